What follows belongs to an exercise in optimizing a design on an open flow for small area, a short achievable clock period and few clock cycles per item; a production flow would make more cautious choices. RTL that was checked went through simulation tests only; none was proved equivalent to the original. The runs stand in the order in which they began. Some may have run side by side, so a run need not build on the results above it, and the first need not be the original design. Not every run is shown, and edits may drop behaviour that the tests do not exercise. Function not checked in runs 2 and 4: the RTL went through the layout flow alone. Power and IR drop assume default switching activity.

$ cat run.sh
#!/bin/bash
# synth_recipe.tcl (not shown) runs the flow's synth.tcl, then flattens the netlist and writes it again
# the make line also repeats each setting of config.mk as NAME=value (left out here)
make -C /OpenROAD-flow-scripts/flow DESIGN_CONFIG=/design/flow/config.mk WORK_HOME=/design/flow/orfs CLKGATE_MAP_FILE= SYNTH_SCRIPT=/design/flow/synth_recipe.tcl finish
$ cat config.mk
export PLATFORM = sky130hd
export DESIGN_NAME = reservoir_sampler_core
export DESIGN_NICKNAME = reservoir_sampler_core
export VERILOG_FILES = /design/flow/design.v
export SDC_FILE = /design/flow/constraint.sdc
export NUM_CORES = 4
export LEC_CHECK = 0
export CAP_MARGIN = 20
export CORE_MARGIN = 2
export CORE_UTILIZATION = 45
export PLACE_DENSITY = 0.6
export SLEW_MARGIN = 20
$ cat constraint.sdc
create_clock -name core_clock -period 8.0 [get_ports {clk}]
set_input_delay 1.6000 -clock core_clock [delete_from_list [all_inputs] [get_ports {clk}]]
set_output_delay 1.6000 -clock core_clock [all_outputs]
set_load 0.01 [all_outputs]
$ cat design.v
package rs_pkg;
	localparam int DEPTH  = 64;                  
	localparam int ITEM_W = 32;                  
	localparam int SLOT_W = $clog2(DEPTH);       
	localparam int KW     = $clog2(DEPTH + 1);   
	localparam int CNT_W  = 32;                  
	localparam int RND_W  = 31;                  
	localparam int CFG_W  = 7;                   
	localparam int STEP_W = $clog2(RND_W);       
	localparam logic CMD_PUSH   = 1'b0;
	localparam logic CMD_FINISH = 1'b1;
	typedef enum logic [2:0] {
		S_IDLE,
		S_DECODE,
		S_MOD,
		S_DUMP_RD,
		S_DUMP_OUT
	} rs_state_t;
	typedef struct packed {
		logic latch_in;    
		logic fill_wr;     
		logic mod_start;   
		logic repl_wr;     
		logic rd_issue;    
		logic out_load;    
		logic dump_clr;    
	} rs_cmd_t;
	typedef struct packed {
		logic finish;       
		logic fill;         
		logic mod_done;     
		logic dump_empty;   
		logic dump_last;    
		logic out_free;     
	} rs_stat_t;
endpackage
module rs_modu
(
	input  logic             clk,
	input  logic             arst_n,
	input  logic             start,
	input  logic [rs_pkg::RND_W-1:0] dividend,
	input  logic [rs_pkg::CNT_W-1:0] divisor,
	output logic             done,
	output logic [rs_pkg::CNT_W-1:0] remainder
);
	logic              busy_q;
	logic              done_q;
	logic [rs_pkg::STEP_W-1:0] step_q;
	logic [rs_pkg::RND_W-1:0]  dvd_q;
	logic [rs_pkg::CNT_W-1:0]  dvs_q;
	logic [rs_pkg::CNT_W-1:0]  rem_q;
	logic [rs_pkg::CNT_W:0]    trial;
	logic [rs_pkg::CNT_W:0]    diff;
	always_comb begin
		trial = {rem_q, dvd_q[rs_pkg::RND_W-1]};
		diff  = trial - {1'b0, dvs_q};
	end
	always_ff @(posedge clk or negedge arst_n) begin
		if (!arst_n) begin
			busy_q <= 1'b0;
			done_q <= 1'b0;
			step_q <= '0;
		end else begin
			done_q <= busy_q && !start && (step_q == '0);
			if (start) begin
				busy_q <= 1'b1;
				step_q <= rs_pkg::STEP_W'(rs_pkg::RND_W - 1);
			end else if (busy_q) begin
				step_q <= step_q - 1'b1;
				if (step_q == '0) begin
					busy_q <= 1'b0;
				end
			end
		end
	end
	always_ff @(posedge clk) begin
		if (start) begin
			rem_q <= '0;
			dvd_q <= dividend;
			dvs_q <= divisor;
		end else if (busy_q) begin
			dvd_q <= {dvd_q[rs_pkg::RND_W-2:0], 1'b0};
			if (trial >= {1'b0, dvs_q}) begin
				rem_q <= diff[rs_pkg::CNT_W-1:0];
			end else begin
				rem_q <= trial[rs_pkg::CNT_W-1:0];
			end
		end
	end
	assign done      = done_q;
	assign remainder = rem_q;
endmodule
module rs_ctrl
(
	input  logic     clk,
	input  logic     arst_n,
	input  logic     in_valid,
	output logic     in_ready,
	input  rs_pkg::rs_stat_t stat,
	output rs_pkg::rs_cmd_t  cmd
);
	rs_pkg::rs_state_t state_q;
	rs_pkg::rs_state_t state_d;
	always_ff @(posedge clk or negedge arst_n) begin
		if (!arst_n) begin
			state_q <= rs_pkg::S_IDLE;
		end else begin
			state_q <= state_d;
		end
	end
	always_comb begin
		state_d = state_q;
		case (state_q)
			rs_pkg::S_IDLE: begin
				if (in_valid) begin
					state_d = rs_pkg::S_DECODE;
				end
			end
			rs_pkg::S_DECODE: begin
				if (stat.finish) begin
					state_d = stat.dump_empty ? rs_pkg::S_IDLE : rs_pkg::S_DUMP_RD;
				end else begin
					state_d = stat.fill ? rs_pkg::S_IDLE : rs_pkg::S_MOD;
				end
			end
			rs_pkg::S_MOD: begin
				if (stat.mod_done) begin
					state_d = rs_pkg::S_IDLE;
				end
			end
			rs_pkg::S_DUMP_RD: begin
				state_d = rs_pkg::S_DUMP_OUT;
			end
			rs_pkg::S_DUMP_OUT: begin
				if (stat.out_free) begin
					state_d = stat.dump_last ? rs_pkg::S_IDLE : rs_pkg::S_DUMP_RD;
				end
			end
			default: begin
				state_d = rs_pkg::S_IDLE;
			end
		endcase
	end
	always_comb begin
		cmd      = '0;
		in_ready = 1'b0;
		case (state_q)
			rs_pkg::S_IDLE: begin
				in_ready     = 1'b1;
				cmd.latch_in = in_valid;
			end
			rs_pkg::S_DECODE: begin
				if (stat.finish) begin
					cmd.dump_clr = stat.dump_empty;
				end else begin
					cmd.fill_wr   = stat.fill;
					cmd.mod_start = !stat.fill;
				end
			end
			rs_pkg::S_MOD: begin
				cmd.repl_wr = stat.mod_done;
			end
			rs_pkg::S_DUMP_RD: begin
				cmd.rd_issue = 1'b1;
			end
			rs_pkg::S_DUMP_OUT: begin
				cmd.out_load = stat.out_free;
				cmd.dump_clr = stat.out_free && stat.dump_last;
			end
			default: begin
				cmd = '0;
			end
		endcase
	end
endmodule
module rs_dpath
(
	input  logic             clk,
	input  logic             arst_n,
	input  rs_pkg::rs_cmd_t          cmd,
	output rs_pkg::rs_stat_t         stat,
	input  logic             in_command,
	input  logic [31:0]      in_item,
	input  logic [rs_pkg::RND_W-1:0] in_random,
	input  logic             cfg_we,
	input  logic [rs_pkg::CFG_W-1:0] cfg_wdata,
	output logic             out_valid,
	input  logic             out_ready,
	output logic [31:0]      out_value,
	output logic             out_last
);
	logic              cmd_q;
	logic [rs_pkg::ITEM_W-1:0] item_q;
	logic [rs_pkg::RND_W-1:0]  rnd_q;
	logic [rs_pkg::CNT_W-1:0]  count_q;
	logic [rs_pkg::CFG_W-1:0]  ssize_q;
	logic [rs_pkg::SLOT_W-1:0] ptr_q;
	logic [rs_pkg::ITEM_W-1:0] mem_q [rs_pkg::DEPTH];
	logic [rs_pkg::ITEM_W-1:0] rdata_q;
	logic              ovalid_q;
	logic [31:0]       odata_q;
	logic              olast_q;
	logic [rs_pkg::KW-1:0]     k_eff;
	logic [rs_pkg::KW-1:0]     n_dump;
	logic [rs_pkg::CNT_W-1:0]  count_inc;
	logic              below_k;
	logic              mod_done;
	logic [rs_pkg::CNT_W-1:0]  rem;
	logic              rem_hit;
	logic              mem_we;
	logic [rs_pkg::SLOT_W-1:0] mem_wa;
	always_comb begin
		if (ssize_q == '0) begin
			k_eff = rs_pkg::KW'(1);
		end else if ({{(rs_pkg::KW + rs_pkg::CFG_W){1'b0}}, ssize_q} > (rs_pkg::KW + 2 * rs_pkg::CFG_W)'(rs_pkg::DEPTH)) begin
			k_eff = rs_pkg::KW'(rs_pkg::DEPTH);
		end else begin
			k_eff = rs_pkg::KW'(ssize_q);
		end
	end
	always_comb begin
		below_k   = count_q < rs_pkg::CNT_W'(k_eff);
		n_dump    = below_k ? rs_pkg::KW'(count_q) : k_eff;
		count_inc = (count_q == '1) ? count_q : count_q + 1'b1;
		rem_hit   = rem < rs_pkg::CNT_W'(k_eff);
	end
	always_ff @(posedge clk or negedge arst_n) begin
		if (!arst_n) begin
			ssize_q <= rs_pkg::CFG_W'(1);
		end else if (cfg_we) begin
			ssize_q <= cfg_wdata;
		end
	end
	always_ff @(posedge clk) begin
		if (cmd.latch_in) begin
			cmd_q  <= in_command;
			item_q <= rs_pkg::ITEM_W'(in_item);
			rnd_q  <= in_random;
		end
	end
	always_ff @(posedge clk or negedge arst_n) begin
		if (!arst_n) begin
			count_q <= '0;
		end else if (cmd.dump_clr) begin
			count_q <= '0;
		end else if (cmd.fill_wr || cmd.mod_start) begin
			count_q <= count_inc;
		end
	end
	always_ff @(posedge clk or negedge arst_n) begin
		if (!arst_n) begin
			ptr_q <= '0;
		end else if (cmd.latch_in) begin
			ptr_q <= '0;
		end else if (cmd.out_load) begin
			ptr_q <= ptr_q + 1'b1;
		end
	end
	rs_modu u_modu (
		.clk       (clk),
		.arst_n    (arst_n),
		.start     (cmd.mod_start),
		.dividend  (rnd_q),
		.divisor   (count_inc),
		.done      (mod_done),
		.remainder (rem)
	);
	assign mem_we = cmd.fill_wr || (cmd.repl_wr && rem_hit);
	assign mem_wa = cmd.fill_wr ? count_q[rs_pkg::SLOT_W-1:0] : rem[rs_pkg::SLOT_W-1:0];
	always_ff @(posedge clk) begin
		if (mem_we) begin
			mem_q[mem_wa] <= item_q;
		end
	end
	always_ff @(posedge clk) begin
		if (cmd.rd_issue) begin
			rdata_q <= mem_q[ptr_q];
		end
	end
	always_ff @(posedge clk or negedge arst_n) begin
		if (!arst_n) begin
			ovalid_q <= 1'b0;
		end else if (cmd.out_load) begin
			ovalid_q <= 1'b1;
		end else if (out_ready) begin
			ovalid_q <= 1'b0;
		end
	end
	always_ff @(posedge clk) begin
		if (cmd.out_load) begin
			odata_q <= 32'(rdata_q);
			olast_q <= stat.dump_last;
		end
	end
	always_comb begin
		stat.finish     = cmd_q == rs_pkg::CMD_FINISH;
		stat.fill       = below_k;
		stat.mod_done   = mod_done;
		stat.dump_empty = n_dump == '0;
		stat.dump_last  = (rs_pkg::KW'(ptr_q) + 1'b1) == n_dump;
		stat.out_free   = !ovalid_q || out_ready;
	end
	assign out_valid = ovalid_q;
	assign out_value = odata_q;
	assign out_last  = olast_q;
endmodule
module reservoir_sampler_core
(
	input  logic             clk,
	input  logic             arst_n,
	input  logic             s_tvalid,
	output logic             s_tready,
	input  logic [63:0]      s_tdata,     
	input  logic             s_tuser,     
	output logic             m_tvalid,
	input  logic             m_tready,
	output logic [31:0]      m_tdata,     
	output logic             m_tlast,
	input  logic             cfg_valid,
	output logic             cfg_ready,
	input  logic [rs_pkg::CFG_W-1:0] cfg_data
);
	rs_pkg::rs_cmd_t  cmd;
	rs_pkg::rs_stat_t stat;
	assign cfg_ready = 1'b1;
	rs_ctrl u_ctrl (
		.clk      (clk),
		.arst_n   (arst_n),
		.in_valid (s_tvalid),
		.in_ready (s_tready),
		.stat     (stat),
		.cmd      (cmd)
	);
	rs_dpath u_dpath (
		.clk        (clk),
		.arst_n     (arst_n),
		.cmd        (cmd),
		.stat       (stat),
		.in_command (s_tuser),
		.in_item    (s_tdata[31:0]),
		.in_random  (s_tdata[32 +: rs_pkg::RND_W]),
		.cfg_we     (cfg_valid),
		.cfg_wdata  (cfg_data),
		.out_valid  (m_tvalid),
		.out_ready  (m_tready),
		.out_value  (m_tdata),
		.out_last   (m_tlast)
	);
endmodule
==> impl_results.md, run 1 <==
* Total track usage at 22.22%
* DR WL met2 at 111.8 mm
* Die Wd at 457.7 um
* Seq cells post-synth at 2,328
* Clock latency on the worst-skew pair at 0.86 ns
* Total Power at 30.39 mW
* Lkg Pwr at 32.38 nW
* Tcrit/Tclk final at 62.97%
* Initial Util at 45.28%
* Warnings from Yosys at 3
* Synth top area share at 72.62%
* Syn_area_per_cell at 18.42 um^2
* R2R Setup Slk at 2.96 ns
* CTS sink count at 2,328
* Peak supply drop at 201.6 uV
* RSZ-0062 raised after global routing: false
* Total Die Area at 209,500 um^2
* Startpoint Class: flop
* Worst Hold Class: reg2reg
* Worst EP required at 8.47 ns
* DP Area at 97,480 um^2
* Filler Cell Count at 16,319
* Worst Path Buf+Inv at 1
* Placeable Area at 204,600 um^2
* Top FF cell, synth: edfxtp_1
* Synth area leaders: edfxtp_1 (73%), mux4_2 (7.8%), mux2i_1 (5.1%)
* Max Slew Vio Count at 0
* Clk root buf: clkbuf_16
* H-tree depth at 4
* Sw frac at 27.03%
* Die span in y at 457.7 um
* Worst-path clk slew at 0.06 ns
* CP delay by family, top: simple AND/OR/NAND/NOR gates
* Worst Tran Pin Value at 1.306 ns
* Vias in the first global route at 47,915
* Slowest-stage cell, CP: buf_4
* Fraction of layout cells with a size suffix above 1 at 17.28%
* Nets@finish at 5,356
* Crit Path Category: reg2reg
* GR Overflow Total at 0
* DP HPWL at 127.1 mm
* DRT Pass-1 Iters at 6
* 1st-iter DRT viols at 4,990
* Antenna-violating nets left at 0
* Fin Hold WS at 0.4224 ns
* Net switching power at 8.216 mW
* Slew HR at 12.92%
* Largest area contributor in the netlist: edfxtp_1
* Status: no timing/DRC/antenna violations
* Power Density at 290.0 nW/um^2
* CP peak stage delay at 0.66 ns
* Metal-1 WL at 102.7 mm
* RD Place Congestion at 0.8101
* Skew final at 0.03030 ns
* Seq/Total Area, Yosys at 74.82%
* Clock power frac at 34.6%
* Unique cell type count in the Yosys netlist at 82
* Worst path cell trace: ha_1 -> nor4_1 -> nand3_1 -> or3_4 -> nor3_4 -> mux2i_1 -> nand2_1 -> nor3_2 -> buf_4
* CTS buffer count at 229
* Internal power at 22.18 mW
* Vias at 48,484
* Row count at 166
* Post-CTS sizing at 0
* Final wirelength at 235.1 mm
* Postcts setup bufs at 0
* Sequential Power Share at 48.3%
* Placed Cells at 7,686
* First-pass GRT wire length at 338.2 mm
* DRC at 0
* TNS Setup at 0 ns
* Final setup margin at 2.962 ns
* TritonCTS clock tree: built
* Fin. Hold Viols at 0
* Post-synth top cells: edfxtp_1 (2,240), mux2i_1 (471), mux4_2 (321)
* Largest net degree at the start of global routing at 139
* Cells after Synth at 5,028
* Cell area after layout at 104,800 um^2
* Endpoint class of the critical path: flop
* CP Max Fanout at 32
* Port-buffer cells at 110
* Period minus WS final at 5.038 ns
* Logic pwr share at 17.2%
* Initial antenna violation count at 19
* Achievable frequency at 198.5 MHz
* WP data arrival at 5.51 ns
* Hold Buf Count CTS at 0
* Clock buffer depth at 3
* Top layer reached by signal wires: met5
* Metal3 WL at 15.26 mm
* Synthesized area at 92,630 um^2
* Net Count, Synth at 5,154
* # IOs at 113
* Number of synthesized flops with an enable pin at 2,240
* Max-Cap Viols at 0
* Synth async-reset ratio at 2.405%
* Routed wire per std cell at 28.98 um
* Fin util at 51.23%
* Pre-CTS WS at 2.799 ns
* Final setup violation count at 0
* Area Overhead vs Synth at 13.15%
* Finished Layout Cells at 8,113
* Vias per Instance at 5.976
* Most frequent cell after synthesis: edfxtp_1
## registers in the layout (all words and copies together) (netlist names), 31 cells and up
signal	cells
u_dpath.item_q	32
u_dpath.odata_q	32
u_dpath.rdata_q	32
u_dpath.u_modu.rem_q	32
u_dpath.rnd_q	31
u_dpath.u_modu.dvd_q	31
u_dpath.count_q	32
u_dpath.mem_q	2048
u_dpath.u_modu.dvs_q	32
## metal layers
layer,GRT usage [%],vias up
met2,35.55,1603
met4,5.782,2
met5,0,-
met1,32.15,25585
li1,-,20978
met3,3.188,316
## worst register-to-register path: cells and delay by family (launching register included)
| family | cells | cell delay, ns |
|---|---|---|
| buffers and inverters | 1 | 0.66 |
| muxes | 1 | 0.51 |
| adders and majority gates | 1 | 0.29 |
| and+or+nand+nor | 6 | 2.58 |
| DFF | 1 | 0.56 |
## path summary, 6_finish.rpt
kind / from / to / cells after the start
hold reg to reg: u_dpath.rdata_q[31]$_DFFE_PP_ / u_dpath.odata_q[31]$_DFFE_PP_ / 0
setup / recovery: u_dpath.count_q[6]$_DFFE_PN0P_ / u_dpath.mem_q[45][20]$_DFFE_PP_ / 9
hold / removal: u_dpath.rdata_q[31]$_DFFE_PP_ / u_dpath.odata_q[31]$_DFFE_PP_ / 0
min in group asynchronous: arst_n / u_dpath.ssize_q[2]$_DFFE_PN0P_ / 2
setup reg to reg: u_dpath.count_q[6]$_DFFE_PN0P_ / u_dpath.mem_q[45][20]$_DFFE_PP_ / 9
max in group asynchronous: arst_n / u_dpath.ptr_q[5]$_DFFE_PN0P_ / 2
## power by group through the flow
stage	combinational (mW)	sequential (mW)	clock, mW
detailed placement	5.19	14.9	0
finish	5.21	14.7	10.5
floorplan	3.21	15.1	0
global placement	5.10	14.9	0
global route	5.62	14.7	11.2
CTS	5.20	14.7	10.7
## layout make-up
type                       count  area (um^2)  area share [%]
sequential                  2328        69330           66.15
multi-input combinational   2339        22160           21.14
clock buffer                 296         6025           5.748
tap                         2688         3363           3.209
timing repair buffer         269         2422           2.311
clock inverter               128         1269           1.211
inverter                      63        241.5          0.2304
antenna                        2        5.005        0.004775
## placed cells by master, fill, tap and decap left out, drive strengths merged, types with 26 or more instances in the layout
| master | n |
|---|---|
| o21ai | 60 |
| xor2 | 35 |
| o221ai | 229 |
| nor3 | 131 |
| nand2 | 297 |
| nor2 | 87 |
| clkdlybuf4s50 | 109 |
| o22ai | 121 |
| mux4 | 321 |
| dfxtp | 32 |
| clkbuf | 296 |
| dfrtp | 55 |
| buf | 160 |
| nand4 | 26 |
| a21oi | 170 |
| inv | 70 |
| mux2i | 471 |
| xnor2 | 54 |
| nand3 | 46 |
| clkinv | 97 |
| edfxtp | 2240 |
| ha | 48 |
## cell families (layout without fill, tap and decap cells)
kind of cell / count (synthesis) / after routing / share of synthesized area [%]
other: 1 / 3 / 0.004048
flip-flops: 2328 / 2328 / 74.82
AND/OR/NAND/NOR: 699 / 699 / 3.740
buffers and inverters: 361 / 756 / 1.659
AO/OA/AOI/OAI: 702 / 702 / 5.283
XOR/XNOR: 89 / 89 / 0.8415
adder cells (fa/ha/maj): 49 / 49 / 0.6700
multiplexers: 799 / 799 / 12.98
Testbench counts, summed over its fixed seeds: cycles 306,290, items 10,234.
==> inputs of run 2 (changes only) <==
==> design.v (replaced) <==
package rs_pkg;
	localparam int DEPTH  = 64;                  
	localparam int CFG_W  = 7;                   
	localparam int RND_W  = 31;                  
	localparam int FAST_W = 9;
	localparam int STEPS0 = 1;                   
	localparam int R4     = 1;                   
	localparam int R2     = 0;                   
	localparam int BPS    = 2 * R4 + R2;         
	localparam int NSTAGE = (RND_W - STEPS0 + BPS - 1) / BPS;
endpackage
module rs_modu #(
	parameter int W      = 9,
	parameter int STEPS0 = 1,
	parameter int R4     = 1,
	parameter int R2     = 0,
	parameter int NSTAGE = 15
) (
	input  logic          clk,
	input  logic          arst_n,
	input  logic          in_valid,
	input  logic [30:0]   in_rnd,
	input  logic [W-1:0]  in_n,
	input  logic [31:0]   in_item,
	output logic          out_valid,
	output logic [W-1:0]  out_rem,
	output logic [31:0]   out_item,
	output logic          busy
);
	localparam int BPS = 2 * R4 + R2;
	localparam int NS  = NSTAGE;
	function automatic logic [W+1:0] sub1(input logic [W:0] a, input logic [W:0] b);
		logic [W:0] g;
		logic [W:0] p;
		logic [W:0] gn;
		logic [W:0] pn;
		g = ~a & b;
		p = ~a | b;
		for (int s = 1; s <= W; s = s * 2) begin
			gn = g;
			pn = p;
			for (int i = s; i <= W; i++) begin
				gn[i] = g[i] | (p[i] & g[i-s]);
				pn[i] = p[i] & p[i-s];
			end
			g = gn;
			p = pn;
		end
		sub1 = {g[W], a ^ b ^ {g[W-1:0], 1'b0}};
	endfunction
	function automatic logic [W+2:0] sub2(input logic [W+1:0] a, input logic [W+1:0] b);
		logic [W+1:0] g;
		logic [W+1:0] p;
		logic [W+1:0] gn;
		logic [W+1:0] pn;
		g = ~a & b;
		p = ~a | b;
		for (int s = 1; s <= W + 1; s = s * 2) begin
			gn = g;
			pn = p;
			for (int i = s; i <= W + 1; i++) begin
				gn[i] = g[i] | (p[i] & g[i-s]);
				pn[i] = p[i] & p[i-s];
			end
			g = gn;
			p = pn;
		end
		sub2 = {g[W+1], a ^ b ^ {g[W:0], 1'b0}};
	endfunction
	function automatic logic [W-1:0] step2(input logic [W-1:0] x, input logic b,
			input logic [W-1:0] n);
		logic [W:0]   t;
		logic [W+1:0] d;
		t = {x, b};
		d = sub1(t, {1'b0, n});
		step2 = d[W+1] ? t[W-1:0] : d[W-1:0];
	endfunction
	function automatic logic [W-1:0] step4(input logic [W-1:0] x, input logic [1:0] b,
			input logic [W-1:0] n, input logic [W+1:0] n3);
		logic [W+1:0] u;
		logic [W+2:0] d1;
		logic [W+2:0] d2;
		logic [W+2:0] d3;
		u  = {x, b};
		d1 = sub2(u, {2'b0, n});
		d2 = sub2(u, {1'b0, n, 1'b0});
		d3 = sub2(u, n3);
		if (!d3[W+2]) begin
			step4 = d3[W-1:0];
		end else if (!d2[W+2]) begin
			step4 = d2[W-1:0];
		end else if (!d1[W+2]) begin
			step4 = d1[W-1:0];
		end else begin
			step4 = u[W-1:0];
		end
	endfunction
	function automatic logic [W-1:0] trim(input logic [W-1:0] x, input int t);
		trim = (t < W) ? (x & W'((1 << t) - 1)) : x;
	endfunction
	logic [NS:0]           v;
	logic [NS:0][W-1:0]    rem;
	logic [NS:0][30:0]     rnd;
	logic [NS:0][W-1:0]    dvs;
	logic [NS:0][W+1:0]    dvs3;
	logic [NS:0][31:0]     item;
	always_comb begin
		logic [W-1:0] x;
		x = '0;
		for (int i = 0; i < STEPS0; i++) begin
			x = trim(step2(x, in_rnd[30 - i], in_n), i + 1);
		end
		v[0]    = in_valid;
		rem[0]  = x;
		rnd[0]  = in_rnd;
		dvs[0]  = in_n;
		dvs3[0] = {2'b0, in_n} + {1'b0, in_n, 1'b0};
		item[0] = in_item;
	end
	for (genvar s = 0; s < NS; s++) begin : g_stage
		logic [W-1:0] nxt;
		always_comb begin
			logic [W-1:0] x;
			int           t;
			x = rem[s];
			t = STEPS0 + s * BPS;
			for (int i = 0; i < R4; i++) begin
				if (t + 2 <= 31) begin
					x = trim(step4(x, rnd[s][30 - t -: 2], dvs[s], dvs3[s]), t + 2);
					t = t + 2;
				end else if (t + 1 <= 31) begin
					x = trim(step2(x, rnd[s][30 - t], dvs[s]), t + 1);
					t = t + 1;
				end
			end
			for (int i = 0; i < R2; i++) begin
				if (t + 1 <= 31) begin
					x = trim(step2(x, rnd[s][30 - t], dvs[s]), t + 1);
					t = t + 1;
				end
			end
			nxt = x;
		end
		always_ff @(posedge clk or negedge arst_n) begin
			if (!arst_n) begin
				v[s+1] <= 1'b0;
			end else begin
				v[s+1] <= v[s];
			end
		end
		always_ff @(posedge clk) begin
			rem[s+1]  <= nxt;
			rnd[s+1]  <= rnd[s];
			dvs[s+1]  <= dvs[s];
			dvs3[s+1] <= dvs3[s];
			item[s+1] <= item[s];
		end
	end
	assign out_valid = v[NS];
	assign out_rem   = rem[NS];
	assign out_item  = item[NS];
	assign busy      = |v[NS:1];
endmodule
module rs_slow (
	input  logic        clk,
	input  logic        arst_n,
	input  logic        start,
	input  logic [30:0] dividend,
	input  logic [31:0] divisor,
	input  logic [6:0]  k,
	output logic        busy,
	output logic        done,
	output logic        hit,
	output logic [5:0]  slot
);
	function automatic logic [17:0] sub17(input logic [16:0] a, input logic [16:0] b,
			input logic c);
		logic [16:0] g;
		logic [16:0] p;
		logic [16:0] gn;
		logic [16:0] pn;
		logic [16:0] bi;
		g = ~a & b;
		p = ~a | b;
		for (int s = 1; s <= 16; s = s * 2) begin
			gn = g;
			pn = p;
			for (int i = s; i <= 16; i++) begin
				gn[i] = g[i] | (p[i] & g[i-s]);
				pn[i] = p[i] & p[i-s];
			end
			g = gn;
			p = pn;
		end
		bi[0] = c;
		for (int i = 1; i <= 16; i++) begin
			bi[i] = g[i-1] | (p[i-1] & c);
		end
		sub17 = {g[16] | (p[16] & c), a ^ b ^ bi};
	endfunction
	logic        run_q;
	logic        ph_q;
	logic        fin_q;
	logic        done_q;
	logic        hit_q;
	logic [4:0]  idx_q;
	logic        b_q;
	logic [31:0] rem_q;
	logic [16:0] dlo_q;
	logic        blo_q;
	logic [17:0] lo;
	logic [17:0] hi;
	always_comb begin
		lo = sub17({rem_q[15:0], b_q}, divisor[16:0], 1'b0);
		hi = sub17({1'b0, rem_q[31:16]}, {2'b0, divisor[31:17]}, blo_q);
	end
	always_ff @(posedge clk or negedge arst_n) begin
		if (!arst_n) begin
			run_q  <= 1'b0;
			ph_q   <= 1'b0;
			fin_q  <= 1'b0;
			done_q <= 1'b0;
			idx_q  <= 5'd0;
		end else begin
			fin_q  <= run_q && ph_q && (idx_q == 5'd0);
			done_q <= fin_q;
			if (start) begin
				run_q <= 1'b1;
				ph_q  <= 1'b0;
				idx_q <= 5'd30;
			end else if (run_q) begin
				ph_q <= !ph_q;
				if (ph_q) begin
					idx_q <= idx_q - 1'b1;
					if (idx_q == 5'd0) begin
						run_q <= 1'b0;
					end
				end
			end
		end
	end
	always_ff @(posedge clk) begin
		if (start) begin
			rem_q <= '0;
			b_q   <= dividend[30];
		end else if (run_q) begin
			if (!ph_q) begin
				dlo_q <= lo[16:0];
				blo_q <= lo[17];
			end else begin
				rem_q <= hi[17] ? {rem_q[30:0], b_q} : {hi[14:0], dlo_q};
				b_q   <= (idx_q == 5'd0) ? 1'b0 : dividend[5'(idx_q - 5'd1)];
			end
		end
		if (fin_q) begin
			hit_q <= (rem_q[31:7] == '0) && (rem_q[6:0] < k);
		end
	end
	assign busy = run_q || fin_q || done_q;
	assign done = done_q;
	assign hit  = hit_q;
	assign slot = rem_q[5:0];
endmodule
module rs_ctrl
(
	input  logic        clk,
	input  logic        arst_n,
	input  logic        s_tvalid,
	output logic        s_tready,
	input  logic [63:0] s_tdata,
	input  logic        s_tuser,
	output logic        m_tvalid,
	input  logic        m_tready,
	output logic [31:0] m_tdata,
	output logic        m_tlast,
	input  logic        cfg_valid,
	output logic        cfg_ready,
	input  logic [6:0]  cfg_data
);
	localparam int W  = rs_pkg::FAST_W;
	localparam int NS = rs_pkg::NSTAGE;
	logic [6:0] k_q;
	always_ff @(posedge clk or negedge arst_n) begin
		if (!arst_n) begin
			k_q <= 7'd1;
		end else if (cfg_valid) begin
			if (cfg_data == 7'd0) begin
				k_q <= 7'd1;
			end else if (cfg_data > 7'd64) begin
				k_q <= 7'd64;
			end else begin
				k_q <= cfg_data;
			end
		end
	end
	assign cfg_ready = 1'b1;
	logic        rdy_q;
	logic        acc;
	logic        acc_push;
	logic        acc_fin;
	logic [31:0] cnt_q;
	logic        below_k;
	logic        fast;
	logic        slow_zone;
	logic [6:0]  m_now;
	assign s_tready = rdy_q;
	assign acc      = s_tvalid && rdy_q;
	assign acc_push = acc && !s_tuser;
	assign acc_fin  = acc && s_tuser;
	always_comb begin
		below_k   = (cnt_q[31:7] == '0) && (cnt_q[6:0] < k_q);
		fast      = cnt_q < 32'((64'd1 << W) - 1);
		slow_zone = cnt_q >= 32'((64'd1 << W) - 2);
		m_now     = below_k ? cnt_q[6:0] : k_q;
	end
	always_ff @(posedge clk or negedge arst_n) begin
		if (!arst_n) begin
			cnt_q <= '0;
		end else if (acc_fin) begin
			cnt_q <= '0;
		end else if (acc_push && !(&cnt_q)) begin
			cnt_q <= cnt_q + 1'b1;
		end
	end
	logic        e_fill;
	logic        e_pipe;
	logic        e_slow;
	logic [5:0]  e_slot;
	logic [31:0] e_item;
	logic [30:0] e_rnd;
	always_ff @(posedge clk or negedge arst_n) begin
		if (!arst_n) begin
			e_fill <= 1'b0;
			e_pipe <= 1'b0;
			e_slow <= 1'b0;
		end else begin
			e_fill <= acc_push && below_k;
			e_pipe <= acc_push && !below_k && fast;
			e_slow <= acc_push && !below_k && !fast;
		end
	end
	always_ff @(posedge clk) begin
		if (rdy_q) begin
			e_slot <= cnt_q[5:0];
			e_item <= s_tdata[31:0];
			e_rnd  <= s_tdata[62:32];
		end
	end
	logic          p_v;
	logic [W-1:0]  p_rem;
	logic [31:0]   p_item;
	logic [NS:1]   p_vall;
	logic          p_busy;
	rs_modu #(
		.W      (W),
		.STEPS0 (rs_pkg::STEPS0),
		.R4     (rs_pkg::R4),
		.R2     (rs_pkg::R2),
		.NSTAGE (NS)
	) u_modu (
		.clk       (clk),
		.arst_n    (arst_n),
		.in_valid  (e_pipe),
		.in_rnd    (e_rnd),
		.in_n      (cnt_q[W-1:0]),
		.in_item   (e_item),
		.out_valid (p_v),
		.out_rem   (p_rem),
		.out_item  (p_item),
		.busy      (p_busy)
	);
	logic        sl_busy;
	logic        sl_done;
	logic        sl_hit;
	logic [5:0]  sl_slot;
	rs_slow u_slow (
		.clk       (clk),
		.arst_n    (arst_n),
		.start     (e_slow),
		.dividend  (e_rnd),
		.divisor   (cnt_q),
		.k         (k_q),
		.busy      (sl_busy),
		.done      (sl_done),
		.hit       (sl_hit),
		.slot      (sl_slot)
	);
	logic        fin_pend;
	logic [6:0]  m_pend;
	logic [$clog2(NS+1)-1:0] drain_q;
	logic        p_hit;
	logic [63:0] we;
	logic [31:0] wdata;
	logic [63:0] rsel_q;
	logic [31:0] rdata;
	assign p_hit = p_v && (p_rem < W'(k_q));
	always_comb begin
		for (int i = 0; i < 64; i++) begin
			we[i] = (e_fill && (e_slot == 6'(i)))
				|| (p_hit && (p_rem[5:0] == 6'(i)))
				|| (sl_done && sl_hit && (sl_slot == 6'(i)));
		end
		wdata = p_v ? p_item : e_item;
	end
	rs_dpath u_dpath (
		.clk   (clk),
		.we    (we),
		.wdata (wdata),
		.rsel  (rsel_q),
		.rdata (rdata)
	);
	logic        dump_q;
	logic        primed_q;
	logic [6:0]  m_q;
	logic [6:0]  ptr_q;
	logic        ov_q;
	logic [31:0] od_q;
	logic        ol_q;
	logic        rd;
	logic        rd_last;
	assign rd      = dump_q && (primed_q || (drain_q == '0)) && (!ov_q || m_tready);
	assign rd_last = (ptr_q + 7'd1) == m_q;
	always_ff @(posedge clk or negedge arst_n) begin
		if (!arst_n) begin
			fin_pend <= 1'b0;
			m_pend   <= '0;
			drain_q  <= '0;
			dump_q   <= 1'b0;
			primed_q <= 1'b0;
			m_q      <= '0;
			ptr_q    <= '0;
			rsel_q   <= '0;
			ov_q     <= 1'b0;
		end else begin
			if (acc_fin) begin
				fin_pend <= 1'b1;
				m_pend   <= m_now;
				drain_q  <= NS;
			end else if (drain_q != '0) begin
				drain_q <= drain_q - 1'b1;
			end
			if (fin_pend && !dump_q) begin
				fin_pend <= 1'b0;
				dump_q   <= (m_pend != '0);
				primed_q <= 1'b0;
				m_q      <= m_pend;
				ptr_q    <= '0;
				rsel_q   <= 64'd1;
			end else if (rd) begin
				primed_q <= 1'b1;
				ptr_q    <= ptr_q + 1'b1;
				rsel_q   <= {rsel_q[62:0], 1'b0};
				if (rd_last) begin
					dump_q <= 1'b0;
				end
			end
			if (rd) begin
				ov_q <= 1'b1;
			end else if (m_tready) begin
				ov_q <= 1'b0;
			end
		end
	end
	always_ff @(posedge clk) begin
		if (rd) begin
			od_q <= rdata;
			ol_q <= rd_last;
		end
	end
	assign m_tvalid = ov_q;
	assign m_tdata  = od_q;
	assign m_tlast  = ol_q;
	logic push_safe;
	logic rdy_d;
	assign push_safe = ((cnt_q[31:6] == '0) && ({1'b0, cnt_q[5:0]} + 7'd2 <= ptr_q))
		|| (k_q <= ptr_q);
	always_comb begin
		rdy_d = 1'b1;
		if (acc_fin || fin_pend) rdy_d = 1'b0;
		if (dump_q && !push_safe && !(rd && rd_last)) rdy_d = 1'b0;
		if (dump_q && cfg_valid) rdy_d = 1'b0;
		if (slow_zone && (acc || e_fill || e_pipe || e_slow || p_busy || sl_busy)) rdy_d = 1'b0;
	end
	always_ff @(posedge clk or negedge arst_n) begin
		if (!arst_n) begin
			rdy_q <= 1'b1;
		end else begin
			rdy_q <= rdy_d;
		end
	end
endmodule
module rs_dpath
(
	input  logic        clk,
	input  logic [63:0] we,
	input  logic [31:0] wdata,
	input  logic [63:0] rsel,
	output logic [31:0] rdata
);
	logic [31:0] slot_q [64];
	for (genvar i = 0; i < 64; i++) begin : g_slot
		always_ff @(posedge clk) begin
			if (we[i]) begin
				slot_q[i] <= wdata;
			end
		end
	end
	always_comb begin
		rdata = '0;
		for (int i = 0; i < 64; i++) begin
			rdata = rdata | (slot_q[i] & {32{rsel[i]}});
		end
	end
endmodule
module reservoir_sampler_core
(
	input  logic             clk,
	input  logic             arst_n,
	input  logic             s_tvalid,
	output logic             s_tready,
	input  logic [63:0]      s_tdata,     
	input  logic             s_tuser,     
	output logic             m_tvalid,
	input  logic             m_tready,
	output logic [31:0]      m_tdata,     
	output logic             m_tlast,
	input  logic             cfg_valid,
	output logic             cfg_ready,
	input  logic [rs_pkg::CFG_W-1:0] cfg_data
);
	rs_ctrl u_ctrl (
		.clk       (clk),
		.arst_n    (arst_n),
		.s_tvalid  (s_tvalid),
		.s_tready  (s_tready),
		.s_tdata   (s_tdata),
		.s_tuser   (s_tuser),
		.m_tvalid  (m_tvalid),
		.m_tready  (m_tready),
		.m_tdata   (m_tdata),
		.m_tlast   (m_tlast),
		.cfg_valid (cfg_valid),
		.cfg_ready (cfg_ready),
		.cfg_data  (cfg_data)
	);
endmodule
--- a/config.mk
+++ b/config.mk
@@ -9,4 +9,5 @@
 export CORE_MARGIN = 2
 export CORE_UTILIZATION = 45
 export PLACE_DENSITY = 0.6
+export SETUP_SLACK_MARGIN = 4.8
 export SLEW_MARGIN = 20
==> impl_results.md, run 2 <==
* Final setup violation count at 0 (unchanged)
* Most frequent cell after synthesis: edfxtp_1
* Largest area contributor in the netlist: edfxtp_1
* GR Overflow Total at 0 (unchanged)
* Vias at 85,437 (+76%)
* TNS Setup at 0 ns (unchanged)
* Crit Path Category: reg2out
* # IOs at 113 (unchanged)
* Worst EP required at 6.40 ns (-2.07 ns)
* Max-Cap Viols at 0 (unchanged)
* Endpoint class of the critical path: output port
* Antenna-violating nets left at 0 (unchanged)
* Number of synthesized flops with an enable pin at 2,170 (-3.1%)
* Achievable frequency at 300.3 MHz (+51%)
* Period minus WS final at 3.330 ns (-1.707 ns)
* Synth top area share at 48.85% (-24 points)
* Syn_area_per_cell at 14.48 um^2 (-21%)
* Largest regs: u_ctrl.u_dpath.slot_q: 2048 flops, u_ctrl.u_modu.item: 480 flops, u_ctrl.u_modu.rnd: 210 flops
* Total track usage at 29.26% (+7.0 points)
* Slew HR at 17.03% (+4.1 points)
* Initial Util at 45.29% (about the same)
* Largest net degree at the start of global routing at 72 (-48%)
* Vias in the first global route at 81,434 (+70%)
* CP delay by family, top: flip-flops
* Tcrit/Tclk final at 41.63% (-21 points)
* Port-buffer cells at 110 (unchanged)
* R2R depth at 4 (-5)
* Unique cell type count in the Yosys netlist at 89 (+8.5%)
* Fraction of layout cells with a size suffix above 1 at 11.48% (-5.8 points)
* Row count at 199 (+20%)
* Vias per Instance at 6.196 (+3.7%)
* Filler Cell Count at 24,096 (+48%)
* Most frequent cells in the layout: edfxtp_1 (2,170), dfxtp_1 (1,103), ha_1 (755), inv_1 (664), a221oi_1 (533)
* Top reg by flops: u_ctrl.u_dpath.slot_q
* Nets@finish at 10,449 (+95%)
* Total Die Area at 300,800 um^2 (+44%)
* CTS sink count at 3,441 (+48%)
* Worst Tran Pin Value at 1.245 ns (-0.06163 ns)
* RR Endpoint: u_ctrl.u_dpath.slot_q[17][10]$_DFFE_PP_
* TritonCTS clock tree: built
* R2R Setup Slk at 4.81 ns (+1.85 ns)
* Commonest non-fill, non-tap cell in the layout: edfxtp_1
* Hold Path End: u_ctrl.u_modu.item[446]$_DFF_P_
* Net Count, Synth at 10,099 (+96%)
* Seq cells post-synth at 3,441 (+48%)
* CTS buffer count at 353 (+54%)
* Top FF cell, synth: edfxtp_1
* Peak supply drop at 193.8 uV (-3.8%)
* RD Place Congestion at 0.8735 (+7.8%)
* RSZ-0062 raised after global routing: true
* Slowest-stage cell, CP: dfstp_4
* Seq/Total Area, Yosys at 68.52% (-6.3 points)
* Synth async-reset ratio at 4.650% (+2.2 points)
* Die Wd at 548.5 um (+20%)
* Placeable Area at 294,600 um^2 (+44%)
* Hold path startpoint: u_ctrl.u_modu.item[414]$_DFF_P_
* Worst-path clk slew at 0.06 ns (about the same)
* First-pass GRT wire length at 621.6 mm (+84%)
* Setup crit start: u_ctrl.rdy_q$_DFF_PN1_
* WP data arrival at 1.73 ns (-3.78 ns)
* Final setup margin at 4.670 ns (+1.707 ns)
* Worst path cell trace: buf_8
* Fin. Hold Viols at 0 (unchanged)
* Crit Reg-Reg Startpoint: u_ctrl.u_slow.rem_q[2]$_SDFFE_PP0P_
* CP Max Fanout at 2 (-94%)
* Hold depth at 0 (unchanged)
* Worst Path Buf+Inv at 1 (unchanged)
* Hold Buf Count CTS at 0 (unchanged)
* DRT Pass-1 Iters at 7 (+1)
* Finished Layout Cells at 13,790 (+70%)
* Initial antenna violation count at 22 (+3)
* Power Density at 338.1 nW/um^2 (+17%)
* Worst Hold Class: reg2reg
* Clk root buf: clkbuf_16
* Status: no timing/DRC/antenna violations
* Max Slew Vio Count at 0 (unchanged)
* Startpoint Class: flop
* CP peak stage delay at 0.70 ns (+0.04 ns)
* DRC at 0 (unchanged)
* Placed Cells at 13,053 (+70%)
* Area Overhead vs Synth at 15.53%
* Synth area leaders: edfxtp_1 (49%), dfxtp_1 (17%), ha_1 (7.2%)
* 1st-iter DRT viols at 14,424 (+190%)
* Die span in y at 548.5 um (+20%)
* Max FFs per register at 2,048 (unchanged)
* Cells after Synth at 9,212 (+83%)
* Routed wire per std cell at 32.73 um (+13%)
* Synthesized area at 133,400 um^2 (+44%)
* Post-synth top cells: edfxtp_1 (2,170), dfxtp_1 (1,111), ha_1 (763)
* Clock buffer depth at 4 (+1)
* Skew final at 0.1133 ns (+0.08298 ns)
* H-tree depth at 5 (+1)
* Lkg Pwr at 55.64 nW (+72%)
* DP HPWL at 247.1 mm (+94%)
* Warnings from Yosys at 5 (+2)
* Clock latency on the worst-skew pair at 0.99 ns (+0.13 ns)
* Final wirelength at 451.3 mm (+92%)
* Pre-CTS WS at 3.524 ns (+0.7249 ns)
-- run 2: changes by cell type after synthesis, moves of 129 or more --
cell      change
dfxtp_1    +1079
ha_1        +715
inv_1       +608
a221oi_1    +533
a22o_1      +512
nor2_1      +377
mux4_2      -313
mux2i_1     -265
o221ai_1    -189
a21oi_1     +155
xnor2_1     +155
clkbuf_1    +144
nand4_1     +129
-- run 2: layout make-up --
class                   instances  area [um^2]  area share (%)
well taps                    3919         4903           3.182
inverters                     670         2522           1.637
multi-input cells            4736        39600           25.69
diodes                         10        25.02         0.01624
clock buffers                 469         9759           6.332
flip-flops and latches       3441        91610           59.44
repair buffers                360         3649           2.367
clock inverters               185         2049           1.330
-- run 2: per-stage QoR --
stage	cell area, um^2	hold slack (ns)	utilization, %	power (mW)
6_report	154100	0.2571	52.32	52.10
5_1_grt	154100	0.2638	52.31	54.34
4_1_cts	153500	0.2522	52.13	51.99
3_5_place_dp	140600	0.3121	47.73	35.20
3_3_place_gp	140500	0.3096	47.71	34.96
2_1_floorplan	133600	0.3096	-	30.54
-- run 2: what timing repair did --
item,in CTS,in global routing
setup buffers,49,20
gates cloned,1,2
endpoints found under the hold margin,0,0
endpoints found under the setup margin,2090,1352
pin swaps,27,16
gates resized for setup,340,82
-- run 2: logic make-up after synthesis --
kind of cell,synth area share [%]
multiplexers,2.111
other,0.002811
AND/OR/NAND/NOR,4.855
flip-flops,68.52
XOR/XNOR,2.232
AO/OA/AOI/OAI,11.32
adder cells (fa/ha/maj),8.034
buffers and inverters,2.928
-- run 2: how the worst max path moves through the flow --
| stage | endpoint | cells after the start |
|---|---|---|
| 3_3_place_gp | u_ctrl.od_q[28]$_DFFE_PP_ | 5 |
| 3_5_place_dp | u_ctrl.od_q[28]$_DFFE_PP_ | 5 |
| 6_report | s_tready | 1 |
| 5_1_grt | s_tready | 1 |
| 2_1_floorplan | u_ctrl.u_dpath.slot_q[13][0]$_DFFE_PP_ | 9 |
| 4_1_cts | s_tready | 1 |
-- run 2: where the power goes --
group          switching (mW)  internal, mW  total (mW)  leakage (nW)
registers                1.79          21.2        22.9          30.9
clock network            7.10          9.60        16.7          5.76
logic                    7.56          4.89        12.4          19.0
-- run 2: per-layer routing --
metal	GRT usage, %	part of all wire [%]	up-vias
met4	12.50	5.2	10
li1	-	-	35346
met5	0	0.017	-
met3	7.154	14	1215
met2	43.75	43	6249
met1	40.64	38	42617
==> inputs of run 3 (changes only) <==
--- a/design.v
+++ b/design.v
@@ -1,19 +1,17 @@
 package rs_pkg;
 	localparam int DEPTH  = 64;                  
+	localparam int SLOT_W = $clog2(DEPTH);       
 	localparam int CFG_W  = 7;                   
 	localparam int RND_W  = 31;                  
 	localparam int FAST_W = 9;
-	localparam int STEPS0 = 1;                   
-	localparam int R4     = 1;                   
-	localparam int R2     = 0;                   
-	localparam int BPS    = 2 * R4 + R2;         
-	localparam int NSTAGE = (RND_W - STEPS0 + BPS - 1) / BPS;
+	localparam int STEPS0 = 2;                   
+	localparam int STEPS  = 2;                   
+	localparam int NSTAGE = (RND_W - STEPS0 + STEPS - 1) / STEPS;
 endpackage
 module rs_modu #(
 	parameter int W      = 9,
-	parameter int STEPS0 = 1,
-	parameter int R4     = 1,
-	parameter int R2     = 0,
+	parameter int STEPS0 = 2,
+	parameter int STEPS  = 2,
 	parameter int NSTAGE = 15
 ) (
 	input  logic          clk,
@@ -27,15 +25,20 @@
 	output logic [31:0]   out_item,
 	output logic          busy
 );
-	localparam int BPS = 2 * R4 + R2;
-	localparam int NS  = NSTAGE;
-	function automatic logic [W+1:0] sub1(input logic [W:0] a, input logic [W:0] b);
+	function automatic logic [W-1:0] step(input logic [W-1:0] x, input logic b,
+			input logic [W-1:0] n);
+		logic [W:0] t;
+		logic [W:0] m;
 		logic [W:0] g;
 		logic [W:0] p;
 		logic [W:0] gn;
 		logic [W:0] pn;
-		g = ~a & b;
-		p = ~a | b;
+		logic [W:0] bo;
+		logic [W:0] r;
+		t = {x, b};
+		m = {1'b0, n};
+		g = ~t & m;
+		p = ~t | m;
 		for (int s = 1; s <= W; s = s * 2) begin
 			gn = g;
 			pn = p;
@@ -46,97 +49,42 @@
 			g = gn;
 			p = pn;
 		end
-		sub1 = {g[W], a ^ b ^ {g[W-1:0], 1'b0}};
-	endfunction
-	function automatic logic [W+2:0] sub2(input logic [W+1:0] a, input logic [W+1:0] b);
-		logic [W+1:0] g;
-		logic [W+1:0] p;
-		logic [W+1:0] gn;
-		logic [W+1:0] pn;
-		g = ~a & b;
-		p = ~a | b;
-		for (int s = 1; s <= W + 1; s = s * 2) begin
-			gn = g;
-			pn = p;
-			for (int i = s; i <= W + 1; i++) begin
-				gn[i] = g[i] | (p[i] & g[i-s]);
-				pn[i] = p[i] & p[i-s];
-			end
-			g = gn;
-			p = pn;
-		end
-		sub2 = {g[W+1], a ^ b ^ {g[W:0], 1'b0}};
-	endfunction
-	function automatic logic [W-1:0] step2(input logic [W-1:0] x, input logic b,
-			input logic [W-1:0] n);
-		logic [W:0]   t;
-		logic [W+1:0] d;
-		t = {x, b};
-		d = sub1(t, {1'b0, n});
-		step2 = d[W+1] ? t[W-1:0] : d[W-1:0];
-	endfunction
-	function automatic logic [W-1:0] step4(input logic [W-1:0] x, input logic [1:0] b,
-			input logic [W-1:0] n, input logic [W+1:0] n3);
-		logic [W+1:0] u;
-		logic [W+2:0] d1;
-		logic [W+2:0] d2;
-		logic [W+2:0] d3;
-		u  = {x, b};
-		d1 = sub2(u, {2'b0, n});
-		d2 = sub2(u, {1'b0, n, 1'b0});
-		d3 = sub2(u, n3);
-		if (!d3[W+2]) begin
-			step4 = d3[W-1:0];
-		end else if (!d2[W+2]) begin
-			step4 = d2[W-1:0];
-		end else if (!d1[W+2]) begin
-			step4 = d1[W-1:0];
-		end else begin
-			step4 = u[W-1:0];
-		end
-	endfunction
-	function automatic logic [W-1:0] trim(input logic [W-1:0] x, input int t);
-		trim = (t < W) ? (x & W'((1 << t) - 1)) : x;
+		bo = {g[W-1:0], 1'b0};
+		r = t ^ ({(W+1){~g[W]}} & (m ^ bo));
+		step = r[W-1:0];
 	endfunction
+	localparam int NS = NSTAGE;
 	logic [NS:0]           v;
 	logic [NS:0][W-1:0]    rem;
 	logic [NS:0][30:0]     rnd;
 	logic [NS:0][W-1:0]    dvs;
-	logic [NS:0][W+1:0]    dvs3;
 	logic [NS:0][31:0]     item;
 	always_comb begin
 		logic [W-1:0] x;
 		x = '0;
 		for (int i = 0; i < STEPS0; i++) begin
-			x = trim(step2(x, in_rnd[30 - i], in_n), i + 1);
+			x = step(x, in_rnd[30 - i], in_n);
+			if (i + 1 < W) begin
+				x = x & W'((1 << (i + 1)) - 1);
+			end
 		end
 		v[0]    = in_valid;
 		rem[0]  = x;
 		rnd[0]  = in_rnd;
 		dvs[0]  = in_n;
-		dvs3[0] = {2'b0, in_n} + {1'b0, in_n, 1'b0};
 		item[0] = in_item;
 	end
 	for (genvar s = 0; s < NS; s++) begin : g_stage
 		logic [W-1:0] nxt;
 		always_comb begin
 			logic [W-1:0] x;
-			int           t;
 			x = rem[s];
-			t = STEPS0 + s * BPS;
-			for (int i = 0; i < R4; i++) begin
-				if (t + 2 <= 31) begin
-					x = trim(step4(x, rnd[s][30 - t -: 2], dvs[s], dvs3[s]), t + 2);
-					t = t + 2;
-				end else if (t + 1 <= 31) begin
-					x = trim(step2(x, rnd[s][30 - t], dvs[s]), t + 1);
-					t = t + 1;
-				end
-			end
-			for (int i = 0; i < R2; i++) begin
-				if (t + 1 <= 31) begin
-					x = trim(step2(x, rnd[s][30 - t], dvs[s]), t + 1);
-					t = t + 1;
+			for (int i = 0; i < STEPS; i++) begin
+				if (STEPS0 + s * STEPS + i < 31) begin
+					x = step(x, rnd[s][30 - (STEPS0 + s * STEPS + i)], dvs[s]);
+					if (STEPS0 + s * STEPS + i + 1 < W) begin
+						x = x & W'((1 << (STEPS0 + s * STEPS + i + 1)) - 1);
+					end
 				end
 			end
 			nxt = x;
@@ -152,7 +100,6 @@
 			rem[s+1]  <= nxt;
 			rnd[s+1]  <= rnd[s];
 			dvs[s+1]  <= dvs[s];
-			dvs3[s+1] <= dvs3[s];
 			item[s+1] <= item[s];
 		end
 	end
@@ -167,74 +114,34 @@
 	input  logic        start,
 	input  logic [30:0] dividend,
 	input  logic [31:0] divisor,
-	input  logic [6:0]  k,
 	output logic        busy,
 	output logic        done,
-	output logic        hit,
-	output logic [5:0]  slot
+	output logic [31:0] remainder
 );
-	function automatic logic [17:0] sub17(input logic [16:0] a, input logic [16:0] b,
-			input logic c);
-		logic [16:0] g;
-		logic [16:0] p;
-		logic [16:0] gn;
-		logic [16:0] pn;
-		logic [16:0] bi;
-		g = ~a & b;
-		p = ~a | b;
-		for (int s = 1; s <= 16; s = s * 2) begin
-			gn = g;
-			pn = p;
-			for (int i = s; i <= 16; i++) begin
-				gn[i] = g[i] | (p[i] & g[i-s]);
-				pn[i] = p[i] & p[i-s];
-			end
-			g = gn;
-			p = pn;
-		end
-		bi[0] = c;
-		for (int i = 1; i <= 16; i++) begin
-			bi[i] = g[i-1] | (p[i-1] & c);
-		end
-		sub17 = {g[16] | (p[16] & c), a ^ b ^ bi};
-	endfunction
 	logic        run_q;
-	logic        ph_q;
-	logic        fin_q;
 	logic        done_q;
-	logic        hit_q;
 	logic [4:0]  idx_q;
-	logic        b_q;
 	logic [31:0] rem_q;
-	logic [16:0] dlo_q;
-	logic        blo_q;
-	logic [17:0] lo;
-	logic [17:0] hi;
+	logic [32:0] trial;
+	logic [32:0] diff;
 	always_comb begin
-		lo = sub17({rem_q[15:0], b_q}, divisor[16:0], 1'b0);
-		hi = sub17({1'b0, rem_q[31:16]}, {2'b0, divisor[31:17]}, blo_q);
+		trial = {rem_q, dividend[idx_q]};
+		diff  = trial - {1'b0, divisor};
 	end
 	always_ff @(posedge clk or negedge arst_n) begin
 		if (!arst_n) begin
 			run_q  <= 1'b0;
-			ph_q   <= 1'b0;
-			fin_q  <= 1'b0;
 			done_q <= 1'b0;
 			idx_q  <= 5'd0;
 		end else begin
-			fin_q  <= run_q && ph_q && (idx_q == 5'd0);
-			done_q <= fin_q;
+			done_q <= run_q && (idx_q == 5'd0);
 			if (start) begin
 				run_q <= 1'b1;
-				ph_q  <= 1'b0;
 				idx_q <= 5'd30;
 			end else if (run_q) begin
-				ph_q <= !ph_q;
-				if (ph_q) begin
-					idx_q <= idx_q - 1'b1;
-					if (idx_q == 5'd0) begin
-						run_q <= 1'b0;
-					end
+				idx_q <= idx_q - 1'b1;
+				if (idx_q == 5'd0) begin
+					run_q <= 1'b0;
 				end
 			end
 		end
@@ -242,24 +149,13 @@
 	always_ff @(posedge clk) begin
 		if (start) begin
 			rem_q <= '0;
-			b_q   <= dividend[30];
 		end else if (run_q) begin
-			if (!ph_q) begin
-				dlo_q <= lo[16:0];
-				blo_q <= lo[17];
-			end else begin
-				rem_q <= hi[17] ? {rem_q[30:0], b_q} : {hi[14:0], dlo_q};
-				b_q   <= (idx_q == 5'd0) ? 1'b0 : dividend[5'(idx_q - 5'd1)];
-			end
-		end
-		if (fin_q) begin
-			hit_q <= (rem_q[31:7] == '0) && (rem_q[6:0] < k);
+			rem_q <= diff[32] ? trial[31:0] : diff[31:0];
 		end
 	end
-	assign busy = run_q || fin_q || done_q;
-	assign done = done_q;
-	assign hit  = hit_q;
-	assign slot = rem_q[5:0];
+	assign busy      = run_q || done_q;
+	assign done      = done_q;
+	assign remainder = rem_q;
 endmodule
 module rs_ctrl
 (
@@ -354,8 +250,7 @@
 	rs_modu #(
 		.W      (W),
 		.STEPS0 (rs_pkg::STEPS0),
-		.R4     (rs_pkg::R4),
-		.R2     (rs_pkg::R2),
+		.STEPS  (rs_pkg::STEPS),
 		.NSTAGE (NS)
 	) u_modu (
 		.clk       (clk),
@@ -371,36 +266,38 @@
 	);
 	logic        sl_busy;
 	logic        sl_done;
-	logic        sl_hit;
-	logic [5:0]  sl_slot;
+	logic [31:0] sl_rem;
 	rs_slow u_slow (
 		.clk       (clk),
 		.arst_n    (arst_n),
 		.start     (e_slow),
 		.dividend  (e_rnd),
 		.divisor   (cnt_q),
-		.k         (k_q),
 		.busy      (sl_busy),
 		.done      (sl_done),
-		.hit       (sl_hit),
-		.slot      (sl_slot)
+		.remainder (sl_rem)
 	);
 	logic        fin_pend;
 	logic [6:0]  m_pend;
+	logic [6:0]  k_old;
 	logic [$clog2(NS+1)-1:0] drain_q;
+	logic [6:0]  k_exit;
+	assign k_exit = (drain_q != '0) ? k_old : k_q;
 	logic        p_hit;
+	logic        sl_hit;
 	logic [63:0] we;
 	logic [31:0] wdata;
 	logic [63:0] rsel_q;
 	logic [31:0] rdata;
-	assign p_hit = p_v && (p_rem < W'(k_q));
+	assign p_hit  = p_v && (p_rem < W'(k_exit));
+	assign sl_hit = sl_done && (sl_rem < 32'(k_q));
 	always_comb begin
 		for (int i = 0; i < 64; i++) begin
 			we[i] = (e_fill && (e_slot == 6'(i)))
 				|| (p_hit && (p_rem[5:0] == 6'(i)))
-				|| (sl_done && sl_hit && (sl_slot == 6'(i)));
+				|| (sl_hit && (sl_rem[5:0] == 6'(i)));
 		end
-		wdata = p_v ? p_item : e_item;
+		wdata = p_hit ? p_item : e_item;
 	end
 	rs_dpath u_dpath (
 		.clk   (clk),
@@ -424,6 +321,7 @@
 		if (!arst_n) begin
 			fin_pend <= 1'b0;
 			m_pend   <= '0;
+			k_old    <= 7'd1;
 			drain_q  <= '0;
 			dump_q   <= 1'b0;
 			primed_q <= 1'b0;
@@ -435,6 +333,7 @@
 			if (acc_fin) begin
 				fin_pend <= 1'b1;
 				m_pend   <= m_now;
+				k_old    <= k_q;
 				drain_q  <= NS;
 			end else if (drain_q != '0) begin
 				drain_q <= drain_q - 1'b1;
--- a/config.mk
+++ b/config.mk
@@ -9,5 +9,4 @@
 export CORE_MARGIN = 2
 export CORE_UTILIZATION = 45
 export PLACE_DENSITY = 0.6
-export SETUP_SLACK_MARGIN = 4.8
 export SLEW_MARGIN = 20
==> impl_results.md, run 3 <==
* Top reg by flops: u_ctrl.u_dpath.slot_q
* Most frequent cell on the critical path: o21ai_0
* Seq cells post-synth at 3,275 (-4.8%)
* Total Power at 51.57 mW (-1.0%)
* DRT Pass-1 Iters at 8 (+1)
* CTS buffer count at 334 (-5.4%)
* Largest net degree at the start of global routing at 133 (+85%)
* Total track usage at 29.55% (+0.29 points)
* Synthesized area at 119,300 um^2 (-11%)
* Largest area contributor in the netlist: edfxtp_1
* Routed wire per std cell at 33.87 um (+3.5%)
* TritonCTS clock tree: built
* Row count at 189 (-5.0%)
* Max Slew Vio Count at 0 (unchanged)
* CP Max Fanout at 28 (+26)
* Worst path cell trace: mux4_2 -> mux4_2 -> mux2i_1 -> ha_1 -> fa_1 -> nor2b_1 -> o21ai_0 -> a21boi_0 -> o21ai_0 -> a21boi_0 -> o21ai_0 -> a21boi_0 -> o21ai_0 -> a31oi_1 -> o21ai_0 -> a31oi_1 -> o21ai_0 -> xor2_4 -> buf_4 -> nand2_1 -> o31a_1 -> a211oi_1
* 1st-iter DRT viols at 13,298 (-7.8%)
* Net Count, Synth at 8,193 (-19%)
* Placed Cells at 11,447 (-12%)
* Slew HR at 12.94% (-4.1 points)
* Largest regs: u_ctrl.u_dpath.slot_q: 2048 flops, u_ctrl.u_modu.item: 480 flops, u_ctrl.u_modu.rnd: 196 flops
* Seq/Total Area, Yosys at 73.67% (+5.1 points)
* DP HPWL at 219.2 mm (-11%)
* Cells after Synth at 8,044 (-13%)
* Total Die Area at 269,300 um^2 (-10%)
* Endpoint class of the critical path: flop
* WP data arrival at 7.88 ns (+6.15 ns)
* Top FF cell, synth: edfxtp_1
* Post-synthesis xor/xnor area fraction at 3.156% (+0.92 points)
* Worst Tran Pin Value at 1.306 ns (+0.06132 ns)
* # IOs at 113 (unchanged)
* Clk root buf: clkbuf_16
* Synth area leaders: edfxtp_1 (54%), dfxtp_1 (16%), a221oi_1 (3.8%)
* Fraction of layout cells with a size suffix above 1 at 11.18% (-0.30 points)
* Lkg Pwr at 47.12 nW (-15%)
* Main combinational cell family by area after synthesis: compound AO/OA/AOI/OAI gates
* Initial Util at 45.14% (-0.15 points)
* Simple-gate share of the synthesized area at 6.696% (+1.8 points)
* Area Overhead vs Synth at 15.16%
* Clock buffer depth at 4 (unchanged)
* RSZ-0062 raised after global routing: false
* First-pass GRT wire length at 561.7 mm (-9.6%)
* Worst Hold Class: reg2reg
* DP Area at 126,000 um^2 (-10%)
* Warnings from Yosys at 5 (unchanged)
* Postcts setup bufs at 0 (-100%)
* Skew final at 0.1447 ns (+0.03145 ns)
* Status: no timing/DRC/antenna violations
* RD Place Congestion at 0.8782 (+0.54%)
* Vias per Instance at 6.418 (+3.6%)
* Tcrit/Tclk final at 88.97% (+47 points)
* CTS sink count at 3,275 (-4.8%)
* Die Wd at 519.0 um (-5.4%)
* Max-Cap Viols at 0 (unchanged)
* Filler Cell Count at 21,711 (-9.9%)
* Synth async-reset ratio at 5.038% (+0.39 points)
* Pre-CTS WS at 0.8881 ns (-2.636 ns)
* Final setup violation count at 0 (unchanged)
* Max FFs per register at 2,048 (unchanged)
* Final wirelength at 408.9 mm (-9.4%)
* Power Density at 375.2 nW/um^2 (+11%)
* DRC at 0 (unchanged)
* Antenna-violating nets left at 0 (unchanged)
* TNS Setup at 0 ns (unchanged)
* Clock latency on the worst-skew pair at 0.99 ns (about the same)
* Initial antenna violation count at 19 (-14%)
* Slowest-stage cell, CP: xor2_4
* Compound-Gate Fraction of Synth Area at 12.26% (+0.94 points)
* Post-CTS sizing at 0 (-100%)
* Syn_area_per_cell at 14.84 um^2 (+2.4%)
* Adder-cell share of the synthesized area at 1.429% (-6.6 points)
* Placeable Area at 264,400 um^2 (-10%)
* Most frequent cell after synthesis: edfxtp_1
* Period minus WS final at 7.117 ns (+3.787 ns)
* Peak supply drop at 290.9 uV (+50%)
* Number of synthesized flops with an enable pin at 2,150 (-0.92%)
* Port-buffer cells at 110 (unchanged)
* Cell area after layout at 137,400 um^2 (-11%)
* Most frequent cells in the layout: edfxtp_1 (2,150), dfxtp_1 (960), nand2_1 (553), a221oi_1 (523), a22o_1 (516)
* Crit Path Category: reg2reg
* CP delay by family, top: compound AO/OA/AOI/OAI gates
* CP peak stage delay at 0.72 ns (+0.02 ns)
* Startpoint Class: flop
* Vias in the first global route at 72,205 (-11%)
* Worst Path Buf+Inv at 1 (unchanged)
* H-tree depth at 5 (unchanged)
* Commonest non-fill, non-tap cell in the layout: edfxtp_1
* Worst EP required at 8.77 ns (+2.37 ns)
* Worst-path clk slew at 0.06 ns (about the same)
* Finished Layout Cells at 12,071 (-12%)
* GR Overflow Total at 0 (unchanged)
* Fin. Hold Viols at 0 (unchanged)
* Vias at 77,466 (-9.3%)
* Post-synth top cells: edfxtp_1 (2,150), dfxtp_1 (960), nand2_1 (553)
* Unique cell type count in the Yosys netlist at 106 (+19%)
* Hold Buf Count CTS at 0 (unchanged)
* Nets@finish at 8,403 (-20%)
* Die span in y at 519.0 um (-5.4%)
* Post-synthesis mux area share at 0.7958% (-1.3 points)
* Synth top area share at 54.10% (+5.3 points)
* Achievable frequency at 140.5 MHz (-53%)
* Final setup margin at 0.8828 ns (-3.787 ns)
run 3: cell types whose count changed after synthesis, sizes merged, moves of 46 or more:
| cell | change |
|---|---|
| ha | -692 |
| inv | -457 |
| nand2 | +245 |
| mux2i | -173 |
| a21oi | -164 |
| nor2 | -161 |
| dfxtp | -151 |
| nand3 | +114 |
| xnor2 | +97 |
| o21bai | -79 |
| maj3 | +54 |
| fa | -46 |
run 3: stage by stage:
step | util [%] | hold slack [ns]
after floorplan | - | 0.3096
after global routing | 51.97 | 0.2811
after detailed placement | 47.67 | 0.3121
after global placement | 47.62 | 0.3096
final | 51.98 | 0.2774
after CTS | 51.90 | 0.2800
run 3: layer usage:
| layer | GRT usage (%) | vias to the layer above | part of all wire [%] | wire [um] |
|---|---|---|---|---|
| met1 | 39.67 | 38612 | 36 | 149200 |
| met4 | 13.91 | 6 | 5.9 | 24080 |
| met5 | 0 | - | 0.010 | 42 |
| li1 | - | 31633 | - | - |
| met3 | 7.635 | 1268 | 14 | 56830 |
| met2 | 44.93 | 5947 | 44 | 178700 |
run 3: layout make-up:
| type | instances | area [um^2] | share of cell area, % |
|---|---|---|---|
| antenna | 8 | 20.02 | 0.01457 |
| clock buffer | 452 | 9492 | 6.907 |
| clock inverter | 160 | 1704 | 1.240 |
| inverter | 216 | 813.3 | 0.5918 |
| multi-input combinational | 4142 | 30310 | 22.05 |
| sequential | 3275 | 88060 | 64.07 |
| tap | 3533 | 4420 | 3.217 |
| timing repair buffer | 285 | 2619 | 1.906 |
run 3: final timing paths:
check,slack (ns),startpoint,cells past startpoint,end
setup / recovery,0.88,u_ctrl.u_slow.idx_q[0]$_DFFE_PN0P_,22,u_ctrl.u_slow.rem_q[6]$_SDFFE_PP0P_
hold / removal,0.28,u_ctrl.u_modu.item[323]$_DFF_P_,0,u_ctrl.u_modu.item[355]$_DFF_P_
setup reg to reg,0.88,u_ctrl.u_slow.idx_q[0]$_DFFE_PN0P_,22,u_ctrl.u_slow.rem_q[6]$_SDFFE_PP0P_
hold reg to reg,0.28,u_ctrl.u_modu.item[323]$_DFF_P_,0,u_ctrl.u_modu.item[355]$_DFF_P_
max in group asynchronous,5.97,arst_n,2,u_ctrl.rsel_q[24]$_DFFE_PN0P_
min in group asynchronous,0.62,arst_n,1,u_ctrl.cnt_q[17]$_DFFE_PN0P_
run 3: power breakdown:
group	internal (mW)	leakage (nW)	switching, mW
clock network	9.10	5.47	6.66
registers	20.8	29.5	2.08
logic	4.78	12.1	8.11
run 3: cells by family (layout without fill, tap and decap cells):
family,after synthesis,after routing
flip-flops,3275,3275
AO/OA/AOI/OAI,1840,1840
AND/OR/NAND/NOR,1642,1642
buffers and inverters,627,1113
XOR/XNOR,430,430
adder cells (fa/ha/maj),149,149
multiplexers,80,80
other,1,9
Testbench counts for the RTL of run 3, summed over its fixed seeds: cycles 11,292, items 10,234.
==> inputs of run 4 (changes only) <==
--- a/design.v
+++ b/design.v
@@ -1,17 +1,19 @@
 package rs_pkg;
 	localparam int DEPTH  = 64;                  
-	localparam int SLOT_W = $clog2(DEPTH);       
 	localparam int CFG_W  = 7;                   
 	localparam int RND_W  = 31;                  
 	localparam int FAST_W = 9;
-	localparam int STEPS0 = 2;                   
-	localparam int STEPS  = 2;                   
-	localparam int NSTAGE = (RND_W - STEPS0 + STEPS - 1) / STEPS;
+	localparam int STEPS0 = 3;                   
+	localparam int R4     = 1;                   
+	localparam int R2     = 0;                   
+	localparam int BPS    = 2 * R4 + R2;         
+	localparam int NSTAGE = (RND_W - STEPS0 + BPS - 1) / BPS;
 endpackage
 module rs_modu #(
 	parameter int W      = 9,
-	parameter int STEPS0 = 2,
-	parameter int STEPS  = 2,
+	parameter int STEPS0 = 1,
+	parameter int R4     = 1,
+	parameter int R2     = 0,
 	parameter int NSTAGE = 15
 ) (
 	input  logic          clk,
@@ -25,66 +27,114 @@
 	output logic [31:0]   out_item,
 	output logic          busy
 );
-	function automatic logic [W-1:0] step(input logic [W-1:0] x, input logic b,
-			input logic [W-1:0] n);
-		logic [W:0] t;
-		logic [W:0] m;
-		logic [W:0] g;
-		logic [W:0] p;
-		logic [W:0] gn;
-		logic [W:0] pn;
-		logic [W:0] bo;
-		logic [W:0] r;
-		t = {x, b};
-		m = {1'b0, n};
-		g = ~t & m;
-		p = ~t | m;
-		for (int s = 1; s <= W; s = s * 2) begin
+	localparam int BPS = 2 * R4 + R2;
+	localparam int NS  = NSTAGE;
+	function automatic logic [W+2:0] bprefix(input logic [W+1:0] a, input logic [W+1:0] b,
+			input int nb);
+		logic [W+1:0] g;
+		logic [W+1:0] p;
+		logic [W+1:0] gn;
+		logic [W+1:0] pn;
+		g = ~a & b;
+		p = ~a | b;
+		for (int s = 1; s < nb; s = s * 2) begin
 			gn = g;
 			pn = p;
-			for (int i = s; i <= W; i++) begin
+			for (int i = s; i < nb; i++) begin
 				gn[i] = g[i] | (p[i] & g[i-s]);
 				pn[i] = p[i] & p[i-s];
 			end
 			g = gn;
 			p = pn;
 		end
-		bo = {g[W-1:0], 1'b0};
-		r = t ^ ({(W+1){~g[W]}} & (m ^ bo));
-		step = r[W-1:0];
+		bprefix = {g[nb-1], g[W:0], 1'b0};
+	endfunction
+	function automatic logic [W-1:0] step2(input logic [W-1:0] x, input logic b,
+			input logic [W-1:0] n);
+		logic [W+1:0] t;
+		logic [W+1:0] m;
+		logic [W+2:0] bp;
+		t  = {1'b0, x, b};
+		m  = {2'b0, n};
+		bp = bprefix(t, m, W + 1);
+		step2 = t[W-1:0] ^ ({W{~bp[W+2]}} & (m[W-1:0] ^ bp[W-1:0]));
+	endfunction
+	function automatic logic [W-1:0] step4(input logic [W-1:0] x, input logic [1:0] b,
+			input logic [W-1:0] n, input logic [W+1:0] n3);
+		logic [W+1:0] u;
+		logic [W+1:0] m1;
+		logic [W+1:0] m2;
+		logic [W+2:0] p1;
+		logic [W+2:0] p2;
+		logic [W+2:0] p3;
+		logic         s1;
+		logic         s2;
+		logic         s3;
+		u  = {x, b};
+		m1 = {2'b0, n};
+		m2 = {1'b0, n, 1'b0};
+		p1 = bprefix(u, m1, W + 2);
+		p2 = bprefix(u, m2, W + 2);
+		p3 = bprefix(u, n3, W + 2);
+		s3 = ~p3[W+2];
+		s2 = p3[W+2] & ~p2[W+2];
+		s1 = p2[W+2] & ~p1[W+2];
+		step4 = u[W-1:0] ^ (({W{s1}} & (m1[W-1:0] ^ p1[W-1:0]))
+			| ({W{s2}} & (m2[W-1:0] ^ p2[W-1:0]))
+			| ({W{s3}} & (n3[W-1:0] ^ p3[W-1:0])));
+	endfunction
+	function automatic logic [W-1:0] trim(input logic [W-1:0] x, input int t);
+		trim = (t < W) ? (x & W'((1 << t) - 1)) : x;
 	endfunction
-	localparam int NS = NSTAGE;
 	logic [NS:0]           v;
 	logic [NS:0][W-1:0]    rem;
 	logic [NS:0][30:0]     rnd;
 	logic [NS:0][W-1:0]    dvs;
+	logic [NS:0][W+1:0]    dvs3;
 	logic [NS:0][31:0]     item;
+	logic [W-1:0] x0;
 	always_comb begin
 		logic [W-1:0] x;
 		x = '0;
 		for (int i = 0; i < STEPS0; i++) begin
-			x = step(x, in_rnd[30 - i], in_n);
-			if (i + 1 < W) begin
-				x = x & W'((1 << (i + 1)) - 1);
-			end
+			x = trim(step2(x, in_rnd[30 - i], in_n), i + 1);
+		end
+		x0 = x;
+	end
+	always_ff @(posedge clk or negedge arst_n) begin
+		if (!arst_n) begin
+			v[0] <= 1'b0;
+		end else begin
+			v[0] <= in_valid;
 		end
-		v[0]    = in_valid;
-		rem[0]  = x;
-		rnd[0]  = in_rnd;
-		dvs[0]  = in_n;
-		item[0] = in_item;
+	end
+	always_ff @(posedge clk) begin
+		rem[0]  <= x0;
+		rnd[0]  <= in_rnd;
+		dvs[0]  <= in_n;
+		dvs3[0] <= {2'b0, in_n} + {1'b0, in_n, 1'b0};
+		item[0] <= in_item;
 	end
 	for (genvar s = 0; s < NS; s++) begin : g_stage
 		logic [W-1:0] nxt;
 		always_comb begin
 			logic [W-1:0] x;
+			int           t;
 			x = rem[s];
-			for (int i = 0; i < STEPS; i++) begin
-				if (STEPS0 + s * STEPS + i < 31) begin
-					x = step(x, rnd[s][30 - (STEPS0 + s * STEPS + i)], dvs[s]);
-					if (STEPS0 + s * STEPS + i + 1 < W) begin
-						x = x & W'((1 << (STEPS0 + s * STEPS + i + 1)) - 1);
-					end
+			t = STEPS0 + s * BPS;
+			for (int i = 0; i < R4; i++) begin
+				if (t + 2 <= 31) begin
+					x = trim(step4(x, rnd[s][30 - t -: 2], dvs[s], dvs3[s]), t + 2);
+					t = t + 2;
+				end else if (t + 1 <= 31) begin
+					x = trim(step2(x, rnd[s][30 - t], dvs[s]), t + 1);
+					t = t + 1;
+				end
+			end
+			for (int i = 0; i < R2; i++) begin
+				if (t + 1 <= 31) begin
+					x = trim(step2(x, rnd[s][30 - t], dvs[s]), t + 1);
+					t = t + 1;
 				end
 			end
 			nxt = x;
@@ -100,13 +150,14 @@
 			rem[s+1]  <= nxt;
 			rnd[s+1]  <= rnd[s];
 			dvs[s+1]  <= dvs[s];
+			dvs3[s+1] <= dvs3[s];
 			item[s+1] <= item[s];
 		end
 	end
 	assign out_valid = v[NS];
 	assign out_rem   = rem[NS];
 	assign out_item  = item[NS];
-	assign busy      = |v[NS:1];
+	assign busy      = |v;
 endmodule
 module rs_slow (
 	input  logic        clk,
@@ -114,34 +165,82 @@
 	input  logic        start,
 	input  logic [30:0] dividend,
 	input  logic [31:0] divisor,
+	input  logic [6:0]  k,
 	output logic        busy,
 	output logic        done,
-	output logic [31:0] remainder
+	output logic        hit,
+	output logic [5:0]  slot
 );
+	function automatic logic [9:0] sub9(input logic [8:0] a, input logic [8:0] b,
+			input logic c);
+		logic [8:0] g;
+		logic [8:0] p;
+		logic [8:0] gn;
+		logic [8:0] pn;
+		logic [8:0] bi;
+		g = ~a & b;
+		p = ~a | b;
+		for (int s = 1; s <= 8; s = s * 2) begin
+			gn = g;
+			pn = p;
+			for (int i = s; i <= 8; i++) begin
+				gn[i] = g[i] | (p[i] & g[i-s]);
+				pn[i] = p[i] & p[i-s];
+			end
+			g = gn;
+			p = pn;
+		end
+		bi[0] = c;
+		for (int i = 1; i <= 8; i++) begin
+			bi[i] = g[i-1] | (p[i-1] & c);
+		end
+		sub9 = {g[8] | (p[8] & c), a ^ (b ^ bi)};
+	endfunction
 	logic        run_q;
+	logic [1:0]  ph_q;
+	logic        fin_q;
 	logic        done_q;
+	logic        hit_q;
 	logic [4:0]  idx_q;
+	logic        b_q;
 	logic [31:0] rem_q;
+	logic [23:0] dif_q;
+	logic        bor_q;
 	logic [32:0] trial;
-	logic [32:0] diff;
+	logic [8:0]  ca;
+	logic [8:0]  cb;
+	logic [9:0]  cd;
 	always_comb begin
-		trial = {rem_q, dividend[idx_q]};
-		diff  = trial - {1'b0, divisor};
+		trial = {rem_q, b_q};
+		case (ph_q)
+			2'd0:    begin ca = {1'b0, trial[7:0]};   cb = {1'b0, divisor[7:0]};   end
+			2'd1:    begin ca = {1'b0, trial[15:8]};  cb = {1'b0, divisor[15:8]};  end
+			2'd2:    begin ca = {1'b0, trial[23:16]}; cb = {1'b0, divisor[23:16]}; end
+			default: begin ca = trial[32:24];         cb = {1'b0, divisor[31:24]}; end
+		endcase
+		cd = sub9(ca, cb, (ph_q == 2'd0) ? 1'b0 : bor_q);
 	end
 	always_ff @(posedge clk or negedge arst_n) begin
 		if (!arst_n) begin
 			run_q  <= 1'b0;
+			ph_q   <= 2'd0;
+			fin_q  <= 1'b0;
 			done_q <= 1'b0;
 			idx_q  <= 5'd0;
 		end else begin
-			done_q <= run_q && (idx_q == 5'd0);
+			fin_q  <= run_q && (ph_q == 2'd3) && (idx_q == 5'd0);
+			done_q <= fin_q;
 			if (start) begin
 				run_q <= 1'b1;
+				ph_q  <= 2'd0;
 				idx_q <= 5'd30;
 			end else if (run_q) begin
-				idx_q <= idx_q - 1'b1;
-				if (idx_q == 5'd0) begin
-					run_q <= 1'b0;
+				ph_q <= ph_q + 1'b1;
+				if (ph_q == 2'd3) begin
+					idx_q <= idx_q - 1'b1;
+					if (idx_q == 5'd0) begin
+						run_q <= 1'b0;
+					end
 				end
 			end
 		end
@@ -149,13 +248,27 @@
 	always_ff @(posedge clk) begin
 		if (start) begin
 			rem_q <= '0;
+			b_q   <= dividend[30];
 		end else if (run_q) begin
-			rem_q <= diff[32] ? trial[31:0] : diff[31:0];
+			bor_q <= cd[9];
+			case (ph_q)
+				2'd0:    dif_q[7:0]   <= cd[7:0];
+				2'd1:    dif_q[15:8]  <= cd[7:0];
+				2'd2:    dif_q[23:16] <= cd[7:0];
+				default: begin
+					rem_q <= cd[9] ? trial[31:0] : {cd[7:0], dif_q};
+					b_q   <= (idx_q == 5'd0) ? 1'b0 : dividend[5'(idx_q - 5'd1)];
+				end
+			endcase
+		end
+		if (fin_q) begin
+			hit_q <= (rem_q[31:7] == '0) && (rem_q[6:0] < k);
 		end
 	end
-	assign busy      = run_q || done_q;
-	assign done      = done_q;
-	assign remainder = rem_q;
+	assign busy = run_q || fin_q || done_q;
+	assign done = done_q;
+	assign hit  = hit_q;
+	assign slot = rem_q[5:0];
 endmodule
 module rs_ctrl
 (
@@ -175,6 +288,7 @@
 );
 	localparam int W  = rs_pkg::FAST_W;
 	localparam int NS = rs_pkg::NSTAGE;
+	localparam int LAT = NS + 1;                 
 	logic [6:0] k_q;
 	always_ff @(posedge clk or negedge arst_n) begin
 		if (!arst_n) begin
@@ -245,12 +359,12 @@
 	logic          p_v;
 	logic [W-1:0]  p_rem;
 	logic [31:0]   p_item;
-	logic [NS:1]   p_vall;
 	logic          p_busy;
 	rs_modu #(
 		.W      (W),
 		.STEPS0 (rs_pkg::STEPS0),
-		.STEPS  (rs_pkg::STEPS),
+		.R4     (rs_pkg::R4),
+		.R2     (rs_pkg::R2),
 		.NSTAGE (NS)
 	) u_modu (
 		.clk       (clk),
@@ -266,38 +380,36 @@
 	);
 	logic        sl_busy;
 	logic        sl_done;
-	logic [31:0] sl_rem;
+	logic        sl_hit;
+	logic [5:0]  sl_slot;
 	rs_slow u_slow (
 		.clk       (clk),
 		.arst_n    (arst_n),
 		.start     (e_slow),
 		.dividend  (e_rnd),
 		.divisor   (cnt_q),
+		.k         (k_q),
 		.busy      (sl_busy),
 		.done      (sl_done),
-		.remainder (sl_rem)
+		.hit       (sl_hit),
+		.slot      (sl_slot)
 	);
 	logic        fin_pend;
 	logic [6:0]  m_pend;
-	logic [6:0]  k_old;
-	logic [$clog2(NS+1)-1:0] drain_q;
-	logic [6:0]  k_exit;
-	assign k_exit = (drain_q != '0) ? k_old : k_q;
+	logic [$clog2(LAT+1)-1:0] drain_q;
 	logic        p_hit;
-	logic        sl_hit;
 	logic [63:0] we;
 	logic [31:0] wdata;
 	logic [63:0] rsel_q;
 	logic [31:0] rdata;
-	assign p_hit  = p_v && (p_rem < W'(k_exit));
-	assign sl_hit = sl_done && (sl_rem < 32'(k_q));
+	assign p_hit = p_v && (p_rem < W'(k_q));
 	always_comb begin
 		for (int i = 0; i < 64; i++) begin
 			we[i] = (e_fill && (e_slot == 6'(i)))
 				|| (p_hit && (p_rem[5:0] == 6'(i)))
-				|| (sl_hit && (sl_rem[5:0] == 6'(i)));
+				|| (sl_done && sl_hit && (sl_slot == 6'(i)));
 		end
-		wdata = p_hit ? p_item : e_item;
+		wdata = p_v ? p_item : e_item;
 	end
 	rs_dpath u_dpath (
 		.clk   (clk),
@@ -321,7 +433,6 @@
 		if (!arst_n) begin
 			fin_pend <= 1'b0;
 			m_pend   <= '0;
-			k_old    <= 7'd1;
 			drain_q  <= '0;
 			dump_q   <= 1'b0;
 			primed_q <= 1'b0;
@@ -333,8 +444,7 @@
 			if (acc_fin) begin
 				fin_pend <= 1'b1;
 				m_pend   <= m_now;
-				k_old    <= k_q;
-				drain_q  <= NS;
+				drain_q  <= LAT;
 			end else if (drain_q != '0) begin
 				drain_q <= drain_q - 1'b1;
 			end
@@ -369,20 +479,38 @@
 	assign m_tvalid = ov_q;
 	assign m_tdata  = od_q;
 	assign m_tlast  = ol_q;
-	logic push_safe;
-	logic rdy_d;
-	assign push_safe = ((cnt_q[31:6] == '0) && ({1'b0, cnt_q[5:0]} + 7'd2 <= ptr_q))
-		|| (k_q <= ptr_q);
+	logic       cnt_small;
+	logic [6:0] cnt_next;
+	logic [6:0] ptr_next;
+	logic [6:0] k_next;
+	logic       dump_next;
+	logic       push_safe;
+	logic       rdy_d;
+	always_comb begin
+		cnt_small = (cnt_q[31:7] == '0);
+		cnt_next  = cnt_q[6:0] + 7'(acc_push);
+		ptr_next  = ptr_q + 7'(rd);
+		if (!cfg_valid) begin
+			k_next = k_q;
+		end else if (cfg_data == 7'd0) begin
+			k_next = 7'd1;
+		end else if (cfg_data > 7'd64) begin
+			k_next = 7'd64;
+		end else begin
+			k_next = cfg_data;
+		end
+		dump_next = dump_q && !(rd && rd_last);
+		push_safe = (cnt_small && (cnt_next < ptr_next)) || (k_next <= ptr_next);
+	end
 	always_comb begin
 		rdy_d = 1'b1;
 		if (acc_fin || fin_pend) rdy_d = 1'b0;
-		if (dump_q && !push_safe && !(rd && rd_last)) rdy_d = 1'b0;
-		if (dump_q && cfg_valid) rdy_d = 1'b0;
+		if (dump_next && !push_safe) rdy_d = 1'b0;
 		if (slow_zone && (acc || e_fill || e_pipe || e_slow || p_busy || sl_busy)) rdy_d = 1'b0;
 	end
 	always_ff @(posedge clk or negedge arst_n) begin
 		if (!arst_n) begin
-			rdy_q <= 1'b1;
+			rdy_q <= 1'b0;
 		end else begin
 			rdy_q <= rdy_d;
 		end
--- a/config.mk
+++ b/config.mk
@@ -7,6 +7,8 @@
 export LEC_CHECK = 0
 export CAP_MARGIN = 20
 export CORE_MARGIN = 2
-export CORE_UTILIZATION = 45
-export PLACE_DENSITY = 0.6
+export CORE_UTILIZATION = 55
+export CTS_CLUSTER_SIZE = 25
+export PLACE_DENSITY = 0.65
+export SETUP_SLACK_MARGIN = 4.65
 export SLEW_MARGIN = 20
==> impl_results.md, run 4 <==
* Compound-Gate Fraction of Synth Area at 11.88% (-0.38 points)
* Slew HR at 15.08% (+2.1 points)
* Hold Path End: u_ctrl.u_modu.item[127]$_DFF_P_
* Worst Hold Class: reg2reg
* Status: no timing/DRC/antenna violations
* CP peak stage delay at 0.36 ns (-0.36 ns)
* TNS Setup at 0 ns (unchanged)
* Achievable frequency at 270.6 MHz (+93%)
* Lkg Pwr at 50.70 nW (+7.6%)
* Hold Buf Count CTS at 0 (unchanged)
* RR Endpoint: u_ctrl.u_modu.rem[127]$_DFF_P_
* Nets@finish at 8,844 (+5.2%)
* Clock latency on the worst-skew pair at 1.01 ns (+0.02 ns)
* Fin. Hold Viols at 0 (unchanged)
* DRC at 0 (unchanged)
* Hold path startpoint: u_ctrl.u_modu.item[95]$_DFF_P_
* Syn_area_per_cell at 14.95 um^2 (+0.77%)
* Total track usage at 36.54% (+7.0 points)
* Synth async-reset ratio at 4.668% (-0.37 points)
* Post-synthesis xor/xnor area fraction at 3.194% (+0.038 points)
* Fin Hold WS at 0.2918 ns (+0.01440 ns)
* Largest net degree at the start of global routing at 78 (-41%)
* Adder-cell share of the synthesized area at 1.608% (+0.18 points)
* Simple-gate share of the synthesized area at 6.483% (-0.21 points)
* Initial Util at 55.16% (+10 points)
* Worst-path clk slew at 0.06 ns (about the same)
* Clock buffer depth at 4 (unchanged)
* Main combinational cell family by area after synthesis: compound AO/OA/AOI/OAI gates
* R2R depth at 13 (-41%)
* Post-synth top cells: edfxtp_1 (2,177), dfxtp_1 (1,111), a221oi_1 (561)
* Final wirelength at 432.3 mm (+5.7%)
* DP HPWL at 219.6 mm (+0.18%)
* Row count at 174 (-7.9%)
* H-tree depth at 5 (unchanged)
* Net Count, Synth at 8,410 (+2.6%)
* Antenna-violating nets left at 0 (unchanged)
* Largest regs: u_ctrl.u_dpath.slot_q: 2048 flops, u_ctrl.u_modu.item: 480 flops, u_ctrl.u_modu.rnd: 210 flops
* RSZ-0062 raised after global routing: true
* R2R Setup Slk at 4.30 ns (+3.42 ns)
* Total Die Area at 228,700 um^2 (-15%)
* DRT Pass-1 Iters at 10 (+2)
* Fraction of layout cells with a size suffix above 1 at 15.83% (+4.6 points)
* Placeable Area at 224,200 um^2 (-15%)
* Initial antenna violation count at 21 (+2)
* Worst Tran Pin Value at 1.274 ns (-0.03206 ns)
* Routed wire per std cell at 36.10 um (+6.6%)
* Area Overhead vs Synth at 18.20%
* First-pass GRT wire length at 584.2 mm (+4.0%)
* Period minus WS final at 3.695 ns (-3.422 ns)
* Power Density at 386.2 nW/um^2 (+2.9%)
* Fin util at 65.20% (+13 points)
* Crit Path Category: reg2reg
* Port-buffer cells at 110 (unchanged)
* Unique cell type count in the Yosys netlist at 97 (-8.5%)
* Vias in the first global route at 76,213 (+5.6%)
* 1st-iter DRT viols at 15,455 (+16%)
* Max FFs per register at 2,048 (unchanged)
* Slowest-stage cell, CP: maj3_2
* Synth top area share at 52.85% (-1.2 points)
* Seq cells post-synth at 3,449 (+5.3%)
* WP data arrival at 4.44 ns (-3.44 ns)
* Number of synthesized flops with an enable pin at 2,177 (+1.3%)
* Synth area leaders: edfxtp_1 (53%), dfxtp_1 (18%), a221oi_1 (4.0%)
* RD Place Congestion at 0.8820 (+0.43%)
* Final setup violation count at 0 (unchanged)
* Largest area contributor in the netlist: edfxtp_1
* Most frequent cell on the critical path: maj3_2
* Synthesized area at 123,700 um^2 (+3.6%)
* Peak supply drop at 313.5 uV (+7.8%)
* Commonest non-fill, non-tap cell in the layout: edfxtp_1
* Most frequent cell after synthesis: edfxtp_1
* Finished Layout Cells at 11,978 (-0.77%)
* Worst path cell trace: nand2b_4 -> maj3_2 -> a221oi_4 -> o31ai_4 -> maj3_2 -> maj3_2 -> maj3_2 -> o311ai_4 -> buf_4 -> buf_12 -> nor3_4 -> a311oi_2 -> xnor2_2
* Startpoint Class: flop
* Max Slew Vio Count at 0 (unchanged)
* Tcrit/Tclk final at 46.19% (-43 points)
* Die span in y at 478.2 um (-7.9%)
* CTS buffer count at 349 (+4.5%)
* Placed Cells at 11,131 (-2.8%)
* Vias per Instance at 6.896 (+7.5%)
* Clk root buf: clkbuf_16
* CTS sink count at 3,449 (+5.3%)
* Top FF cell, synth: edfxtp_1
* Crit Reg-Reg Startpoint: u_ctrl.u_modu.rnd[403]$_DFF_P_
* Max-Cap Viols at 0 (unchanged)
* Seq/Total Area, Yosys at 74.09% (+0.43 points)
* Cells after Synth at 8,273 (+2.8%)
* Skew final at 0.09831 ns (-0.04642 ns)
* TritonCTS clock tree: built
* Vias at 82,603 (+6.6%)
* Die Wd at 478.2 um (-7.9%)
* Post-synthesis mux area share at 0.6909% (-0.10 points)
* GR Overflow Total at 0 (unchanged)
* Top reg by flops: u_ctrl.u_dpath.slot_q
* Worst EP required at 8.75 ns (-0.02 ns)
* Total Power at 56.47 mW (+9.5%)
* # IOs at 113 (unchanged)
* Hold depth at 0 (unchanged)
* Most frequent cells in the layout: edfxtp_1 (2,177), dfxtp_1 (1,084), a221oi_1 (548), a22o_1 (503), nand2_1 (411)
* Warnings from Yosys at 5 (unchanged)
* Endpoint class of the critical path: flop
* CP Max Fanout at 5 (-82%)
run 4: cell count changes after synthesis, moves of 40 or more:
cell,previous run,this run
dfxtp_1,960,1111
nand2_1,553,416
a22oi_1,4,73
inv_1,213,259
maj3_1,58,111
xnor2_1,306,346
nor3_1,74,132
run 4: per-layer routing:
metal / track usage, % / wire length (um)
met3: 13.00 / 71900
met5: 0.2311 / 309
met2: 52.72 / 180700
met4: 19.17 / 29720
met1: 48.71 / 149700
run 4: worst max path at each step:
stage / start / slack, ns / to
after floorplan: u_ctrl.k_q[1]$_DFF_PN0_ / 3.98 / u_ctrl.u_dpath.slot_q[11][0]$_DFFE_PP_
after global placement: m_tready / 2.66 / u_ctrl.rdy_q$_DFF_PN0_
after detailed placement: m_tready / 2.65 / u_ctrl.rdy_q$_DFF_PN0_
after CTS: u_ctrl.u_modu.rnd[403]$_DFF_P_ / 4.41 / u_ctrl.u_modu.rem[127]$_DFF_P_
after global routing: u_ctrl.u_slow.ph_q[1]$_DFFE_PN0P_ / 4.23 / u_ctrl.u_slow.rem_q[13]$_SDFFE_PP0P_
final: u_ctrl.u_modu.rnd[403]$_DFF_P_ / 4.30 / u_ctrl.u_modu.rem[127]$_DFF_P_
run 4: through the flow:
step                setup WS [ns]  cell area (um^2)
floorplan                   3.981            124200
global placement            2.658            129200
detailed placement          2.651            129400
CTS                         4.409            144200
global route                4.232            146200
finish                      4.305            146200
run 4: repair_timing:
action	4_1_cts	5_1_grt
resized for setup	468	285
setup endpoints to repair	2238	1925
gates cloned	33	8
pin swaps	132	141
setup buffers	121	54
run 4: critical path: cells and delay by family, from the launching register on:
| kind | cells | cell delay, ns |
|---|---|---|
| AOI/OAI and AO/OA | 4 | 1.08 |
| DFF | 1 | 0.31 |
| and+or+nand+nor | 2 | 0.17 |
| xor gates and xnor gates | 1 | 0.29 |
| adders and majority gates | 4 | 1.37 |
| buffers and inverters | 2 | 0.28 |
run 4: layout make-up:
type	count	area, um^2
Fill cell	15661	78030
Tap cell	2992	3744
Timing Repair Buffer	479	5799
Timing Repair inverter	5	66.31
Multi-Input combinational cell	4159	32580
Clock inverter	159	1294
Sequential cell	3449	91850
Antenna cell	15	37.54
Clock buffer	456	9799
Inverter	264	1036
run 4: kinds of logic (layout without fill, tap and decap cells):
family / Yosys count / after routing
adder cells (fa/ha/maj): 181 / 181
flip-flops: 3449 / 3449
buffers and inverters: 671 / 1363
multiplexers: 70 / 70
other: 1 / 16
AND/OR/NAND/NOR: 1605 / 1606
AO/OA/AOI/OAI: 1845 / 1850
XOR/XNOR: 451 / 451
run 4: power by group:
group / internal (mW) / switching (mW)
clock network: 9.17 / 6.74
logic: 6.07 / 9.26
registers: 22.5 / 2.78
==> inputs of run 5 (changes only) <==
--- a/design.v
+++ b/design.v
@@ -3,7 +3,7 @@
 	localparam int CFG_W  = 7;                   
 	localparam int RND_W  = 31;                  
 	localparam int FAST_W = 9;
-	localparam int STEPS0 = 3;                   
+	localparam int STEPS0 = 4;                   
 	localparam int R4     = 1;                   
 	localparam int R2     = 0;                   
 	localparam int BPS    = 2 * R4 + R2;         
@@ -19,11 +19,15 @@
 	input  logic          clk,
 	input  logic          arst_n,
 	input  logic          in_valid,
+	input  logic [W-1:0]  in_rem,
 	input  logic [30:0]   in_rnd,
 	input  logic [W-1:0]  in_n,
+	input  logic [W+1:0]  in_n3,
 	input  logic [31:0]   in_item,
+	input  logic [5:0]    km1,
 	output logic          out_valid,
 	output logic [W-1:0]  out_rem,
+	output logic          out_hit,
 	output logic [31:0]   out_item,
 	output logic          busy
 );
@@ -92,29 +96,32 @@
 	logic [NS:0][W-1:0]    dvs;
 	logic [NS:0][W+1:0]    dvs3;
 	logic [NS:0][31:0]     item;
-	logic [W-1:0] x0;
-	always_comb begin
-		logic [W-1:0] x;
-		x = '0;
-		for (int i = 0; i < STEPS0; i++) begin
-			x = trim(step2(x, in_rnd[30 - i], in_n), i + 1);
-		end
-		x0 = x;
-	end
-	always_ff @(posedge clk or negedge arst_n) begin
-		if (!arst_n) begin
-			v[0] <= 1'b0;
-		end else begin
-			v[0] <= in_valid;
+	logic                  hit_q;
+	function automatic logic le6(input logic [5:0] a, input logic [5:0] b);
+		logic [5:0] g;
+		logic [5:0] p;
+		logic [5:0] gn;
+		logic [5:0] pn;
+		g = ~b & a;
+		p = ~b | a;
+		for (int s = 1; s < 6; s = s * 2) begin
+			gn = g;
+			pn = p;
+			for (int i = s; i < 6; i++) begin
+				gn[i] = g[i] | (p[i] & g[i-s]);
+				pn[i] = p[i] & p[i-s];
+			end
+			g = gn;
+			p = pn;
 		end
-	end
-	always_ff @(posedge clk) begin
-		rem[0]  <= x0;
-		rnd[0]  <= in_rnd;
-		dvs[0]  <= in_n;
-		dvs3[0] <= {2'b0, in_n} + {1'b0, in_n, 1'b0};
-		item[0] <= in_item;
-	end
+		le6 = ~g[5];
+	endfunction
+	assign v[0]    = in_valid;
+	assign rem[0]  = in_rem;
+	assign rnd[0]  = in_rnd;
+	assign dvs[0]  = in_n;
+	assign dvs3[0] = in_n3;
+	assign item[0] = in_item;
 	for (genvar s = 0; s < NS; s++) begin : g_stage
 		logic [W-1:0] nxt;
 		always_comb begin
@@ -153,13 +160,46 @@
 			dvs3[s+1] <= dvs3[s];
 			item[s+1] <= item[s];
 		end
+		if (s == NS - 1) begin : g_hit
+			always_ff @(posedge clk) begin
+				hit_q <= (nxt[W-1:6] == '0) && le6(nxt[5:0], km1);
+			end
+		end
 	end
 	assign out_valid = v[NS];
 	assign out_rem   = rem[NS];
+	assign out_hit   = hit_q;
 	assign out_item  = item[NS];
-	assign busy      = |v;
+	assign busy      = |v[NS:1];
+endmodule
+module rs_head #(
+	parameter int W      = 9,
+	parameter int STEPS0 = 3
+) (
+	input  logic [30:0]  rnd,
+	input  logic [W-1:0] n,
+	output logic [W-1:0] rem
+);
+	localparam int S = STEPS0;
+	function automatic logic [(S << (2 * S)) - 1:0] mk_tab();
+		for (int nn = 0; nn < (1 << S); nn++) begin
+			for (int tt = 0; tt < (1 << S); tt++) begin
+				mk_tab[((nn << S) + tt) * S +: S] = (nn == 0) ? S'(tt) : S'(tt % nn);
+			end
+		end
+	endfunction
+	localparam logic [(S << (2 * S)) - 1:0] TAB = mk_tab();
+	logic [S-1:0] top;
+	logic         big;
+	always_comb begin
+		top = rnd[30 -: S];
+		big = (n >> S) != '0;
+		rem = big ? W'(top) : W'(TAB[{n[S-1:0], top} * S +: S]);
+	end
 endmodule
-module rs_slow (
+module rs_slow #(
+	parameter int W = 9
+) (
 	input  logic        clk,
 	input  logic        arst_n,
 	input  logic        start,
@@ -171,19 +211,19 @@
 	output logic        hit,
 	output logic [5:0]  slot
 );
-	function automatic logic [9:0] sub9(input logic [8:0] a, input logic [8:0] b,
+	function automatic logic [17:0] sub17(input logic [16:0] a, input logic [16:0] b,
 			input logic c);
-		logic [8:0] g;
-		logic [8:0] p;
-		logic [8:0] gn;
-		logic [8:0] pn;
-		logic [8:0] bi;
+		logic [16:0] g;
+		logic [16:0] p;
+		logic [16:0] gn;
+		logic [16:0] pn;
+		logic [16:0] bi;
 		g = ~a & b;
 		p = ~a | b;
-		for (int s = 1; s <= 8; s = s * 2) begin
+		for (int s = 1; s <= 16; s = s * 2) begin
 			gn = g;
 			pn = p;
-			for (int i = s; i <= 8; i++) begin
+			for (int i = s; i <= 16; i++) begin
 				gn[i] = g[i] | (p[i] & g[i-s]);
 				pn[i] = p[i] & p[i-s];
 			end
@@ -191,52 +231,64 @@
 			p = pn;
 		end
 		bi[0] = c;
-		for (int i = 1; i <= 8; i++) begin
+		for (int i = 1; i <= 16; i++) begin
 			bi[i] = g[i-1] | (p[i-1] & c);
 		end
-		sub9 = {g[8] | (p[8] & c), a ^ (b ^ bi)};
+		sub17 = {g[16] | (p[16] & c), b ^ bi};
 	endfunction
 	logic        run_q;
-	logic [1:0]  ph_q;
+	logic [2:0]  ph_q;        
 	logic        fin_q;
 	logic        done_q;
 	logic        hit_q;
 	logic [4:0]  idx_q;
 	logic        b_q;
 	logic [31:0] rem_q;
-	logic [23:0] dif_q;
+	logic [31:0] dif_q;
 	logic        bor_q;
 	logic [32:0] trial;
-	logic [8:0]  ca;
-	logic [8:0]  cb;
-	logic [9:0]  cd;
+	logic [16:0] ca;
+	logic [16:0] cb;
+	logic [17:0] cd;
+	logic [31:0] rem0;
+	logic        b0;
+	logic [4:0]  idx0;
 	always_comb begin
 		trial = {rem_q, b_q};
-		case (ph_q)
-			2'd0:    begin ca = {1'b0, trial[7:0]};   cb = {1'b0, divisor[7:0]};   end
-			2'd1:    begin ca = {1'b0, trial[15:8]};  cb = {1'b0, divisor[15:8]};  end
-			2'd2:    begin ca = {1'b0, trial[23:16]}; cb = {1'b0, divisor[23:16]}; end
-			default: begin ca = trial[32:24];         cb = {1'b0, divisor[31:24]}; end
-		endcase
-		cd = sub9(ca, cb, (ph_q == 2'd0) ? 1'b0 : bor_q);
+		ca = ph_q[0] ? trial[16:0] : {1'b0, trial[32:17]};
+		cb = ph_q[0] ? divisor[16:0] : {2'b0, divisor[31:17]};
+		cd = sub17(ca, cb, bor_q & ~ph_q[0]);
+		if ((W < 14) && (divisor[31:14] != '0)) begin
+			rem0 = 32'(dividend[30:17]);
+			b0   = dividend[16];
+			idx0 = 5'd16;
+		end else if ((W < 12) && (divisor[31:12] != '0)) begin
+			rem0 = 32'(dividend[30:19]);
+			b0   = dividend[18];
+			idx0 = 5'd18;
+		end else begin
+			rem0 = 32'(dividend[30:31-W]);
+			b0   = dividend[30-W];
+			idx0 = 5'(30 - W);
+		end
 	end
 	always_ff @(posedge clk or negedge arst_n) begin
 		if (!arst_n) begin
 			run_q  <= 1'b0;
-			ph_q   <= 2'd0;
+			ph_q   <= 3'd0;
 			fin_q  <= 1'b0;
 			done_q <= 1'b0;
 			idx_q  <= 5'd0;
 		end else begin
-			fin_q  <= run_q && (ph_q == 2'd3) && (idx_q == 5'd0);
+			fin_q  <= run_q && ph_q[2] && (idx_q == 5'd0);
 			done_q <= fin_q;
 			if (start) begin
 				run_q <= 1'b1;
-				ph_q  <= 2'd0;
-				idx_q <= 5'd30;
+				ph_q  <= 3'd1;
+				idx_q <= idx0;
 			end else if (run_q) begin
-				ph_q <= ph_q + 1'b1;
-				if (ph_q == 2'd3) begin
+				ph_q <= {ph_q[1:0], ph_q[2]};
+				if (ph_q[2]) begin
 					idx_q <= idx_q - 1'b1;
 					if (idx_q == 5'd0) begin
 						run_q <= 1'b0;
@@ -247,19 +299,21 @@
 	end
 	always_ff @(posedge clk) begin
 		if (start) begin
-			rem_q <= '0;
-			b_q   <= dividend[30];
+			rem_q <= rem0;
+			b_q   <= b0;
 		end else if (run_q) begin
-			bor_q <= cd[9];
-			case (ph_q)
-				2'd0:    dif_q[7:0]   <= cd[7:0];
-				2'd1:    dif_q[15:8]  <= cd[7:0];
-				2'd2:    dif_q[23:16] <= cd[7:0];
-				default: begin
-					rem_q <= cd[9] ? trial[31:0] : {cd[7:0], dif_q};
-					b_q   <= (idx_q == 5'd0) ? 1'b0 : dividend[5'(idx_q - 5'd1)];
-				end
-			endcase
+			if (ph_q[0]) begin
+				dif_q[16:0] <= cd[16:0];
+				bor_q       <= cd[17];
+			end
+			if (ph_q[1]) begin
+				dif_q[31:17] <= cd[14:0];
+				bor_q        <= cd[17];
+			end
+			if (ph_q[2]) begin
+				rem_q <= trial[31:0] ^ ({32{~bor_q}} & dif_q);
+				b_q   <= (idx_q == 5'd0) ? 1'b0 : dividend[5'(idx_q - 5'd1)];
+			end
 		end
 		if (fin_q) begin
 			hit_q <= (rem_q[31:7] == '0) && (rem_q[6:0] < k);
@@ -288,21 +342,42 @@
 );
 	localparam int W  = rs_pkg::FAST_W;
 	localparam int NS = rs_pkg::NSTAGE;
-	localparam int LAT = NS + 1;                 
+	localparam int LAT = NS;                     
+	logic [5:0] km1_q;
 	logic [6:0] k_q;
 	always_ff @(posedge clk or negedge arst_n) begin
 		if (!arst_n) begin
-			k_q <= 7'd1;
+			km1_q <= 6'd0;
 		end else if (cfg_valid) begin
 			if (cfg_data == 7'd0) begin
-				k_q <= 7'd1;
+				km1_q <= 6'd0;
 			end else if (cfg_data > 7'd64) begin
-				k_q <= 7'd64;
+				km1_q <= 6'd63;
 			end else begin
-				k_q <= cfg_data;
+				km1_q <= 6'(cfg_data - 7'd1);
 			end
 		end
 	end
+	assign k_q = {1'b0, km1_q} + 7'd1;
+	function automatic logic le6(input logic [5:0] a, input logic [5:0] b);
+		logic [5:0] g;
+		logic [5:0] p;
+		logic [5:0] gn;
+		logic [5:0] pn;
+		g = ~b & a;
+		p = ~b | a;
+		for (int s = 1; s < 6; s = s * 2) begin
+			gn = g;
+			pn = p;
+			for (int i = s; i < 6; i++) begin
+				gn[i] = g[i] | (p[i] & g[i-s]);
+				pn[i] = p[i] & p[i-s];
+			end
+			g = gn;
+			p = pn;
+		end
+		le6 = ~g[5];
+	endfunction
 	assign cfg_ready = 1'b1;
 	logic        rdy_q;
 	logic        acc;
@@ -318,7 +393,7 @@
 	assign acc_push = acc && !s_tuser;
 	assign acc_fin  = acc && s_tuser;
 	always_comb begin
-		below_k   = (cnt_q[31:7] == '0) && (cnt_q[6:0] < k_q);
+		below_k   = (cnt_q[31:6] == '0) && le6(cnt_q[5:0], km1_q);
 		fast      = cnt_q < 32'((64'd1 << W) - 1);
 		slow_zone = cnt_q >= 32'((64'd1 << W) - 2);
 		m_now     = below_k ? cnt_q[6:0] : k_q;
@@ -338,6 +413,28 @@
 	logic [5:0]  e_slot;
 	logic [31:0] e_item;
 	logic [30:0] e_rnd;
+	logic [W-1:0] e_rem;
+	logic [W+1:0] e_n3;
+	logic [W-1:0] h_rem;
+	logic [W-1:0] np1_q;
+	logic [W+1:0] n3_q;
+	always_ff @(posedge clk or negedge arst_n) begin
+		if (!arst_n) begin
+			np1_q <= W'(1);
+			n3_q  <= (W+2)'(3);
+		end else if (acc_fin) begin
+			np1_q <= W'(1);
+			n3_q  <= (W+2)'(3);
+		end else if (acc_push) begin
+			np1_q <= np1_q + 1'b1;
+			n3_q  <= n3_q + (W+2)'(3);
+		end
+	end
+	rs_head #(.W(W), .STEPS0(rs_pkg::STEPS0)) u_head (
+		.rnd (s_tdata[62:32]),
+		.n   (np1_q),
+		.rem (h_rem)
+	);
 	always_ff @(posedge clk or negedge arst_n) begin
 		if (!arst_n) begin
 			e_fill <= 1'b0;
@@ -354,12 +451,15 @@
 			e_slot <= cnt_q[5:0];
 			e_item <= s_tdata[31:0];
 			e_rnd  <= s_tdata[62:32];
+			e_rem  <= h_rem;
+			e_n3   <= n3_q;
 		end
 	end
 	logic          p_v;
 	logic [W-1:0]  p_rem;
 	logic [31:0]   p_item;
 	logic          p_busy;
+	logic          p_hit_q;
 	rs_modu #(
 		.W      (W),
 		.STEPS0 (rs_pkg::STEPS0),
@@ -370,11 +470,15 @@
 		.clk       (clk),
 		.arst_n    (arst_n),
 		.in_valid  (e_pipe),
+		.in_rem    (e_rem),
 		.in_rnd    (e_rnd),
 		.in_n      (cnt_q[W-1:0]),
+		.in_n3     (e_n3),
 		.in_item   (e_item),
+		.km1       (km1_q),
 		.out_valid (p_v),
 		.out_rem   (p_rem),
+		.out_hit   (p_hit_q),
 		.out_item  (p_item),
 		.busy      (p_busy)
 	);
@@ -382,7 +486,7 @@
 	logic        sl_done;
 	logic        sl_hit;
 	logic [5:0]  sl_slot;
-	rs_slow u_slow (
+	rs_slow #(.W(W)) u_slow (
 		.clk       (clk),
 		.arst_n    (arst_n),
 		.start     (e_slow),
@@ -400,9 +504,9 @@
 	logic        p_hit;
 	logic [63:0] we;
 	logic [31:0] wdata;
-	logic [63:0] rsel_q;
+	logic [63:0] rsel;
 	logic [31:0] rdata;
-	assign p_hit = p_v && (p_rem < W'(k_q));
+	assign p_hit = p_v && p_hit_q;
 	always_comb begin
 		for (int i = 0; i < 64; i++) begin
 			we[i] = (e_fill && (e_slot == 6'(i)))
@@ -415,7 +519,7 @@
 		.clk   (clk),
 		.we    (we),
 		.wdata (wdata),
-		.rsel  (rsel_q),
+		.rsel  (rsel),
 		.rdata (rdata)
 	);
 	logic        dump_q;
@@ -427,8 +531,29 @@
 	logic        ol_q;
 	logic        rd;
 	logic        rd_last;
+	logic [7:0]  rs_hi_q;
+	logic [7:0]  rs_lo_q;
+	logic        last_q;
+	always_comb begin
+		for (int i = 0; i < 64; i++) begin
+			rsel[i] = rs_hi_q[i / 8] && rs_lo_q[i % 8];
+		end
+	end
 	assign rd      = dump_q && (primed_q || (drain_q == '0)) && (!ov_q || m_tready);
-	assign rd_last = (ptr_q + 7'd1) == m_q;
+	assign rd_last = last_q;
+	always_ff @(posedge clk) begin
+		if (fin_pend && !dump_q) begin
+			rs_hi_q <= 8'd1;
+			rs_lo_q <= 8'd1;
+			last_q  <= (m_pend == 7'd1);
+		end else if (rd) begin
+			rs_lo_q <= {rs_lo_q[6:0], rs_lo_q[7]};
+			if (rs_lo_q[7]) begin
+				rs_hi_q <= {rs_hi_q[6:0], rs_hi_q[7]};
+			end
+			last_q <= (ptr_q + 7'd2) == m_q;
+		end
+	end
 	always_ff @(posedge clk or negedge arst_n) begin
 		if (!arst_n) begin
 			fin_pend <= 1'b0;
@@ -438,7 +563,6 @@
 			primed_q <= 1'b0;
 			m_q      <= '0;
 			ptr_q    <= '0;
-			rsel_q   <= '0;
 			ov_q     <= 1'b0;
 		end else begin
 			if (acc_fin) begin
@@ -454,11 +578,9 @@
 				primed_q <= 1'b0;
 				m_q      <= m_pend;
 				ptr_q    <= '0;
-				rsel_q   <= 64'd1;
 			end else if (rd) begin
 				primed_q <= 1'b1;
 				ptr_q    <= ptr_q + 1'b1;
-				rsel_q   <= {rsel_q[62:0], 1'b0};
 				if (rd_last) begin
 					dump_q <= 1'b0;
 				end
@@ -479,28 +601,34 @@
 	assign m_tvalid = ov_q;
 	assign m_tdata  = od_q;
 	assign m_tlast  = ol_q;
+	logic [6:0] cnt7;
 	logic       cnt_small;
-	logic [6:0] cnt_next;
-	logic [6:0] ptr_next;
-	logic [6:0] k_next;
+	logic       s_lt;        
+	logic       s_lt1;       
+	logic       s_le;        
+	logic       k_le;        
+	logic       k_le1;       
+	logic       cnt_ok;
+	logic       k_ok;
 	logic       dump_next;
 	logic       push_safe;
 	logic       rdy_d;
 	always_comb begin
-		cnt_small = (cnt_q[31:7] == '0);
-		cnt_next  = cnt_q[6:0] + 7'(acc_push);
-		ptr_next  = ptr_q + 7'(rd);
-		if (!cfg_valid) begin
-			k_next = k_q;
-		end else if (cfg_data == 7'd0) begin
-			k_next = 7'd1;
-		end else if (cfg_data > 7'd64) begin
-			k_next = 7'd64;
+		cnt7      = cnt_q[6:0];
+		cnt_small = (cnt_q[31:6] == '0);
+		s_lt      = cnt7 < ptr_q;
+		s_lt1     = (cnt7 + 7'd1) < ptr_q;
+		s_le      = cnt7 <= ptr_q;
+		k_le      = k_q <= ptr_q;
+		k_le1     = {1'b0, km1_q} <= ptr_q;
+		if (acc_push) begin
+			cnt_ok = rd ? s_lt : s_lt1;
 		end else begin
-			k_next = cfg_data;
+			cnt_ok = rd ? s_le : s_lt;
 		end
+		k_ok      = !cfg_valid && (rd ? k_le1 : k_le);
 		dump_next = dump_q && !(rd && rd_last);
-		push_safe = (cnt_small && (cnt_next < ptr_next)) || (k_next <= ptr_next);
+		push_safe = (cnt_small && cnt_ok) || k_ok;
 	end
 	always_comb begin
 		rdy_d = 1'b1;
@@ -508,12 +636,8 @@
 		if (dump_next && !push_safe) rdy_d = 1'b0;
 		if (slow_zone && (acc || e_fill || e_pipe || e_slow || p_busy || sl_busy)) rdy_d = 1'b0;
 	end
-	always_ff @(posedge clk or negedge arst_n) begin
-		if (!arst_n) begin
-			rdy_q <= 1'b0;
-		end else begin
-			rdy_q <= rdy_d;
-		end
+	always_ff @(posedge clk) begin
+		rdy_q <= rdy_d;
 	end
 endmodule
 module rs_dpath
--- a/config.mk
+++ b/config.mk
@@ -8,7 +8,6 @@
 export CAP_MARGIN = 20
 export CORE_MARGIN = 2
 export CORE_UTILIZATION = 55
-export CTS_CLUSTER_SIZE = 25
 export PLACE_DENSITY = 0.65
-export SETUP_SLACK_MARGIN = 4.65
+export SETUP_SLACK_MARGIN = 4.75
 export SLEW_MARGIN = 20
==> impl_results.md, run 5 <==
* Net switching power at 15.52 mW (-17%)
* Crit Path Category: reg2reg
* 1st-iter DRT viols at 15,066 (-2.5%)
* Worst Tran Pin Value at 1.324 ns (+0.04987 ns)
* Largest net degree at the start of global routing at 65 (-17%)
* DP HPWL at 215.1 mm (-2.0%)
* Total Die Area at 229,200 um^2 (+0.23%)
* RSZ-0062 raised after global routing: true
* Syn_area_per_cell at 14.55 um^2 (-2.7%)
* Filler Cell Count at 16,406 (+4.8%)
* Final setup violation count at 0 (unchanged)
* # IOs at 113 (unchanged)
* Initial Util at 55.24% (+0.077 points)
* Routed wire per std cell at 35.06 um (-2.9%)
* H-tree depth at 5 (unchanged)
* Worst EP required at 8.60 ns (-0.15 ns)
* Synthesized area at 124,000 um^2 (+0.24%)
* Vias in the first global route at 76,503 (+0.38%)
* DRT Pass-1 Iters at 7 (-3)
* Lkg Pwr at 48.32 nW (-4.7%)
* Startpoint Class: flop
* Post-synth top cells: edfxtp_1 (2,233), dfxtp_1 (1,003), a221oi_1 (553)
* Largest regs: u_ctrl.u_dpath.slot_q: 2048 flops, u_ctrl.u_modu.item: 448 flops, u_ctrl.u_modu.rnd: 169 flops
* Max-Cap Viols at 0 (unchanged)
* Achievable frequency at 295.6 MHz (+9.2%)
* Final setup margin at 4.617 ns (+0.3126 ns)
* Skew final at 0.08995 ns (-0.008367 ns)
* Unique cell type count in the Yosys netlist at 84 (-13%)
* Placeable Area at 224,500 um^2 (about the same)
* RR Endpoint: u_ctrl.u_dpath.slot_q[2][29]$_DFFE_PP_
* Peak supply drop at 267.2 uV (-15%)
* RD Place Congestion at 0.8939 (+1.3%)
* Antenna-violating nets left at 0 (unchanged)
* CP Max Fanout at 21 (+16)
* Nets@finish at 8,862 (+0.20%)
* Period minus WS final at 3.383 ns (-0.3126 ns)
* Slowest-stage cell, CP: edfxtp_1
* Worst Hold Class: reg2reg
* Area Overhead vs Synth at 13.08%
* WP data arrival at 3.98 ns (-0.46 ns)
* Commonest non-fill, non-tap cell in the layout: edfxtp_1
* Total Power at 50.50 mW (-11%)
* Slew HR at 11.76% (-3.3 points)
* TritonCTS clock tree: built
* Vias at 82,403 (-0.24%)
* Cells after Synth at 8,520 (+3.0%)
* Sequential Power Share at 47.2% (+2.5 points)
* Hold path startpoint: u_ctrl.u_modu.item[230]$_DFF_P_
* Clock latency on the worst-skew pair at 0.99 ns (-0.02 ns)
* Fraction of layout cells with a size suffix above 1 at 11.21% (-4.6 points)
* First-pass GRT wire length at 576.7 mm (-1.3%)
* Logic pwr share at 22.7% (-4.5 points)
* Synth top area share at 54.08% (+1.2 points)
* Top FF cell, synth: edfxtp_1
* Top reg by flops: u_ctrl.u_dpath.slot_q
* Hold Path End: u_ctrl.u_modu.item[262]$_DFF_P_
* Clock buffer depth at 4 (unchanged)
* Net Count, Synth at 8,650 (+2.9%)
* Tcrit/Tclk final at 42.29% (-3.9 points)
* Status: no timing/DRC/antenna violations
* TNS Setup at 0 ns (unchanged)
* Max Slew Vio Count at 0 (unchanged)
* Hold depth at 0 (unchanged)
* Seq/Total Area, Yosys at 72.60% (-1.5 points)
* Largest area contributor in the netlist: edfxtp_1
* R2R Setup Slk at 4.62 ns (+0.31 ns)
* Sw frac at 30.73% (-2.5 points)
* Row count at 174 (unchanged)
* Internal power at 34.98 mW (-7.2%)
* Most frequent cell after synthesis: edfxtp_1
* GR Overflow Total at 0 (unchanged)
* Pre-CTS WS at 2.959 ns (+0.3083 ns)
* Crit Reg-Reg Startpoint: u_ctrl.u_slow.rem_q[1]$_DFFE_PP_
* Final wirelength at 420.4 mm (-2.8%)
* DRC at 0 (unchanged)
* Endpoint class of the critical path: flop
* Worst-path clk slew at 0.06 ns (about the same)
* Initial antenna violation count at 19 (-9.5%)
* Die span in y at 478.8 um (+0.12%)
* CTS buffer count at 340 (-2.6%)
* Synth async-reset ratio at 3.432% (-1.2 points)
* Number of synthesized flops with an enable pin at 2,233 (+2.6%)
* R2R depth at 5 (-8)
* CTS sink count at 3,351 (-2.8%)
* Total track usage at 35.93% (-0.61 points)
* Worst path cell trace: nand2b_1 -> nor3_1 -> a22oi_1 -> nand2_2 -> buf_6
* CP peak stage delay at 0.75 ns (+0.39 ns)
* Hold Buf Count CTS at 0 (unchanged)
* Clk root buf: clkbuf_16
* Fin. Hold Viols at 0 (unchanged)
* Seq cells post-synth at 3,351 (-2.8%)
* Port-buffer cells at 110 (unchanged)
* Most frequent cells in the layout: edfxtp_1 (2,233), dfxtp_1 (992), a221oi_1 (545), a22o_1 (527), nand2_1 (438)
* Die Wd at 478.8 um (+0.12%)
* Clock power frac at 30.0% (+1.8 points)
* Synth area leaders: edfxtp_1 (54%), dfxtp_1 (16%), a221oi_1 (3.9%)
* Power Density at 360.2 nW/um^2 (-6.7%)
* Warnings from Yosys at 6 (+1)
* Max FFs per register at 2,048 (unchanged)
* Vias per Instance at 6.871 (-0.36%)
## run 5: cells by family (layout without fill, tap and decap cells)
group	after synthesis	after routing	share of synthesized area, %
flip-flops	3351	3351	72.60
AO/OA/AOI/OAI	1945	1945	12.28
AND/OR/NAND/NOR	1756	1756	7.021
buffers and inverters	696	1156	2.112
XOR/XNOR	487	487	3.440
adder cells (fa/ha/maj)	198	198	1.711
multiplexers	86	86	0.8275
other	1	21	0.003025
## run 5: layer usage
metal	part of all wire (%)	track usage, %	vias up
li1	-	-	33305
met1	35	47.64	40426
met2	43	52.11	7147
met3	16	13.39	1517
met4	5.8	17.96	8
met5	0.015	0	-
## run 5: area by class of cell
class | instances | area [um^2] | share of cell area [%]
Antenna cell | 20 | 50.05 | 0.03570
Clock buffer | 465 | 9553 | 6.814
Clock inverter | 125 | 993.5 | 0.7086
Inverter | 288 | 1094 | 0.7800
Multi-Input combinational cell | 4473 | 32320 | 23.05
Sequential cell | 3351 | 90050 | 64.23
Tap cell | 2992 | 3744 | 2.670
Timing Repair Buffer | 278 | 2405 | 1.715
## run 5: how the worst max path moves through the flow
stage,from,to,slack [ns],cells past startpoint
final,u_ctrl.u_slow.rem_q[1]$_DFFE_PP_,u_ctrl.u_dpath.slot_q[2][29]$_DFFE_PP_,4.62,5
after global routing,u_ctrl.od_q[4]$_DFFE_PP_,m_tdata[4],4.72,1
after CTS,u_ctrl.rdy_q$_SDFF_PP0_,s_tready,4.63,1
after detailed placement,s_tvalid,u_ctrl.cnt_q[27]$_DFFE_PN0P_,2.96,10
after global placement,s_tvalid,u_ctrl.cnt_q[27]$_DFFE_PN0P_,3.05,10
after floorplan,s_tvalid,u_ctrl.cnt_q[27]$_DFFE_PN0P_,4.64,10
## run 5: timing repair
| item | CTS | global route |
|---|---|---|
| cloned | 0 | 0 |
| setup endpoints to repair | 291 | 259 |
| resized for setup | 157 | 114 |
| setup buffers | 13 | 14 |
| pin swaps | 9 | 19 |
## run 5: power groups by stage
stage	Sequential [mW]	Combinational (mW)	Clock [mW]
finish	23.9	11.5	15.2
global route	24.1	12.3	15.9
CTS	23.9	10.9	15.3
detailed placement	24.3	10.7	0
global placement	24.2	10.4	0
floorplan	23.3	7.66	0
## run 5: critical path, delay by kind of cell (launching register included)
kind | cells | cell delay [ns]
AND/OR/NAND/NOR | 3 | 1.44
flip-flops | 1 | 0.75
AO/OA/AOI/OAI | 1 | 0.19
buffers and inverters | 1 | 0.59
## run 5: per-stage QoR
step | instance area [um^2] | std cells | hold WS (ns) | util (%)
detailed placement | 128700 | 11355 | 0.3121 | 57.33
global route | 140200 | 11973 | 0.2676 | 62.44
CTS | 139500 | 11958 | 0.2742 | 62.17
finish | 140200 | 11992 | 0.2708 | 62.46
floorplan | 124000 | 8520 | 0.3096 | -
global placement | 128700 | 11355 | 0.3095 | 57.33
Testbench counts for the RTL of run 5, summed over its fixed seeds: cycles 11,142, items 10,234.
==> inputs of run 6 (changes only) <==
--- a/config.mk
+++ b/config.mk
@@ -8,6 +8,8 @@
 export CAP_MARGIN = 20
 export CORE_MARGIN = 2
 export CORE_UTILIZATION = 55
+export CTS_CLUSTER_DIAMETER = 60
+export CTS_CLUSTER_SIZE = 30
 export PLACE_DENSITY = 0.65
 export SETUP_SLACK_MARGIN = 4.75
 export SLEW_MARGIN = 20
==> impl_results.md, run 6 <==
* GR Layer Usage met3 at 12.04% (-1.3 points)
* Skew final at 0.06806 ns (-0.02189 ns)
* Synth area leaders: edfxtp_1 (54%), dfxtp_1 (16%), a221oi_1 (3.9%)
* Seq cells post-synth at 3,351 (unchanged)
* Placeable Area at 224,500 um^2 (unchanged)
* Nets@finish at 8,715 (-1.7%)
* Synth top area share at 54.08% (unchanged)
* Hold depth at 0 (unchanged)
* Lkg Pwr at 46.41 nW (-4.0%)
* Area Overhead vs Synth at 9.957%
* Die Wd at 478.8 um (unchanged)
* TritonCTS clock tree: built
* Cells after Synth at 8,520 (unchanged)
* GR Util met2 at 52.04% (-0.062 points)
* Crit Path Category: reg2reg
* WP data arrival at 3.88 ns (-0.10 ns)
* Grt peak-use layer: met2
* Worst path cell trace: nand2_1 -> nor2_1 -> a22oi_1 -> nand2_2 -> buf_4
* Stages on the worst setup path at 5 (unchanged)
* Seq/Total Area, Yosys at 72.60% (unchanged)
* First-pass GRT wire length at 570.4 mm (-1.1%)
* Syn_area_per_cell at 14.55 um^2 (unchanged)
* Net Count, Synth at 8,650 (unchanged)
* Endpoint class of the critical path: flop
* Warnings from Yosys at 6 (unchanged)
* Period minus WS final at 3.345 ns (-0.03803 ns)
* GR Overflow Total at 0 (unchanged)
* CTS sink count at 3,351 (unchanged)
* # IOs at 113 (unchanged)
* Most frequent cell after synthesis: edfxtp_1
* Worst Path Buf+Inv at 1 (unchanged)
* Vias at 81,039 (-1.7%)
* CP delay by family, top: simple AND/OR/NAND/NOR gates
* Number of synthesized flops with an enable pin at 2,233 (unchanged)
* Total Die Area at 229,200 um^2 (unchanged)
* Peak supply drop at 279.8 uV (+4.7%)
* Max FFs per register at 2,048 (unchanged)
* Largest area contributor in the netlist: edfxtp_1
* RD Place Congestion at 0.8939 (unchanged)
* Fin Hold WS at 0.2906 ns (+0.01978 ns)
* Port-buffer cells at 110 (unchanged)
* Antenna-violating nets left at 0 (unchanged)
* R2R depth at 5 (unchanged)
* Routed wire per std cell at 35.50 um (+1.3%)
* Row count at 174 (unchanged)
* Top FF cell, synth: edfxtp_1
* Unique cell type count in the Yosys netlist at 84 (unchanged)
* Hold Buf Count CTS at 0 (unchanged)
* Status: no timing/DRC/antenna violations
* Clk root buf: clkbuf_16
* Slowest-stage cell, CP: buf_4
* Vias in the first global route at 74,500 (-2.6%)
* CTS buffer count at 180 (-47%)
* DRT Pass-1 Iters at 8 (+1)
* Worst EP required at 8.53 ns (-0.07 ns)
* TNS Setup at 0 ns (unchanged)
* Worst Tran Pin Value at 1.305 ns (-0.01879 ns)
* Final wirelength at 417.0 mm (-0.83%)
* Top reg by flops: u_ctrl.u_dpath.slot_q
* H-tree depth at 4 (-1)
* Total track usage at 35.59% (-0.34 points)
* Fraction of layout cells with a size suffix above 1 at 9.903% (-1.3 points)
* Fin. Hold Viols at 0 (unchanged)
* Max-Cap Viols at 0 (unchanged)
* CP peak stage delay at 0.78 ns (+0.03 ns)
* 1st-iter DRT viols at 15,550 (+3.2%)
* Synth async-reset ratio at 3.432% (unchanged)
* DRC at 0 (unchanged)
* Startpoint Class: flop
* Synthesized area at 124,000 um^2 (unchanged)
* Die span in y at 478.8 um (unchanged)
* CP Max Fanout at 24 (+14%)
* Largest regs: u_ctrl.u_dpath.slot_q: 2048 flops, u_ctrl.u_modu.item: 448 flops, u_ctrl.u_modu.rnd: 169 flops
* M1 GR Usage at 47.90% (+0.27 points)
* Worst-path clk slew at 0.10 ns (+0.04 ns)
* Max Slew Vio Count at 0 (unchanged)
* Most frequent cells in the layout: edfxtp_1 (2,233), dfxtp_1 (992), a221oi_1 (544), a22o_1 (527), nand2_1 (437)
* Achievable frequency at 299.0 MHz (+1.1%)
* DP HPWL at 215.1 mm (unchanged)
* Slew HR at 13.01% (+1.3 points)
* Initial Util at 55.24% (unchanged)
* RSZ-0062 raised after global routing: true
* Clock buffer depth at 3 (-1)
* Vias per Instance at 6.900 (+0.41%)
* Initial antenna violation count at 22 (+3)
* Worst Hold Class: reg2reg
* Largest net degree at the start of global routing at 65 (unchanged)
* Power Density at 340.5 nW/um^2 (-5.5%)
* Post-synth top cells: edfxtp_1 (2,233), dfxtp_1 (1,003), a221oi_1 (553)
* Clock latency on the worst-skew pair at 0.92 ns (-0.07 ns)
* Final setup violation count at 0 (unchanged)
* Commonest non-fill, non-tap cell in the layout: edfxtp_1
* Tcrit/Tclk final at 41.81% (-0.48 points)
==> run 6: cell counts after synthesis <==
Identical to the previous run, type by type.
==> run 6: per-layer routing <==
layer / vias up / part of all wire (%) / wire length [um]
li1: 32890 / - / -
met1: 39972 / 36 / 148800
met2: 6675 / 43 / 177600
met3: 1480 / 16 / 66120
met4: 22 / 5.8 / 24130
met5: - / 0.087 / 363
==> run 6: final cells by class <==
class                           instances  area (um^2)
Clock buffer                          193         4647
Inverter                              288         1094
Tap cell                             2992         3744
Timing Repair Buffer                  291         2501
Multi-Input combinational cell       4473        32280
Antenna cell                           18        45.04
Fill cell                           16735        88130
Sequential cell                      3351        90050
Clock inverter                        139         1962
==> run 6: cell families (layout without fill, tap and decap cells) <==
family / Yosys count / in the layout / share of synthesized area (%)
XOR/XNOR: 487 / 487 / 3.440
buffers and inverters: 696 / 911 / 2.112
flip-flops: 3351 / 3351 / 72.60
other: 1 / 19 / 0.003025
AO/OA/AOI/OAI: 1945 / 1945 / 12.28
AND/OR/NAND/NOR: 1756 / 1756 / 7.021
adder cells (fa/ha/maj): 198 / 198 / 1.711
multiplexers: 86 / 86 / 0.8275
==> run 6: worst paths after layout <==
path | from | endpoint | slack [ns]
min in group asynchronous | arst_n | u_ctrl.cnt_q[16]$_DFFE_PN0P_ | 0.76
worst max-delay path | u_ctrl.u_slow.rem_q[1]$_DFFE_PP_ | u_ctrl.u_dpath.slot_q[31][25]$_DFFE_PP_ | 4.66
worst max register to register | u_ctrl.u_slow.rem_q[1]$_DFFE_PP_ | u_ctrl.u_dpath.slot_q[31][25]$_DFFE_PP_ | 4.66
worst min register to register | u_ctrl.u_modu.rnd[111]$_DFF_P_ | u_ctrl.u_modu.rnd[142]$_DFF_P_ | 0.29
worst min-delay path | u_ctrl.u_modu.rnd[111]$_DFF_P_ | u_ctrl.u_modu.rnd[142]$_DFF_P_ | 0.29
max in group asynchronous | arst_n | u_ctrl.cnt_q[4]$_DFFE_PN0P_ | 5.84
==> run 6: stage by stage <==
step | instance area (um^2) | setup WS [ns] | instances | util [%] | power, mW
finish | 136300 | 4.655 | 11745 | 60.74 | 46.42
detailed placement | 128700 | 2.959 | 11355 | 57.33 | 34.96
floorplan | 124000 | 4.636 | 8520 | - | 30.93
CTS | 135600 | 4.671 | 11708 | 60.43 | 45.94
global placement | 128700 | 3.047 | 11355 | 57.33 | 34.63
global route | 136300 | 4.684 | 11728 | 60.72 | 48.24
==> run 6: repair_timing <==
item,in CTS,in global routing
gates cloned,0,0
setup endpoints to repair,324,241
endpoints found under the hold margin,0,0
setup buffers,21,17
resized for setup,130,116
pin swaps,9,23
==> run 6: report_power, final <==
part / leakage (nW) / internal, mW / switching, mW
clock: 3.20 / 4.85 / 6.30
sequential: 30.1 / 21.9 / 1.96
combinational: 13.1 / 4.36 / 7.11
total: 46.4 / 31.1 / 15.4
==> inputs of run 7 (changes only) <==
--- a/config.mk
+++ b/config.mk
@@ -11,5 +11,5 @@
 export CTS_CLUSTER_DIAMETER = 60
 export CTS_CLUSTER_SIZE = 30
 export PLACE_DENSITY = 0.65
-export SETUP_SLACK_MARGIN = 4.75
+export SETUP_SLACK_MARGIN = 4.85
 export SLEW_MARGIN = 20
==> impl_results.md, run 7 <==
* Area Overhead vs Synth at 10.23%
* Warnings from Yosys at 6 (unchanged)
* Most frequent cells in the layout: edfxtp_1 (2,233), dfxtp_1 (986), a221oi_1 (544), a22o_1 (527), nand2_1 (437)
* 1st-iter DRT viols at 15,673 (+0.79%)
* Synth top area share at 54.08% (unchanged)
* Startpoint Class: flop
* DRC at 0 (unchanged)
* Clock buffer depth at 3 (unchanged)
* GR Overflow Total at 0 (unchanged)
* Syn_area_per_cell at 14.55 um^2 (unchanged)
* Skew final at 0.05768 ns (-0.01038 ns)
* Achievable frequency at 300.6 MHz (+0.56%)
* Largest area contributor in the netlist: edfxtp_1
* Tcrit/Tclk final at 41.58% (-0.23 points)
* Seq cells post-synth at 3,351 (unchanged)
* Number of synthesized flops with an enable pin at 2,233 (unchanged)
* Die span in y at 478.8 um (unchanged)
* Largest net degree at the start of global routing at 72 (+11%)
* RSZ-0062 raised after global routing: true
* Routed wire per std cell at 35.43 um (-0.19%)
* Final setup violation count at 0 (unchanged)
* Total Die Area at 229,200 um^2 (unchanged)
* Crit Path Category: reg2reg
* Vias in the first global route at 73,473 (-1.4%)
* Top FF cell, synth: edfxtp_1
* RR Endpoint: u_ctrl.od_q[0]$_DFFE_PP_
* Fin. Hold Viols at 0 (unchanged)
* Synth area leaders: edfxtp_1 (54%), dfxtp_1 (16%), a221oi_1 (3.9%)
* Commonest non-fill, non-tap cell in the layout: edfxtp_1
* Worst-path clk slew at 0.11 ns (about the same)
* DP HPWL at 215.3 mm (about the same)
* Net Count, Synth at 8,650 (unchanged)
* Max Slew Vio Count at 0 (unchanged)
* Placeable Area at 224,500 um^2 (unchanged)
* R2R depth at 5 (unchanged)
* Worst Tran Pin Value at 1.283 ns (-0.02181 ns)
* Unique cell type count in the Yosys netlist at 84 (unchanged)
* Row count at 174 (unchanged)
* DRT Pass-1 Iters at 9 (+1)
* Filler Cell Count at 16,790 (+0.33%)
* Total track usage at 35.40% (-0.20 points)
* Hold Path End: u_ctrl.u_modu.item[403]$_DFF_P_
* DP Area at 128,800 um^2 (about the same)
* # IOs at 113 (unchanged)
* Hold path startpoint: u_ctrl.u_modu.item[371]$_DFF_P_
* Clock latency on the worst-skew pair at 0.93 ns (about the same)
* Fraction of layout cells with a size suffix above 1 at 10.81% (+0.91 points)
* Cells after Synth at 8,520 (unchanged)
* Crit Reg-Reg Startpoint: u_ctrl.rs_lo_q[0]$_SDFFE_PP1P_
* Vias per Instance at 6.880 (-0.29%)
* TritonCTS clock tree: built
* TNS Setup at 0 ns (unchanged)
* Final setup margin at 4.674 ns (+0.01865 ns)
* Multi-input gate area at 32,470 um^2 (+0.60%)
* Vias at 80,893 (-0.18%)
* Die Wd at 478.8 um (unchanged)
* Seq/Total Area, Yosys at 72.60% (unchanged)
* Cell area after layout at 136,700 um^2 (+0.25%)
* Register area at 90,060 um^2 (about the same)
* Antenna-violating nets left at 0 (unchanged)
* CTS sink count at 3,351 (unchanged)
* Largest regs: u_ctrl.u_dpath.slot_q: 2048 flops, u_ctrl.u_modu.item: 448 flops, u_ctrl.u_modu.rnd: 169 flops
* Max FFs per register at 2,048 (unchanged)
* Slew HR at 14.46% (+1.5 points)
* Final wirelength at 416.6 mm (about the same)
* Fin util at 60.89% (+0.15 points)
* Hold depth at 0 (unchanged)
* Synthesized area at 124,000 um^2 (unchanged)
* Initial Util at 55.24% (unchanged)
* WP data arrival at 3.99 ns (+0.11 ns)
* R2R Setup Slk at 4.67 ns (+0.02 ns)
* Max-Cap Viols at 0 (unchanged)
* Most frequent cell after synthesis: edfxtp_1
* H-tree depth at 4 (unchanged)
* Worst Hold Class: reg2reg
* Clk root buf: clkbuf_16
* First-pass GRT wire length at 567.9 mm (-0.43%)
* Peak supply drop at 269.0 uV (-3.8%)
* Power Density at 340.5 nW/um^2 (about the same)
* CP Max Fanout at 22 (-8.3%)
* Initial antenna violation count at 19 (-14%)
* RD Place Congestion at 0.8810 (-1.4%)
* Endpoint class of the critical path: flop
* Period minus WS final at 3.326 ns (-0.01865 ns)
* Status: no timing/DRC/antenna violations
* Top reg by flops: u_ctrl.u_dpath.slot_q
* Synth async-reset ratio at 3.432% (unchanged)
* Hold Buf Count CTS at 0 (unchanged)
* Pre-CTS WS at 3.302 ns (+0.3434 ns)
* Port-buffer cells at 110 (unchanged)
* CTS buffer count at 182 (+1.1%)
* Post-synth top cells: edfxtp_1 (2,233), dfxtp_1 (1,003), a221oi_1 (553)
* Lkg Pwr at 46.52 nW (+0.24%)
* Worst EP required at 8.66 ns (+0.13 ns)
* Setup crit start: u_ctrl.rs_lo_q[0]$_SDFFE_PP1P_
* Nets@finish at 8,733 (+0.21%)
-- run 7: cell count changes in the layout (fill, tap and decap cells not counted), moves of 6 or more --
cell	delta
dfxtp_1	-6
dlygate4sd2_1	-25
inv_8	-7
buf_6	+11
buf_2	+16
clkinv_4	+8
diode_2	-10
-- run 7: worst max-delay path by stage --
stage                                        end  depth (start not counted)
floorplan              u_ctrl.e_rem[1]$_DFFE_PP_                          7
global placement     u_ctrl.ptr_q[6]$_DFFE_PN0P_                          8
detailed placement  u_ctrl.cnt_q[27]$_DFFE_PN0P_                         10
CTS                                   m_tdata[3]                          1
global route                          m_tdata[3]                          1
finish                  u_ctrl.od_q[0]$_DFFE_PP_                          5
-- run 7: logic make-up (layout without fill, tap and decap cells) --
kind of cell	count (synthesis)	count (layout)	share of synthesized area (%)
buf+inv	696	933	2.112
compound gates	1945	1946	12.28
flops	3351	3351	72.60
xor+xnor	487	487	3.440
other cells	1	9	0.003025
fa+ha+maj	198	198	1.711
simple gates	1756	1756	7.021
mux	86	86	0.8275
-- run 7: worst max-delay path, cell delays in order, from the launching register on --
cell and delay, ns:
dfxtp_1 0.60, and2_2 0.76, buf_4 0.81, a221oi_1 0.23, nand4_1 0.24, or4_1 0.41
-- run 7: area by class of cell --
cell class / instances / area share (%)
inverters: 288 / 0.8029
flip-flops and latches: 3351 / 65.90
well taps: 2992 / 2.739
clock inverters: 148 / 1.472
repair buffers: 306 / 1.916
multi-input cells: 4474 / 23.76
clock buffers: 191 / 3.395
diodes: 8 / 0.01465
-- run 7: stage by stage --
step / total power [mW] / cells / hold slack (ns)
global placement: 34.64 / 11363 / 0.3095
detailed placement: 34.95 / 11363 / 0.3121
CTS: 45.98 / 11722 / 0.3179
finish: 46.54 / 11758 / 0.3108
floorplan: 30.94 / 8520 / 0.3096
global route: 48.27 / 11751 / 0.3145
-- run 7: report_power, final --
| group | internal (mW) | switching [mW] |
|---|---|---|
| combinational | 4.42 | 7.15 |
| sequential | 21.9 | 1.96 |
| clock | 4.77 | 6.38 |
-- run 7: routing by layer --
metal	routed length, um	vias to the layer above	GRT usage [%]
met1	150500	39904	48.57
met2	177400	6616	51.70
li1	-	32904	-
met5	277	-	0.2900
met4	25890	26	18.25
met3	62630	1443	9.951
-- run 7: timing repair --
item	4_1_cts	5_1_grt
hold endpoints to repair	0	0
pin swaps	14	38
resized for setup	230	141
endpoints found under the setup margin	408	322
setup buffers	20	25
gates cloned	0	2
==> inputs of run 8 (changes only) <==
--- a/config.mk
+++ b/config.mk
@@ -11,5 +11,5 @@
 export CTS_CLUSTER_DIAMETER = 60
 export CTS_CLUSTER_SIZE = 30
 export PLACE_DENSITY = 0.65
-export SETUP_SLACK_MARGIN = 4.85
+export SETUP_SLACK_MARGIN = 4.65
 export SLEW_MARGIN = 20
==> impl_results.md, run 8 <==
* Main combinational cell family by area after synthesis: compound AO/OA/AOI/OAI gates
* Lkg Pwr at 46.20 nW (-0.70%)
* DP HPWL at 215.1 mm (about the same)
* Clk root buf: clkbuf_16
* Number of synthesized flops with an enable pin at 2,233 (unchanged)
* Total track usage at 35.40% (about the same)
* Vias at 80,701 (-0.24%)
* H-tree depth at 4 (unchanged)
* Post-synth top cells: edfxtp_1 (2,233), dfxtp_1 (1,003), a221oi_1 (553)
* Simple-gate share of the synthesized area at 7.021% (unchanged)
* Vias in the first global route at 73,885 (+0.56%)
* Die Wd at 478.8 um (unchanged)
* Port-buffer cells at 110 (unchanged)
* Register area at 90,040 um^2 (about the same)
* Slowest-stage cell, CP: or4_1
* Hold Buf Count CTS at 0 (unchanged)
* DRT Pass-1 Iters at 10 (+1)
* Cells after Synth at 8,520 (unchanged)
* Max-Cap Viols at 0 (unchanged)
* Fin util at 60.49% (-0.40 points)
* First-pass GRT wire length at 567.7 mm (about the same)
* Compound-Gate Fraction of Synth Area at 12.28% (unchanged)
* DRC at 0 (unchanged)
* TNS Setup at 0 ns (unchanged)
* Filler Cell Count at 16,755 (-0.21%)
* CP delay by family, top: simple AND/OR/NAND/NOR gates
* CTS buffer count at 178 (-2.2%)
* Power Density at 339.5 nW/um^2 (-0.30%)
* Warnings from Yosys at 6 (unchanged)
* Final wirelength at 414.4 mm (-0.53%)
* Die span in y at 478.8 um (unchanged)
* Fraction of layout cells with a size suffix above 1 at 9.004% (-1.8 points)
* Status: no timing/DRC/antenna violations
* Multi-input gate area at 32,020 um^2 (-1.4%)
* Placeable Area at 224,500 um^2 (unchanged)
* Antenna-violating nets left at 0 (unchanged)
* Top reg by flops: u_ctrl.u_dpath.slot_q
* Post-synthesis xor/xnor area fraction at 3.440% (unchanged)
* CTS sink count at 3,351 (unchanged)
* Syn_area_per_cell at 14.55 um^2 (unchanged)
* Worst EP required at 8.56 ns (-0.10 ns)
* Most frequent cell after synthesis: edfxtp_1
* Synth top area share at 54.08% (unchanged)
* Skew final at 0.05647 ns (-0.001211 ns)
* Largest net degree at the start of global routing at 72 (unchanged)
* Endpoint class of the critical path: flop
* 1st-iter DRT viols at 15,555 (-0.75%)
* Most frequent cells in the layout: edfxtp_1 (2,233), dfxtp_1 (998), a221oi_1 (550), a22o_1 (527), nand2_1 (438)
* Synthesized area at 124,000 um^2 (unchanged)
* Nets@finish at 8,699 (-0.39%)
* Synth async-reset ratio at 3.432% (unchanged)
* Startpoint Class: flop
* Largest regs: u_ctrl.u_dpath.slot_q: 2048 flops, u_ctrl.u_modu.item: 448 flops, u_ctrl.u_modu.rnd: 169 flops
* Post-synthesis mux area share at 0.8275% (unchanged)
* Achievable frequency at 290.9 MHz (-3.2%)
* Worst Tran Pin Value at 1.294 ns (+0.01125 ns)
* Seq/Total Area, Yosys at 72.60% (unchanged)
* CP peak stage delay at 0.73 ns (-0.08 ns)
* Final setup violation count at 0 (unchanged)
* Unique cell type count in the Yosys netlist at 84 (unchanged)
* Adder-cell share of the synthesized area at 1.711% (unchanged)
* Slew HR at 13.71% (-0.75 points)
* Seq cells post-synth at 3,351 (unchanged)
* # IOs at 113 (unchanged)
* Clock latency on the worst-skew pair at 0.90 ns (-0.03 ns)
* Top FF cell, synth: edfxtp_1
* Total Die Area at 229,200 um^2 (unchanged)
* Fin. Hold Viols at 0 (unchanged)
* Initial Util at 55.24% (unchanged)
* RD Place Congestion at 0.8842 (+0.36%)
* Routed wire per std cell at 35.35 um (-0.24%)
* Initial antenna violation count at 19 (unchanged)
* Commonest non-fill, non-tap cell in the layout: edfxtp_1
* Max Slew Vio Count at 0 (unchanged)
* Net Count, Synth at 8,650 (unchanged)
* Synth area leaders: edfxtp_1 (54%), dfxtp_1 (16%), a221oi_1 (3.9%)
* CP Max Fanout at 24 (+9.1%)
* WP data arrival at 4.00 ns (about the same)
* Tcrit/Tclk final at 42.97% (+1.4 points)
* Worst-path clk slew at 0.11 ns (about the same)
* RSZ-0062 raised after global routing: true
* Clock buffer depth at 3 (unchanged)
* Largest area contributor in the netlist: edfxtp_1
* Max FFs per register at 2,048 (unchanged)
* TritonCTS clock tree: built
* Row count at 174 (unchanged)
* Area Overhead vs Synth at 9.508%
* GR Overflow Total at 0 (unchanged)
* Vias per Instance at 6.884 (about the same)
* Worst Path Buf+Inv at 1 (unchanged)
* Peak supply drop at 314.3 uV (+17%)
* Worst path cell trace: and2_2 -> buf_4 -> a22o_1 -> a221oi_1 -> nand4_1 -> or4_1
* Period minus WS final at 3.438 ns (+0.1116 ns)
* Crit Path Category: reg2reg
* Worst Hold Class: reg2reg
==> run 8: cell counts after synthesis <==
Identical to the previous run, type by type.
==> run 8: report_power, final <==
group          leakage, nW  internal (mW)  total, mW  switching (mW)
Sequential            30.1           21.9       23.8            1.96
Combinational         13.0           4.27       11.3            6.99
Clock                 3.12           4.85       11.0            6.17
==> run 8: area by class of cell <==
class                      count  share of cell area, %
sequential                  3351                  66.32
clock buffer                 198                  3.428
inverter                     288                 0.8036
antenna                       13                0.02396
timing repair buffer         277                  1.766
clock inverter               131                  1.320
multi-input combinational   4473                  23.58
tap                         2992                  2.757
==> run 8: routing by layer <==
| layer | track usage, % | share of wire (%) | vias to the layer above |
|---|---|---|---|
| met1 | 47.81 | 36 | 39898 |
| met3 | 10.82 | 15 | 1366 |
| met4 | 17.54 | 6.0 | 8 |
| li1 | - | - | 32854 |
| met2 | 52.23 | 43 | 6575 |
| met5 | 0.1036 | 0.073 | - |
==> run 8: cell families after synthesis <==
logic type,Yosys count
muxes,86
other,1
AOI/OAI and AO/OA,1945
DFF,3351
buffers and inverters,696
and+or+nand+nor,1756
adders and majority gates,198
xor gates and xnor gates,487
==> run 8: per-stage QoR <==
step                power (mW)  setup slack (ns)  instance area [um^2]  instances  hold slack, ns
floorplan                30.93             4.601                124000       8520          0.3096
global placement         34.61             3.154                128700      11356          0.3095
detailed placement       34.94             3.087                128700      11356          0.3121
CTS                      45.74             4.584                135300      11696          0.3129
global route             47.89             4.555                135700      11711          0.3168
finish                   46.09             4.562                135800      11723          0.3031
==> run 8: worst paths after layout <==
path	startpoint	to	slack, ns	cells after the start
max in group asynchronous	arst_n	u_ctrl.cnt_q[4]$_DFFE_PN0P_	5.83	2
setup reg to reg	u_ctrl.rs_hi_q[2]$_SDFFE_PP0P_	u_ctrl.od_q[26]$_DFFE_PP_	4.56	6
setup / recovery	u_ctrl.rs_hi_q[2]$_SDFFE_PP0P_	u_ctrl.od_q[26]$_DFFE_PP_	4.56	6
hold / removal	u_ctrl.u_modu.rnd[80]$_DFF_P_	u_ctrl.u_modu.rnd[111]$_DFF_P_	0.30	0
min in group asynchronous	arst_n	u_ctrl.cnt_q[13]$_DFFE_PN0P_	0.71	1
hold reg to reg	u_ctrl.u_modu.rnd[80]$_DFF_P_	u_ctrl.u_modu.rnd[111]$_DFF_P_	0.30	0
==> run 8: timing repair <==
item | CTS | global route
cloned | 0 | 0
resized for setup | 97 | 62
setup endpoints to repair | 197 | 174
pin swaps | 3 | 17
setup buffers | 11 | 13
endpoints found under the hold margin | 0 | 0
==> inputs of run 9 (changes only) <==
--- a/config.mk
+++ b/config.mk
@@ -11,5 +11,5 @@
 export CTS_CLUSTER_DIAMETER = 60
 export CTS_CLUSTER_SIZE = 30
 export PLACE_DENSITY = 0.65
-export SETUP_SLACK_MARGIN = 4.65
+export SETUP_SLACK_MARGIN = 4.95
 export SLEW_MARGIN = 20
==> impl_results.md, run 9 <==
* Period minus WS final at 3.219 ns (-0.2184 ns)
* Top layer reached by signal wires: met5
* Post-synth top cells: edfxtp_1 (2,233), dfxtp_1 (1,003), a221oi_1 (553)
* CTS buffer count at 181 (+1.7%)
* Synth area leaders: edfxtp_1 (54%), dfxtp_1 (16%), a221oi_1 (3.9%)
* Crit Path Category: reg2out
* Commonest non-fill, non-tap cell in the layout: edfxtp_1
* Metal3 WL at 65.11 mm (+5.0%)
* Final wirelength at 417.8 mm (+0.81%)
* Initial Util at 55.24% (unchanged)
* Metal-1 WL at 151.0 mm (+1.3%)
* Worst path cell trace: buf_6
* Largest area contributor in the netlist: edfxtp_1
* Port-buffer cells at 110 (unchanged)
* Achievable frequency at 310.6 MHz (+6.8%)
* Net Count, Synth at 8,650 (unchanged)
* Final setup margin at 4.781 ns (+0.2184 ns)
* Top FF cell, synth: edfxtp_1
* Peak supply drop at 265.8 uV (-15%)
* Max Slew Vio Count at 0 (unchanged)
* Synth top area share at 54.08% (unchanged)
* Fraction of layout cells with a size suffix above 1 at 12.31% (+3.3 points)
* TritonCTS clock tree: built
* Slew HR at 14.05% (+0.34 points)
* Routed wire per std cell at 35.39 um (+0.11%)
* Area Overhead vs Synth at 11.01%
* Initial antenna violation count at 10 (-9)
* Die Wd at 478.8 um (unchanged)
* Die span in y at 478.8 um (unchanged)
* Tcrit/Tclk final at 40.24% (-2.7 points)
* Top reg by flops: u_ctrl.u_dpath.slot_q
* 1st-iter DRT viols at 16,040 (+3.1%)
* Fin. Hold Viols at 0 (unchanged)
* Most frequent cell after synthesis: edfxtp_1
* Largest net degree at the start of global routing at 73 (+1.4%)
* CTS sink count at 3,351 (unchanged)
* TNS Setup at 0 ns (unchanged)
* DP HPWL at 213.6 mm (-0.71%)
* Vias at 81,263 (+0.70%)
* Endpoint class of the critical path: output port
* Antenna-violating nets left at 0 (unchanged)
* Synth async-reset ratio at 3.432% (unchanged)
* Lkg Pwr at 46.92 nW (+1.6%)
* Total Die Area at 229,200 um^2 (unchanged)
* Power Density at 340.9 nW/um^2 (+0.42%)
* Max-Cap Viols at 0 (unchanged)
* Worst Hold Class: reg2reg
* Max FFs per register at 2,048 (unchanged)
* Synthesized area at 124,000 um^2 (unchanged)
* Row count at 174 (unchanged)
* Vias in the first global route at 74,155 (+0.37%)
* Cells after Synth at 8,520 (unchanged)
* # IOs at 113 (unchanged)
* Clk root buf: clkbuf_16
* CP Max Fanout at 1 (-96%)
* Pre-CTS WS at 3.263 ns (+0.1767 ns)
* Syn_area_per_cell at 14.55 um^2 (unchanged)
* Worst EP required at 6.40 ns (-2.16 ns)
* Nets@finish at 8,790 (+1.0%)
* Largest regs: u_ctrl.u_dpath.slot_q: 2048 flops, u_ctrl.u_modu.item: 448 flops, u_ctrl.u_modu.rnd: 169 flops
* Skew final at 0.06206 ns (+0.005598 ns)
* Slowest-stage cell, CP: edfxtp_1
* Vias per Instance at 6.883 (about the same)
* Most frequent cells in the layout: edfxtp_1 (2,233), dfxtp_1 (982), a221oi_1 (541), a22o_1 (527), nand2_1 (435)
* Seq/Total Area, Yosys at 72.60% (unchanged)
* CP peak stage delay at 0.53 ns (-0.20 ns)
* Total track usage at 35.52% (+0.12 points)
* DRC at 0 (unchanged)
* Unique cell type count in the Yosys netlist at 84 (unchanged)
* Placeable Area at 224,500 um^2 (unchanged)
* Startpoint Class: flop
* GR Overflow Total at 0 (unchanged)
* Clock latency on the worst-skew pair at 0.94 ns (+0.04 ns)
* Worst Path Buf+Inv at 1 (unchanged)
* Status: no timing/DRC/antenna violations
* RD Place Congestion at 0.8783 (-0.67%)
* CP delay by family, top: flip-flops
* Number of synthesized flops with an enable pin at 2,233 (unchanged)
* Worst Tran Pin Value at 1.289 ns (-0.005125 ns)
* DR WL met2 at 176.8 mm (-0.70%)
* WP data arrival at 1.62 ns (-2.38 ns)
* Final setup violation count at 0 (unchanged)
* Hold Buf Count CTS at 0 (unchanged)
* Warnings from Yosys at 6 (unchanged)
* Worst-path clk slew at 0.10 ns (about the same)
* First-pass GRT wire length at 570.5 mm (+0.49%)
* RSZ-0062 raised after global routing: true
* Seq cells post-synth at 3,351 (unchanged)
* DRT Pass-1 Iters at 9 (-1)
* H-tree depth at 4 (unchanged)
* Clock buffer depth at 3 (unchanged)
-- run 9: per-layer routing --
layer | up-vias | global-route usage [%]
li1 | 33018 | -
met1 | 40191 | 48.74
met2 | 6695 | 51.69
met3 | 1351 | 10.73
met4 | 8 | 17.51
met5 | - | 0
-- run 9: timing repair --
item                       in CTS  in global routing
gates cloned                    1                  3
pin swaps                      37                 79
setup endpoints to repair     558                577
setup buffers                  52                 44
gates resized for setup       333                197
-- run 9: worst paths after layout --
kind                                                       from                                       to  slack, ns  cells after the start
max in group asynchronous                                arst_n              u_ctrl.cnt_q[4]$_DFFE_PN0P_       5.81                      2
min in group asynchronous                                arst_n             u_ctrl.cnt_q[11]$_DFFE_PN0P_       0.71                      1
worst max register to register       u_ctrl.e_slot[1]$_DFFE_PP_  u_ctrl.u_dpath.slot_q[48][10]$_DFFE_PP_       4.87                      4
worst min-delay path            u_ctrl.u_modu.item[195]$_DFF_P_          u_ctrl.u_modu.item[227]$_DFF_P_       0.31                      0
worst min register to register  u_ctrl.u_modu.item[195]$_DFF_P_          u_ctrl.u_modu.item[227]$_DFF_P_       0.31                      0
worst max-delay path                   u_ctrl.od_q[4]$_DFFE_PP_                               m_tdata[4]       4.78                      1
-- run 9: logic make-up after synthesis --
logic type | count (synthesis) | share of synthesized area [%]
buf+inv | 696 | 2.112
fa+ha+maj | 198 | 1.711
compound gates | 1945 | 12.28
other cells | 1 | 0.003025
mux | 86 | 0.8275
simple gates | 1756 | 7.021
flops | 3351 | 72.60
xor+xnor | 487 | 3.440
-- run 9: final cells by class --
type	count	area, um^2
clock inverter	130	1863
fill	16524	86830
multi-input combinational	4474	32990
sequential	3351	90070
clock buffer	199	4682
antenna	8	20.02
inverter	288	1109
tap	2992	3744
timing repair buffer	364	3154
-- run 9: worst reg2reg max path, cell delays in order, from the launching register on --
cell      delay (ns)
edfxtp_1        0.51
nor4_1          0.83
nand2_1         0.21
nand2_4         0.50
buf_4           0.67
-- run 9: power breakdown --
part | total (mW) | switching (mW) | internal [mW]
clock | 11.1 | 6.23 | 4.84
sequential | 23.9 | 2.00 | 21.9
combinational | 12.0 | 7.31 | 4.67
total | 46.9 | 15.5 | 31.4
-- run 9: per-stage QoR --
stage | std cells | utilization (%) | total power [mW] | hold slack [ns] | cell area [um^2]
4_1_cts | 11750 | 60.73 | 46.13 | 0.3086 | 136300
5_1_grt | 11799 | 61.31 | 48.68 | 0.3056 | 137600
3_5_place_dp | 11368 | 57.39 | 34.93 | 0.3121 | 128800
2_1_floorplan | 8520 | - | 30.94 | 0.3096 | 124100
3_3_place_gp | 11368 | 57.39 | 34.60 | 0.3096 | 128800
6_report | 11806 | 61.32 | 46.92 | 0.3076 | 137600

separate check: timing with driven ports:
The flow's constraints put no driver on any port. The routed layouts listed below were extracted and timed again, unchanged, in two steps. Step 1 sets driving cells, clkbuf_16 on the clock port and buf_2 on the other inputs (assumed; they add their load-dependent delay and slew). Step 2 times the ports against the registers' clock, not the clock port: input delays grow and output delays shrink by t, the midpoint of the rising clock arrivals with the driver on. Three values: no drivers, after step 1, after step 2; two values: the first two.
run	t, ns	setup slack, ns	worst data-port slew with drivers (ns)
run 1	0.927	2.962 / 2.962 / 2.962	0.09
run 2	1.051	4.670 / 4.554 / 3.927	0.06
run 3	1.020	0.883 / 0.883 / 0.883	0.07
run 4	1.050	4.305 / 4.305 / 3.728	0.06
run 5	1.038	4.617 / 4.617 / 3.876	0.13
run 6	0.985	4.655 / 4.655 / 3.919	0.12
run 7	0.995	4.674 / 4.674 / 4.048	0.11
run 8	0.990	4.562 / 4.562 / 3.889	0.08
run 9	0.990	4.781 / 4.695 / 4.127	0.09
After both steps every run listed still meets setup and hold. For run 2, which loses most, drivers alone change the setup slack by -0.116 ns; drivers and shift together by -0.743 ns.
